From an optimization exercise on the open Yosys and OpenROAD flow, aimed at small area, a short achievable clock period and few clock cycles per item; shortcuts taken in it are not production practice. Function was checked by simulation only, so behaviour that the tests miss may differ from the original. Runs are listed by start time; runs that overlapped did not see each other's results, and the first one shown may already differ from the original design. Some runs may be left out. An edit can pass the tests and still lose a function that they never use. Power is estimated from default activity; no workload was simulated.

==> flow/config.mk <==
export PLATFORM = sky130hd
export DESIGN_NAME = break_edge_histogram
export DESIGN_NICKNAME = break_edge_histogram
export VERILOG_FILES = /design/flow/design.v
export SDC_FILE = /design/flow/constraint.sdc
export NUM_CORES = 4
export LEC_CHECK = 0
export CAP_MARGIN = 20
export CORE_MARGIN = 2
export CORE_UTILIZATION = 40
export SLEW_MARGIN = 20
==> flow/constraint.sdc <==
create_clock -name core_clock -period 7.0 [get_ports {clock}]
set_input_delay 1.4000 -clock core_clock [delete_from_list [all_inputs] [get_ports {clock}]]
set_output_delay 1.4000 -clock core_clock [all_outputs]
set_load 0.01 [all_outputs]
==> flow/design.v <==
`default_nettype none
package bedh_pkg;
   localparam int EDGE_W  = 11;
   localparam int AGE_W   = 11;
   localparam int SLOT_W  = 5;
   localparam int CNT_W   = 32;
   localparam int TOT_W   = 48;
   localparam int NB_W    = 5;
   localparam int LIM_W   = 17;
   localparam int PADDR_W = 3;
   localparam int PDATA_W = 32;
   localparam logic [EDGE_W-1:0]  OPEN_END       = EDGE_W'(2000);
   localparam logic [PADDR_W-1:0] CSR_NUM_BREAKS = '0;
   typedef enum logic [1:0] {
      REQ_LOAD  = 2'd0,
      REQ_ADD   = 2'd1,
      REQ_READ  = 2'd2,
      REQ_CLEAR = 2'd3
   } req_kind_type;
   typedef enum logic [1:0] {
      ST_OK         = 2'd0,
      ST_AGE_RANGE  = 2'd1,
      ST_EDGE_ORDER = 2'd2,
      ST_SLOT_RANGE = 2'd3
   } status_type;
   typedef enum logic [2:0] {
      S_IDLE,
      S_LOAD_CHK,
      S_SCAN,
      S_TOT_ADD,
      S_READ_TOT,
      S_READ_LO,
      S_READ_UP,
      S_RESULT
   } state_type;
   typedef struct packed {
      logic rd_en;
      logic wr_en;
   } edge_ctl_type;
   typedef struct packed {
      logic rd_en;
      logic wr_en;
      logic clr;
   } tot_ctl_type;
endpackage
`default_nettype wire
`default_nettype none
import bedh_pkg::*;
module bedh_edge_mem
#(
   parameter int DEPTH = 16,
   parameter int AW    = 4
) (
   input  wire logic              clock,
   input  bedh_pkg::edge_ctl_type      ctl,
   input  wire logic [AW-1:0]     addr,
   input  wire logic [EDGE_W-1:0] wdata,
   output logic      [EDGE_W-1:0] rdata
);
   logic [EDGE_W-1:0] mem_ff [DEPTH];
   logic [EDGE_W-1:0] rdata_ff;
   always_ff @(posedge clock) begin
      if (ctl.wr_en) begin
         mem_ff[addr] <= wdata;
      end
      if (ctl.rd_en) begin
         rdata_ff <= mem_ff[addr];
      end
   end
   assign rdata = rdata_ff;
endmodule
`default_nettype wire
`default_nettype none
import bedh_pkg::*;
module bedh_tot_mem
#(
   parameter int DEPTH = 17,
   parameter int AW    = 5
) (
   input  wire logic                    clock,
   input  wire logic                    reset,
   input  bedh_pkg::tot_ctl_type             ctl,
   input  wire logic [AW-1:0]           addr,
   input  wire logic signed [TOT_W-1:0] wdata,
   output logic signed      [TOT_W-1:0] rdata
);
   logic signed [TOT_W-1:0] mem_ff [DEPTH];
   logic signed [TOT_W-1:0] rdata_ff;
   logic [DEPTH-1:0]        valid_ff;
   always_ff @(posedge clock) begin
      if (reset || ctl.clr) begin
         valid_ff <= '0;
      end else if (ctl.wr_en) begin
         valid_ff[addr] <= 1'b1;
      end
   end
   always_ff @(posedge clock) begin
      if (ctl.wr_en) begin
         mem_ff[addr] <= wdata;
      end
      if (ctl.rd_en) begin
         rdata_ff <= valid_ff[addr] ? mem_ff[addr] : '0;
      end
   end
   assign rdata = rdata_ff;
endmodule
`default_nettype wire
`default_nettype none
import bedh_pkg::*;
module bedh_seq
#(
   parameter int MAX_EDGES = 16,
   parameter int AGE_LIMIT = 2000,
   parameter int EAW       = 4,
   parameter int IW        = 5,
   parameter int CW        = 6
) (
   input  wire logic                    clock,
   input  wire logic                    reset,
   input  wire logic [NB_W-1:0]         num_breaks,
   input  wire logic                    req_valid,
   output logic                         req_ready,
   input  wire logic [1:0]              req_type,
   input  wire logic [SLOT_W-1:0]       req_slot,
   input  wire logic [EDGE_W-1:0]       req_edge_value,
   input  wire logic [AGE_W-1:0]        req_age,
   input  wire logic                    req_age_missing,
   input  wire logic signed [CNT_W-1:0] req_count,
   output bedh_pkg::edge_ctl_type                edge_ctl,
   output logic [EAW-1:0]               edge_addr,
   output logic [EDGE_W-1:0]            edge_wdata,
   input  wire logic [EDGE_W-1:0]       edge_rdata,
   output bedh_pkg::tot_ctl_type                 tot_ctl,
   output logic [IW-1:0]                tot_addr,
   output logic signed [TOT_W-1:0]      tot_wdata,
   input  wire logic signed [TOT_W-1:0] tot_rdata,
   output logic                         rsp_valid,
   input  wire logic                    rsp_ready,
   output logic [1:0]                   rsp_status,
   output logic [SLOT_W-1:0]            rsp_group,
   output logic signed [TOT_W-1:0]      rsp_total,
   output logic [EDGE_W-1:0]            rsp_group_lower,
   output logic [EDGE_W-1:0]            rsp_group_upper
);
   localparam logic signed [TOT_W-1:0] TOT_MAX = {1'b0, {(TOT_W-1){1'b1}}};
   localparam logic signed [TOT_W-1:0] TOT_MIN = {1'b1, {(TOT_W-1){1'b0}}};
   bedh_pkg::state_type state_ff;
   bedh_pkg::state_type state_in;
   logic [SLOT_W-1:0]       slot_ff, slot_in;
   logic [EDGE_W-1:0]       edge_ff, edge_in;
   logic [AGE_W-1:0]        age_ff, age_in;
   logic signed [CNT_W-1:0] count_ff, count_in;
   logic [CW-1:0]           ptr_ff, ptr_in;
   bedh_pkg::status_type              res_status_ff;
   bedh_pkg::status_type              res_status_in;
   logic [SLOT_W-1:0]       res_group_ff, res_group_in;
   logic signed [TOT_W-1:0] res_total_ff, res_total_in;
   logic [EDGE_W-1:0]       res_lo_ff, res_lo_in;
   logic [EDGE_W-1:0]       res_up_ff, res_up_in;
   logic                    rsp_valid_ff, rsp_valid_in;
   bedh_pkg::status_type              rsp_status_ff;
   bedh_pkg::status_type              rsp_status_in;
   logic [SLOT_W-1:0]       rsp_group_ff, rsp_group_in;
   logic signed [TOT_W-1:0] rsp_total_ff, rsp_total_in;
   logic [EDGE_W-1:0]       rsp_lo_ff, rsp_lo_in;
   logic [EDGE_W-1:0]       rsp_up_ff, rsp_up_in;
   logic [CW-1:0]           n_use;
   logic [CW-1:0]           slot_req_w;
   logic [CW-1:0]           slot_w;
   logic [CW-1:0]           ptr_next;
   logic                    age_hi_req;
   logic                    edge_hi_req;
   logic                    age_ge;
   logic signed [TOT_W:0]   sum_w;
   logic signed [TOT_W-1:0] sat_sum;
   always_comb begin
      if (num_breaks == '0) begin
         n_use = CW'(1);
      end else if (CW'(num_breaks) > CW'(MAX_EDGES)) begin
         n_use = CW'(MAX_EDGES);
      end else begin
         n_use = CW'(num_breaks);
      end
   end
   assign slot_req_w  = CW'(req_slot);
   assign slot_w      = CW'(slot_ff);
   assign ptr_next    = ptr_ff + CW'(1);
   assign age_hi_req  = LIM_W'(req_age) >= LIM_W'(AGE_LIMIT);
   assign edge_hi_req = LIM_W'(req_edge_value) >= LIM_W'(AGE_LIMIT);
   assign age_ge      = age_ff >= edge_rdata;
   assign sum_w = (TOT_W+1)'(tot_rdata) + (TOT_W+1)'(count_ff);
   always_comb begin
      if (sum_w[TOT_W] != sum_w[TOT_W-1]) begin
         sat_sum = sum_w[TOT_W] ? TOT_MIN : TOT_MAX;
      end else begin
         sat_sum = sum_w[TOT_W-1:0];
      end
   end
   always_comb begin
      state_in      = state_ff;
      slot_in       = slot_ff;
      edge_in       = edge_ff;
      age_in        = age_ff;
      count_in      = count_ff;
      ptr_in        = ptr_ff;
      res_status_in = res_status_ff;
      res_group_in  = res_group_ff;
      res_total_in  = res_total_ff;
      res_lo_in     = res_lo_ff;
      res_up_in     = res_up_ff;
      rsp_valid_in  = rsp_valid_ff;
      rsp_status_in = rsp_status_ff;
      rsp_group_in  = rsp_group_ff;
      rsp_total_in  = rsp_total_ff;
      rsp_lo_in     = rsp_lo_ff;
      rsp_up_in     = rsp_up_ff;
      req_ready  = 1'b0;
      edge_ctl   = '0;
      edge_addr  = '0;
      edge_wdata = edge_ff;
      tot_ctl    = '0;
      tot_addr   = '0;
      tot_wdata  = sat_sum;
      if (rsp_valid_ff && rsp_ready) begin
         rsp_valid_in = 1'b0;
      end
      unique case (state_ff)
         S_IDLE: begin
            req_ready = 1'b1;
            if (req_valid) begin
               slot_in       = req_slot;
               edge_in       = req_edge_value;
               age_in        = req_age;
               count_in      = req_count;
               res_status_in = ST_OK;
               res_group_in  = req_slot;
               res_total_in  = '0;
               res_lo_in     = '0;
               res_up_in     = '0;
               state_in      = S_RESULT;
               unique case (req_type)
                  REQ_LOAD: begin
                     priority if (slot_req_w >= n_use) begin
                        res_status_in = ST_SLOT_RANGE;
                     end else if (edge_hi_req) begin
                        res_status_in = ST_EDGE_ORDER;
                     end else if (req_slot == '0) begin
                        edge_ctl.wr_en = 1'b1;
                        edge_wdata     = req_edge_value;
                     end else begin
                        edge_ctl.rd_en = 1'b1;
                        edge_addr      = EAW'(slot_req_w - CW'(1));
                        state_in       = S_LOAD_CHK;
                     end
                  end
                  REQ_ADD: begin
                     res_group_in = '0;
                     priority if (!req_age_missing && age_hi_req) begin
                        res_status_in = ST_AGE_RANGE;
                     end else if (req_age_missing) begin
                        tot_ctl.rd_en = 1'b1;
                        tot_addr      = IW'(n_use);
                        ptr_in        = n_use;
                        state_in      = S_TOT_ADD;
                     end else begin
                        edge_ctl.rd_en = 1'b1;
                        ptr_in         = '0;
                        state_in       = S_SCAN;
                     end
                  end
                  REQ_READ: begin
                     priority if (slot_req_w > n_use) begin
                        res_status_in = ST_SLOT_RANGE;
                     end else if (slot_req_w == n_use) begin
                        tot_ctl.rd_en = 1'b1;
                        tot_addr      = IW'(slot_req_w);
                        state_in      = S_READ_TOT;
                     end else begin
                        edge_ctl.rd_en = 1'b1;
                        edge_addr      = EAW'(slot_req_w);
                        tot_ctl.rd_en  = 1'b1;
                        tot_addr       = IW'(slot_req_w);
                        state_in       = S_READ_LO;
                     end
                  end
                  REQ_CLEAR: begin
                     res_group_in = '0;
                     tot_ctl.clr  = 1'b1;
                  end
               endcase
            end
         end
         S_LOAD_CHK: begin
            state_in = S_RESULT;
            if (edge_ff <= edge_rdata) begin
               res_status_in = ST_EDGE_ORDER;
            end else begin
               edge_ctl.wr_en = 1'b1;
               edge_addr      = EAW'(slot_w);
            end
         end
         S_SCAN: begin
            priority if (ptr_ff == '0 && !age_ge) begin
               tot_ctl.rd_en = 1'b1;
               tot_addr      = IW'(n_use);
               ptr_in        = n_use;
               state_in      = S_TOT_ADD;
            end else if (!age_ge) begin
               tot_ctl.rd_en = 1'b1;
               tot_addr      = IW'(ptr_ff - CW'(1));
               ptr_in        = ptr_ff - CW'(1);
               state_in      = S_TOT_ADD;
            end else if (ptr_next < n_use) begin
               edge_ctl.rd_en = 1'b1;
               edge_addr      = EAW'(ptr_next);
               ptr_in         = ptr_next;
            end else begin
               tot_ctl.rd_en = 1'b1;
               tot_addr      = IW'(ptr_ff);
               state_in      = S_TOT_ADD;
            end
         end
         S_TOT_ADD: begin
            tot_ctl.wr_en = 1'b1;
            tot_addr      = IW'(ptr_ff);
            res_group_in  = SLOT_W'(ptr_ff);
            res_total_in  = sat_sum;
            state_in      = S_RESULT;
         end
         S_READ_TOT: begin
            res_total_in = tot_rdata;
            state_in     = S_RESULT;
         end
         S_READ_LO: begin
            res_total_in = tot_rdata;
            res_lo_in    = edge_rdata;
            if (slot_w + CW'(1) < n_use) begin
               edge_ctl.rd_en = 1'b1;
               edge_addr      = EAW'(slot_w + CW'(1));
               state_in       = S_READ_UP;
            end else begin
               res_up_in = OPEN_END;
               state_in  = S_RESULT;
            end
         end
         S_READ_UP: begin
            res_up_in = edge_rdata;
            state_in  = S_RESULT;
         end
         S_RESULT: begin
            if (!rsp_valid_ff || rsp_ready) begin
               rsp_valid_in  = 1'b1;
               rsp_status_in = res_status_ff;
               rsp_group_in  = res_group_ff;
               rsp_total_in  = res_total_ff;
               rsp_lo_in     = res_lo_ff;
               rsp_up_in     = res_up_ff;
               state_in      = S_IDLE;
            end
         end
         default: begin
            state_in = S_IDLE;
         end
      endcase
   end
   always_ff @(posedge clock) begin
      if (reset) begin
         state_ff     <= S_IDLE;
         rsp_valid_ff <= 1'b0;
      end else begin
         state_ff     <= state_in;
         rsp_valid_ff <= rsp_valid_in;
      end
   end
   always_ff @(posedge clock) begin
      slot_ff       <= slot_in;
      edge_ff       <= edge_in;
      age_ff        <= age_in;
      count_ff      <= count_in;
      ptr_ff        <= ptr_in;
      res_status_ff <= res_status_in;
      res_group_ff  <= res_group_in;
      res_total_ff  <= res_total_in;
      res_lo_ff     <= res_lo_in;
      res_up_ff     <= res_up_in;
      rsp_status_ff <= rsp_status_in;
      rsp_group_ff  <= rsp_group_in;
      rsp_total_ff  <= rsp_total_in;
      rsp_lo_ff     <= rsp_lo_in;
      rsp_up_ff     <= rsp_up_in;
   end
   assign rsp_valid       = rsp_valid_ff;
   assign rsp_status      = rsp_status_ff;
   assign rsp_group       = rsp_group_ff;
   assign rsp_total       = rsp_total_ff;
   assign rsp_group_lower = rsp_lo_ff;
   assign rsp_group_upper = rsp_up_ff;
endmodule
`default_nettype wire
`default_nettype none
import bedh_pkg::*;
module break_edge_histogram
#(
   parameter int MAX_EDGES = 16,
   parameter int AGE_LIMIT = 2000
) (
   input  wire logic                    clock,
   input  wire logic                    reset,
   input  wire logic                    psel,
   input  wire logic                    penable,
   input  wire logic                    pwrite,
   input  wire logic [PADDR_W-1:0]      paddr,
   input  wire logic [PDATA_W-1:0]      pwdata,
   output logic      [PDATA_W-1:0]      prdata,
   output logic                         pready,
   input  wire logic                    req_valid,
   output logic                         req_ready,
   input  wire logic [1:0]              req_type,
   input  wire logic [SLOT_W-1:0]       req_slot,
   input  wire logic [EDGE_W-1:0]       req_edge_value,
   input  wire logic [AGE_W-1:0]        req_age,
   input  wire logic                    req_age_missing,
   input  wire logic signed [CNT_W-1:0] req_count,
   output logic                         rsp_valid,
   input  wire logic                    rsp_ready,
   output logic [1:0]                   rsp_status,
   output logic [SLOT_W-1:0]            rsp_group,
   output logic signed [TOT_W-1:0]      rsp_total,
   output logic [EDGE_W-1:0]            rsp_group_lower,
   output logic [EDGE_W-1:0]            rsp_group_upper
);
   localparam int EAW = (MAX_EDGES > 1) ? $clog2(MAX_EDGES) : 1;
   localparam int IW  = $clog2(MAX_EDGES + 1);
   localparam int CW  = (IW + 1 > 6) ? IW + 1 : 6;
   logic [NB_W-1:0] num_breaks_ff, num_breaks_in;
   logic            csr_wr;
   bedh_pkg::edge_ctl_type            edge_ctl;
   logic [EAW-1:0]          edge_addr;
   logic [EDGE_W-1:0]       edge_wdata;
   logic [EDGE_W-1:0]       edge_rdata;
   bedh_pkg::tot_ctl_type             tot_ctl;
   logic [IW-1:0]           tot_addr;
   logic signed [TOT_W-1:0] tot_wdata;
   logic signed [TOT_W-1:0] tot_rdata;
   assign pready = 1'b1;
   assign csr_wr = psel && penable && pwrite && pready;
   always_comb begin
      num_breaks_in = num_breaks_ff;
      if (csr_wr && paddr == CSR_NUM_BREAKS) begin
         num_breaks_in = pwdata[NB_W-1:0];
      end
   end
   always_ff @(posedge clock) begin
      if (reset) begin
         num_breaks_ff <= NB_W'(1);
      end else begin
         num_breaks_ff <= num_breaks_in;
      end
   end
   assign prdata = (paddr == CSR_NUM_BREAKS) ? PDATA_W'(num_breaks_ff) : '0;
   bedh_seq #(
      .MAX_EDGES (MAX_EDGES),
      .AGE_LIMIT (AGE_LIMIT),
      .EAW       (EAW),
      .IW        (IW),
      .CW        (CW)
   ) u_seq (
      .clock           (clock),
      .reset           (reset),
      .num_breaks      (num_breaks_ff),
      .req_valid       (req_valid),
      .req_ready       (req_ready),
      .req_type        (req_type),
      .req_slot        (req_slot),
      .req_edge_value  (req_edge_value),
      .req_age         (req_age),
      .req_age_missing (req_age_missing),
      .req_count       (req_count),
      .edge_ctl        (edge_ctl),
      .edge_addr       (edge_addr),
      .edge_wdata      (edge_wdata),
      .edge_rdata      (edge_rdata),
      .tot_ctl         (tot_ctl),
      .tot_addr        (tot_addr),
      .tot_wdata       (tot_wdata),
      .tot_rdata       (tot_rdata),
      .rsp_valid       (rsp_valid),
      .rsp_ready       (rsp_ready),
      .rsp_status      (rsp_status),
      .rsp_group       (rsp_group),
      .rsp_total       (rsp_total),
      .rsp_group_lower (rsp_group_lower),
      .rsp_group_upper (rsp_group_upper)
   );
   bedh_edge_mem #(
      .DEPTH (MAX_EDGES),
      .AW    (EAW)
   ) u_edge_mem (
      .clock (clock),
      .ctl   (edge_ctl),
      .addr  (edge_addr),
      .wdata (edge_wdata),
      .rdata (edge_rdata)
   );
   bedh_tot_mem #(
      .DEPTH (MAX_EDGES + 1),
      .AW    (IW)
   ) u_tot_mem (
      .clock (clock),
      .reset (reset),
      .ctl   (tot_ctl),
      .addr  (tot_addr),
      .wdata (tot_wdata),
      .rdata (tot_rdata)
   );
endmodule
`default_nettype wire
==> flow/run.sh <==
#!/bin/bash
# synth_recipe.tcl (not shown) runs the flow's synth.tcl, then flattens the netlist and writes it again
# the make line also repeats each setting of config.mk as NAME=value (left out here)
make -C /OpenROAD-flow-scripts/flow DESIGN_CONFIG=/design/flow/config.mk WORK_HOME=/design/flow/orfs CLKGATE_MAP_FILE= SYNTH_SCRIPT=/design/flow/synth_recipe.tcl finish
==> tab_implementation.tex, run 1 <==
\begin{tabular}{lr}
\hline
Metric & Value \\
\hline
\multicolumn{2}{l}{\textbf{Logic synthesis}} \\
\quad Post-synthesis cell count & 3906 \\
\quad Top FF cell, synth & sky130\_fd\_sc\_hd\_\_edfxtp\_1 \\
\quad Flip-flop and latch count after synthesis & 1296 \\
\quad Yosys cell types & 84 \\
\quad Number of flops mapped to enable cells by yosys & 1270 \\
\quad Share of synthesized flip-flops with an asynchronous set or reset & 0 \\
\quad Fraction of the yosys area taken by sequential cells & 0.7137 \\
\quad Total of warnings raised by yosys & 4 \\
\quad Synthesized area divided by synthesized cell count & 13.87 sq um \\
\quad Cell area after synthesis & 0.05417 sq mm \\
\multicolumn{2}{l}{\textbf{Worst setup path}} \\
\quad RR Endpoint & u\_seq.res\_total\_ff[19]\$\_DFFE\_PP\_ \\
\quad CP Max Fanout & 32 \\
\quad Crit path required time & 7.46 ns \\
\quad Critical Path Max Stage Delay & 0.64 ns \\
\quad Worst setup path category & reg -> reg \\
\quad Kind of cell adding the most delay to the critical path & compound AO/OA/AOI/OAI gates \\
\quad Setup slack of the most critical reg-to-reg path & 1.16 ns \\
\quad Most prevalent standard cell on the critical path & sky130\_fd\_sc\_hd\_\_o31ai\_1 \\
\quad Slowest cell on the critical path & sky130\_fd\_sc\_hd\_\_a211oi\_1 \\
\quad Critical path arrival & 6.30 ns \\
\quad Critical path startpoint category & register \\
\quad Count of buffering cells on the critical path with inverters included & 3 \\
\quad Type of destination of the critical path & register \\
\quad Logic depth of the worst register-to-register path & 18 \\
\quad R2r startpoint & u\_tot\_mem.rdata\_ff[0]\$\_SDFFCE\_PN0P\_ \\
\quad Cell-by-cell trace of the critical path & ha\_1, inv\_1, fa\_1, nor2b\_1, o31a\_1, o31ai\_1, nand2\_1, a211oi\_1, o21a\_1, o31ai\_1, or3b\_2, nand3\_1, ha\_2, nand4\_1, buf\_4, nand2b\_2, buf\_12, o211ai\_1 \\
\multicolumn{2}{l}{\textbf{Place}} \\
\quad Number of buffer cells added on primary ports & 160 \\
\quad Placed inst area & 0.05874 sq mm \\
\quad Pre-CTS WS & 0.8428 ns \\
\quad Placer's final routability congestion estimate & 0.8964 \\
\quad HPWL after detailed placement & 88.16 mm \\
\multicolumn{2}{l}{\textbf{STA}} \\
\quad Number of max-slew violations in the final report & 0 \\
\quad Fmax achieved & 0.1711 GHz \\
\quad Setup repair after global routing missed its margin & no \\
\quad Total negative setup slack & 0 ns \\
\quad Final worst slack & 1.157 ns \\
\quad Headroom to the max-slew limit & 0.2776 \\
\quad Clock period minus worst slack & 5.843 ns \\
\quad Number of endpoints with negative hold slack in the final report & 0 \\
\quad Transition at the pin with the smallest max-transition slack & 1.080 ns \\
\quad Clock tree skew after final layout & 0.06004 ns \\
\quad Setup-violating endpoint count in the final report & 0 \\
\quad Share of the cycle needed by the critical path after routing & 0.8347 \\
\multicolumn{2}{l}{\textbf{Clocking}} \\
\quad Clock tree from TritonCTS & built \\
\quad Post-CTS Setup Bufs & 0 \\
\quad Total number of clock tree sinks & 1296 \\
\quad Hold buffer count at cts & 0 \\
\quad H-tree depth & 4 \\
\quad Clock-pin slew on the worst setup and hold paths & 0.06 ns \\
\quad Worst-skew pair later-pin latency & 0.78 ns \\
\quad Number of cells upsized or downsized after cts & 0 \\
\quad Number of buffers inserted during clock tree synthesis & 133 \\
\quad Buffer levels on the longest clock path & 3 \\
\quad Root cell of the clock tree & sky130\_fd\_sc\_hd\_\_clkbuf\_16 \\
\multicolumn{2}{l}{\textbf{Die}} \\
\quad I/O pin total & 216 \\
\quad Floorplan die width & 372.0 um \\
\quad Die height & 372.0 um \\
\quad Floorplan die area & 0.1384 sq mm \\
\quad Initial Utilization & 0.4014 \\
\quad Row count & 135 \\
\quad Area of the core & 0.1350 sq mm \\
\multicolumn{2}{l}{\textbf{Global route}} \\
\quad GRT Util Overall & 0.2128 \\
\quad Overall overflow remaining after global route & 0 \\
\quad Maximum number of pins on one net before global-route repair & 142 \\
\quad Number of global-route vias before repair & 32000 \\
\quad Wire length of the first global-routing pass & 215.5 mm \\
\quad Initial antenna violation count & 6 \\
\multicolumn{2}{l}{\textbf{Detailed routing}} \\
\quad Initial detailed-routing violation count & 3557 \\
\quad Vias & 33990 \\
\quad Wire length after detailed routing & 150.0 mm \\
\quad DRC violation count after routing & 0 \\
\quad Wirelength per Cell & 24.85 um \\
\quad First-pass DRT Iterations & 5 \\
\quad Post-DR vias/cell & 5.634 \\
\quad Count of nets left with antenna violations after detail routing & 0 \\
\multicolumn{2}{l}{\textbf{Hold path}} \\
\quad Number of stages on the worst hold path & 0 \\
\quad Worst Min Path Start & u\_seq.res\_total\_ff[47]\$\_DFFE\_PP\_ \\
\quad Destination of the worst hold path & u\_seq.rsp\_total\_ff[47]\$\_DFFE\_PP\_ \\
\quad Worst hold path class & reg -> reg \\
\multicolumn{2}{l}{\textbf{Layout}} \\
\quad Area taken by flip-flops and latches & 0.03866 sq mm \\
\quad Commonest non-fill, non-tap cells in the layout & 1270 x sky130\_fd\_sc\_hd\_\_edfxtp\_1, 689 x sky130\_fd\_sc\_hd\_\_nand2\_1, 244 x sky130\_fd\_sc\_hd\_\_mux2i\_1, 219 x sky130\_fd\_sc\_hd\_\_nand3\_1, 182 x sky130\_fd\_sc\_hd\_\_a21oi\_1 \\
\quad Final-layout fill cell count & 11750 \\
\quad Layout Area Growth over Synthesis & 16.37\% \\
\quad Area of all placed cells without fillers & 0.06304 sq mm \\
\quad Most common library cell in the layout ignoring fill and taps & sky130\_fd\_sc\_hd\_\_edfxtp\_1 \\
\quad Share of cells above drive strength 1 & 0.09831 \\
\quad Area of the multi-input gates & 0.01463 sq mm \\
\quad Total Nets Final & 4341 \\
\multicolumn{2}{l}{\textbf{Outcome}} \\
\quad Result of the run & no timing/DRC/antenna violations \\
\multicolumn{2}{l}{\textbf{Flow run}} \\
\quad Number of max-cap violations & 0 \\
\multicolumn{2}{l}{\textbf{Pwr}} \\
\quad Static leakage & 21.72 nW \\
\quad Power Density & 313.9 mW/mm\^{}2 \\
\quad Worst ir drop on vdd & 269.1 uV \\
\hline
\end{tabular}
==> power by group <==
group	switching, mW	internal, mW
registers	0.126	9.53
logic	2.32	0.890
clock network	2.99	3.93
==> final cells by class <==
cell class / instances / area share
clock inverter: 72 / 0.01157
clock buffer: 172 / 0.05593
timing repair buffer: 317 / 0.04879
antenna: 1 / 0.00003970
inverter: 46 / 0.002938
tap: 1781 / 0.03535
sequential: 1296 / 0.6132
multi-input combinational: 2349 / 0.2321
==> Yosys cell counts, types with 36 or more instances <==
| library cell | n | area, sq um |
|---|---|---|
| sky130_fd_sc_hd__ha_1 | 93 | 1164 |
| sky130_fd_sc_hd__nor2_1 | 128 | 480.5 |
| sky130_fd_sc_hd__o21ai_0 | 103 | 515.5 |
| sky130_fd_sc_hd__a31oi_1 | 54 | 337.8 |
| sky130_fd_sc_hd__nand2_1 | 692 | 2597 |
| sky130_fd_sc_hd__a32oi_1 | 56 | 490.5 |
| sky130_fd_sc_hd__clkbuf_1 | 141 | 529.3 |
| sky130_fd_sc_hd__mux2i_1 | 244 | 2442 |
| sky130_fd_sc_hd__a21oi_1 | 183 | 915.9 |
| sky130_fd_sc_hd__a21o_1 | 36 | 270.3 |
| sky130_fd_sc_hd__edfxtp_1 | 1270 | 38140 |
| sky130_fd_sc_hd__nand3_1 | 219 | 1096 |
| sky130_fd_sc_hd__buf_1 | 41 | 153.9 |
| sky130_fd_sc_hd__o211ai_1 | 43 | 322.8 |
| sky130_fd_sc_hd__inv_1 | 42 | 157.7 |
| sky130_fd_sc_hd__nor3_1 | 38 | 190.2 |
==> flip-flops by register name, summed over array words and instances, names as in the netlist, 2 cells and up <==
signal	flops
u_tot_mem.mem_ff	816
u_seq.age_ff	11
u_tot_mem.rdata_ff	48
u_seq.count_ff	32
u_seq.rsp_group_ff	5
u_seq.rsp_lo_ff	11
u_seq.ptr_ff	6
u_edge_mem.mem_ff	176
u_tot_mem.valid_ff	17
u_seq.res_group_ff	5
u_seq.state_ff	3
u_seq.edge_ff	11
u_seq.res_lo_ff	11
u_seq.res_up_ff	11
u_edge_mem.rdata_ff	11
u_seq.res_total_ff	48
u_seq.rsp_status_ff	2
u_seq.slot_ff	5
u_seq.rsp_up_ff	11
num_breaks_ff	5
u_seq.rsp_total_ff	48
u_seq.res_status_ff	2
==> worst max path at each step <==
| stage | end | slack (ns) | from | cells after the start |
|---|---|---|---|---|
| finish | u_seq.res_total_ff[19]$_DFFE_PP_ | 1.16 | u_tot_mem.rdata_ff[0]$_SDFFCE_PN0P_ | 18 |
| global route | u_seq.res_total_ff[19]$_DFFE_PP_ | 0.97 | u_tot_mem.rdata_ff[0]$_SDFFCE_PN0P_ | 18 |
| CTS | u_tot_mem.mem_ff[9][8]$_DFFE_PP_ | 1.09 | u_tot_mem.rdata_ff[0]$_SDFFCE_PN0P_ | 15 |
| detailed placement | u_tot_mem.rdata_ff[41]$_SDFFCE_PN0P_ | 0.84 | req_slot[2] | 13 |
| floorplan | u_tot_mem.mem_ff[11][0]$_DFFE_PP_ | -0.55 | req_valid | 12 |
| global placement | u_tot_mem.rdata_ff[4]$_SDFFCE_PN0P_ | 0.86 | req_slot[2] | 13 |
==> cells by family after synthesis <==
logic type / share of synthesized area
xor gates and xnor gates: 0.009309
muxes: 0.04717
AOI/OAI and AO/OA: 0.08524
buffers and inverters: 0.02303
DFF: 0.7137
adders and majority gates: 0.02206
other: 0.0001386
and+or+nand+nor: 0.09939
==> metal layers <==
| layer | global-route usage | vias to the layer above | wire length [um] |
|---|---|---|---|
| li1 | - | 15270 | - |
| met1 | 0.3095 | 17110 | 66530 |
| met2 | 0.3275 | 1405 | 68300 |
| met3 | 0.03644 | 208 | 11450 |
| met4 | 0.06172 | 0 | 3692 |
| met5 | 0 | - | 0 |
==> metrics by stage <==
step                total power, mW  std cells    util  hold slack [ns]
CTS                           19.87       6032  0.4668           0.3945
global placement              12.93       5788  0.4352           0.4021
global route                  20.45       6033  0.4671           0.4101
finish                        19.78       6034  0.4671           0.3929
floorplan                     11.54       3932       -           0.4003
detailed placement            12.98       5788  0.4353           0.4045
Testbench counts, summed over its fixed seeds: cycles 255,048, items 24,000.
==> run 2: changes to the inputs <==
==> flow/design.v (replaced) <==
`default_nettype none
package bedh_pkg;
   localparam int EDGE_W  = 11;
   localparam int AGE_W   = 11;
   localparam int SLOT_W  = 5;
   localparam int CNT_W   = 32;
   localparam int TOT_W   = 48;
   localparam int NB_W    = 5;
   localparam int LIM_W   = 17;
   localparam int PADDR_W = 3;
   localparam int PDATA_W = 32;
   localparam logic [EDGE_W-1:0]  OPEN_END       = EDGE_W'(2000);
   localparam logic [PADDR_W-1:0] CSR_NUM_BREAKS = '0;
   typedef enum logic [1:0] {
      REQ_LOAD  = 2'd0,
      REQ_ADD   = 2'd1,
      REQ_READ  = 2'd2,
      REQ_CLEAR = 2'd3
   } req_kind_type;
   typedef enum logic [1:0] {
      ST_OK         = 2'd0,
      ST_AGE_RANGE  = 2'd1,
      ST_EDGE_ORDER = 2'd2,
      ST_SLOT_RANGE = 2'd3
   } status_type;
   typedef enum logic [2:0] {
      S_IDLE,
      S_LOAD_CHK,
      S_SCAN,
      S_TOT_ADD,
      S_READ_TOT,
      S_READ_LO,
      S_READ_UP,
      S_RESULT
   } state_type;
   typedef struct packed {
      logic rd_en;
      logic wr_en;
   } edge_ctl_type;
   typedef struct packed {
      logic rd_en;
      logic wr_en;
      logic clr;
   } tot_ctl_type;
endpackage
`default_nettype wire
`default_nettype none
import bedh_pkg::*;
module bedh_edge_mem
#(
   parameter int DEPTH = 16,
   parameter int AW    = 4
) (
   input  wire logic                    clock,
   input  wire logic                    we,
   input  wire logic [AW-1:0]           waddr,
   input  wire logic [EDGE_W-1:0]       wdata,
   output logic [DEPTH*EDGE_W-1:0]      edges
);
   logic [EDGE_W-1:0] mem_ff [DEPTH];
   for (genvar i = 0; i < DEPTH; i++) begin : g_ent
      always_ff @(posedge clock) begin
         if (we && waddr == AW'(i)) begin
            mem_ff[i] <= wdata;
         end
      end
      assign edges[i*EDGE_W +: EDGE_W] = mem_ff[i];
   end
endmodule
`default_nettype wire
`default_nettype none
import bedh_pkg::*;
module bedh_tot_mem
#(
   parameter int DEPTH = 17
) (
   input  wire logic                    clock,
   input  wire logic [DEPTH-1:0]        sel,
   input  wire logic                    we,
   input  wire logic                    clr,
   input  wire logic signed [TOT_W-1:0] wdata,
   output logic signed      [TOT_W-1:0] rdata
);
   logic signed [TOT_W-1:0] mem_ff [DEPTH];
   logic signed [TOT_W-1:0] wbus;
   assign wbus = clr ? '0 : wdata;
   for (genvar i = 0; i < DEPTH; i++) begin : g_ent
      always_ff @(posedge clock) begin
         if (clr || (we && sel[i])) begin
            mem_ff[i] <= wbus;
         end
      end
   end
   always_comb begin
      rdata = '0;
      for (int i = 0; i < DEPTH; i++) begin
         rdata = rdata | (mem_ff[i] & {TOT_W{sel[i]}});
      end
   end
endmodule
`default_nettype wire
`default_nettype none
import bedh_pkg::*;
module bedh_seq
#(
   parameter int MAX_EDGES = 16,
   parameter int AGE_LIMIT = 2000,
   parameter int EAW       = 4,
   parameter int NG        = MAX_EDGES + 1
) (
   input  wire logic                    clock,
   input  wire logic                    reset,
   input  wire logic [NB_W-1:0]         num_breaks,
   input  wire logic                    req_valid,
   output logic                         req_ready,
   input  wire logic [1:0]              req_type,
   input  wire logic [SLOT_W-1:0]       req_slot,
   input  wire logic [EDGE_W-1:0]       req_edge_value,
   input  wire logic [AGE_W-1:0]        req_age,
   input  wire logic                    req_age_missing,
   input  wire logic signed [CNT_W-1:0] req_count,
   input  wire logic [MAX_EDGES*EDGE_W-1:0] edges,
   output logic                         edge_we,
   output logic [EAW-1:0]               edge_waddr,
   output logic [EDGE_W-1:0]            edge_wdata,
   output logic [NG-1:0]                tot_sel,
   output logic                         tot_we,
   output logic                         tot_clr,
   output logic signed [TOT_W-1:0]      tot_wdata,
   input  wire logic signed [TOT_W-1:0] tot_rdata,
   output logic                         rsp_valid,
   input  wire logic                    rsp_ready,
   output logic [1:0]                   rsp_status,
   output logic [SLOT_W-1:0]            rsp_group,
   output logic signed [TOT_W-1:0]      rsp_total,
   output logic [EDGE_W-1:0]            rsp_group_lower,
   output logic [EDGE_W-1:0]            rsp_group_upper
);
   localparam int CW = 6;
   localparam logic signed [TOT_W-1:0] TOT_MAX = {1'b0, {(TOT_W-1){1'b1}}};
   localparam logic signed [TOT_W-1:0] TOT_MIN = {1'b1, {(TOT_W-1){1'b0}}};
   logic          adv, acc;
   logic          is_load, is_add, is_read, is_clr;
   logic [CW-1:0] n_use, slot_w;
   logic [EDGE_W-1:0] edge_at [MAX_EDGES];
   for (genvar i = 0; i < MAX_EDGES; i++) begin : g_edge
      assign edge_at[i] = edges[i*EDGE_W +: EDGE_W];
   end
   always_comb begin
      if (num_breaks == '0) begin
         n_use = CW'(1);
      end else if (CW'(num_breaks) > CW'(MAX_EDGES)) begin
         n_use = CW'(MAX_EDGES);
      end else begin
         n_use = CW'(num_breaks);
      end
   end
   logic rsp_valid_ff;
   assign adv       = !(rsp_valid_ff && !rsp_ready);
   assign req_ready = adv;
   assign acc       = req_valid && adv;
   assign is_load = req_type == REQ_LOAD;
   assign is_add  = req_type == REQ_ADD;
   assign is_read = req_type == REQ_READ;
   assign is_clr  = req_type == REQ_CLEAR;
   assign slot_w  = CW'(req_slot);
   logic [EDGE_W:0]    cx;
   logic [MAX_EDGES-1:0] cmp;
   assign cx = is_add ? {req_age, 1'b1} : {req_edge_value, 1'b0};
   for (genvar i = 0; i < MAX_EDGES; i++) begin : g_cmp
      assign cmp[i] = cx < {edge_at[i], !cx[0]};
   end
   logic          ld_slot_bad, ld_hi, ld_order;
   logic [1:0]    ld_st;
   logic [MAX_EDGES-1:0] cmp_prev;
   assign cmp_prev    = {cmp[MAX_EDGES-2:0], 1'b0};
   assign ld_slot_bad = slot_w >= n_use;
   assign ld_hi       = req_edge_value >= EDGE_W'(AGE_LIMIT);
   assign ld_order    = cmp_prev[req_slot[EAW-1:0]];
   assign ld_st       = ld_slot_bad ? ST_SLOT_RANGE :
                        (ld_hi || ld_order) ? ST_EDGE_ORDER : ST_OK;
   assign edge_we    = acc && is_load && !ld_slot_bad && !ld_hi && !ld_order;
   assign edge_waddr = req_slot[EAW-1:0];
   assign edge_wdata = req_edge_value;
   logic                 age_bad, low;
   logic [MAX_EDGES:1]   m;
   logic [MAX_EDGES-1:0] pick;
   logic [NG-1:0]        add_sel;
   logic [SLOT_W-1:0]    add_grp;
   assign age_bad = !req_age_missing && (req_age >= AGE_W'(AGE_LIMIT));
   assign low     = req_age_missing || cmp[0];
   always_comb begin
      for (int i = 1; i < MAX_EDGES; i++) begin
         m[i] = (CW'(i) >= n_use) || cmp[i];
      end
      m[MAX_EDGES] = 1'b1;
      for (int j = 0; j < MAX_EDGES; j++) begin
         pick[j] = m[j+1];
         for (int k = 1; k <= j; k++) begin
            pick[j] = pick[j] && !m[k];
         end
      end
      for (int j = 0; j < NG; j++) begin
         add_sel[j] = low ? (n_use == CW'(j)) : ((j < MAX_EDGES) ? pick[j] : 1'b0);
      end
      add_grp = '0;
      for (int j = 0; j < MAX_EDGES; j++) begin
         if (pick[j]) add_grp = add_grp | SLOT_W'(j);
      end
      if (low) add_grp = SLOT_W'(n_use);
   end
   logic              rd_bad, rd_in;
   logic [NG-1:0]     rd_sel;
   logic [EDGE_W-1:0] rd_lo, rd_up;
   logic [EAW-1:0]    slot_up;
   assign rd_bad  = slot_w > n_use;
   assign rd_in   = slot_w < n_use;
   assign slot_up = req_slot[EAW-1:0] + EAW'(1);
   always_comb begin
      for (int j = 0; j < NG; j++) begin
         rd_sel[j] = !rd_bad && (slot_w == CW'(j));
      end
   end
   assign rd_lo = rd_in ? edge_at[req_slot[EAW-1:0]] : '0;
   assign rd_up = !rd_in ? '0 :
                  (slot_w + CW'(1) < n_use) ? edge_at[slot_up] : EDGE_W'(AGE_LIMIT);
   logic                    v2_ff, add_ff, isadd_ff, clr_ff;
   logic [NG-1:0]           sel_ff;
   logic [1:0]              st_ff;
   logic [SLOT_W-1:0]       grp_ff;
   logic signed [CNT_W-1:0] data_ff;
   always_ff @(posedge clock) begin
      if (reset) begin
         v2_ff    <= 1'b0;
         add_ff   <= 1'b0;
         isadd_ff <= 1'b0;
         clr_ff   <= 1'b0;
         sel_ff   <= '0;
      end else if (adv) begin
         v2_ff    <= acc;
         add_ff   <= acc && is_add && !age_bad;
         isadd_ff <= acc && is_add;
         clr_ff   <= acc && is_clr;
         sel_ff   <= !acc ? '0 :
                     is_add ? (age_bad ? '0 : add_sel) :
                     is_read ? rd_sel : '0;
      end
   end
   always_ff @(posedge clock) begin
      if (adv) begin
         unique case (req_type)
            REQ_LOAD: begin
               st_ff   <= ld_st;
               grp_ff  <= req_slot;
               data_ff <= '0;
            end
            REQ_ADD: begin
               st_ff   <= age_bad ? ST_AGE_RANGE : ST_OK;
               grp_ff  <= age_bad ? '0 : add_grp;
               data_ff <= req_count;
            end
            REQ_READ: begin
               st_ff   <= rd_bad ? ST_SLOT_RANGE : ST_OK;
               grp_ff  <= req_slot;
               data_ff <= CNT_W'({rd_up, rd_lo});
            end
            default: begin
               st_ff   <= ST_OK;
               grp_ff  <= '0;
               data_ff <= '0;
            end
         endcase
      end
   end
   logic signed [TOT_W:0]   sum_w;
   logic signed [TOT_W-1:0] sat_sum;
   assign sum_w = (TOT_W+1)'(tot_rdata) + (TOT_W+1)'(data_ff);
   always_comb begin
      if (sum_w[TOT_W] != sum_w[TOT_W-1]) begin
         sat_sum = sum_w[TOT_W] ? TOT_MIN : TOT_MAX;
      end else begin
         sat_sum = sum_w[TOT_W-1:0];
      end
   end
   assign tot_sel   = sel_ff;
   assign tot_we    = adv && add_ff;
   assign tot_clr   = reset || (adv && clr_ff);
   assign tot_wdata = sat_sum;
   logic [1:0]              rsp_st_ff;
   logic [SLOT_W-1:0]       rsp_grp_ff;
   logic signed [TOT_W-1:0] rsp_tot_ff;
   logic [EDGE_W-1:0]       rsp_lo_ff, rsp_up_ff;
   always_ff @(posedge clock) begin
      if (reset) begin
         rsp_valid_ff <= 1'b0;
      end else if (adv) begin
         rsp_valid_ff <= v2_ff;
      end
   end
   always_ff @(posedge clock) begin
      if (adv) begin
         rsp_st_ff  <= st_ff;
         rsp_grp_ff <= grp_ff;
         rsp_tot_ff <= add_ff ? sat_sum : tot_rdata;
         rsp_lo_ff  <= isadd_ff ? '0 : data_ff[EDGE_W-1:0];
         rsp_up_ff  <= isadd_ff ? '0 : data_ff[2*EDGE_W-1:EDGE_W];
      end
   end
   assign rsp_valid       = rsp_valid_ff;
   assign rsp_status      = rsp_st_ff;
   assign rsp_group       = rsp_grp_ff;
   assign rsp_total       = rsp_tot_ff;
   assign rsp_group_lower = rsp_lo_ff;
   assign rsp_group_upper = rsp_up_ff;
endmodule
`default_nettype wire
`default_nettype none
import bedh_pkg::*;
module break_edge_histogram
#(
   parameter int MAX_EDGES = 16,
   parameter int AGE_LIMIT = 2000
) (
   input  wire logic                    clock,
   input  wire logic                    reset,
   input  wire logic                    psel,
   input  wire logic                    penable,
   input  wire logic                    pwrite,
   input  wire logic [PADDR_W-1:0]      paddr,
   input  wire logic [PDATA_W-1:0]      pwdata,
   output logic      [PDATA_W-1:0]      prdata,
   output logic                         pready,
   input  wire logic                    req_valid,
   output logic                         req_ready,
   input  wire logic [1:0]              req_type,
   input  wire logic [SLOT_W-1:0]       req_slot,
   input  wire logic [EDGE_W-1:0]       req_edge_value,
   input  wire logic [AGE_W-1:0]        req_age,
   input  wire logic                    req_age_missing,
   input  wire logic signed [CNT_W-1:0] req_count,
   output logic                         rsp_valid,
   input  wire logic                    rsp_ready,
   output logic [1:0]                   rsp_status,
   output logic [SLOT_W-1:0]            rsp_group,
   output logic signed [TOT_W-1:0]      rsp_total,
   output logic [EDGE_W-1:0]            rsp_group_lower,
   output logic [EDGE_W-1:0]            rsp_group_upper
);
   localparam int EAW = (MAX_EDGES > 1) ? $clog2(MAX_EDGES) : 1;
   localparam int NG  = MAX_EDGES + 1;
   logic [NB_W-1:0] num_breaks_ff;
   logic            csr_wr;
   logic [MAX_EDGES*EDGE_W-1:0] edges;
   logic                        edge_we;
   logic [EAW-1:0]              edge_waddr;
   logic [EDGE_W-1:0]           edge_wdata;
   logic [NG-1:0]               tot_sel;
   logic                        tot_we;
   logic                        tot_clr;
   logic signed [TOT_W-1:0]     tot_wdata;
   logic signed [TOT_W-1:0]     tot_rdata;
   assign pready = 1'b1;
   assign csr_wr = psel && penable && pwrite;
   always_ff @(posedge clock) begin
      if (reset) begin
         num_breaks_ff <= NB_W'(1);
      end else if (csr_wr && paddr == CSR_NUM_BREAKS) begin
         num_breaks_ff <= pwdata[NB_W-1:0];
      end
   end
   assign prdata = (paddr == CSR_NUM_BREAKS) ? PDATA_W'(num_breaks_ff) : '0;
   bedh_seq #(
      .MAX_EDGES (MAX_EDGES),
      .AGE_LIMIT (AGE_LIMIT),
      .EAW       (EAW),
      .NG        (NG)
   ) u_seq (
      .clock           (clock),
      .reset           (reset),
      .num_breaks      (num_breaks_ff),
      .req_valid       (req_valid),
      .req_ready       (req_ready),
      .req_type        (req_type),
      .req_slot        (req_slot),
      .req_edge_value  (req_edge_value),
      .req_age         (req_age),
      .req_age_missing (req_age_missing),
      .req_count       (req_count),
      .edges           (edges),
      .edge_we         (edge_we),
      .edge_waddr      (edge_waddr),
      .edge_wdata      (edge_wdata),
      .tot_sel         (tot_sel),
      .tot_we          (tot_we),
      .tot_clr         (tot_clr),
      .tot_wdata       (tot_wdata),
      .tot_rdata       (tot_rdata),
      .rsp_valid       (rsp_valid),
      .rsp_ready       (rsp_ready),
      .rsp_status      (rsp_status),
      .rsp_group       (rsp_group),
      .rsp_total       (rsp_total),
      .rsp_group_lower (rsp_group_lower),
      .rsp_group_upper (rsp_group_upper)
   );
   bedh_edge_mem #(
      .DEPTH (MAX_EDGES),
      .AW    (EAW)
   ) u_edge_mem (
      .clock (clock),
      .we    (edge_we),
      .waddr (edge_waddr),
      .wdata (edge_wdata),
      .edges (edges)
   );
   bedh_tot_mem #(
      .DEPTH (NG)
   ) u_tot_mem (
      .clock (clock),
      .sel   (tot_sel),
      .we    (tot_we),
      .clr   (tot_clr),
      .wdata (tot_wdata),
      .rdata (tot_rdata)
   );
endmodule
`default_nettype wire
==> run 2 against run 1 <==
- register-to-register slack got worse by 0.30 ns
- first-iteration DRC count rose by 46%
- count of clock-buffer cells in the layout fell by 32
- fmax fell by 5.0%
- area after synthesis fell by 4.4%
- combinational power fell by 26%
- flip-flop and latch count fell by 161
- non-clock buffer count rose by 25
- sequential power fell by 6.7%
- cell count fell by 1.3%
- hold slack improved by 0.031 ns
- synthesized cell count fell by 0.36%
- largest power group unchanged
==> tab_implementation.tex, run 2 <==
\begin{tabular}{lr}
\hline
Metric & Value \\
\hline
\multicolumn{2}{l}{\textbf{Clocking}} \\
\quad Worst-skew pair later-pin latency & 0.77 ns (about the same) \\
\quad Clock-pin slew on the worst setup and hold paths & 0.06 ns (about the same) \\
\quad Total number of clock tree sinks & 1135 (-12\%) \\
\quad Hold buffer count at cts & 0 (unchanged) \\
\quad Clock tree from TritonCTS & built \\
\quad Root cell of the clock tree & sky130\_fd\_sc\_hd\_\_clkbuf\_16 \\
\quad Number of buffers inserted during clock tree synthesis & 113 (-15\%) \\
\quad Number of cells upsized or downsized after cts & 0 (unchanged) \\
\quad Buffer levels on the longest clock path & 3 (unchanged) \\
\quad Post-CTS Setup Bufs & 0 (unchanged) \\
\quad H-tree depth & 3 (-1) \\
\multicolumn{2}{l}{\textbf{Global route}} \\
\quad Maximum number of pins on one net before global-route repair & 60 (-58\%) \\
\quad GRT Util Overall & 0.2696 (+0.05684) \\
\quad Number of global-route vias before repair & 35650 (+11\%) \\
\quad Initial antenna violation count & 0 (-6) \\
\quad Overall overflow remaining after global route & 0 (unchanged) \\
\quad Wire length of the first global-routing pass & 255.9 mm (+19\%) \\
\multicolumn{2}{l}{\textbf{Logic synthesis}} \\
\quad Most repeated cell in the gate-level netlist after synthesis & sky130\_fd\_sc\_hd\_\_edfxtp\_1 \\
\quad Total of warnings raised by yosys & 7 (+3) \\
\quad Flip-flop and latch count after synthesis & 1135 (-12\%) \\
\quad Share of the synthesized area in the top cell type & 0.6425 (-0.06152) \\
\quad Top FF cell, synth & sky130\_fd\_sc\_hd\_\_edfxtp\_1 \\
\quad Yosys cell types & 91 (+8.3\%) \\
\quad Post-synthesis cell count & 3892 (-0.36\%) \\
\quad Share of synthesized flip-flops with an asynchronous set or reset & 0 (unchanged) \\
\quad Cell area after synthesis & 0.05178 sq mm (-4.4\%) \\
\quad Synthesized area divided by synthesized cell count & 13.30 sq um (-4.1\%) \\
\quad Number of flops mapped to enable cells by yosys & 1108 (-13\%) \\
\quad Synth top area cells & sky130\_fd\_sc\_hd\_\_edfxtp\_1 64\%, sky130\_fd\_sc\_hd\_\_ha\_1 5.9\%, sky130\_fd\_sc\_hd\_\_a22oi\_1 5.4\%, sky130\_fd\_sc\_hd\_\_a21oi\_1 2.4\%, sky130\_fd\_sc\_hd\_\_nand2\_1 1.6\% \\
\quad Commonest cells post-synth & 1108 x sky130\_fd\_sc\_hd\_\_edfxtp\_1, 371 x sky130\_fd\_sc\_hd\_\_a22oi\_1, 245 x sky130\_fd\_sc\_hd\_\_ha\_1 \\
\quad Fraction of the yosys area taken by sequential cells & 0.6530 (-0.06069) \\
\quad Yosys top cell by area & sky130\_fd\_sc\_hd\_\_edfxtp\_1 \\
\multicolumn{2}{l}{\textbf{Die}} \\
\quad Die height & 363.8 um (-2.2\%) \\
\quad Floorplan die width & 363.8 um (-2.2\%) \\
\quad Floorplan die area & 0.1324 sq mm (-4.4\%) \\
\quad Row count & 132 (-2.2\%) \\
\quad I/O pin total & 216 (unchanged) \\
\quad Area of the core & 0.1290 sq mm (-4.4\%) \\
\quad Initial Utilization & 0.4014 (about the same) \\
\multicolumn{2}{l}{\textbf{Detailed routing}} \\
\quad Initial detailed-routing violation count & 5189 (+46\%) \\
\quad Wirelength per Cell & 30.60 um (+23\%) \\
\quad Wire length after detailed routing & 182.3 mm (+22\%) \\
\quad Vias & 36890 (+8.5\%) \\
\quad DRC violation count after routing & 0 (unchanged) \\
\quad First-pass DRT Iterations & 6 (+1) \\
\quad Post-DR vias/cell & 6.194 (+9.9\%) \\
\quad Count of nets left with antenna violations after detail routing & 0 (unchanged) \\
\multicolumn{2}{l}{\textbf{Layout}} \\
\quad Total Nets Final & 4477 (+3.1\%) \\
\quad Layout Area Growth over Synthesis & 15.60\% \\
\quad Registers with the most flip-flops & u\_tot\_mem.mem\_ff (816), u\_edge\_mem.mem\_ff (176), u\_seq.rsp\_tot\_ff (48) \\
\quad Commonest non-fill, non-tap cells in the layout & 1108 x sky130\_fd\_sc\_hd\_\_edfxtp\_1, 371 x sky130\_fd\_sc\_hd\_\_a22oi\_1, 244 x sky130\_fd\_sc\_hd\_\_ha\_1, 243 x sky130\_fd\_sc\_hd\_\_a21oi\_1, 213 x sky130\_fd\_sc\_hd\_\_nand2\_1 \\
\quad Flip-flop count of the largest register, all copies and words added & 816 (unchanged) \\
\quad Share of cells above drive strength 1 & 0.09922 (+0.0009100) \\
\quad Most common library cell in the layout ignoring fill and taps & sky130\_fd\_sc\_hd\_\_edfxtp\_1 \\
\quad Register containing the most flip-flops in the final layout & u\_tot\_mem.mem\_ff \\
\multicolumn{2}{l}{\textbf{Worst setup path}} \\
\quad Type of destination of the critical path & register \\
\quad Critical path startpoint category & register \\
\quad Critical path arrival & 6.48 ns (+0.18 ns) \\
\quad Crit path required time & 7.33 ns (-0.13 ns) \\
\quad Worst setup path category & reg -> reg \\
\quad CP Max Fanout & 24 (-25\%) \\
\quad Logic depth of the worst register-to-register path & 14 (-4) \\
\multicolumn{2}{l}{\textbf{STA}} \\
\quad Headroom to the max-slew limit & 0.2340 (-0.04362) \\
\quad Setup-violating endpoint count in the final report & 0 (unchanged) \\
\quad Transition at the pin with the smallest max-transition slack & 1.149 ns (+0.06942 ns) \\
\quad Setup repair after global routing missed its margin & no \\
\quad Clock tree skew after final layout & 0.07539 ns (+0.01534 ns) \\
\quad Share of the cycle needed by the critical path after routing & 0.8783 (+0.04356) \\
\quad Number of max-slew violations in the final report & 0 (unchanged) \\
\quad Total negative setup slack & 0 ns (unchanged) \\
\quad Number of endpoints with negative hold slack in the final report & 0 (unchanged) \\
\quad Fmax achieved & 0.1627 GHz (-5.0\%) \\
\quad Clock period minus worst slack & 6.148 ns (+0.3049 ns) \\
\multicolumn{2}{l}{\textbf{Hold path}} \\
\quad Number of stages on the worst hold path & 0 (unchanged) \\
\quad Worst hold path class & reg -> reg \\
\multicolumn{2}{l}{\textbf{Place}} \\
\quad Number of buffer cells added on primary ports & 160 (unchanged) \\
\quad HPWL after detailed placement & 118.0 mm (+34\%) \\
\quad Placer's final routability congestion estimate & 0.9707 (+8.3\%) \\
\multicolumn{2}{l}{\textbf{Pwr}} \\
\quad Post-route total power & 17.34 mW (-12\%) \\
\quad Static leakage & 22.52 nW (+3.7\%) \\
\quad Power Density & 289.7 mW/mm\^{}2 (-7.7\%) \\
\quad Worst ir drop on vdd & 234.0 uV (-13\%) \\
\multicolumn{2}{l}{\textbf{Outcome}} \\
\quad Result of the run & no timing/DRC/antenna violations \\
\multicolumn{2}{l}{\textbf{Flow run}} \\
\quad Number of max-cap violations & 0 (unchanged) \\
\hline
\end{tabular}
run 2: cell types whose count changed in the layout (fill, tap and decap cells not counted), moves of 55 or more:
cell                       delta
sky130_fd_sc_hd__nand4_1     +57
sky130_fd_sc_hd__nor2_1      +77
sky130_fd_sc_hd__nand2_1    -476
sky130_fd_sc_hd__a32oi_1     -55
sky130_fd_sc_hd__a22oi_1    +340
sky130_fd_sc_hd__a21oi_1     +61
sky130_fd_sc_hd__a221oi_1    +58
sky130_fd_sc_hd__nand3_1    -125
sky130_fd_sc_hd__mux2i_1    -235
sky130_fd_sc_hd__edfxtp_1   -162
sky130_fd_sc_hd__inv_1      +167
sky130_fd_sc_hd__ha_1       +152
run 2: per-stage QoR:
stage,setup slack (ns),util,cells,hold slack [ns],instance area (sq um)
finish,0.8521,0.4641,5956,0.4235,59860
global route,0.7551,0.4641,5955,0.4334,59860
CTS,0.7444,0.4639,5954,0.4223,59840
detailed placement,0.3954,0.4361,5753,0.4072,56260
global placement,0.4248,0.4361,5753,0.4066,56260
floorplan,0.8650,-,3918,0.4003,51880
run 2: final cells by class:
cell class / instances / area [sq um]
antenna: 1 / 2.502
clock buffer: 140 / 3002
clock inverter: 61 / 579.3
fill: 11460 / 69130
inverter: 211 / 797.0
multi-input combinational: 2324 / 16320
sequential: 1135 / 33840
tap: 1742 / 2180
timing repair buffer: 342 / 3151
run 2: worst max-delay path, stage by stage, from the launching register on:
cell                       delay [ns]
sky130_fd_sc_hd__dfxtp_2         0.91
sky130_fd_sc_hd__a22oi_1         0.22
sky130_fd_sc_hd__nand4_1         0.13
sky130_fd_sc_hd__nor2_1          0.06
sky130_fd_sc_hd__nand2_1         0.22
sky130_fd_sc_hd__ha_1            0.34
sky130_fd_sc_hd__a21o_1          0.23
sky130_fd_sc_hd__a211o_1         0.27
sky130_fd_sc_hd__o21ai_1         0.49
sky130_fd_sc_hd__o21ai_1         0.17
sky130_fd_sc_hd__a31oi_1         0.64
sky130_fd_sc_hd__nor2_1          0.18
sky130_fd_sc_hd__a41o_2          0.54
sky130_fd_sc_hd__a21boi_4        0.86
sky130_fd_sc_hd__a21oi_1         0.46
run 2: cells by family after synthesis:
group	Yosys count	synth area share
AOI/OAI and AO/OA	1209	0.1652
xor gates and xnor gates	42	0.007249
and+or+nand+nor	778	0.07319
DFF	1135	0.6530
buffers and inverters	459	0.03707
other	2	0.0001450
adders and majority gates	246	0.05959
muxes	21	0.004567
run 2: layer usage:
layer | GRT usage | wire [um] | vias up
met5 | 0 | 0 | -
met4 | 0.09902 | 7371 | 0
met3 | 0.04525 | 16750 | 347
met2 | 0.4328 | 84380 | 2074
met1 | 0.3682 | 73760 | 18650
li1 | - | - | 15820
run 2: worst paths after layout:
path	startpoint	endpoint	slack (ns)
min	u_seq.grp_ff[3]$_DFFE_PN_	u_seq.rsp_grp_ff[3]$_DFFE_PN_	0.42
max	u_seq.sel_ff[6]$_SDFFE_PP0N_	u_seq.rsp_tot_ff[3]$_DFFE_PN_	0.85
min reg2reg	u_seq.grp_ff[3]$_DFFE_PN_	u_seq.rsp_grp_ff[3]$_DFFE_PN_	0.42
max reg2reg	u_seq.sel_ff[6]$_SDFFE_PP0N_	u_seq.rsp_tot_ff[3]$_DFFE_PN_	0.85
run 2: power by group:
part / internal [mW] / switching [mW] / total [mW]
combinational: 0.736 / 1.64 / 2.37
sequential: 8.73 / 0.279 / 9.01
clock: 3.30 / 2.66 / 5.96
total: 12.8 / 4.57 / 17.3
Testbench counts for the RTL of run 2, summed over its fixed seeds: cycles 24,016, items 24,000.
==> run 3: changes to the inputs <==
--- a/flow/design.v
+++ b/flow/design.v
@@ -76,5 +76,6 @@
 ) (
    input  wire logic                    clock,
-   input  wire logic [DEPTH-1:0]        sel,
+   input  wire logic [DEPTH-1:0]        rsel,
+   input  wire logic [DEPTH-1:0]        wsel,
    input  wire logic                    we,
    input  wire logic                    clr,
@@ -87,5 +88,5 @@
    for (genvar i = 0; i < DEPTH; i++) begin : g_ent
       always_ff @(posedge clock) begin
-         if (clr || (we && sel[i])) begin
+         if (clr || (we && wsel[i])) begin
             mem_ff[i] <= wbus;
          end
@@ -95,5 +96,5 @@
       rdata = '0;
       for (int i = 0; i < DEPTH; i++) begin
-         rdata = rdata | (mem_ff[i] & {TOT_W{sel[i]}});
+         rdata = rdata | (mem_ff[i] & {TOT_W{rsel[i]}});
       end
    end
@@ -102,4 +103,66 @@
 `default_nettype none
 import bedh_pkg::*;
+module bedh_sat_add (
+   input  wire logic signed [TOT_W-1:0] a,
+   input  wire logic signed [CNT_W-1:0] b,
+   output logic signed      [TOT_W-1:0] sum
+);
+   localparam int LW = CNT_W;
+   localparam int HW = TOT_W - CNT_W;
+   localparam int LV = $clog2(LW);
+   logic [LW-1:0] p, g;
+   logic [LW-1:0] gp [LV+1];
+   logic [LW-1:0] pp [LV+1];
+   logic [LW-1:0] lo;
+   logic          c;
+   logic [HW-1:0] hi, hi_inc, hi_dec, hi_new;
+   logic [HW-1:0] all1, all0;
+   logic          neg, up, dn, ovf_hi, ovf_lo;
+   assign p = a[LW-1:0] ^ b;
+   assign g = a[LW-1:0] & b;
+   always_comb begin
+      gp[0] = g;
+      pp[0] = p;
+      for (int l = 0; l < LV; l++) begin
+         for (int i = 0; i < LW; i++) begin
+            if (((i >> l) & 1) == 1) begin
+               gp[l+1][i] = gp[l][i] | (pp[l][i] & gp[l][((i >> l) << l) - 1]);
+               pp[l+1][i] = pp[l][i] & pp[l][((i >> l) << l) - 1];
+            end else begin
+               gp[l+1][i] = gp[l][i];
+               pp[l+1][i] = pp[l][i];
+            end
+         end
+      end
+   end
+   assign lo = p ^ {gp[LV][LW-2:0], 1'b0};
+   assign c  = gp[LV][LW-1];
+   assign hi  = a[TOT_W-1:LW];
+   assign neg = b[LW-1];
+   always_comb begin
+      all1[0] = 1'b1;
+      all0[0] = 1'b1;
+      for (int i = 1; i < HW; i++) begin
+         all1[i] = all1[i-1] & hi[i-1];
+         all0[i] = all0[i-1] & !hi[i-1];
+      end
+   end
+   assign hi_inc = hi ^ all1;
+   assign hi_dec = hi ^ all0;
+   assign up     = c && !neg;
+   assign dn     = !c && neg;
+   assign ovf_hi = up && (hi == {1'b0, {(HW-1){1'b1}}});
+   assign ovf_lo = dn && (hi == {1'b1, {(HW-1){1'b0}}});
+   assign hi_new = up ? hi_inc : dn ? hi_dec : hi;
+   always_comb begin
+      if (ovf_hi) begin
+         sum = {1'b0, {(TOT_W-1){1'b1}}};
+      end else if (ovf_lo) begin
+         sum = {1'b1, {(TOT_W-1){1'b0}}};
+      end else begin
+         sum = {hi_new, lo};
+      end
+   end
+endmodule
 module bedh_seq
 #(
@@ -124,5 +187,6 @@
    output logic [EAW-1:0]               edge_waddr,
    output logic [EDGE_W-1:0]            edge_wdata,
-   output logic [NG-1:0]                tot_sel,
+   output logic [NG-1:0]                tot_rsel,
+   output logic [NG-1:0]                tot_wsel,
    output logic                         tot_we,
    output logic                         tot_clr,
@@ -165,9 +229,14 @@
    assign is_clr  = req_type == REQ_CLEAR;
    assign slot_w  = CW'(req_slot);
-   logic [EDGE_W:0]    cx;
+   logic [EDGE_W-1:0]    cx;
    logic [MAX_EDGES-1:0] cmp;
-   assign cx = is_add ? {req_age, 1'b1} : {req_edge_value, 1'b0};
-   for (genvar i = 0; i < MAX_EDGES; i++) begin : g_cmp
-      assign cmp[i] = cx < {edge_at[i], !cx[0]};
+   assign cx = is_add ? req_age : req_edge_value;
+   always_comb begin
+      for (int i = 0; i < MAX_EDGES; i++) begin
+         cmp[i] = !is_add;
+         for (int b = 0; b < EDGE_W; b++) begin
+            cmp[i] = (!cx[b] && edge_at[i][b]) || (!(cx[b] && !edge_at[i][b]) && cmp[i]);
+         end
+      end
    end
    logic          ld_slot_bad, ld_hi, ld_order;
@@ -186,5 +255,4 @@
    logic [MAX_EDGES:1]   m;
    logic [MAX_EDGES-1:0] pick;
-   logic [NG-1:0]        add_sel;
    logic [SLOT_W-1:0]    add_grp;
    assign age_bad = !req_age_missing && (req_age >= AGE_W'(AGE_LIMIT));
@@ -201,7 +269,4 @@
          end
       end
-      for (int j = 0; j < NG; j++) begin
-         add_sel[j] = low ? (n_use == CW'(j)) : ((j < MAX_EDGES) ? pick[j] : 1'b0);
-      end
       add_grp = '0;
       for (int j = 0; j < MAX_EDGES; j++) begin
@@ -211,5 +276,4 @@
    end
    logic              rd_bad, rd_in;
-   logic [NG-1:0]     rd_sel;
    logic [EDGE_W-1:0] rd_lo, rd_up;
    logic [EAW-1:0]    slot_up;
@@ -217,92 +281,121 @@
    assign rd_in   = slot_w < n_use;
    assign slot_up = req_slot[EAW-1:0] + EAW'(1);
-   always_comb begin
-      for (int j = 0; j < NG; j++) begin
-         rd_sel[j] = !rd_bad && (slot_w == CW'(j));
-      end
-   end
    assign rd_lo = rd_in ? edge_at[req_slot[EAW-1:0]] : '0;
    assign rd_up = !rd_in ? '0 :
                   (slot_w + CW'(1) < n_use) ? edge_at[slot_up] : EDGE_W'(AGE_LIMIT);
-   logic                    v2_ff, add_ff, isadd_ff, clr_ff;
-   logic [NG-1:0]           sel_ff;
-   logic [1:0]              st_ff;
-   logic [SLOT_W-1:0]       grp_ff;
-   logic signed [CNT_W-1:0] data_ff;
+   logic a_rd_en;
+   assign a_rd_en = is_add ? !age_bad : (is_read && !rd_bad);
+   logic [SLOT_W-1:0] a_grp;
+   assign a_grp = is_add ? (age_bad ? '0 : add_grp) : is_clr ? '0 : req_slot;
+   logic                    r_add_ff, r_isadd_ff, r_clr_ff, r_v_ff;
+   logic                    r_rd_en_ff;
+   logic [1:0]              r_st_ff;
+   logic [SLOT_W-1:0]       r_grp_ff;
+   logic signed [CNT_W-1:0] r_data_ff;
+   logic                    w_add_ff, w_isadd_ff, w_clr_ff, w_v_ff;
+   logic [1:0]              w_st_ff;
+   logic [SLOT_W-1:0]       w_grp_ff;
+   logic signed [CNT_W-1:0] w_data_ff;
+   logic signed [TOT_W-1:0] w_tot_ff;
+   logic signed [TOT_W-1:0] sat_sum;
    always_ff @(posedge clock) begin
       if (reset) begin
-         v2_ff    <= 1'b0;
-         add_ff   <= 1'b0;
-         isadd_ff <= 1'b0;
-         clr_ff   <= 1'b0;
-         sel_ff   <= '0;
+         r_v_ff       <= 1'b0;
+         r_add_ff     <= 1'b0;
+         r_clr_ff     <= 1'b0;
       end else if (adv) begin
-         v2_ff    <= acc;
-         add_ff   <= acc && is_add && !age_bad;
-         isadd_ff <= acc && is_add;
-         clr_ff   <= acc && is_clr;
-         sel_ff   <= !acc ? '0 :
-                     is_add ? (age_bad ? '0 : add_sel) :
-                     is_read ? rd_sel : '0;
+         r_v_ff       <= acc;
+         r_add_ff     <= acc && is_add && !age_bad;
+         r_clr_ff     <= acc && is_clr;
       end
    end
    always_ff @(posedge clock) begin
       if (adv) begin
+         r_isadd_ff <= is_add;
+         r_rd_en_ff <= a_rd_en;
+         r_grp_ff   <= a_grp;
          unique case (req_type)
             REQ_LOAD: begin
-               st_ff   <= ld_st;
-               grp_ff  <= req_slot;
-               data_ff <= '0;
+               r_st_ff   <= ld_st;
+               r_data_ff <= '0;
             end
             REQ_ADD: begin
-               st_ff   <= age_bad ? ST_AGE_RANGE : ST_OK;
-               grp_ff  <= age_bad ? '0 : add_grp;
-               data_ff <= req_count;
+               r_st_ff   <= age_bad ? ST_AGE_RANGE : ST_OK;
+               r_data_ff <= req_count;
             end
             REQ_READ: begin
-               st_ff   <= rd_bad ? ST_SLOT_RANGE : ST_OK;
-               grp_ff  <= req_slot;
-               data_ff <= CNT_W'({rd_up, rd_lo});
+               r_st_ff   <= rd_bad ? ST_SLOT_RANGE : ST_OK;
+               r_data_ff <= CNT_W'({rd_up, rd_lo});
             end
             default: begin
-               st_ff   <= ST_OK;
-               grp_ff  <= '0;
-               data_ff <= '0;
+               r_st_ff   <= ST_OK;
+               r_data_ff <= '0;
             end
          endcase
       end
    end
-   logic signed [TOT_W:0]   sum_w;
-   logic signed [TOT_W-1:0] sat_sum;
-   assign sum_w = (TOT_W+1)'(tot_rdata) + (TOT_W+1)'(data_ff);
    always_comb begin
-      if (sum_w[TOT_W] != sum_w[TOT_W-1]) begin
-         sat_sum = sum_w[TOT_W] ? TOT_MIN : TOT_MAX;
-      end else begin
-         sat_sum = sum_w[TOT_W-1:0];
+      for (int j = 0; j < NG; j++) begin
+         tot_rsel[j] = r_rd_en_ff && (r_grp_ff == SLOT_W'(j));
       end
    end
-   assign tot_sel   = sel_ff;
-   assign tot_we    = adv && add_ff;
-   assign tot_clr   = reset || (adv && clr_ff);
-   assign tot_wdata = sat_sum;
-   logic [1:0]              rsp_st_ff;
+   logic fwd_clr, fwd_w, fwd_rsp;
+   logic rsp_add_ff;
    logic [SLOT_W-1:0]       rsp_grp_ff;
    logic signed [TOT_W-1:0] rsp_tot_ff;
+   assign fwd_clr = w_clr_ff;
+   assign fwd_w   = r_rd_en_ff && w_add_ff && (w_grp_ff == r_grp_ff);
+   assign fwd_rsp = r_rd_en_ff && rsp_add_ff && (rsp_grp_ff == r_grp_ff);
+   always_ff @(posedge clock) begin
+      if (reset) begin
+         w_v_ff   <= 1'b0;
+         w_add_ff <= 1'b0;
+         w_clr_ff <= 1'b0;
+      end else if (adv) begin
+         w_v_ff   <= r_v_ff;
+         w_add_ff <= r_add_ff;
+         w_clr_ff <= r_clr_ff;
+      end
+   end
+   always_ff @(posedge clock) begin
+      if (adv) begin
+         w_isadd_ff <= r_isadd_ff;
+         w_st_ff    <= r_st_ff;
+         w_grp_ff   <= r_grp_ff;
+         w_data_ff  <= r_data_ff;
+         w_tot_ff   <= fwd_clr ? '0 : fwd_w ? sat_sum : fwd_rsp ? rsp_tot_ff : tot_rdata;
+      end
+   end
+   bedh_sat_add u_add (
+      .a   (w_tot_ff),
+      .b   (w_data_ff),
+      .sum (sat_sum)
+   );
+   always_comb begin
+      for (int j = 0; j < NG; j++) begin
+         tot_wsel[j] = rsp_grp_ff == SLOT_W'(j);
+      end
+   end
+   assign tot_we    = rsp_add_ff;
+   assign tot_clr   = reset || (adv && w_clr_ff);
+   assign tot_wdata = rsp_tot_ff;
+   logic [1:0]              rsp_st_ff;
    logic [EDGE_W-1:0]       rsp_lo_ff, rsp_up_ff;
    always_ff @(posedge clock) begin
       if (reset) begin
          rsp_valid_ff <= 1'b0;
+         rsp_add_ff   <= 1'b0;
       end else if (adv) begin
-         rsp_valid_ff <= v2_ff;
+         rsp_valid_ff <= w_v_ff;
+         rsp_add_ff   <= w_add_ff;
       end
    end
    always_ff @(posedge clock) begin
       if (adv) begin
-         rsp_st_ff  <= st_ff;
-         rsp_grp_ff <= grp_ff;
-         rsp_tot_ff <= add_ff ? sat_sum : tot_rdata;
-         rsp_lo_ff  <= isadd_ff ? '0 : data_ff[EDGE_W-1:0];
-         rsp_up_ff  <= isadd_ff ? '0 : data_ff[2*EDGE_W-1:EDGE_W];
+         rsp_st_ff  <= w_st_ff;
+         rsp_grp_ff <= w_grp_ff;
+         rsp_tot_ff <= w_add_ff ? sat_sum : w_tot_ff;
+         rsp_lo_ff  <= w_isadd_ff ? '0 : w_data_ff[EDGE_W-1:0];
+         rsp_up_ff  <= w_isadd_ff ? '0 : w_data_ff[2*EDGE_W-1:EDGE_W];
       end
    end
@@ -355,5 +448,6 @@
    logic [EAW-1:0]              edge_waddr;
    logic [EDGE_W-1:0]           edge_wdata;
-   logic [NG-1:0]               tot_sel;
+   logic [NG-1:0]               tot_rsel;
+   logic [NG-1:0]               tot_wsel;
    logic                        tot_we;
    logic                        tot_clr;
@@ -391,5 +485,6 @@
       .edge_waddr      (edge_waddr),
       .edge_wdata      (edge_wdata),
-      .tot_sel         (tot_sel),
+      .tot_rsel        (tot_rsel),
+      .tot_wsel        (tot_wsel),
       .tot_we          (tot_we),
       .tot_clr         (tot_clr),
@@ -418,5 +513,6 @@
    ) u_tot_mem (
       .clock (clock),
-      .sel   (tot_sel),
+      .rsel  (tot_rsel),
+      .wsel  (tot_wsel),
       .we    (tot_we),
       .clr   (tot_clr),
==> run 3 against run 2 <==
- cell area up 4.3%
- flip-flop and latch count up 76
- clock power up 16%
- core utilization up 0.42 points
- critical path type is now in -> reg
- total power up 0.96%
- register-to-register slack better by 1.3 ns
- still clean
- non-clock buffer count down 23
==> tab_implementation.tex, run 3 <==
\begin{tabular}{lr}
\hline
Metric & Value \\
\hline
\multicolumn{2}{l}{\textbf{Outcome}} \\
\quad Result of the run & no timing/DRC/antenna violations \\
\multicolumn{2}{l}{\textbf{Detailed routing}} \\
\quad Wirelength per Cell & 31.19 um (+1.9\%) \\
\quad Count of nets left with antenna violations after detail routing & 0 (unchanged) \\
\quad Wire length after detailed routing & 187.3 mm (+2.7\%) \\
\quad First-pass DRT Iterations & 6 (unchanged) \\
\quad DRC violation count after routing & 0 (unchanged) \\
\quad Post-DR vias/cell & 6.309 (+1.9\%) \\
\quad Vias & 37890 (+2.7\%) \\
\quad Initial detailed-routing violation count & 5530 (+6.6\%) \\
\multicolumn{2}{l}{\textbf{Clocking}} \\
\quad Buffer levels on the longest clock path & 3 (unchanged) \\
\quad Number of buffers inserted during clock tree synthesis & 133 (+18\%) \\
\quad Hold buffer count at cts & 0 (unchanged) \\
\quad H-tree depth & 4 (+1) \\
\quad Worst-skew pair later-pin latency & 0.77 ns (about the same) \\
\quad Root cell of the clock tree & sky130\_fd\_sc\_hd\_\_clkbuf\_16 \\
\quad Total number of clock tree sinks & 1211 (+6.7\%) \\
\quad Clock-pin slew on the worst setup and hold paths & 0.06 ns (about the same) \\
\quad Post-CTS Setup Bufs & 0 (unchanged) \\
\quad Number of cells upsized or downsized after cts & 0 (unchanged) \\
\quad Clock tree from TritonCTS & built \\
\multicolumn{2}{l}{\textbf{Layout}} \\
\quad Final Util & 0.4683 (+0.004210) \\
\quad Flip-flop count of the largest register, all copies and words added & 816 (unchanged) \\
\quad Total Nets Final & 4323 (-3.4\%) \\
\quad Layout Area Growth over Synthesis & 16.40\% \\
\quad Commonest non-fill, non-tap cells in the layout & 1198 x sky130\_fd\_sc\_hd\_\_edfxtp\_1, 280 x sky130\_fd\_sc\_hd\_\_a22oi\_1, 230 x sky130\_fd\_sc\_hd\_\_a21oi\_1, 228 x sky130\_fd\_sc\_hd\_\_nor2\_1, 187 x sky130\_fd\_sc\_hd\_\_nand2\_1 \\
\quad Share of cells above drive strength 1 & 0.1079 (+0.008668) \\
\quad Registers with the most flip-flops & u\_tot\_mem.mem\_ff (816), u\_edge\_mem.mem\_ff (176) \\
\quad Register containing the most flip-flops in the final layout & u\_tot\_mem.mem\_ff \\
\quad Most common library cell in the layout ignoring fill and taps & sky130\_fd\_sc\_hd\_\_edfxtp\_1 \\
\multicolumn{2}{l}{\textbf{Logic synthesis}} \\
\quad Share of synthesized flip-flops with an asynchronous set or reset & 0 (unchanged) \\
\quad Yosys top cell by area & sky130\_fd\_sc\_hd\_\_edfxtp\_1 \\
\quad Number of flops mapped to enable cells by yosys & 1198 (+8.1\%) \\
\quad Most repeated cell in the gate-level netlist after synthesis & sky130\_fd\_sc\_hd\_\_edfxtp\_1 \\
\quad Share of the synthesized area in the top cell type & 0.6709 (+0.02833) \\
\quad Synth top area cells & sky130\_fd\_sc\_hd\_\_edfxtp\_1 67\%, sky130\_fd\_sc\_hd\_\_a22oi\_1 3.9\%, sky130\_fd\_sc\_hd\_\_a21oi\_1 2.2\%, sky130\_fd\_sc\_hd\_\_a221oi\_1 2.0\%, sky130\_fd\_sc\_hd\_\_ha\_1 1.8\% \\
\quad Fraction of the yosys area taken by sequential cells & 0.6757 (+0.02275) \\
\quad Flip-flop and latch count after synthesis & 1211 (+6.7\%) \\
\quad Synthesized area divided by synthesized cell count & 13.61 sq um (+2.3\%) \\
\quad Yosys cell types & 83 (-8.8\%) \\
\quad Cell area after synthesis & 0.05362 sq mm (+3.6\%) \\
\quad Top FF cell, synth & sky130\_fd\_sc\_hd\_\_edfxtp\_1 \\
\quad Total of warnings raised by yosys & 10 (+3) \\
\quad Post-synthesis cell count & 3939 (+1.2\%) \\
\quad Commonest cells post-synth & 1198 x sky130\_fd\_sc\_hd\_\_edfxtp\_1, 280 x sky130\_fd\_sc\_hd\_\_a22oi\_1, 241 x sky130\_fd\_sc\_hd\_\_nor2\_1 \\
\multicolumn{2}{l}{\textbf{STA}} \\
\quad Transition at the pin with the smallest max-transition slack & 1.286 ns (+0.1372 ns) \\
\quad Clock tree skew after final layout & 0.02931 ns (-0.04608 ns) \\
\quad Headroom to the max-slew limit & 0.1334 (-0.1006) \\
\quad Setup repair after global routing missed its margin & no \\
\quad Number of endpoints with negative hold slack in the final report & 0 (unchanged) \\
\quad Final worst slack & 1.004 ns (+0.1520 ns) \\
\quad Setup-violating endpoint count in the final report & 0 (unchanged) \\
\quad Fmax achieved & 0.1668 GHz (+2.5\%) \\
\quad Total negative setup slack & 0 ns (unchanged) \\
\quad Clock period minus worst slack & 5.996 ns (-0.1520 ns) \\
\quad Share of the cycle needed by the critical path after routing & 0.8566 (-0.02171) \\
\quad Worst slack on hold paths & 0.4157 ns (-0.007789 ns) \\
\quad Number of max-slew violations in the final report & 0 (unchanged) \\
\multicolumn{2}{l}{\textbf{Global route}} \\
\quad Number of global-route vias before repair & 36660 (+2.8\%) \\
\quad Overall overflow remaining after global route & 0 (unchanged) \\
\quad Initial antenna violation count & 1 (+1) \\
\quad Wire length of the first global-routing pass & 263.1 mm (+2.8\%) \\
\quad Maximum number of pins on one net before global-route repair & 97 (+62\%) \\
\quad GRT Util Overall & 0.2679 (-0.001752) \\
\multicolumn{2}{l}{\textbf{Worst setup path}} \\
\quad Critical Path Max Stage Delay & 0.67 ns (-0.24 ns) \\
\quad Type of destination of the critical path & register \\
\quad Count of buffering cells on the critical path with inverters included & 6 (+6) \\
\quad Most prevalent standard cell on the critical path & sky130\_fd\_sc\_hd\_\_buf\_4 \\
\quad Slowest cell on the critical path & sky130\_fd\_sc\_hd\_\_nor3\_1 \\
\quad Critical path arrival & 6.52 ns (+0.04 ns) \\
\quad Cell-by-cell trace of the critical path & clkdlybuf4s50\_1, ha\_4, buf\_4, buf\_4, mux2i\_4, buf\_4, o21ai\_0, a21oi\_1, o211ai\_1, nor3\_1, buf\_4, or3\_1, nand3\_1, nand4\_1, a211oi\_2, and3\_1, and4\_1, buf\_12 \\
\quad Kind of cell adding the most delay to the critical path & buffers and inverters \\
\quad Worst setup path category & in -> reg \\
\quad Crit path required time & 7.52 ns (+0.19 ns) \\
\quad Critical path startpoint category & primary input \\
\quad CP Max Fanout & 21 (-13\%) \\
\multicolumn{2}{l}{\textbf{Die}} \\
\quad Area of the core & 0.1333 sq mm (+3.3\%) \\
\quad I/O pin total & 216 (unchanged) \\
\quad Floorplan die area & 0.1370 sq mm (+3.5\%) \\
\quad Row count & 134 (+1.5\%) \\
\quad Die height & 370.1 um (+1.7\%) \\
\quad Initial Utilization & 0.4023 (+0.0008620) \\
\quad Floorplan die width & 370.1 um (+1.7\%) \\
\multicolumn{2}{l}{\textbf{Place}} \\
\quad Number of buffer cells added on primary ports & 160 (unchanged) \\
\quad Placer's final routability congestion estimate & 0.9395 (-3.2\%) \\
\quad HPWL after detailed placement & 117.4 mm (-0.48\%) \\
\quad Pre-CTS WS & 0.3035 ns (-0.09194 ns) \\
\multicolumn{2}{l}{\textbf{Pwr}} \\
\quad Static leakage & 22.16 nW (-1.6\%) \\
\quad Power Density & 280.5 mW/mm\^{}2 (-3.2\%) \\
\quad Worst ir drop on vdd & 216.9 uV (-7.3\%) \\
\multicolumn{2}{l}{\textbf{Flow run}} \\
\quad Number of max-cap violations & 0 (unchanged) \\
\multicolumn{2}{l}{\textbf{Hold path}} \\
\quad Worst hold path class & reg -> reg \\
\hline
\end{tabular}
run 3: cell types whose count changed after synthesis, sizes merged, moves of 52 or more:
cell / previous run / this run
a22o: 34 / 95
a22oi: 371 / 280
and2: 28 / 89
edfxtp: 1108 / 1198
ha: 245 / 78
inv: 210 / 72
nor2: 189 / 241
run 3: routing by layer:
metal	global-route usage	vias up	wire length (um)	share of wire
li1	-	16160	-	-
met3	0.05187	443	18240	0.097
met2	0.4346	2220	88770	0.47
met5	0	-	13	0.000069
met4	0.1255	2	9110	0.049
met1	0.3465	19060	71130	0.38
run 3: logic make-up (layout without fill, tap and decap cells):
logic type | Yosys count | in the layout | share of synthesized area
AOI/OAI and AO/OA | 1261 | 1261 | 0.1681
DFF | 1211 | 1211 | 0.6757
adders and majority gates | 114 | 114 | 0.02602
muxes | 61 | 61 | 0.01302
xor gates and xnor gates | 38 | 38 | 0.006206
buffers and inverters | 357 | 628 | 0.02849
other | 2 | 29 | 0.0001400
and+or+nand+nor | 895 | 895 | 0.08232
run 3: per-stage QoR:
step | power (mW) | instance area [sq um] | instances
2_1_floorplan | 9.860 | 53730 | 3965
3_3_place_gp | 10.69 | 58110 | 5766
3_5_place_dp | 10.73 | 58180 | 5769
4_1_cts | 17.55 | 62420 | 6004
5_1_grt | 18.02 | 62420 | 6004
6_report | 17.51 | 62420 | 6005
run 3: report_power, final:
group | switching (mW) | total (mW) | leakage [nW] | internal, mW
Combinational | 1.13 | 1.71 | 7.55 | 0.584
Clock | 2.91 | 6.90 | 2.05 | 3.99
Sequential | 0.277 | 8.90 | 12.6 | 8.62
Total | 4.31 | 17.5 | 22.2 | 13.2
run 3: worst reg2reg max path: stages (launching register included):
cell                        delay [ns]
sky130_fd_sc_hd__edfxtp_1         0.42
sky130_fd_sc_hd__ha_1             0.23
sky130_fd_sc_hd__fa_1             0.44
sky130_fd_sc_hd__a21o_1           0.17
sky130_fd_sc_hd__a21o_1           0.23
sky130_fd_sc_hd__a2111oi_2        0.64
sky130_fd_sc_hd__o211ai_1         0.33
sky130_fd_sc_hd__nand4_1          0.23
sky130_fd_sc_hd__a21o_1           0.83
sky130_fd_sc_hd__or3_1            0.47
sky130_fd_sc_hd__o21ai_0          0.20
sky130_fd_sc_hd__nand2_1          0.11
sky130_fd_sc_hd__o21ai_0          0.26
run 3: worst paths after layout:
path,from,end,slack [ns],depth (start not counted)
worst max-delay path,req_type[0],u_edge_mem.mem_ff[0][2]$_DFFE_PP_,1.00,18
worst min-delay path,u_seq.r_data_ff[31]$_DFFE_PN_,u_seq.w_data_ff[31]$_DFFE_PN_,0.42,0
worst max register to register,u_seq.w_data_ff[0]$_DFFE_PN_,u_seq.rsp_tot_ff[16]$_DFFE_PN_,2.11,12
worst min register to register,u_seq.r_data_ff[31]$_DFFE_PN_,u_seq.w_data_ff[31]$_DFFE_PN_,0.42,0
run 3: final cells by class:
class | instances | area [sq um]
fill | 11680 | 70870
sequential | 1211 | 36240
multi-input combinational | 2397 | 16400
clock buffer | 171 | 3618
timing repair buffer | 319 | 3043
tap | 1768 | 2212
clock inverter | 64 | 614.3
inverter | 74 | 285.3
antenna | 1 | 2.502
Testbench counts for the RTL of run 3, summed over its fixed seeds: cycles 24,024, items 24,000.
==> run 4: changes to the inputs <==
--- a/flow/config.mk
+++ b/flow/config.mk
@@ -6,6 +6,8 @@
 export NUM_CORES = 4
 export LEC_CHECK = 0
+export ABC_CLOCK_PERIOD_IN_PS = 3500
 export CAP_MARGIN = 20
 export CORE_MARGIN = 2
 export CORE_UTILIZATION = 40
+export SETUP_SLACK_MARGIN = 3.5
 export SLEW_MARGIN = 20
==> run 4 against run 3 <==
- synthesized cell count did not move
- sequential power is essentially flat
- global-route usage grew 1.9 points
- count of clock-buffer cells in the layout shrank 16
- first-iteration DRC count increased by 9.4%
- cell area is 7.6% higher
- cell count rose by 3.0%
- setup slack improved by 1.4 ns
- via count rose by 5.5%
- register-to-register slack better by 0.57 ns
- clock skew grew 0.0072 ns
- hold slack gained 0.0016 ns
- highest routed layer unchanged
==> tab_implementation.tex, run 4 <==
\begin{tabular}{lr}
\hline
Metric & Value \\
\hline
\multicolumn{2}{l}{\textbf{Flow run}} \\
\quad Number of max-cap violations & 0 (unchanged) \\
\multicolumn{2}{l}{\textbf{Global route}} \\
\quad Wire length of the first global-routing pass & 281.0 mm (+6.8\%) \\
\quad Maximum number of pins on one net before global-route repair & 131 (+35\%) \\
\quad Initial antenna violation count & 8 (+7) \\
\quad Number of global-route vias before repair & 38300 (+4.5\%) \\
\quad GRT Util Overall & 0.2869 (+0.01906) \\
\quad Overall overflow remaining after global route & 0 (unchanged) \\
\multicolumn{2}{l}{\textbf{Die}} \\
\quad Area of the core & 0.1333 sq mm (unchanged) \\
\quad Row count & 134 (unchanged) \\
\quad Floorplan die width & 370.1 um (unchanged) \\
\quad I/O pin total & 216 (unchanged) \\
\quad Initial Utilization & 0.4023 (unchanged) \\
\quad Floorplan die area & 0.1370 sq mm (unchanged) \\
\quad Die height & 370.1 um (unchanged) \\
\multicolumn{2}{l}{\textbf{Logic synthesis}} \\
\quad Adder-cell share of the synthesized area & 0.02602 (unchanged) \\
\quad Commonest cells post-synth & 1198 x sky130\_fd\_sc\_hd\_\_edfxtp\_1, 280 x sky130\_fd\_sc\_hd\_\_a22oi\_1, 241 x sky130\_fd\_sc\_hd\_\_nor2\_1 \\
\quad Xor and xnor fraction of the mapped netlist area & 0.006207 (unchanged) \\
\quad Post-synthesis mux area share & 0.01302 (unchanged) \\
\quad Cell area after synthesis & 0.05362 sq mm (unchanged) \\
\quad Share of the synthesized area in compound gates (AO/OA/AOI/OAI) & 0.1681 (unchanged) \\
\quad Fraction of the yosys area taken by sequential cells & 0.6757 (unchanged) \\
\quad Simple-gate portion of the synthesized area & 0.08232 (unchanged) \\
\quad Flip-flop and latch count after synthesis & 1211 (unchanged) \\
\quad Post-synthesis cell count & 3939 (unchanged) \\
\quad Number of flops mapped to enable cells by yosys & 1198 (unchanged) \\
\quad Synthesized area divided by synthesized cell count & 13.61 sq um (unchanged) \\
\quad Top FF cell, synth & sky130\_fd\_sc\_hd\_\_edfxtp\_1 \\
\quad Combinational family with the most area after synthesis & compound AO/OA/AOI/OAI gates \\
\quad Share of the synthesized area in the top cell type & 0.6709 (unchanged) \\
\quad Yosys cell types & 83 (unchanged) \\
\quad Most repeated cell in the gate-level netlist after synthesis & sky130\_fd\_sc\_hd\_\_edfxtp\_1 \\
\quad Share of synthesized flip-flops with an asynchronous set or reset & 0 (unchanged) \\
\quad Total of warnings raised by yosys & 10 (unchanged) \\
\quad Synth top area cells & sky130\_fd\_sc\_hd\_\_edfxtp\_1 67\%, sky130\_fd\_sc\_hd\_\_a22oi\_1 3.9\%, sky130\_fd\_sc\_hd\_\_a21oi\_1 2.2\%, sky130\_fd\_sc\_hd\_\_a221oi\_1 2.0\%, sky130\_fd\_sc\_hd\_\_ha\_1 1.8\% \\
\quad Yosys top cell by area & sky130\_fd\_sc\_hd\_\_edfxtp\_1 \\
\multicolumn{2}{l}{\textbf{Worst setup path}} \\
\quad Critical path arrival & 4.99 ns (-1.53 ns) \\
\quad Critical path startpoint category & primary input \\
\quad Type of destination of the critical path & register \\
\quad CP Max Fanout & 10 (-52\%) \\
\quad Worst setup path category & in -> reg \\
\quad Crit path required time & 7.44 ns (-0.08 ns) \\
\multicolumn{2}{l}{\textbf{Detailed routing}} \\
\quad Wirelength per Cell & 32.64 um (+4.7\%) \\
\quad DRC violation count after routing & 0 (unchanged) \\
\quad Initial detailed-routing violation count & 6048 (+9.4\%) \\
\quad Post-DR vias/cell & 6.465 (+2.5\%) \\
\quad First-pass DRT Iterations & 9 (+3) \\
\quad Count of nets left with antenna violations after detail routing & 0 (unchanged) \\
\quad Wire length after detailed routing & 201.8 mm (+7.8\%) \\
\quad Vias & 39970 (+5.5\%) \\
\multicolumn{2}{l}{\textbf{Clocking}} \\
\quad Clock-pin slew on the worst setup and hold paths & 0.06 ns (about the same) \\
\quad Total number of clock tree sinks & 1211 (unchanged) \\
\quad Root cell of the clock tree & sky130\_fd\_sc\_hd\_\_clkbuf\_16 \\
\quad Buffer levels on the longest clock path & 3 (unchanged) \\
\quad Worst-skew pair later-pin latency & 0.77 ns (about the same) \\
\quad Number of buffers inserted during clock tree synthesis & 130 (-2.3\%) \\
\quad H-tree depth & 4 (unchanged) \\
\quad Hold buffer count at cts & 0 (unchanged) \\
\quad Clock tree from TritonCTS & built \\
\multicolumn{2}{l}{\textbf{STA}} \\
\quad Fmax achieved & 0.2195 GHz (+32\%) \\
\quad Headroom to the max-slew limit & 0.1997 (+0.06631) \\
\quad Clock period minus worst slack & 4.556 ns (-1.440 ns) \\
\quad Worst slack on hold paths & 0.4173 ns (+0.001579 ns) \\
\quad Number of max-slew violations in the final report & 0 (unchanged) \\
\quad Setup repair after global routing missed its margin & yes \\
\quad Total negative setup slack & 0 ns (unchanged) \\
\quad Share of the cycle needed by the critical path after routing & 0.6509 (-0.2057) \\
\quad Setup-violating endpoint count in the final report & 0 (unchanged) \\
\quad Number of endpoints with negative hold slack in the final report & 0 (unchanged) \\
\quad Clock tree skew after final layout & 0.03654 ns (+0.007233 ns) \\
\quad Transition at the pin with the smallest max-transition slack & 1.199 ns (-0.08717 ns) \\
\multicolumn{2}{l}{\textbf{Pwr}} \\
\quad Static leakage & 23.75 nW (+7.2\%) \\
\quad Worst ir drop on vdd & 238.5 uV (+9.9\%) \\
\quad Power Density & 267.9 mW/mm\^{}2 (-4.5\%) \\
\multicolumn{2}{l}{\textbf{Layout}} \\
\quad Flip-flop count of the largest register, all copies and words added & 816 (unchanged) \\
\quad Final-layout fill cell count & 11210 (-4.0\%) \\
\quad Commonest non-fill, non-tap cells in the layout & 1198 x sky130\_fd\_sc\_hd\_\_edfxtp\_1, 279 x sky130\_fd\_sc\_hd\_\_a22oi\_1, 211 x sky130\_fd\_sc\_hd\_\_nor2\_1, 198 x sky130\_fd\_sc\_hd\_\_buf\_4, 175 x sky130\_fd\_sc\_hd\_\_nand2\_1 \\
\quad Register containing the most flip-flops in the final layout & u\_tot\_mem.mem\_ff \\
\quad Share of cells above drive strength 1 & 0.2221 (+0.1142) \\
\quad Final Non-Filler Cells & 6183 (+3.0\%) \\
\quad Layout Area Growth over Synthesis & 25.27\% \\
\quad Area of all placed cells without fillers & 0.06718 sq mm (+7.6\%) \\
\quad Area taken by flip-flops and latches & 0.03624 sq mm (about the same) \\
\quad Most common library cell in the layout ignoring fill and taps & sky130\_fd\_sc\_hd\_\_edfxtp\_1 \\
\quad Registers with the most flip-flops & u\_tot\_mem.mem\_ff (816), u\_edge\_mem.mem\_ff (176) \\
\quad Total Nets Final & 4500 (+4.1\%) \\
\quad Area of the multi-input gates & 0.01891 sq mm (+15\%) \\
\multicolumn{2}{l}{\textbf{Hold path}} \\
\quad Worst hold path class & reg -> reg \\
\multicolumn{2}{l}{\textbf{Place}} \\
\quad Placer's final routability congestion estimate & 0.9574 (+1.9\%) \\
\quad Placed cells & 5747 (-0.38\%) \\
\quad Placed inst area & 0.05800 sq mm (-0.31\%) \\
\quad Number of buffer cells added on primary ports & 160 (unchanged) \\
\quad HPWL after detailed placement & 116.8 mm (-0.47\%) \\
\multicolumn{2}{l}{\textbf{Outcome}} \\
\quad Result of the run & no timing/DRC/antenna violations \\
\hline
\end{tabular}
[run 4: cell counts after synthesis]
No cell type changed its count.
[run 4: cells by family after synthesis]
group / Yosys count
AOI/OAI and AO/OA: 1261
xor gates and xnor gates: 38
adders and majority gates: 114
buffers and inverters: 357
DFF: 1211
muxes: 61
other: 2
and+or+nand+nor: 895
[run 4: path summary, 6_finish.rpt]
kind         slack [ns]                                 end  cells after the start                           from
min reg2reg        0.42       u_seq.w_data_ff[26]$_DFFE_PN_                      0  u_seq.r_data_ff[26]$_DFFE_PN_
max reg2reg        2.68  u_edge_mem.mem_ff[15][9]$_DFFE_PP_                     17  num_breaks_ff[3]$_SDFFE_PP0P_
min                0.42       u_seq.w_data_ff[26]$_DFFE_PN_                      0  u_seq.r_data_ff[26]$_DFFE_PN_
max                2.44  u_edge_mem.mem_ff[15][9]$_DFFE_PP_                     19                    req_type[1]
[run 4: final cells by class]
cell class              count  area share
clock inverters            77     0.01205
diodes                      2  0.00007450
inverters                  74    0.004843
multi-input cells        2414      0.2815
repair inverters            3   0.0007264
well taps                1768     0.03293
flip-flops and latches   1211      0.5395
clock buffers             155     0.05014
repair buffers            479     0.07828
[run 4: power by group]
part / switching, mW / total [mW] / internal, mW
combinational: 1.36 / 2.27 / 0.913
clock: 2.99 / 6.83 / 3.85
sequential: 0.273 / 8.89 / 8.62
total: 4.62 / 18.0 / 13.4
[run 4: per-stage QoR]
step / setup slack [ns] / power [mW] / utilization
6_report: 2.444 / 17.99 / 0.5040
3_5_place_dp: 0.5408 / 10.70 / 0.4352
5_1_grt: 2.415 / 18.46 / 0.5040
3_3_place_gp: 0.5280 / 10.67 / 0.4348
2_1_floorplan: 2.490 / 9.852 / -
4_1_cts: 2.543 / 17.79 / 0.4950
[run 4: repair_timing]
action | CTS | global route
resized for setup | 539 | 199
cloned | 39 | 3
pin swaps | 157 | 87
setup buffers | 125 | 35
setup endpoints to repair | 1655 | 497
[run 4: critical path, stage by stage]
cell                       delay [ns]
sky130_fd_sc_hd__buf_12          0.09
sky130_fd_sc_hd__inv_12          0.03
sky130_fd_sc_hd__ha_4            0.21
sky130_fd_sc_hd__buf_12          0.15
sky130_fd_sc_hd__buf_12          0.13
sky130_fd_sc_hd__mux2i_4         0.20
sky130_fd_sc_hd__buf_4           0.23
sky130_fd_sc_hd__a31oi_1         0.35
sky130_fd_sc_hd__o21ai_0         0.20
sky130_fd_sc_hd__a221oi_2        0.33
sky130_fd_sc_hd__o22ai_2         0.17
sky130_fd_sc_hd__o21ai_4         0.23
sky130_fd_sc_hd__mux2_2          0.19
sky130_fd_sc_hd__nor3_1          0.05
sky130_fd_sc_hd__a211oi_2        0.23
sky130_fd_sc_hd__and3_4          0.29
sky130_fd_sc_hd__buf_6           0.12
sky130_fd_sc_hd__buf_12          0.10
sky130_fd_sc_hd__and3_4          0.30
[run 4: layer usage]
layer	part of all wire	track usage	routed length (um)	up-vias
met4	0.049	0.1258	9807	2
met5	0.000064	0	13	-
li1	-	-	-	16570
met3	0.11	0.06338	21440	516
met1	0.37	0.3688	74680	20240
met2	0.48	0.4662	95900	2646
==> run 5: changes to the inputs <==
--- a/flow/design.v
+++ b/flow/design.v
@@ -202,6 +202,4 @@
 );
    localparam int CW = 6;
-   localparam logic signed [TOT_W-1:0] TOT_MAX = {1'b0, {(TOT_W-1){1'b1}}};
-   localparam logic signed [TOT_W-1:0] TOT_MIN = {1'b1, {(TOT_W-1){1'b0}}};
    logic          adv, acc;
    logic          is_load, is_add, is_read, is_clr;
@@ -220,8 +218,8 @@
       end
    end
-   logic rsp_valid_ff;
+   logic rsp_valid_ff, r_ld_ff;
    assign adv       = !(rsp_valid_ff && !rsp_ready);
-   assign req_ready = adv;
-   assign acc       = req_valid && adv;
+   assign req_ready = adv && !r_ld_ff;
+   assign acc       = req_valid && req_ready;
    assign is_load = req_type == REQ_LOAD;
    assign is_add  = req_type == REQ_ADD;
@@ -229,36 +227,22 @@
    assign is_clr  = req_type == REQ_CLEAR;
    assign slot_w  = CW'(req_slot);
-   logic [EDGE_W-1:0]    cx;
-   logic [MAX_EDGES-1:0] cmp;
-   assign cx = is_add ? req_age : req_edge_value;
+   logic [MAX_EDGES-1:0] lt;
    always_comb begin
       for (int i = 0; i < MAX_EDGES; i++) begin
-         cmp[i] = !is_add;
+         lt[i] = 1'b0;
          for (int b = 0; b < EDGE_W; b++) begin
-            cmp[i] = (!cx[b] && edge_at[i][b]) || (!(cx[b] && !edge_at[i][b]) && cmp[i]);
+            lt[i] = (!req_age[b] && edge_at[i][b]) || (!(req_age[b] && !edge_at[i][b]) && lt[i]);
          end
       end
    end
-   logic          ld_slot_bad, ld_hi, ld_order;
-   logic [1:0]    ld_st;
-   logic [MAX_EDGES-1:0] cmp_prev;
-   assign cmp_prev    = {cmp[MAX_EDGES-2:0], 1'b0};
-   assign ld_slot_bad = slot_w >= n_use;
-   assign ld_hi       = req_edge_value >= EDGE_W'(AGE_LIMIT);
-   assign ld_order    = cmp_prev[req_slot[EAW-1:0]];
-   assign ld_st       = ld_slot_bad ? ST_SLOT_RANGE :
-                        (ld_hi || ld_order) ? ST_EDGE_ORDER : ST_OK;
-   assign edge_we    = acc && is_load && !ld_slot_bad && !ld_hi && !ld_order;
-   assign edge_waddr = req_slot[EAW-1:0];
-   assign edge_wdata = req_edge_value;
    logic                 age_bad, low;
    logic [MAX_EDGES:1]   m;
    logic [MAX_EDGES-1:0] pick;
-   logic [SLOT_W-1:0]    add_grp;
+   logic [NG-1:0]        add_sel;
    assign age_bad = !req_age_missing && (req_age >= AGE_W'(AGE_LIMIT));
-   assign low     = req_age_missing || cmp[0];
+   assign low     = req_age_missing || lt[0];
    always_comb begin
       for (int i = 1; i < MAX_EDGES; i++) begin
-         m[i] = (CW'(i) >= n_use) || cmp[i];
+         m[i] = (CW'(i) >= n_use) || lt[i];
       end
       m[MAX_EDGES] = 1'b1;
@@ -269,43 +253,47 @@
          end
       end
-      add_grp = '0;
-      for (int j = 0; j < MAX_EDGES; j++) begin
-         if (pick[j]) add_grp = add_grp | SLOT_W'(j);
+      for (int j = 0; j < NG; j++) begin
+         add_sel[j] = low ? (n_use == CW'(j)) : ((j < MAX_EDGES) ? pick[j] : 1'b0);
       end
-      if (low) add_grp = SLOT_W'(n_use);
    end
-   logic              rd_bad, rd_in;
-   logic [EDGE_W-1:0] rd_lo, rd_up;
-   logic [EAW-1:0]    slot_up;
-   assign rd_bad  = slot_w > n_use;
-   assign rd_in   = slot_w < n_use;
-   assign slot_up = req_slot[EAW-1:0] + EAW'(1);
-   assign rd_lo = rd_in ? edge_at[req_slot[EAW-1:0]] : '0;
-   assign rd_up = !rd_in ? '0 :
-                  (slot_w + CW'(1) < n_use) ? edge_at[slot_up] : EDGE_W'(AGE_LIMIT);
-   logic a_rd_en;
-   assign a_rd_en = is_add ? !age_bad : (is_read && !rd_bad);
-   logic [SLOT_W-1:0] a_grp;
-   assign a_grp = is_add ? (age_bad ? '0 : add_grp) : is_clr ? '0 : req_slot;
-   logic                    r_add_ff, r_isadd_ff, r_clr_ff, r_v_ff;
-   logic                    r_rd_en_ff;
+   logic          rd_bad;
+   logic [NG-1:0] rd_sel;
+   assign rd_bad = slot_w > n_use;
+   always_comb begin
+      for (int j = 0; j < NG; j++) begin
+         rd_sel[j] = !rd_bad && (slot_w == CW'(j));
+      end
+   end
+   logic                    r_v_ff, r_add_ff, r_isadd_ff, r_clr_ff, r_rd_ff;
+   logic [NG-1:0]           r_sel_ff;
    logic [1:0]              r_st_ff;
    logic [SLOT_W-1:0]       r_grp_ff;
    logic signed [CNT_W-1:0] r_data_ff;
-   logic                    w_add_ff, w_isadd_ff, w_clr_ff, w_v_ff;
+   logic                    w_v_ff, w_add_ff, w_isadd_ff, w_clr_ff;
    logic [1:0]              w_st_ff;
    logic [SLOT_W-1:0]       w_grp_ff;
    logic signed [CNT_W-1:0] w_data_ff;
    logic signed [TOT_W-1:0] w_tot_ff;
+   logic                    rsp_add_ff;
+   logic [1:0]              rsp_st_ff;
+   logic [SLOT_W-1:0]       rsp_grp_ff;
+   logic signed [TOT_W-1:0] rsp_tot_ff;
+   logic [EDGE_W-1:0]       rsp_lo_ff, rsp_up_ff;
    logic signed [TOT_W-1:0] sat_sum;
    always_ff @(posedge clock) begin
       if (reset) begin
-         r_v_ff       <= 1'b0;
-         r_add_ff     <= 1'b0;
-         r_clr_ff     <= 1'b0;
+         r_v_ff   <= 1'b0;
+         r_add_ff <= 1'b0;
+         r_clr_ff <= 1'b0;
+         r_ld_ff  <= 1'b0;
+         r_sel_ff <= '0;
       end else if (adv) begin
-         r_v_ff       <= acc;
-         r_add_ff     <= acc && is_add && !age_bad;
-         r_clr_ff     <= acc && is_clr;
+         r_v_ff   <= acc;
+         r_add_ff <= acc && is_add && !age_bad;
+         r_clr_ff <= acc && is_clr;
+         r_ld_ff  <= acc && is_load;
+         r_sel_ff <= !acc ? '0 :
+                     is_add ? (age_bad ? '0 : add_sel) :
+                     is_read ? rd_sel : '0;
       end
    end
@@ -313,38 +301,68 @@
       if (adv) begin
          r_isadd_ff <= is_add;
-         r_rd_en_ff <= a_rd_en;
-         r_grp_ff   <= a_grp;
-         unique case (req_type)
-            REQ_LOAD: begin
-               r_st_ff   <= ld_st;
-               r_data_ff <= '0;
-            end
-            REQ_ADD: begin
-               r_st_ff   <= age_bad ? ST_AGE_RANGE : ST_OK;
-               r_data_ff <= req_count;
-            end
-            REQ_READ: begin
-               r_st_ff   <= rd_bad ? ST_SLOT_RANGE : ST_OK;
-               r_data_ff <= CNT_W'({rd_up, rd_lo});
-            end
-            default: begin
-               r_st_ff   <= ST_OK;
-               r_data_ff <= '0;
-            end
-         endcase
+         r_rd_ff    <= is_read;
+         r_grp_ff   <= is_clr ? '0 : req_slot;
+         r_st_ff    <= (is_add && age_bad) ? ST_AGE_RANGE :
+                       (is_read && rd_bad) ? ST_SLOT_RANGE : ST_OK;
+         r_data_ff  <= is_add ? req_count : CNT_W'(req_edge_value);
+      end
+   end
+   logic              ld_slot_bad, ld_hi, ld_order, ld_ok;
+   logic [1:0]        ld_st;
+   logic [EAW-1:0]    ld_slot;
+   logic [EDGE_W-1:0] ld_val, ld_prev;
+   logic [EDGE_W-1:0] edge_dn [MAX_EDGES];
+   logic [EDGE_W-1:0] edge_up [MAX_EDGES];
+   always_comb begin
+      for (int i = 0; i < MAX_EDGES; i++) begin
+         edge_dn[i] = edge_at[(i + MAX_EDGES - 1) % MAX_EDGES];
+         edge_up[i] = edge_at[(i + 1) % MAX_EDGES];
       end
    end
+   assign ld_slot    = r_grp_ff[EAW-1:0];
+   assign ld_val     = r_data_ff[EDGE_W-1:0];
+   assign ld_prev    = edge_dn[ld_slot];
+   assign ld_slot_bad = CW'(r_grp_ff) >= n_use;
+   assign ld_hi       = ld_val >= EDGE_W'(AGE_LIMIT);
+   always_comb begin
+      ld_order = 1'b1;
+      for (int b = 0; b < EDGE_W; b++) begin
+         ld_order = (!ld_val[b] && ld_prev[b]) || (!(ld_val[b] && !ld_prev[b]) && ld_order);
+      end
+      ld_order = ld_order && (ld_slot != '0);
+   end
+   assign ld_st = ld_slot_bad ? ST_SLOT_RANGE :
+                  (ld_hi || ld_order) ? ST_EDGE_ORDER : ST_OK;
+   assign ld_ok = r_ld_ff && !ld_slot_bad && !ld_hi && !ld_order;
+   assign edge_we    = adv && ld_ok;
+   assign edge_waddr = ld_slot;
+   assign edge_wdata = ld_val;
+   logic              rd_in;
+   logic [EDGE_W-1:0] rd_lo, rd_up;
+   assign rd_in = CW'(r_grp_ff) < n_use;
+   assign rd_lo = rd_in ? edge_at[r_grp_ff[EAW-1:0]] : '0;
+   assign rd_up = !rd_in ? '0 :
+                  (CW'(r_grp_ff) + CW'(1) < n_use) ? edge_up[r_grp_ff[EAW-1:0]] :
+                  EDGE_W'(AGE_LIMIT);
+   assign tot_rsel = r_sel_ff;
+   logic [SLOT_W-1:0] r_sel_enc, r_grp;
+   always_comb begin
+      r_sel_enc = '0;
+      for (int j = 0; j < NG; j++) begin
+         if (r_sel_ff[j]) r_sel_enc = r_sel_enc | SLOT_W'(j);
+      end
+   end
+   assign r_grp = r_isadd_ff ? r_sel_enc : r_grp_ff;
+   logic [NG-1:0] w_dec, rsp_dec;
    always_comb begin
       for (int j = 0; j < NG; j++) begin
-         tot_rsel[j] = r_rd_en_ff && (r_grp_ff == SLOT_W'(j));
+         w_dec[j]   = w_grp_ff == SLOT_W'(j);
+         rsp_dec[j] = rsp_grp_ff == SLOT_W'(j);
       end
    end
    logic fwd_clr, fwd_w, fwd_rsp;
-   logic rsp_add_ff;
-   logic [SLOT_W-1:0]       rsp_grp_ff;
-   logic signed [TOT_W-1:0] rsp_tot_ff;
    assign fwd_clr = w_clr_ff;
-   assign fwd_w   = r_rd_en_ff && w_add_ff && (w_grp_ff == r_grp_ff);
-   assign fwd_rsp = r_rd_en_ff && rsp_add_ff && (rsp_grp_ff == r_grp_ff);
+   assign fwd_w   = w_add_ff && ((r_sel_ff & w_dec) != '0);
+   assign fwd_rsp = rsp_add_ff && ((r_sel_ff & rsp_dec) != '0);
    always_ff @(posedge clock) begin
       if (reset) begin
@@ -361,8 +379,9 @@
       if (adv) begin
          w_isadd_ff <= r_isadd_ff;
-         w_st_ff    <= r_st_ff;
-         w_grp_ff   <= r_grp_ff;
-         w_data_ff  <= r_data_ff;
-         w_tot_ff   <= fwd_clr ? '0 : fwd_w ? sat_sum : fwd_rsp ? rsp_tot_ff : tot_rdata;
+         w_st_ff    <= r_ld_ff ? ld_st : r_st_ff;
+         w_grp_ff   <= r_grp;
+         w_data_ff  <= r_isadd_ff ? r_data_ff :
+                       r_rd_ff ? CNT_W'({rd_up, rd_lo}) : '0;
+         w_tot_ff   <= fwd_w ? sat_sum : fwd_clr ? '0 : fwd_rsp ? rsp_tot_ff : tot_rdata;
       end
    end
@@ -372,14 +391,8 @@
       .sum (sat_sum)
    );
-   always_comb begin
-      for (int j = 0; j < NG; j++) begin
-         tot_wsel[j] = rsp_grp_ff == SLOT_W'(j);
-      end
-   end
+   assign tot_wsel  = rsp_dec;
    assign tot_we    = rsp_add_ff;
    assign tot_clr   = reset || (adv && w_clr_ff);
    assign tot_wdata = rsp_tot_ff;
-   logic [1:0]              rsp_st_ff;
-   logic [EDGE_W-1:0]       rsp_lo_ff, rsp_up_ff;
    always_ff @(posedge clock) begin
       if (reset) begin
--- a/flow/config.mk
+++ b/flow/config.mk
@@ -6,5 +6,4 @@
 export NUM_CORES = 4
 export LEC_CHECK = 0
-export ABC_CLOCK_PERIOD_IN_PS = 3500
 export CAP_MARGIN = 20
 export CORE_MARGIN = 2
@@ -12,2 +11,3 @@
 export SETUP_SLACK_MARGIN = 3.5
 export SLEW_MARGIN = 20
+export TNS_END_PERCENT = 0
==> run 5 against run 4 <==
- combinational power shrank 29%
- hold slack gained 0.011 ns
- critical endpoint is now u_edge_mem.mem_ff[5][3]$_DFFE_PP_
- first-iteration DRC count fell by 3.3%
- sequential share of layout area up 2.3 points
- fmax is 15% higher
- cell count grew 1.3%
- sequential power is essentially flat
- critical path depth shrank 4
==> tab_implementation.tex, run 5 <==
\begin{tabular}{lr}
\hline
Metric & Value \\
\hline
\multicolumn{2}{l}{\textbf{Logic synthesis}} \\
\quad Flip-flop and latch count after synthesis & 1229 (+1.5\%) \\
\quad Share of the synthesized area in the top cell type & 0.6558 (-0.01510) \\
\quad Cell area after synthesis & 0.05486 sq mm (+2.3\%) \\
\quad Synth top area cells & sky130\_fd\_sc\_hd\_\_edfxtp\_1 66\%, sky130\_fd\_sc\_hd\_\_a22oi\_1 6.3\%, sky130\_fd\_sc\_hd\_\_nor2\_1 1.9\%, sky130\_fd\_sc\_hd\_\_a21oi\_1 1.9\%, sky130\_fd\_sc\_hd\_\_ha\_1 1.8\% \\
\quad Fraction of the yosys area taken by sequential cells & 0.6671 (-0.008643) \\
\quad Number of flops mapped to enable cells by yosys & 1198 (unchanged) \\
\quad Yosys cell types & 93 (+12\%) \\
\quad Share of synthesized flip-flops with an asynchronous set or reset & 0 (unchanged) \\
\quad Most repeated cell in the gate-level netlist after synthesis & sky130\_fd\_sc\_hd\_\_edfxtp\_1 \\
\quad Post-synthesis cell count & 4141 (+5.1\%) \\
\quad Total of warnings raised by yosys & 12 (+2) \\
\quad Synthesized area divided by synthesized cell count & 13.25 sq um (-2.7\%) \\
\quad Top FF cell, synth & sky130\_fd\_sc\_hd\_\_edfxtp\_1 \\
\quad Commonest cells post-synth & 1198 x sky130\_fd\_sc\_hd\_\_edfxtp\_1, 458 x sky130\_fd\_sc\_hd\_\_a22oi\_1, 278 x sky130\_fd\_sc\_hd\_\_nor2\_1 \\
\quad Yosys top cell by area & sky130\_fd\_sc\_hd\_\_edfxtp\_1 \\
\multicolumn{2}{l}{\textbf{Worst setup path}} \\
\quad Critical Path Max Stage Delay & 0.56 ns (+0.21 ns) \\
\quad Crit path required time & 7.45 ns (about the same) \\
\quad Critical path startpoint category & register \\
\quad Slowest cell on the critical path & sky130\_fd\_sc\_hd\_\_a2111oi\_2 \\
\quad Critical path arrival & 4.42 ns (-0.57 ns) \\
\quad Kind of cell adding the most delay to the critical path & compound AO/OA/AOI/OAI gates \\
\quad Worst setup path category & reg -> reg \\
\quad Setup slack of the most critical reg-to-reg path & 3.03 ns (+0.35 ns) \\
\quad Type of destination of the critical path & register \\
\quad Count of buffering cells on the critical path with inverters included & 6 (-1) \\
\quad Cell-by-cell trace of the critical path & buf\_6, ha\_4, buf\_12, buf\_4, and3\_1, buf\_4, a2111oi\_2, nand3\_1, o21ai\_0, a221oi\_1, a31oi\_2, nand4\_1, buf\_6, nor2\_4, buf\_6 \\
\quad Most prevalent standard cell on the critical path & sky130\_fd\_sc\_hd\_\_buf\_6 \\
\quad CP Max Fanout & 24 (+14) \\
\multicolumn{2}{l}{\textbf{Die}} \\
\quad Floorplan die width & 374.3 um (+1.1\%) \\
\quad Area of the core & 0.1358 sq mm (+1.9\%) \\
\quad Die height & 374.3 um (+1.1\%) \\
\quad Initial Utilization & 0.4040 (+0.001643) \\
\quad I/O pin total & 216 (unchanged) \\
\quad Row count & 135 (+0.75\%) \\
\quad Floorplan die area & 0.1401 sq mm (+2.3\%) \\
\multicolumn{2}{l}{\textbf{STA}} \\
\quad Clock tree skew after final layout & 0.03955 ns (+0.003010 ns) \\
\quad Share of the cycle needed by the critical path after routing & 0.5666 (-0.08431) \\
\quad Worst slack on hold paths & 0.4284 ns (+0.01113 ns) \\
\quad Fmax achieved & 0.2522 GHz (+15\%) \\
\quad Setup repair after global routing missed its margin & yes \\
\quad Total negative setup slack & 0 ns (unchanged) \\
\quad Clock period minus worst slack & 3.966 ns (-0.5902 ns) \\
\quad Headroom to the max-slew limit & 0.09345 (-0.1063) \\
\quad Transition at the pin with the smallest max-transition slack & 1.351 ns (+0.1516 ns) \\
\quad Setup-violating endpoint count in the final report & 0 (unchanged) \\
\quad Number of max-slew violations in the final report & 0 (unchanged) \\
\quad Number of endpoints with negative hold slack in the final report & 0 (unchanged) \\
\multicolumn{2}{l}{\textbf{Pwr}} \\
\quad Static leakage & 22.69 nW (-4.4\%) \\
\quad Power Density & 263.3 mW/mm\^{}2 (-1.7\%) \\
\quad Worst ir drop on vdd & 162.8 uV (-32\%) \\
\multicolumn{2}{l}{\textbf{Clocking}} \\
\quad Clock tree from TritonCTS & built \\
\quad Clock-pin slew on the worst setup and hold paths & 0.05 ns (about the same) \\
\quad Hold buffer count at cts & 0 (unchanged) \\
\quad H-tree depth & 4 (unchanged) \\
\quad Worst-skew pair later-pin latency & 0.78 ns (about the same) \\
\quad Root cell of the clock tree & sky130\_fd\_sc\_hd\_\_clkbuf\_16 \\
\quad Number of buffers inserted during clock tree synthesis & 131 (+0.77\%) \\
\quad Buffer levels on the longest clock path & 3 (unchanged) \\
\quad Total number of clock tree sinks & 1229 (+1.5\%) \\
\multicolumn{2}{l}{\textbf{Layout}} \\
\quad Area of all placed cells without fillers & 0.06506 sq mm (-3.1\%) \\
\quad Final Util & 0.4791 (-0.02491) \\
\quad Commonest non-fill, non-tap cells in the layout & 1198 x sky130\_fd\_sc\_hd\_\_edfxtp\_1, 455 x sky130\_fd\_sc\_hd\_\_a22oi\_1, 258 x sky130\_fd\_sc\_hd\_\_nor2\_1, 213 x sky130\_fd\_sc\_hd\_\_nand2\_1, 186 x sky130\_fd\_sc\_hd\_\_a21oi\_1 \\
\quad Share of cells above drive strength 1 & 0.1475 (-0.07453) \\
\quad Register containing the most flip-flops in the final layout & u\_tot\_mem.mem\_ff \\
\quad Most common library cell in the layout ignoring fill and taps & sky130\_fd\_sc\_hd\_\_edfxtp\_1 \\
\quad Final-layout fill cell count & 11860 (+5.8\%) \\
\quad Total Nets Final & 4572 (+1.6\%) \\
\quad Layout Area Growth over Synthesis & 18.60\% \\
\quad Flip-flop count of the largest register, all copies and words added & 816 (unchanged) \\
\quad Registers with the most flip-flops & u\_tot\_mem.mem\_ff (816), u\_edge\_mem.mem\_ff (176) \\
\multicolumn{2}{l}{\textbf{Global route}} \\
\quad Initial antenna violation count & 13 (+5) \\
\quad Number of global-route vias before repair & 39080 (+2.0\%) \\
\quad GRT Util Overall & 0.2822 (-0.004682) \\
\quad Overall overflow remaining after global route & 0 (unchanged) \\
\quad Wire length of the first global-routing pass & 285.0 mm (+1.4\%) \\
\quad Maximum number of pins on one net before global-route repair & 87 (-34\%) \\
\multicolumn{2}{l}{\textbf{Detailed routing}} \\
\quad Count of nets left with antenna violations after detail routing & 0 (unchanged) \\
\quad Initial detailed-routing violation count & 5846 (-3.3\%) \\
\quad Post-DR vias/cell & 6.528 (+0.98\%) \\
\quad Wirelength per Cell & 32.61 um (about the same) \\
\quad First-pass DRT Iterations & 8 (-1) \\
\quad DRC violation count after routing & 0 (unchanged) \\
\quad Vias & 40890 (+2.3\%) \\
\quad Wire length after detailed routing & 204.3 mm (+1.2\%) \\
\multicolumn{2}{l}{\textbf{Place}} \\
\quad HPWL after detailed placement & 121.4 mm (+3.9\%) \\
\quad Placer's final routability congestion estimate & 0.9588 (+0.15\%) \\
\quad Number of buffer cells added on primary ports & 160 (unchanged) \\
\quad Placed inst area & 0.05874 sq mm (+1.3\%) \\
\multicolumn{2}{l}{\textbf{Flow run}} \\
\quad Number of max-cap violations & 0 (unchanged) \\
\multicolumn{2}{l}{\textbf{Hold path}} \\
\quad Worst hold path class & reg -> reg \\
\multicolumn{2}{l}{\textbf{Outcome}} \\
\quad Result of the run & no timing/DRC/antenna violations \\
\hline
\end{tabular}
-- run 5: changes by cell type after synthesis, moves of 33 or more --
cell / change
sky130_fd_sc_hd__and3_1: -33
sky130_fd_sc_hd__a22o_1: -51
sky130_fd_sc_hd__nand3_1: +44
sky130_fd_sc_hd__a221oi_1: -73
sky130_fd_sc_hd__a311oi_1: +37
sky130_fd_sc_hd__nor2_1: +37
sky130_fd_sc_hd__clkbuf_1: +58
sky130_fd_sc_hd__a22oi_1: +178
-- run 5: report_power, final --
group | internal [mW] | switching [mW] | total (mW)
sequential | 8.60 | 0.261 | 8.86
combinational | 0.570 | 1.05 | 1.62
clock | 3.70 | 2.96 | 6.66
-- run 5: cells by family (layout without fill, tap and decap cells) --
| logic type | after synthesis | count (layout) | synth area share |
|---|---|---|---|
| multiplexers | 24 | 24 | 0.005725 |
| AND/OR/NAND/NOR | 1033 | 1036 | 0.09353 |
| AO/OA/AOI/OAI | 1279 | 1279 | 0.1693 |
| flip-flops | 1229 | 1229 | 0.6671 |
| adder cells (fa/ha/maj) | 137 | 137 | 0.02954 |
| other | 2 | 30 | 0.0001369 |
| buffers and inverters | 410 | 720 | 0.03036 |
| XOR/XNOR | 27 | 27 | 0.004311 |
-- run 5: through the flow --
| step | std cells | worst slack (ns) | total power [mW] |
|---|---|---|---|
| 5_1_grt | 6261 | 3.018 | 17.61 |
| 2_1_floorplan | 4167 | 1.134 | 9.649 |
| 6_report | 6263 | 3.034 | 17.13 |
| 3_3_place_gp | 5918 | 1.268 | 10.36 |
| 4_1_cts | 6226 | 3.139 | 17.08 |
| 3_5_place_dp | 5918 | 1.271 | 10.39 |
-- run 5: routing by layer --
layer	track usage	vias to the layer above	routed length [um]
met5	0	-	78
met4	0.1534	12	12760
met3	0.05291	564	20800
met2	0.4455	2787	93320
met1	0.3684	20520	77290
li1	-	17010	-
-- run 5: worst paths after layout --
| check | depth (start not counted) | from | endpoint |
|---|---|---|---|
| worst max-delay path | 15 | u_seq.r_grp_ff[0]$_SDFFCE_PN0N_ | u_edge_mem.mem_ff[5][3]$_DFFE_PP_ |
| worst min-delay path | 0 | u_seq.w_st_ff[0]$_DFFE_PN_ | u_seq.rsp_st_ff[0]$_DFFE_PN_ |
| worst max register to register | 15 | u_seq.r_grp_ff[0]$_SDFFCE_PN0N_ | u_edge_mem.mem_ff[5][3]$_DFFE_PP_ |
| worst min register to register | 0 | u_seq.w_st_ff[0]$_DFFE_PN_ | u_seq.rsp_st_ff[0]$_DFFE_PN_ |
-- run 5: final cells by class --
type                            instances  area (sq um)  area share
Sequential cell                      1229         36630      0.5630
Clock inverter                         69         640.6    0.009846
Timing Repair Buffer                  404          3979     0.06116
Antenna cell                            2         5.005  0.00007692
Tap cell                             1781          2228     0.03425
Multi-Input combinational cell       2531         17800      0.2737
Clock buffer                          159          3393     0.05215
Inverter                               88         384.1    0.005904
-- run 5: repair_timing --
| item | 4_1_cts | 5_1_grt |
|---|---|---|
| cloned | 13 | 6 |
| setup buffers | 67 | 29 |
| resized for setup | 252 | 90 |
| endpoints found under the setup margin | 824 | 560 |
| pin swaps | 43 | 45 |
Testbench counts for the RTL of run 5, summed over its fixed seeds: cycles 24,506, items 24,000.
==> run 6: changes to the inputs <==
--- a/flow/config.mk
+++ b/flow/config.mk
@@ -8,5 +8,7 @@
 export CAP_MARGIN = 20
 export CORE_MARGIN = 2
-export CORE_UTILIZATION = 40
+export CORE_UTILIZATION = 55
+export CTS_CLUSTER_DIAMETER = 100
+export CTS_CLUSTER_SIZE = 24
 export SETUP_SLACK_MARGIN = 3.5
 export SLEW_MARGIN = 20
==> run 6 against run 5 <==
- sequential share of layout area is 3.8 points higher
- total power down 17%
- area after synthesis unchanged
- count of clock-buffer cells in the layout decreased by 90
- largest cell class unchanged
- still clean on timing, DRC and antenna
- synthesized cell count did not move
- hold slack better by 0.0075 ns
- combinational power down 11%
- global-route usage up 9.3 points
==> tab_implementation.tex, run 6 <==
\begin{tabular}{lr}
\hline
Metric & Value \\
\hline
\multicolumn{2}{l}{\textbf{Outcome}} \\
\quad Result of the run & no timing/DRC/antenna violations \\
\multicolumn{2}{l}{\textbf{Clocking}} \\
\quad Total number of clock tree sinks & 1229 (unchanged) \\
\quad Worst-skew pair later-pin latency & 0.73 ns (-0.05 ns) \\
\quad H-tree depth & 2 (-2) \\
\quad Number of buffers inserted during clock tree synthesis & 59 (-55\%) \\
\quad Clock-pin slew on the worst setup and hold paths & 0.10 ns (+0.05 ns) \\
\quad Hold buffer count at cts & 0 (unchanged) \\
\quad Root cell of the clock tree & sky130\_fd\_sc\_hd\_\_clkbuf\_16 \\
\quad Clock tree from TritonCTS & built \\
\quad Buffer levels on the longest clock path & 3 (unchanged) \\
\multicolumn{2}{l}{\textbf{Logic synthesis}} \\
\quad Yosys top cell by area & sky130\_fd\_sc\_hd\_\_edfxtp\_1 \\
\quad Simple-gate portion of the synthesized area & 0.09353 (unchanged) \\
\quad Synthesized area divided by synthesized cell count & 13.25 sq um (unchanged) \\
\quad Top FF cell, synth & sky130\_fd\_sc\_hd\_\_edfxtp\_1 \\
\quad Adder-cell share of the synthesized area & 0.02954 (unchanged) \\
\quad Commonest cells post-synth & 1198 x sky130\_fd\_sc\_hd\_\_edfxtp\_1, 458 x sky130\_fd\_sc\_hd\_\_a22oi\_1, 278 x sky130\_fd\_sc\_hd\_\_nor2\_1 \\
\quad Post-synthesis cell count & 4141 (unchanged) \\
\quad Fraction of the yosys area taken by sequential cells & 0.6671 (unchanged) \\
\quad Total of warnings raised by yosys & 12 (unchanged) \\
\quad Combinational family with the most area after synthesis & compound AO/OA/AOI/OAI gates \\
\quad Synth top area cells & sky130\_fd\_sc\_hd\_\_edfxtp\_1 66\%, sky130\_fd\_sc\_hd\_\_a22oi\_1 6.3\%, sky130\_fd\_sc\_hd\_\_nor2\_1 1.9\%, sky130\_fd\_sc\_hd\_\_a21oi\_1 1.9\%, sky130\_fd\_sc\_hd\_\_ha\_1 1.8\% \\
\quad Xor and xnor fraction of the mapped netlist area & 0.004311 (unchanged) \\
\quad Most repeated cell in the gate-level netlist after synthesis & sky130\_fd\_sc\_hd\_\_edfxtp\_1 \\
\quad Share of synthesized flip-flops with an asynchronous set or reset & 0 (unchanged) \\
\quad Post-synthesis mux area share & 0.005725 (unchanged) \\
\quad Cell area after synthesis & 0.05486 sq mm (unchanged) \\
\quad Share of the synthesized area in compound gates (AO/OA/AOI/OAI) & 0.1693 (unchanged) \\
\quad Yosys cell types & 93 (unchanged) \\
\quad Number of flops mapped to enable cells by yosys & 1198 (unchanged) \\
\quad Share of the synthesized area in the top cell type & 0.6558 (unchanged) \\
\quad Flip-flop and latch count after synthesis & 1229 (unchanged) \\
\multicolumn{2}{l}{\textbf{STA}} \\
\quad Clock period minus worst slack & 4.113 ns (+0.1476 ns) \\
\quad Setup-violating endpoint count in the final report & 0 (unchanged) \\
\quad Worst slack on hold paths & 0.4360 ns (+0.007527 ns) \\
\quad Clock tree skew after final layout & 0.04295 ns (+0.003400 ns) \\
\quad Number of endpoints with negative hold slack in the final report & 0 (unchanged) \\
\quad Headroom to the max-slew limit & 0.2064 (+0.1129) \\
\quad Number of max-slew violations in the final report & 0 (unchanged) \\
\quad Transition at the pin with the smallest max-transition slack & 1.182 ns (-0.1683 ns) \\
\quad Setup repair after global routing missed its margin & yes \\
\quad Share of the cycle needed by the critical path after routing & 0.5876 (+0.02109) \\
\quad Fmax achieved & 0.2431 GHz (-3.6\%) \\
\quad Total negative setup slack & 0 ns (unchanged) \\
\multicolumn{2}{l}{\textbf{Die}} \\
\quad Row count & 115 (-15\%) \\
\quad Floorplan die width & 319.8 um (-15\%) \\
\quad I/O pin total & 216 (unchanged) \\
\quad Die height & 319.8 um (-15\%) \\
\quad Floorplan die area & 0.1023 sq mm (-27\%) \\
\quad Initial Utilization & 0.5566 (+0.1526) \\
\quad Area of the core & 0.09856 sq mm (-27\%) \\
\multicolumn{2}{l}{\textbf{Worst setup path}} \\
\quad Crit path required time & 7.46 ns (about the same) \\
\quad R2r startpoint & u\_seq.r\_grp\_ff[1]\$\_SDFFCE\_PN0N\_ \\
\quad Worst setup path category & reg -> reg \\
\quad Critical path startpoint category & register \\
\quad Cell-by-cell trace of the critical path & buf\_4, ha\_1, or3\_4, or2\_4, buf\_8, nand3\_1, a211o\_1, o21ai\_0, maj3\_1, a21oi\_2, o211ai\_1, nand4\_1, buf\_6, nor2\_1, buf\_6 \\
\quad Startpoint of the worst setup timing path & u\_seq.r\_grp\_ff[1]\$\_SDFFCE\_PN0N\_ \\
\quad Critical path arrival & 4.57 ns (+0.15 ns) \\
\quad CP Max Fanout & 18 (-25\%) \\
\quad Critical Path Max Stage Delay & 0.55 ns (about the same) \\
\quad Count of buffering cells on the critical path with inverters included & 4 (-2) \\
\quad Kind of cell adding the most delay to the critical path & simple AND/OR/NAND/NOR gates \\
\quad Type of destination of the critical path & register \\
\quad Slowest cell on the critical path & sky130\_fd\_sc\_hd\_\_edfxtp\_1 \\
\quad Most prevalent standard cell on the critical path & sky130\_fd\_sc\_hd\_\_buf\_6 \\
\multicolumn{2}{l}{\textbf{Hold path}} \\
\quad Worst hold path class & reg -> reg \\
\quad Worst Min Path Start & u\_seq.w\_st\_ff[1]\$\_DFFE\_PN\_ \\
\multicolumn{2}{l}{\textbf{Layout}} \\
\quad Area taken by flip-flops and latches & 0.03662 sq mm (about the same) \\
\quad Share of cells above drive strength 1 & 0.1047 (-0.04281) \\
\quad Commonest non-fill, non-tap cells in the layout & 1198 x sky130\_fd\_sc\_hd\_\_edfxtp\_1, 458 x sky130\_fd\_sc\_hd\_\_a22oi\_1, 263 x sky130\_fd\_sc\_hd\_\_nor2\_1, 215 x sky130\_fd\_sc\_hd\_\_nand2\_1, 196 x sky130\_fd\_sc\_hd\_\_a21oi\_1 \\
\quad Layout Area Growth over Synthesis & 11.12\% \\
\quad Final-layout fill cell count & 7607 (-36\%) \\
\quad Area of the multi-input gates & 0.01736 sq mm (-2.5\%) \\
\quad Registers with the most flip-flops & u\_tot\_mem.mem\_ff (816), u\_edge\_mem.mem\_ff (176) \\
\quad Most common library cell in the layout ignoring fill and taps & sky130\_fd\_sc\_hd\_\_edfxtp\_1 \\
\quad Total Nets Final & 4456 (-2.5\%) \\
\quad Final Util & 0.6185 (+0.1394) \\
\quad Register containing the most flip-flops in the final layout & u\_tot\_mem.mem\_ff \\
\quad Flip-flop count of the largest register, all copies and words added & 816 (unchanged) \\
\multicolumn{2}{l}{\textbf{Global route}} \\
\quad Overall overflow remaining after global route & 0 (unchanged) \\
\quad Maximum number of pins on one net before global-route repair & 180 (+110\%) \\
\quad Initial antenna violation count & 7 (-6) \\
\quad Wire length of the first global-routing pass & 274.8 mm (-3.6\%) \\
\quad GRT Util Overall & 0.3757 (+0.09345) \\
\quad Number of global-route vias before repair & 37500 (-4.0\%) \\
\multicolumn{2}{l}{\textbf{Pwr}} \\
\quad Worst ir drop on vdd & 217.1 uV (+33\%) \\
\quad Power Density & 233.1 mW/mm\^{}2 (-11\%) \\
\quad Static leakage & 21.12 nW (-6.9\%) \\
\multicolumn{2}{l}{\textbf{Place}} \\
\quad Number of buffer cells added on primary ports & 160 (unchanged) \\
\quad Placer's final routability congestion estimate & 0.9935 (+3.6\%) \\
\quad HPWL after detailed placement & 125.0 mm (+3.0\%) \\
\multicolumn{2}{l}{\textbf{Flow run}} \\
\quad Number of max-cap violations & 0 (unchanged) \\
\multicolumn{2}{l}{\textbf{Detailed routing}} \\
\quad First-pass DRT Iterations & 10 (+2) \\
\quad Count of nets left with antenna violations after detail routing & 0 (unchanged) \\
\quad Post-DR vias/cell & 7.150 (+9.5\%) \\
\quad Vias & 39870 (-2.5\%) \\
\quad Wire length after detailed routing & 195.6 mm (-4.2\%) \\
\quad Wirelength per Cell & 35.08 um (+7.6\%) \\
\quad DRC violation count after routing & 0 (unchanged) \\
\quad Initial detailed-routing violation count & 6640 (+14\%) \\
\hline
\end{tabular}
[run 6: cell counts after synthesis]
No cell type changed its count.
[run 6: layout make-up]
type / count / area share
inverter: 88 / 0.005829
multi-input combinational: 2530 / 0.2847
clock inverter: 10 / 0.002053
timing repair buffer: 361 / 0.05534
sequential: 1229 / 0.6007
antenna: 2 / 0.00008210
clock buffer: 69 / 0.02484
tap: 1287 / 0.02642
[run 6: metal layers]
| layer | share of wire | track usage |
|---|---|---|
| met5 | 0.000061 | 0 |
| met1 | 0.37 | 0.5053 |
| met4 | 0.058 | 0.1791 |
| met3 | 0.11 | 0.06668 |
| met2 | 0.46 | 0.5968 |
[run 6: cell families (layout without fill, tap and decap cells)]
logic type | count (synthesis) | count (layout)
other | 2 | 30
AOI/OAI and AO/OA | 1279 | 1279
muxes | 24 | 24
adders and majority gates | 137 | 137
and+or+nand+nor | 1033 | 1035
DFF | 1229 | 1229
xor gates and xnor gates | 27 | 27
buffers and inverters | 410 | 528
[run 6: timing repair]
item,4_1_cts,5_1_grt
pin swaps,28,2
setup endpoints to repair,658,784
setup buffers,52,0
cloned,9,4
gates resized for setup,180,22
[run 6: worst paths after layout]
kind                                                          end  slack (ns)  cells after the start
worst max-delay path            u_edge_mem.mem_ff[7][1]$_DFFE_PP_        2.89                     15
worst min-delay path                 u_seq.rsp_st_ff[1]$_DFFE_PN_        0.44                      0
worst min register to register       u_seq.rsp_st_ff[1]$_DFFE_PN_        0.44                      0
worst max register to register  u_edge_mem.mem_ff[7][1]$_DFFE_PP_        2.89                     15
[run 6: metrics by stage]
stage / std cells / power [mW] / cell area [sq um] / setup WS, ns
after floorplan: 4167 / 9.649 / 55180 / 1.134
after global placement: 5430 / 10.33 / 58160 / 1.238
after detailed placement: 5430 / 10.36 / 58170 / 1.228
after CTS: 5570 / 14.19 / 60870 / 3.072
after global routing: 5575 / 14.57 / 60950 / 2.803
final: 5576 / 14.21 / 60960 / 2.887
[run 6: power by group]
group          switching [mW]  internal [mW]
Combinational           0.953          0.489
Clock                    2.33           1.56
Sequential              0.289           8.58
Total                    3.58           10.6
==> run 7: changes to the inputs <==
--- a/flow/config.mk
+++ b/flow/config.mk
@@ -11,5 +11,5 @@
 export CTS_CLUSTER_DIAMETER = 100
 export CTS_CLUSTER_SIZE = 24
-export SETUP_SLACK_MARGIN = 3.5
+export SETUP_SLACK_MARGIN = 3.8
 export SLEW_MARGIN = 20
 export TNS_END_PERCENT = 0
==> run 7 against run 6 <==
- combinational power up 6%
- fmax up 2.6%
- critical path type unchanged
- sequential share of layout area is 0.70 points lower
- non-clock buffer count grew 34
- area after synthesis unchanged
- core utilization is 0.73 points higher
- total power is 0.53% higher
- first-iteration DRC count grew 1.2%
- still clean
- clock power hardly changed
- cell area rose by 1.2%
- synthesized cell count stayed put
- cell count up 0.63%
==> tab_implementation.tex, run 7 <==
\begin{tabular}{lr}
\hline
Metric & Value \\
\hline
\multicolumn{2}{l}{\textbf{Outcome}} \\
\quad Result of the run & no timing/DRC/antenna violations \\
\multicolumn{2}{l}{\textbf{Worst setup path}} \\
\quad Crit path required time & 7.41 ns (-0.05 ns) \\
\quad Endpoint of the most critical setup path & u\_edge\_mem.mem\_ff[12][1]\$\_DFFE\_PP\_ \\
\quad Critical path arrival & 4.42 ns (-0.15 ns) \\
\quad R2r startpoint & u\_seq.r\_grp\_ff[1]\$\_SDFFCE\_PN0N\_ \\
\quad RR Endpoint & u\_edge\_mem.mem\_ff[12][1]\$\_DFFE\_PP\_ \\
\quad Critical path startpoint category & register \\
\quad Startpoint of the worst setup timing path & u\_seq.r\_grp\_ff[1]\$\_SDFFCE\_PN0N\_ \\
\quad Logic depth of the worst register-to-register path & 17 (+2) \\
\quad Worst setup path category & reg -> reg \\
\quad CP Max Fanout & 11 (-7) \\
\quad Setup slack of the most critical reg-to-reg path & 2.99 ns (+0.10 ns) \\
\quad Type of destination of the critical path & register \\
\multicolumn{2}{l}{\textbf{Detailed routing}} \\
\quad First-pass DRT Iterations & 10 (unchanged) \\
\quad Count of nets left with antenna violations after detail routing & 0 (unchanged) \\
\quad Wirelength per Cell & 35.21 um (+0.37\%) \\
\quad Wire length after detailed routing & 197.5 mm (+1.0\%) \\
\quad Post-DR vias/cell & 7.162 (+0.17\%) \\
\quad Initial detailed-routing violation count & 6721 (+1.2\%) \\
\quad DRC violation count after routing & 0 (unchanged) \\
\quad Vias & 40190 (+0.80\%) \\
\multicolumn{2}{l}{\textbf{STA}} \\
\quad Share of the cycle needed by the critical path after routing & 0.5729 (-0.01475) \\
\quad Final worst slack & 2.990 ns (+0.1032 ns) \\
\quad Total negative setup slack & 0 ns (unchanged) \\
\quad Setup-violating endpoint count in the final report & 0 (unchanged) \\
\quad Number of max-slew violations in the final report & 0 (unchanged) \\
\quad Clock period minus worst slack & 4.010 ns (-0.1032 ns) \\
\quad Headroom to the max-slew limit & 0.2008 (-0.005628) \\
\quad Fmax achieved & 0.2494 GHz (+2.6\%) \\
\quad Transition at the pin with the smallest max-transition slack & 1.191 ns (+0.008385 ns) \\
\quad Number of endpoints with negative hold slack in the final report & 0 (unchanged) \\
\quad Clock tree skew after final layout & 0.04433 ns (+0.001385 ns) \\
\quad Worst slack on hold paths & 0.4354 ns (-0.0005680 ns) \\
\quad Setup repair after global routing missed its margin & yes \\
\multicolumn{2}{l}{\textbf{Logic synthesis}} \\
\quad Commonest cells post-synth & 1198 x sky130\_fd\_sc\_hd\_\_edfxtp\_1, 458 x sky130\_fd\_sc\_hd\_\_a22oi\_1, 278 x sky130\_fd\_sc\_hd\_\_nor2\_1 \\
\quad Share of synthesized flip-flops with an asynchronous set or reset & 0 (unchanged) \\
\quad Synth top area cells & sky130\_fd\_sc\_hd\_\_edfxtp\_1 66\%, sky130\_fd\_sc\_hd\_\_a22oi\_1 6.3\%, sky130\_fd\_sc\_hd\_\_nor2\_1 1.9\%, sky130\_fd\_sc\_hd\_\_a21oi\_1 1.9\%, sky130\_fd\_sc\_hd\_\_ha\_1 1.8\% \\
\quad Fraction of the yosys area taken by sequential cells & 0.6671 (unchanged) \\
\quad Flip-flop and latch count after synthesis & 1229 (unchanged) \\
\quad Number of flops mapped to enable cells by yosys & 1198 (unchanged) \\
\quad Yosys cell types & 93 (unchanged) \\
\quad Total of warnings raised by yosys & 12 (unchanged) \\
\quad Share of the synthesized area in the top cell type & 0.6558 (unchanged) \\
\quad Most repeated cell in the gate-level netlist after synthesis & sky130\_fd\_sc\_hd\_\_edfxtp\_1 \\
\quad Yosys top cell by area & sky130\_fd\_sc\_hd\_\_edfxtp\_1 \\
\quad Post-synthesis cell count & 4141 (unchanged) \\
\quad Synthesized area divided by synthesized cell count & 13.25 sq um (unchanged) \\
\quad Cell area after synthesis & 0.05486 sq mm (unchanged) \\
\quad Top FF cell, synth & sky130\_fd\_sc\_hd\_\_edfxtp\_1 \\
\multicolumn{2}{l}{\textbf{Die}} \\
\quad Area of the core & 0.09856 sq mm (unchanged) \\
\quad Floorplan die width & 319.8 um (unchanged) \\
\quad Die height & 319.8 um (unchanged) \\
\quad Floorplan die area & 0.1023 sq mm (unchanged) \\
\quad Initial Utilization & 0.5566 (unchanged) \\
\quad Row count & 115 (unchanged) \\
\quad I/O pin total & 216 (unchanged) \\
\multicolumn{2}{l}{\textbf{Layout}} \\
\quad Area of all placed cells without fillers & 0.06168 sq mm (+1.2\%) \\
\quad Layout Area Growth over Synthesis & 12.43\% \\
\quad Flip-flop count of the largest register, all copies and words added & 816 (unchanged) \\
\quad Most common library cell in the layout ignoring fill and taps & sky130\_fd\_sc\_hd\_\_edfxtp\_1 \\
\quad Share of cells above drive strength 1 & 0.1206 (+0.01584) \\
\quad Total Nets Final & 4490 (+0.76\%) \\
\quad Register containing the most flip-flops in the final layout & u\_tot\_mem.mem\_ff \\
\quad Registers with the most flip-flops & u\_tot\_mem.mem\_ff (816), u\_edge\_mem.mem\_ff (176) \\
\quad Final-layout fill cell count & 7564 (-0.57\%) \\
\quad Commonest non-fill, non-tap cells in the layout & 1198 x sky130\_fd\_sc\_hd\_\_edfxtp\_1, 458 x sky130\_fd\_sc\_hd\_\_a22oi\_1, 259 x sky130\_fd\_sc\_hd\_\_nor2\_1, 213 x sky130\_fd\_sc\_hd\_\_nand2\_1, 192 x sky130\_fd\_sc\_hd\_\_a21oi\_1 \\
\multicolumn{2}{l}{\textbf{Global route}} \\
\quad Overall overflow remaining after global route & 0 (unchanged) \\
\quad Initial antenna violation count & 8 (+1) \\
\quad Number of global-route vias before repair & 37560 (+0.15\%) \\
\quad Maximum number of pins on one net before global-route repair & 180 (unchanged) \\
\quad Wire length of the first global-routing pass & 274.8 mm (about the same) \\
\quad GRT Util Overall & 0.3755 (about the same) \\
\multicolumn{2}{l}{\textbf{Clocking}} \\
\quad H-tree depth & 2 (unchanged) \\
\quad Worst-skew pair later-pin latency & 0.73 ns (about the same) \\
\quad Number of buffers inserted during clock tree synthesis & 59 (unchanged) \\
\quad Clock-pin slew on the worst setup and hold paths & 0.10 ns (about the same) \\
\quad Clock tree from TritonCTS & built \\
\quad Root cell of the clock tree & sky130\_fd\_sc\_hd\_\_clkbuf\_16 \\
\quad Total number of clock tree sinks & 1229 (unchanged) \\
\quad Buffer levels on the longest clock path & 3 (unchanged) \\
\quad Hold buffer count at cts & 0 (unchanged) \\
\multicolumn{2}{l}{\textbf{Pwr}} \\
\quad Power Density & 231.6 mW/mm\^{}2 (-0.64\%) \\
\quad Worst ir drop on vdd & 218.0 uV (+0.45\%) \\
\quad Static leakage & 21.42 nW (+1.5\%) \\
\quad Post-route total power & 14.28 mW (+0.53\%) \\
\multicolumn{2}{l}{\textbf{Hold path}} \\
\quad Worst hold path class & reg -> reg \\
\multicolumn{2}{l}{\textbf{Place}} \\
\quad Placer's final routability congestion estimate & 0.9935 (unchanged) \\
\quad Placed inst area & 0.05817 sq mm (unchanged) \\
\quad Number of buffer cells added on primary ports & 160 (unchanged) \\
\quad Pre-CTS WS & 1.228 ns (unchanged) \\
\quad HPWL after detailed placement & 125.0 mm (unchanged) \\
\multicolumn{2}{l}{\textbf{Flow run}} \\
\quad Number of max-cap violations & 0 (unchanged) \\
\hline
\end{tabular}
==> run 7: cell counts after synthesis <==
Identical to the previous run, type by type.
==> run 7: power by group <==
part           total, mW  internal [mW]  leakage, nW  switching (mW)
sequential          8.87           8.58         12.7           0.288
clock               3.89           1.56        0.799            2.33
combinational       1.52          0.532         7.91           0.991
total               14.3           10.7         21.4            3.61
==> run 7: area by class of cell <==
cell class              instances  area [sq um]  share of cell area
clock inverters                10         125.1            0.002029
multi-input cells            2530         17620              0.2856
clock buffers                  69          1514             0.02455
repair buffers                395          3816             0.06187
diodes                          3         7.507           0.0001217
well taps                    1287          1610             0.02611
flip-flops and latches       1229         36620              0.5937
inverters                      88         366.6            0.005944
==> run 7: per-stage QoR <==
stage | cells | utilization
after global placement | 5430 | 0.5901
final | 5611 | 0.6257
after CTS | 5571 | 0.6177
after floorplan | 4167 | -
after detailed placement | 5430 | 0.5902
after global routing | 5609 | 0.6257
==> run 7: worst min path at each step <==
| stage | start | to | slack, ns | cells after the start |
|---|---|---|---|---|
| after floorplan | u_seq.w_st_ff[0]$_DFFE_PN_ | u_seq.rsp_st_ff[0]$_DFFE_PN_ | 0.40 | 0 |
| after global placement | u_seq.w_st_ff[1]$_DFFE_PN_ | u_seq.rsp_st_ff[1]$_DFFE_PN_ | 0.40 | 0 |
| after detailed placement | u_seq.w_st_ff[1]$_DFFE_PN_ | u_seq.rsp_st_ff[1]$_DFFE_PN_ | 0.41 | 0 |
| after CTS | u_seq.w_st_ff[1]$_DFFE_PN_ | u_seq.rsp_st_ff[1]$_DFFE_PN_ | 0.43 | 0 |
| after global routing | u_seq.w_st_ff[1]$_DFFE_PN_ | u_seq.rsp_st_ff[1]$_DFFE_PN_ | 0.45 | 0 |
| final | u_seq.w_st_ff[1]$_DFFE_PN_ | u_seq.rsp_st_ff[1]$_DFFE_PN_ | 0.44 | 0 |
==> run 7: kinds of logic after synthesis <==
group,after synthesis,synth area share
and+or+nand+nor,1033,0.09353
muxes,24,0.005725
DFF,1229,0.6671
AOI/OAI and AO/OA,1279,0.1693
other,2,0.0001369
buffers and inverters,410,0.03036
xor gates and xnor gates,27,0.004311
adders and majority gates,137,0.02954
==> run 7: critical path, stage by stage (launching register included) <==
cell and delay, ns:
sky130_fd_sc_hd__edfxtp_1 0.55, sky130_fd_sc_hd__buf_6 0.19, sky130_fd_sc_hd__ha_4 0.17, sky130_fd_sc_hd__buf_4 0.19
sky130_fd_sc_hd__clkbuf_16 0.19, sky130_fd_sc_hd__a22o_1 0.24, sky130_fd_sc_hd__a22o_1 0.19, sky130_fd_sc_hd__a211oi_1 0.33
sky130_fd_sc_hd__a32oi_1 0.16, sky130_fd_sc_hd__o21ai_1 0.17, sky130_fd_sc_hd__a211o_4 0.19, sky130_fd_sc_hd__nand2_4 0.05
sky130_fd_sc_hd__o211ai_1 0.26, sky130_fd_sc_hd__nand4_1 0.15, sky130_fd_sc_hd__buf_6 0.17, sky130_fd_sc_hd__buf_12 0.15
sky130_fd_sc_hd__nor2_4 0.16, sky130_fd_sc_hd__buf_6 0.17
==> run 7: timing repair <==
| action | 4_1_cts | 5_1_grt |
|---|---|---|
| setup buffers | 53 | 25 |
| gates cloned | 9 | 12 |
| endpoints found under the setup margin | 1110 | 2115 |
| gates resized for setup | 191 | 107 |
| pin swaps | 29 | 31 |
==> run 7: per-layer routing <==
layer / track usage / up-vias / wire length [um]
met4: 0.1801 / 0 / 12440
li1: - / 16760 / -
met2: 0.5969 / 2801 / 90550
met3: 0.06212 / 544 / 21170
met1: 0.5074 / 20080 / 73380
met5: 0 / - / 0
==> run 8: changes to the inputs <==
--- a/flow/config.mk
+++ b/flow/config.mk
@@ -8,8 +8,8 @@
 export CAP_MARGIN = 20
 export CORE_MARGIN = 2
-export CORE_UTILIZATION = 55
+export CORE_UTILIZATION = 65
 export CTS_CLUSTER_DIAMETER = 100
 export CTS_CLUSTER_SIZE = 24
-export SETUP_SLACK_MARGIN = 3.8
+export SETUP_SLACK_MARGIN = 3.6
 export SLEW_MARGIN = 20
 export TNS_END_PERCENT = 0
==> run 8 against run 7 <==
- still clean
- critical path depth increased by 13
- total power fell by 0.26%
- via count rose by 3.1%
- routed wire length shrank 2.8%
- fmax down 5.3%
- largest cell class unchanged
- largest power group unchanged
==> tab_implementation.tex, run 8 <==
\begin{tabular}{lr}
\hline
Metric & Value \\
\hline
\multicolumn{2}{l}{\textbf{Global route}} \\
\quad Number of global-route vias before repair & 39000 (+3.8\%) \\
\quad Overall overflow remaining after global route & 0 (unchanged) \\
\quad GRT Util Overall & 0.4399 (+0.06433) \\
\quad Maximum number of pins on one net before global-route repair & 131 (-27\%) \\
\quad Wire length of the first global-routing pass & 271.9 mm (-1.0\%) \\
\quad Initial antenna violation count & 11 (+3) \\
\multicolumn{2}{l}{\textbf{Detailed routing}} \\
\quad Wire length after detailed routing & 192.0 mm (-2.8\%) \\
\quad Wirelength per Cell & 35.43 um (+0.65\%) \\
\quad Vias & 41430 (+3.1\%) \\
\quad Initial detailed-routing violation count & 8455 (+26\%) \\
\quad Post-DR vias/cell & 7.647 (+6.8\%) \\
\quad Count of nets left with antenna violations after detail routing & 0 (unchanged) \\
\quad First-pass DRT Iterations & 13 (+3) \\
\quad DRC violation count after routing & 0 (unchanged) \\
\multicolumn{2}{l}{\textbf{Worst setup path}} \\
\quad CP Max Fanout & 3 (-8) \\
\quad Critical path startpoint category & register \\
\quad Critical Path Max Stage Delay & 0.39 ns (-0.16 ns) \\
\quad Crit path required time & 7.51 ns (+0.10 ns) \\
\quad Most prevalent standard cell on the critical path & sky130\_fd\_sc\_hd\_\_buf\_4 \\
\quad Count of buffering cells on the critical path with inverters included & 29 (+23) \\
\quad Critical path arrival & 4.75 ns (+0.33 ns) \\
\quad Worst setup path category & reg -> reg \\
\quad Type of destination of the critical path & register \\
\quad Slowest cell on the critical path & sky130\_fd\_sc\_hd\_\_edfxtp\_1 \\
\quad Kind of cell adding the most delay to the critical path & buffers and inverters \\
\multicolumn{2}{l}{\textbf{STA}} \\
\quad Setup-violating endpoint count in the final report & 0 (unchanged) \\
\quad Setup repair after global routing missed its margin & yes \\
\quad Fmax achieved & 0.2361 GHz (-5.3\%) \\
\quad Share of the cycle needed by the critical path after routing & 0.6051 (+0.03221) \\
\quad Clock period minus worst slack & 4.236 ns (+0.2255 ns) \\
\quad Number of max-slew violations in the final report & 0 (unchanged) \\
\quad Worst slack on hold paths & 0.4341 ns (-0.001248 ns) \\
\quad Headroom to the max-slew limit & 0.2094 (+0.008590) \\
\quad Clock tree skew after final layout & 0.04148 ns (-0.002855 ns) \\
\quad Transition at the pin with the smallest max-transition slack & 1.178 ns (-0.01280 ns) \\
\quad Total negative setup slack & 0 ns (unchanged) \\
\quad Number of endpoints with negative hold slack in the final report & 0 (unchanged) \\
\multicolumn{2}{l}{\textbf{Pwr}} \\
\quad Worst ir drop on vdd & 232.7 uV (+6.7\%) \\
\quad Psw & 3.568 mW (-1.1\%) \\
\quad Part of the total power dissipated in sequential elements & 0.623 (+0.002) \\
\quad Proportion of power drawn by combinational gates & 0.108 (about the same) \\
\quad Cell internal power dissipation & 10.68 mW (about the same) \\
\quad Sw Ratio & 0.2505 (-0.002070) \\
\quad Static leakage & 21.37 nW (-0.25\%) \\
\quad Clock network fraction of design power & 0.269 (-0.004) \\
\quad Power Density & 232.0 mW/mm\^{}2 (+0.18\%) \\
\quad Post-route total power & 14.25 mW (-0.26\%) \\
\multicolumn{2}{l}{\textbf{Die}} \\
\quad I/O pin total & 216 (unchanged) \\
\quad Initial Utilization & 0.6566 (+0.09997) \\
\quad Area of the core & 0.08356 sq mm (-15\%) \\
\quad Floorplan die area & 0.08674 sq mm (-15\%) \\
\quad Die height & 294.5 um (-7.9\%) \\
\quad Floorplan die width & 294.5 um (-7.9\%) \\
\quad Row count & 106 (-7.8\%) \\
\multicolumn{2}{l}{\textbf{Clocking}} \\
\quad Total number of clock tree sinks & 1229 (unchanged) \\
\quad Clock-pin slew on the worst setup and hold paths & 0.10 ns (about the same) \\
\quad Root cell of the clock tree & sky130\_fd\_sc\_hd\_\_clkbuf\_16 \\
\quad Buffer levels on the longest clock path & 3 (unchanged) \\
\quad H-tree depth & 2 (unchanged) \\
\quad Clock tree from TritonCTS & built \\
\quad Hold buffer count at cts & 0 (unchanged) \\
\quad Number of buffers inserted during clock tree synthesis & 58 (-1.7\%) \\
\quad Worst-skew pair later-pin latency & 0.72 ns (about the same) \\
\multicolumn{2}{l}{\textbf{Logic synthesis}} \\
\quad Cell area after synthesis & 0.05486 sq mm (unchanged) \\
\quad Most repeated cell in the gate-level netlist after synthesis & sky130\_fd\_sc\_hd\_\_edfxtp\_1 \\
\quad Synthesized area divided by synthesized cell count & 13.25 sq um (unchanged) \\
\quad Share of synthesized flip-flops with an asynchronous set or reset & 0 (unchanged) \\
\quad Yosys cell types & 93 (unchanged) \\
\quad Fraction of the yosys area taken by sequential cells & 0.6671 (unchanged) \\
\quad Share of the synthesized area in the top cell type & 0.6558 (unchanged) \\
\quad Flip-flop and latch count after synthesis & 1229 (unchanged) \\
\quad Total of warnings raised by yosys & 12 (unchanged) \\
\quad Commonest cells post-synth & 1198 x sky130\_fd\_sc\_hd\_\_edfxtp\_1, 458 x sky130\_fd\_sc\_hd\_\_a22oi\_1, 278 x sky130\_fd\_sc\_hd\_\_nor2\_1 \\
\quad Synth top area cells & sky130\_fd\_sc\_hd\_\_edfxtp\_1 66\%, sky130\_fd\_sc\_hd\_\_a22oi\_1 6.3\%, sky130\_fd\_sc\_hd\_\_nor2\_1 1.9\%, sky130\_fd\_sc\_hd\_\_a21oi\_1 1.9\%, sky130\_fd\_sc\_hd\_\_ha\_1 1.8\% \\
\quad Post-synthesis cell count & 4141 (unchanged) \\
\quad Yosys top cell by area & sky130\_fd\_sc\_hd\_\_edfxtp\_1 \\
\quad Top FF cell, synth & sky130\_fd\_sc\_hd\_\_edfxtp\_1 \\
\quad Number of flops mapped to enable cells by yosys & 1198 (unchanged) \\
\multicolumn{2}{l}{\textbf{Layout}} \\
\quad Register containing the most flip-flops in the final layout & u\_tot\_mem.mem\_ff \\
\quad Share of cells above drive strength 1 & 0.1163 (-0.004284) \\
\quad Flip-flop count of the largest register, all copies and words added & 816 (unchanged) \\
\quad Commonest non-fill, non-tap cells in the layout & 1198 x sky130\_fd\_sc\_hd\_\_edfxtp\_1, 457 x sky130\_fd\_sc\_hd\_\_a22oi\_1, 253 x sky130\_fd\_sc\_hd\_\_nor2\_1, 214 x sky130\_fd\_sc\_hd\_\_nand2\_1, 196 x sky130\_fd\_sc\_hd\_\_a21oi\_1 \\
\quad Most common library cell in the layout ignoring fill and taps & sky130\_fd\_sc\_hd\_\_edfxtp\_1 \\
\quad Total Nets Final & 4493 (+0.067\%) \\
\quad Layout Area Growth over Synthesis & 11.92\% \\
\quad Registers with the most flip-flops & u\_tot\_mem.mem\_ff (816), u\_edge\_mem.mem\_ff (176) \\
\quad Area of all placed cells without fillers & 0.06140 sq mm (-0.45\%) \\
\multicolumn{2}{l}{\textbf{Flow run}} \\
\quad Number of max-cap violations & 0 (unchanged) \\
\multicolumn{2}{l}{\textbf{Hold path}} \\
\quad Worst hold path class & reg -> reg \\
\multicolumn{2}{l}{\textbf{Place}} \\
\quad Number of buffer cells added on primary ports & 160 (unchanged) \\
\quad HPWL after detailed placement & 118.4 mm (-5.2\%) \\
\quad Placed inst area & 0.05782 sq mm (-0.61\%) \\
\quad Placer's final routability congestion estimate & 1.048 (+5.5\%) \\
\multicolumn{2}{l}{\textbf{Outcome}} \\
\quad Result of the run & no timing/DRC/antenna violations \\
\hline
\end{tabular}
run 8: cell count changes in the layout (fill, tap and decap cells not counted), sizes merged:
cell           delta
inv               -6
clkinvlp          +1
dlygate4sd2       -5
clkdlybuf4s18     +1
buf               +8
dlymetal6s2s      -3
clkdlybuf4s50     +6
clkdlybuf4s15     +4
clkbuf            +3
diode             +1
clkinv            +3
bufbuf            +1
run 8: cell families after synthesis:
group / share of synthesized area
compound gates: 0.1693
buf+inv: 0.03036
other cells: 0.0001369
xor+xnor: 0.004311
simple gates: 0.09353
fa+ha+maj: 0.02954
mux: 0.005725
flops: 0.6671
run 8: power by group through the flow:
stage	clock network [mW]	registers, mW	logic, mW
floorplan	0	8.90	0.753
global placement	0	9.01	1.29
detailed placement	0	9.03	1.31
CTS	3.81	8.86	1.45
global route	4.05	8.91	1.60
finish	3.83	8.88	1.54
run 8: path summary, 6_finish.rpt:
path	depth (start not counted)	from	end	slack, ns
min	0	u_seq.w_st_ff[0]$_DFFE_PN_	u_seq.rsp_st_ff[0]$_DFFE_PN_	0.43
min reg2reg	0	u_seq.w_st_ff[0]$_DFFE_PN_	u_seq.rsp_st_ff[0]$_DFFE_PN_	0.43
max reg2reg	30	u_seq.w_tot_ff[33]$_DFFE_PN_	u_seq.rsp_tot_ff[33]$_DFFE_PN_	2.76
max	30	u_seq.w_tot_ff[33]$_DFFE_PN_	u_seq.rsp_tot_ff[33]$_DFFE_PN_	2.76
run 8: layout make-up:
cell class / count / area [sq um]
repair buffers: 399 / 3879
flip-flops and latches: 1229 / 36620
inverters: 88 / 366.6
clock buffers: 80 / 1534
fillers: 5416 / 22160
multi-input cells: 2530 / 17530
diodes: 4 / 10.01
well taps: 1080 / 1351
clock inverters: 8 / 115.1
run 8: layer usage:
| metal | GRT usage | vias up | part of all wire |
|---|---|---|---|
| met5 | 0 | - | 0.00036 |
| met4 | 0.2855 | 10 | 0.083 |
| met3 | 0.1169 | 881 | 0.15 |
| met2 | 0.6540 | 3834 | 0.44 |
| met1 | 0.5768 | 19950 | 0.33 |
| li1 | - | 16760 | - |
run 8: what timing repair did:
item | CTS | global route
setup endpoints to repair | 1950 | 1271
gates resized for setup | 232 | 14
gates cloned | 14 | 1
hold endpoints to repair | 0 | 0
pin swaps | 42 | 13
setup buffers | 101 | 5
run 8: stage by stage:
step | worst slack [ns] | instances | util
after floorplan | 1.134 | 4167 | -
after global placement | 1.485 | 5204 | 0.6916
after detailed placement | 1.443 | 5205 | 0.6920
after CTS | 3.082 | 5408 | 0.7334
after global routing | 2.698 | 5414 | 0.7347
final | 2.764 | 5418 | 0.7348
==> run 9: changes to the inputs <==
--- a/flow/config.mk
+++ b/flow/config.mk
@@ -8,8 +8,8 @@
 export CAP_MARGIN = 20
 export CORE_MARGIN = 2
-export CORE_UTILIZATION = 65
+export CORE_UTILIZATION = 55
 export CTS_CLUSTER_DIAMETER = 100
-export CTS_CLUSTER_SIZE = 24
-export SETUP_SLACK_MARGIN = 3.6
+export CTS_CLUSTER_SIZE = 28
+export SETUP_SLACK_MARGIN = 3.8
 export SLEW_MARGIN = 20
 export TNS_END_PERCENT = 0
==> run 9 against run 8 <==
- via count down 3.1%
- clock power down 2%
- register-to-register slack better by 0.04 ns
- die area up 18%
- combinational power down 3%
- critical path type unchanged
- still clean
- largest power group unchanged
- sequential power about the same
- clock skew up 0.0024 ns
- critical endpoint is now u_edge_mem.mem_ff[14][10]$_DFFE_PP_
- first-iteration DRC count down 21%
- total power down 0.84%
==> tab_implementation.tex, run 9 <==
\begin{tabular}{lr}
\hline
Metric & Value \\
\hline
\multicolumn{2}{l}{\textbf{Detailed routing}} \\
\quad Initial detailed-routing violation count & 6695 (-21\%) \\
\quad Count of nets left with antenna violations after detail routing & 0 (unchanged) \\
\quad Wirelength per Cell & 35.17 um (-0.73\%) \\
\quad Vias & 40150 (-3.1\%) \\
\quad Post-DR vias/cell & 7.178 (-6.1\%) \\
\quad DRC violation count after routing & 0 (unchanged) \\
\quad First-pass DRT Iterations & 11 (-2) \\
\quad Wire length after detailed routing & 196.8 mm (+2.5\%) \\
\multicolumn{2}{l}{\textbf{Logic synthesis}} \\
\quad Commonest cells post-synth & 1198 x sky130\_fd\_sc\_hd\_\_edfxtp\_1, 458 x sky130\_fd\_sc\_hd\_\_a22oi\_1, 278 x sky130\_fd\_sc\_hd\_\_nor2\_1 \\
\quad Share of the synthesized area in the top cell type & 0.6558 (unchanged) \\
\quad Synthesized area divided by synthesized cell count & 13.25 sq um (unchanged) \\
\quad Post-synthesis cell count & 4141 (unchanged) \\
\quad Top FF cell, synth & sky130\_fd\_sc\_hd\_\_edfxtp\_1 \\
\quad Fraction of the yosys area taken by sequential cells & 0.6671 (unchanged) \\
\quad Yosys top cell by area & sky130\_fd\_sc\_hd\_\_edfxtp\_1 \\
\quad Most repeated cell in the gate-level netlist after synthesis & sky130\_fd\_sc\_hd\_\_edfxtp\_1 \\
\quad Share of synthesized flip-flops with an asynchronous set or reset & 0 (unchanged) \\
\quad Cell area after synthesis & 0.05486 sq mm (unchanged) \\
\quad Flip-flop and latch count after synthesis & 1229 (unchanged) \\
\quad Total of warnings raised by yosys & 12 (unchanged) \\
\quad Number of flops mapped to enable cells by yosys & 1198 (unchanged) \\
\quad Synth top area cells & sky130\_fd\_sc\_hd\_\_edfxtp\_1 66\%, sky130\_fd\_sc\_hd\_\_a22oi\_1 6.3\%, sky130\_fd\_sc\_hd\_\_nor2\_1 1.9\%, sky130\_fd\_sc\_hd\_\_a21oi\_1 1.9\%, sky130\_fd\_sc\_hd\_\_ha\_1 1.8\% \\
\quad Yosys cell types & 93 (unchanged) \\
\multicolumn{2}{l}{\textbf{STA}} \\
\quad Number of endpoints with negative hold slack in the final report & 0 (unchanged) \\
\quad Transition at the pin with the smallest max-transition slack & 1.281 ns (+0.1034 ns) \\
\quad Headroom to the max-slew limit & 0.1400 (-0.06938) \\
\quad Number of max-slew violations in the final report & 0 (unchanged) \\
\quad Share of the cycle needed by the critical path after routing & 0.5988 (-0.006333) \\
\quad Clock period minus worst slack & 4.191 ns (-0.04433 ns) \\
\quad Final worst slack & 2.809 ns (+0.04433 ns) \\
\quad Total negative setup slack & 0 ns (unchanged) \\
\quad Setup repair after global routing missed its margin & yes \\
\quad Setup-violating endpoint count in the final report & 0 (unchanged) \\
\quad Clock tree skew after final layout & 0.04393 ns (+0.002447 ns) \\
\quad Fmax achieved & 0.2386 GHz (+1.1\%) \\
\quad Worst slack on hold paths & 0.4397 ns (+0.005586 ns) \\
\multicolumn{2}{l}{\textbf{Global route}} \\
\quad Global routing met3 resource utilization & 0.06598 (-0.05090) \\
\quad Wire length of the first global-routing pass & 274.5 mm (+0.95\%) \\
\quad Gr busiest metal & met2 \\
\quad Initial antenna violation count & 11 (unchanged) \\
\quad Met2 capacity usage during global routing & 0.5988 (-0.05521) \\
\quad Maximum number of pins on one net before global-route repair & 180 (+37\%) \\
\quad Number of global-route vias before repair & 37490 (-3.9\%) \\
\quad GRT Util Overall & 0.3755 (-0.06437) \\
\quad Overall overflow remaining after global route & 0 (unchanged) \\
\quad Global-route track usage on met1 & 0.5062 (-0.07065) \\
\multicolumn{2}{l}{\textbf{Clocking}} \\
\quad Root cell of the clock tree & sky130\_fd\_sc\_hd\_\_clkbuf\_16 \\
\quad Total number of clock tree sinks & 1229 (unchanged) \\
\quad Worst-skew pair later-pin latency & 0.71 ns (about the same) \\
\quad Clock-pin slew on the worst setup and hold paths & 0.12 ns (+0.02 ns) \\
\quad Clock tree from TritonCTS & built \\
\quad H-tree depth & 2 (unchanged) \\
\quad Buffer levels on the longest clock path & 3 (unchanged) \\
\quad Number of buffers inserted during clock tree synthesis & 52 (-10\%) \\
\multicolumn{2}{l}{\textbf{Layout}} \\
\quad Layout Area Growth over Synthesis & 11.75\% \\
\quad Registers with the most flip-flops & u\_tot\_mem.mem\_ff (816), u\_edge\_mem.mem\_ff (176) \\
\quad Share of cells above drive strength 1 & 0.1129 (-0.003345) \\
\quad Flip-flop count of the largest register, all copies and words added & 816 (unchanged) \\
\quad Final Util & 0.6220 (-0.1129) \\
\quad Total Nets Final & 4472 (-0.47\%) \\
\quad Commonest non-fill, non-tap cells in the layout & 1198 x sky130\_fd\_sc\_hd\_\_edfxtp\_1, 458 x sky130\_fd\_sc\_hd\_\_a22oi\_1, 262 x sky130\_fd\_sc\_hd\_\_nor2\_1, 214 x sky130\_fd\_sc\_hd\_\_nand2\_1, 194 x sky130\_fd\_sc\_hd\_\_a21oi\_1 \\
\quad Register containing the most flip-flops in the final layout & u\_tot\_mem.mem\_ff \\
\quad Final-layout fill cell count & 7592 (+40\%) \\
\quad Most common library cell in the layout ignoring fill and taps & sky130\_fd\_sc\_hd\_\_edfxtp\_1 \\
\multicolumn{2}{l}{\textbf{Worst setup path}} \\
\quad Worst setup path category & reg -> reg \\
\quad Cell-by-cell trace of the critical path & buf\_4, inv\_4, ha\_4, buf\_12, bufbuf\_16, and3\_1, a22o\_1, a2111oi\_0, nand3\_1, o21ai\_0, a221oi\_1, a31oi\_1, nand4\_1, buf\_6, buf\_12, nor2\_4, buf\_4 \\
\quad Critical Path Max Stage Delay & 0.54 ns (+0.15 ns) \\
\quad CP Max Fanout & 16 (+13) \\
\quad Critical path startpoint category & register \\
\quad Crit path required time & 7.41 ns (-0.10 ns) \\
\quad Type of destination of the critical path & register \\
\quad Slowest cell on the critical path & sky130\_fd\_sc\_hd\_\_edfxtp\_1 \\
\quad Critical path arrival & 4.61 ns (-0.14 ns) \\
\multicolumn{2}{l}{\textbf{Hold path}} \\
\quad Worst hold path class & reg -> reg \\
\multicolumn{2}{l}{\textbf{Die}} \\
\quad Area of the core & 0.09856 sq mm (+18\%) \\
\quad Die height & 319.8 um (+8.6\%) \\
\quad Floorplan die area & 0.1023 sq mm (+18\%) \\
\quad Floorplan die width & 319.8 um (+8.6\%) \\
\quad Row count & 115 (+8.5\%) \\
\quad I/O pin total & 216 (unchanged) \\
\quad Initial Utilization & 0.5566 (-0.09997) \\
\multicolumn{2}{l}{\textbf{Outcome}} \\
\quad Result of the run & no timing/DRC/antenna violations \\
\multicolumn{2}{l}{\textbf{Place}} \\
\quad Number of buffer cells added on primary ports & 160 (unchanged) \\
\quad HPWL after detailed placement & 125.0 mm (+5.5\%) \\
\quad Placer's final routability congestion estimate & 0.9935 (-5.2\%) \\
\quad Pre-CTS WS & 1.228 ns (-0.2150 ns) \\
\multicolumn{2}{l}{\textbf{Pwr}} \\
\quad Static leakage & 21.26 nW (-0.53\%) \\
\quad Post-route total power & 14.13 mW (-0.84\%) \\
\quad Power Density & 230.4 mW/mm\^{}2 (-0.69\%) \\
\quad Worst ir drop on vdd & 207.5 uV (-11\%) \\
\multicolumn{2}{l}{\textbf{Flow run}} \\
\quad Number of max-cap violations & 0 (unchanged) \\
\hline
\end{tabular}
[run 9: metal layers]
layer	part of all wire	vias up
met1	0.37	20150
met3	0.11	497
met4	0.058	6
met5	0.00023	-
li1	-	16720
met2	0.46	2786
[run 9: stage by stage]
step	instances	instance area, sq um
after floorplan	4167	55180
after global placement	5430	58160
after detailed placement	5430	58170
after CTS	5565	60870
after global routing	5591	61300
final	5594	61310
[run 9: final cells by class]
cell class,instances,area [sq um],share of cell area
repair buffers,384,3662,0.05974
diodes,4,10.01,0.0001633
multi-input cells,2530,17500,0.2855
well taps,1287,1610,0.02627
clock buffers,63,1396,0.02278
clock inverters,9,145.1,0.002367
inverters,88,357.8,0.005837
flip-flops and latches,1229,36620,0.5973
[run 9: logic make-up (layout without fill, tap and decap cells)]
family                   Yosys count  after routing  share of synthesized area
AO/OA/AOI/OAI                   1279           1279                     0.1693
flip-flops                      1229           1229                     0.6671
AND/OR/NAND/NOR                 1033           1035                    0.09353
buffers and inverters            410            544                    0.03036
adder cells (fa/ha/maj)          137            137                    0.02954
XOR/XNOR                          27             27                   0.004311
multiplexers                      24             24                   0.005725
other                              2             32                  0.0001369
[run 9: worst max-delay path, delay by kind of cell (launching register included)]
kind | cells | cell delay, ns
flops | 1 | 0.54
compound gates | 5 | 1.26
buf+inv | 7 | 1.18
fa+ha+maj | 1 | 0.17
simple gates | 4 | 0.72
[run 9: worst paths after layout]
path | from | end | slack, ns | cells after the start
max | u_seq.r_grp_ff[1]$_SDFFCE_PN0N_ | u_edge_mem.mem_ff[14][10]$_DFFE_PP_ | 2.81 | 17
min | u_seq.w_st_ff[1]$_DFFE_PN_ | u_seq.rsp_st_ff[1]$_DFFE_PN_ | 0.44 | 0
max reg2reg | u_seq.r_grp_ff[1]$_SDFFCE_PN0N_ | u_edge_mem.mem_ff[14][10]$_DFFE_PP_ | 2.81 | 17
min reg2reg | u_seq.w_st_ff[1]$_DFFE_PN_ | u_seq.rsp_st_ff[1]$_DFFE_PN_ | 0.44 | 0
[run 9: what timing repair did]
| action | 4_1_cts | 5_1_grt |
|---|---|---|
| hold buffers | 0 | 0 |
| pin swaps | 30 | 17 |
| hold endpoints to repair | 0 | 0 |
| setup buffers | 52 | 19 |
| resized for setup | 207 | 43 |
| cloned | 11 | 6 |
| endpoints found under the setup margin | 1147 | 2121 |
[run 9: where the power goes]
part	total [mW]	switching (mW)	internal, mW
Sequential	8.87	0.288	8.58
Clock	3.76	2.28	1.49
Combinational	1.49	0.977	0.518

## separate check: timing with driven ports
Ports are ideal in the flow. The routed layouts listed here were re-timed in OpenROAD. Step 1, drivers: a clkbuf_16 drives clock and a buf_2 each remaining input, both assumed. Step 2 adds t to the input delays and takes it off the output delays; t is the mean of the earliest and latest rising clock arrival at the registers after step 1. Input paths then give back, and output paths get back, about the clock's delay inside the block. Slacks: no drivers / after step 1 / after step 2; pairs: no drivers / after step 1.
run	shift t [ns]	setup WS [ns]	hold slack, ns	worst setup path at the end	latest minus earliest clock arrival (ns)
run 1	0.828	1.157 / 1.157 / 0.603	0.393 / 0.393 / 0.393	input to register	0.060 / 0.060
run 2	0.816	0.852 / 0.852 / 0.227	0.424 / 0.424 / 0.424	input to register	0.075 / 0.076
run 3	0.833	1.004 / 1.060 / 0.227	0.416 / 0.416 / 0.416	input to register	0.030 / 0.030
run 4	0.836	2.444 / 2.426 / 1.590	0.417 / 0.417 / 0.417	input to register	0.038 / 0.038
run 5	0.847	3.034 / 3.034 / 2.264	0.428 / 0.428 / 0.428	input to register	0.041 / 0.041
run 6	0.786	2.887 / 2.887 / 2.207	0.436 / 0.436 / 0.436	input to register	0.044 / 0.043
run 7	0.784	2.990 / 2.990 / 2.314	0.435 / 0.435 / 0.435	input to register	0.044 / 0.045
run 8	0.768	2.764 / 2.764 / 2.206	0.434 / 0.434 / 0.434	input to register	0.047 / 0.047
run 9	0.770	2.809 / 2.809 / 2.223	0.440 / 0.440 / 0.440	input to register	0.044 / 0.044
After both steps setup and hold are still met in every run listed. For run 4, which loses most, drivers alone change the setup slack by -0.018 ns; drivers and shift together by -0.854 ns.
